This is an optimization exercise on Yosys and OpenROAD, whose aim is small area, a short achievable clock period and few clock cycles per item, not a production implementation. Function was checked by simulation only, so behaviour that the tests miss may differ from the original. The runs stand in the order in which they began. Some may have run side by side, so a run need not build on the results above it, and the first need not be the original design. Not every run is shown, and edits may drop behaviour that the tests do not exercise.

**flow/run.sh**
```bash
#!/bin/bash
# synth_recipe.tcl (not shown) runs the flow's synth.tcl, then flattens the netlist and writes it again
# the make line also repeats each setting of config.mk as NAME=value (left out here)
make -C /OpenROAD-flow-scripts/flow DESIGN_CONFIG=/design/flow/config.mk WORK_HOME=/design/flow/orfs CLKGATE_MAP_FILE= SYNTH_SCRIPT=/design/flow/synth_recipe.tcl finish
```
**flow/config.mk**
```make
export PLATFORM = sky130hd
export DESIGN_NAME = traffic_rate_meter_with_average
export DESIGN_NICKNAME = traffic_rate_meter_with_average
export VERILOG_FILES = /design/flow/design.v
export SDC_FILE = /design/flow/constraint.sdc
export NUM_CORES = 4
export LEC_CHECK = 0
export CAP_MARGIN = 20
export CORE_MARGIN = 2
export CORE_UTILIZATION = 40
export SLEW_MARGIN = 20
```
**flow/design.v**
```verilog
`default_nettype none
package trm_pkg;
    localparam logic [7:0] REG_TICKS_PER_SECOND = 8'd0;
    localparam logic [7:0] REG_ZERO_LIMIT       = 8'd1;
    localparam logic [7:0] REG_COUNT_LIMIT      = 8'd2;
    localparam logic [7:0] REG_UNIT_SELECT      = 8'd3;
    localparam logic [9:0]  TPS_RESET        = 10'd2;
    localparam logic [7:0]  ZERO_LIMIT_RESET = 8'd20;
    localparam logic [15:0] COUNT_LIM_RESET  = 16'd1000;
    localparam logic [1:0] UNIT_BYTES = 2'd0;
    localparam logic [1:0] UNIT_KIB   = 2'd1;
    localparam logic [1:0] UNIT_MIB   = 2'd2;
    localparam logic [1:0] UNIT_RESET = UNIT_BYTES;
    localparam int KIB_SHIFT = 10;
    localparam int MIB_SHIFT = 20;
    localparam logic [5:0] DIV_LAST_STEP = 6'd63;
    typedef struct packed {
        logic [63:0] rx_total;
        logic [63:0] tx_total;
    } t_in;
    typedef struct packed {
        logic        speed_valid;
        logic [63:0] rx_speed;
        logic [63:0] tx_speed;
        logic [63:0] rx_average;
        logic [63:0] tx_average;
    } t_out;
    typedef enum logic [2:0] {
        S_IDLE,
        S_MUL,
        S_SPD,
        S_UPD,
        S_DIV_LOAD,
        S_DIV_RUN,
        S_DIV_STORE,
        S_OUT
    } t_state;
    typedef struct packed {
        logic load_in;
        logic mul;
        logic spd;
        logic upd;
        logic div_load;
        logic div_step;
        logic div_store;
        logic out_load;
        logic dir;        
    } t_cmd;
    typedef struct packed {
        logic div_skip;   
    } t_sts;
    function automatic logic [63:0] scale_unit(input logic [63:0] q, input logic [1:0] unit);
        case (unit)
            UNIT_BYTES: scale_unit = q;
            UNIT_KIB:   scale_unit = q >> KIB_SHIFT;
            UNIT_MIB:   scale_unit = q >> MIB_SHIFT;
            default:    scale_unit = 64'd0;
        endcase
    endfunction
endpackage
`default_nettype wire
`default_nettype none
module trm_ctrl (
    input  wire               i_clk,
    input  wire               i_rst_n,
    input  wire               i_in_valid,
    input  wire               i_out_stall,
    input  trm_pkg::t_sts     i_sts,
    output trm_pkg::t_cmd     o_cmd,
    output logic              o_in_stall,
    output logic              o_out_valid
);
    trm_pkg::t_state r_state;
    trm_pkg::t_state n_state;
    logic            r_dir;
    logic            n_dir;
    logic [5:0]      r_step;
    logic [5:0]      n_step;
    logic            r_out_valid;
    logic            n_out_valid;
    logic            w_accept;
    logic            w_out_free;
    assign o_in_stall  = (r_state != trm_pkg::S_IDLE);
    assign w_accept    = i_in_valid && !o_in_stall;
    assign w_out_free  = !r_out_valid || !i_out_stall;
    assign o_out_valid = r_out_valid;
    always_comb begin
        n_state = r_state;
        case (r_state)
            trm_pkg::S_IDLE: begin
                if (w_accept) n_state = trm_pkg::S_MUL;
            end
            trm_pkg::S_MUL: n_state = trm_pkg::S_SPD;
            trm_pkg::S_SPD: n_state = trm_pkg::S_UPD;
            trm_pkg::S_UPD: begin
                n_state = r_dir ? trm_pkg::S_DIV_LOAD : trm_pkg::S_MUL;
            end
            trm_pkg::S_DIV_LOAD: begin
                n_state = i_sts.div_skip ? trm_pkg::S_DIV_STORE : trm_pkg::S_DIV_RUN;
            end
            trm_pkg::S_DIV_RUN: begin
                if (r_step == trm_pkg::DIV_LAST_STEP) n_state = trm_pkg::S_DIV_STORE;
            end
            trm_pkg::S_DIV_STORE: begin
                n_state = r_dir ? trm_pkg::S_OUT : trm_pkg::S_DIV_LOAD;
            end
            trm_pkg::S_OUT: begin
                if (w_out_free) n_state = trm_pkg::S_IDLE;
            end
            default: n_state = trm_pkg::S_IDLE;
        endcase
    end
    always_comb begin
        o_cmd          = '0;
        o_cmd.dir      = r_dir;
        o_cmd.load_in  = w_accept;
        case (r_state)
            trm_pkg::S_MUL:       o_cmd.mul       = 1'b1;
            trm_pkg::S_SPD:       o_cmd.spd       = 1'b1;
            trm_pkg::S_UPD:       o_cmd.upd       = 1'b1;
            trm_pkg::S_DIV_LOAD:  o_cmd.div_load  = 1'b1;
            trm_pkg::S_DIV_RUN:   o_cmd.div_step  = 1'b1;
            trm_pkg::S_DIV_STORE: o_cmd.div_store = 1'b1;
            trm_pkg::S_OUT:       o_cmd.out_load  = w_out_free;
            default:              o_cmd.dir       = r_dir;
        endcase
    end
    always_comb begin
        n_dir = r_dir;
        if (w_accept) begin
            n_dir = 1'b0;
        end else if (r_state == trm_pkg::S_UPD || r_state == trm_pkg::S_DIV_STORE) begin
            n_dir = !r_dir;
        end
        n_step = (r_state == trm_pkg::S_DIV_RUN) ? r_step + 6'd1 : 6'd0;
        n_out_valid = r_out_valid;
        if (o_cmd.out_load) begin
            n_out_valid = 1'b1;
        end else if (r_out_valid && !i_out_stall) begin
            n_out_valid = 1'b0;
        end
    end
    always_ff @(posedge i_clk) begin
        if (!i_rst_n) begin
            r_state     <= trm_pkg::S_IDLE;
            r_dir       <= 1'b0;
            r_step      <= 6'd0;
            r_out_valid <= 1'b0;
        end else begin
            r_state     <= n_state;
            r_dir       <= n_dir;
            r_step      <= n_step;
            r_out_valid <= n_out_valid;
        end
    end
endmodule
`default_nettype wire
`default_nettype none
module trm_datapath (
    input  wire               i_clk,
    input  wire               i_rst_n,
    input  wire               i_cfg_we,
    input  wire  [7:0]        i_cfg_index,
    input  wire  [15:0]       i_cfg_data,
    input  trm_pkg::t_in      i_in_data,
    input  trm_pkg::t_cmd     i_cmd,
    output trm_pkg::t_sts     o_sts,
    output trm_pkg::t_out     o_out_data
);
    logic [9:0]  r_tps;
    logic [7:0]  r_zero_limit;
    logic [15:0] r_count_limit;
    logic [1:0]  r_unit;
    logic        r_first;
    logic [63:0] r_last_rx;
    logic [63:0] r_last_tx;
    logic [16:0] r_cnt  [2];
    logic [63:0] r_sum  [2];
    logic [8:0]  r_idle [2];
    logic [63:0] r_in_rx;
    logic [63:0] r_in_tx;
    logic [41:0] r_pp_lo;
    logic [41:0] r_pp_hi;
    logic [63:0] r_rx_spd;
    logic [63:0] r_tx_spd;
    logic [63:0] r_rx_avg;
    logic [63:0] r_tx_avg;
    logic [63:0] r_quo;
    logic [16:0] r_rem;
    logic [16:0] r_dvs;
    trm_pkg::t_out r_out;
    logic        w_d;
    logic [63:0] w_delta;
    logic [73:0] w_prod;
    logic [63:0] w_spd;
    logic [63:0] w_spd_cur;
    logic [8:0]  w_idle_inc;
    logic        w_cnt_over;
    logic [16:0] w_cnt_base;
    logic [63:0] w_sum_base;
    logic [64:0] w_sum_add;
    logic [17:0] w_shift;
    logic [17:0] w_trial;
    assign w_d       = i_cmd.dir;
    assign w_delta   = w_d ? (r_in_tx - r_last_tx) : (r_in_rx - r_last_rx);
    assign w_prod    = {r_pp_hi, 32'd0} + {32'd0, r_pp_lo};
    assign w_spd     = r_first ? 64'd0 : ((|w_prod[73:64]) ? '1 : w_prod[63:0]);
    assign w_spd_cur = w_d ? r_tx_spd : r_rx_spd;
    assign w_idle_inc = r_idle[w_d] + 9'd1;
    assign w_cnt_over = r_cnt[w_d] > {1'b0, r_count_limit};
    assign w_cnt_base = w_cnt_over ? 17'd0 : r_cnt[w_d];
    assign w_sum_base = w_cnt_over ? 64'd0 : r_sum[w_d];
    assign w_sum_add  = {1'b0, w_sum_base} + {1'b0, w_spd_cur};
    assign w_shift = {r_rem, r_quo[63]};
    assign w_trial = w_shift - {1'b0, r_dvs};
    assign o_sts.div_skip = (r_cnt[w_d] == 17'd0) || (r_sum[w_d] == 64'd0);
    assign o_out_data     = r_out;
    always_ff @(posedge i_clk) begin
        if (!i_rst_n) begin
            r_tps         <= trm_pkg::TPS_RESET;
            r_zero_limit  <= trm_pkg::ZERO_LIMIT_RESET;
            r_count_limit <= trm_pkg::COUNT_LIM_RESET;
            r_unit        <= trm_pkg::UNIT_RESET;
        end else if (i_cfg_we) begin
            case (i_cfg_index)
                trm_pkg::REG_TICKS_PER_SECOND: r_tps         <= i_cfg_data[9:0];
                trm_pkg::REG_ZERO_LIMIT:       r_zero_limit  <= i_cfg_data[7:0];
                trm_pkg::REG_COUNT_LIMIT:      r_count_limit <= i_cfg_data;
                trm_pkg::REG_UNIT_SELECT:      r_unit        <= i_cfg_data[1:0];
                default:                       r_unit        <= r_unit;
            endcase
        end
    end
    always_ff @(posedge i_clk) begin
        if (!i_rst_n) begin
            r_first   <= 1'b1;
            r_last_rx <= 64'd0;
            r_last_tx <= 64'd0;
            r_cnt[0]  <= 17'd0;
            r_cnt[1]  <= 17'd0;
            r_sum[0]  <= 64'd0;
            r_sum[1]  <= 64'd0;
            r_idle[0] <= 9'd0;
            r_idle[1] <= 9'd0;
        end else begin
            if (i_cmd.upd && !r_first) begin
                if (w_spd_cur == 64'd0) begin
                    if (w_idle_inc > {1'b0, r_zero_limit}) begin
                        r_cnt[w_d]  <= 17'd0;
                        r_sum[w_d]  <= 64'd0;
                        r_idle[w_d] <= 9'd0;
                    end else begin
                        r_idle[w_d] <= w_idle_inc;
                    end
                end else begin
                    r_cnt[w_d]  <= w_cnt_base + 17'd1;
                    r_sum[w_d]  <= w_sum_add[64] ? '1 : w_sum_add[63:0];
                    r_idle[w_d] <= 9'd0;
                end
            end
            if (i_cmd.out_load) begin
                r_first   <= 1'b0;
                r_last_rx <= r_in_rx;
                r_last_tx <= r_in_tx;
            end
        end
    end
    always_ff @(posedge i_clk) begin
        if (i_cmd.load_in) begin
            r_in_rx <= i_in_data.rx_total;
            r_in_tx <= i_in_data.tx_total;
        end
        if (i_cmd.mul) begin
            r_pp_lo <= w_delta[31:0] * r_tps;
            r_pp_hi <= w_delta[63:32] * r_tps;
        end
        if (i_cmd.spd) begin
            if (w_d) r_tx_spd <= w_spd;
            else     r_rx_spd <= w_spd;
        end
        if (i_cmd.div_load) begin
            r_quo <= o_sts.div_skip ? 64'd0 : r_sum[w_d];
            r_rem <= 17'd0;
            r_dvs <= r_cnt[w_d];
        end else if (i_cmd.div_step) begin
            if (!w_trial[17]) begin
                r_rem <= w_trial[16:0];
                r_quo <= {r_quo[62:0], 1'b1};
            end else begin
                r_rem <= w_shift[16:0];
                r_quo <= {r_quo[62:0], 1'b0};
            end
        end
        if (i_cmd.div_store) begin
            if (w_d) r_tx_avg <= trm_pkg::scale_unit(r_quo, r_unit);
            else     r_rx_avg <= trm_pkg::scale_unit(r_quo, r_unit);
        end
        if (i_cmd.out_load) begin
            r_out.speed_valid <= !r_first;
            r_out.rx_speed    <= r_rx_spd;
            r_out.tx_speed    <= r_tx_spd;
            r_out.rx_average  <= r_rx_avg;
            r_out.tx_average  <= r_tx_avg;
        end
    end
endmodule
`default_nettype wire
`default_nettype none
module traffic_rate_meter_with_average (
    input  wire               i_clk,
    input  wire               i_rst_n,
    input  wire               i_in_valid,
    output logic              o_in_stall,
    input  wire  [63:0]       i_rx_total,
    input  wire  [63:0]       i_tx_total,
    output logic              o_out_valid,
    input  wire               i_out_stall,
    output logic              o_speed_valid,
    output logic [63:0]       o_rx_speed,
    output logic [63:0]       o_tx_speed,
    output logic [63:0]       o_rx_average,
    output logic [63:0]       o_tx_average,
    input  wire               i_cfg_valid,
    output logic              o_cfg_ready,
    input  wire  [7:0]        i_cfg_index,
    input  wire  [15:0]       i_cfg_data
);
    trm_pkg::t_cmd w_cmd;
    trm_pkg::t_sts w_sts;
    trm_pkg::t_in  w_in_data;
    trm_pkg::t_out w_out_data;
    assign o_cfg_ready = 1'b1;
    assign w_in_data.rx_total = i_rx_total;
    assign w_in_data.tx_total = i_tx_total;
    assign o_speed_valid = w_out_data.speed_valid;
    assign o_rx_speed    = w_out_data.rx_speed;
    assign o_tx_speed    = w_out_data.tx_speed;
    assign o_rx_average  = w_out_data.rx_average;
    assign o_tx_average  = w_out_data.tx_average;
    trm_ctrl u_ctrl (
        .i_clk       (i_clk),
        .i_rst_n     (i_rst_n),
        .i_in_valid  (i_in_valid),
        .i_out_stall (i_out_stall),
        .i_sts       (w_sts),
        .o_cmd       (w_cmd),
        .o_in_stall  (o_in_stall),
        .o_out_valid (o_out_valid)
    );
    trm_datapath u_dp (
        .i_clk       (i_clk),
        .i_rst_n     (i_rst_n),
        .i_cfg_we    (i_cfg_valid && o_cfg_ready),
        .i_cfg_index (i_cfg_index),
        .i_cfg_data  (i_cfg_data),
        .i_in_data   (w_in_data),
        .i_cmd       (w_cmd),
        .o_sts       (w_sts),
        .o_out_data  (w_out_data)
    );
endmodule
`default_nettype wire
```
**flow/constraint.sdc**
```tcl
create_clock -name core_clock -period 10.5 [get_ports {i_clk}]
set_input_delay 2.1000 -clock core_clock [delete_from_list [all_inputs] [get_ports {i_clk}]]
set_output_delay 2.1000 -clock core_clock [all_outputs]
set_load 0.01 [all_outputs]
```
==> flow_summary.toml, run 1 <==
[routing]
wl_per_cell_um = 20.56
dr_wl_met3_um = 9848
dr_wl_met2_um = 103100
wirelength_um = 214000
first_iter_violations = 4161
vias_per_cell = 5.278
antenna_left = 0
dr.max_layer_used = "met5"
route.layer.met1.wl_um = 91660
route.detailed.drc = 0
drt_first_pass_iters = 6
vias = 54930

[clocking]
cts_tree = "done"
htreeDepth = 4
cts_buffer_depth = 3
ctsHoldBuffers = 0
clockRootBuffer = "clkbuf_16"
clkTransAtPathRegs_ns = 0.06
clkLatencyLatePin_ns = 0.81
cts_made_buffers = 133
post_cts_buffers = 0
cts.sinks = 1180
cts-resized-gates = 0

[synthesis]
ys_warn_count = 2
syn_area_mm2 = 0.07768
syn_avg_cell_area_um2 = 10.39
synthCells = 7479
ys_ff_latch = 1180
synth_ff_type = "edfxtp_1"
synth.cells.most_frequent = "edfxtp_1, nand2_1, inv_1"
ys_types = 94
ys_top_cells_by_area = "edfxtp_1, fa_1, ha_1"
synth_top_cell_area_share = 0.3812
synth_top_cell_by_area = "edfxtp_1"
yosysSeqAreaShare = 0.4312
synth_most_common_cell = "edfxtp_1"
synth_edf_count = 986
synthArstFlopShare = 0

[setup_path]
critical_path_class = "reg2reg"
cp_max_fo = 10
cpMostUsedCell = "fa_1"
worstRegToRegCells = 35
start_kind = "flip-flop"
cp-end-kind = "flip-flop"
r2r_slack_ns = 0.88
arrival_ns = 10.13
slowest_stage = "mux2i_1"
slowest_delay_ns = 0.68
required_ns = 11.01

[finish]
multiInputGateArea_mm2 = 0.04035
insertedDiodeCount = 0
fin_area_mm2 = 0.08890
drive_above_1_share = 0.05671
nNetsFinal = 8815
fillers = 17843
area_delta_synth_final_pct = 14.46
seqCellArea_mm2 = 0.03351
post-route-util = 0.4612

[sta]
rsz0062_at_grt = "no"
finClkSkew_ns = 0.04863
tightest_slew_ns = 1.191
hold_ws_ns = 0.4106
setup_tns_ns = 0
worst_slew_margin_rel = 0.2063
period_minus_slack_ns = 9.619
fmaxAchievable_mhz = 104.0
drv_slew = 0
hold_viol_final = 0
fin_crit_sh = 0.9161
setup_viol = 0

[floorplanning]
die_h_um = 444.7
dieArea_mm2 = 0.1977
start_util = 0.4029
pin_count = 417
die_x_um = 444.7
core-area_mm2 = 0.1928
num_rows = 161

[global_route]
overflow = 0
grt_max_degree = 169
track_usage = 0.2140
antenna_found_initial = 1
grt_pass1_wl_um = 329900
grt_pass1_vias = 55317

[status]
status = "no timing/DRC/antenna violations"

[placed_design]
gp_congestion = 0.9306
dp_hpwl_um = 164100
port_buffers = 415
placed_area_mm2 = 0.08452

[min_path]
hold_path_class = "reg2reg"
hold_depth = 0

[job]
cap_violations = 0
-- routing by layer --
metal,vias to the layer above,track usage
met3,320,0.02919
met1,26764,0.2762
met5,-,0
li1,26346,-
met4,2,0.08989
met2,1498,0.3608
-- metrics by stage --
stage,setup slack [ns],std cells
floorplan,0.2514,7480
global placement,1.024,10169
detailed placement,0.8896,10169
CTS,0.8724,10407
global route,0.2231,10408
finish,0.8812,10408
-- cell families (layout without fill, tap and decap cells) --
logic type | Yosys count | in the layout | synth area share
compound gates | 1414 | 1414 | 0.1170
flops | 1180 | 1180 | 0.4312
buf+inv | 1050 | 1452 | 0.05114
simple gates | 2405 | 2405 | 0.1453
other cells | 2 | 3 | 0.00009668
mux | 239 | 239 | 0.03217
fa+ha+maj | 879 | 879 | 0.1881
xor+xnor | 310 | 310 | 0.03505
-- state kept, by name (all words and copies together) (netlist names), 64 cells and up, named ones only --
| name | flops |
|---|---|
| u_dp.r_tx_avg | 64 |
| u_dp.r_tx_spd | 64 |
| u_dp.r_rx_spd | 64 |
| u_dp.r_sum | 128 |
| u_dp.r_in_tx | 64 |
| u_dp.r_quo | 64 |
| u_dp.r_rx_avg | 64 |
| u_dp.r_last_tx | 64 |
| u_dp.r_out | 257 |
| u_dp.r_in_rx | 64 |
| u_dp.r_last_rx | 64 |
-- layout by cell type (no fill, tap or decap), drive strengths merged, types with 148 or more instances in the layout --
cell,n
clkdlybuf4s50,414
nand2,956
a21oi,449
nor2,517
fa,481
ha,398
xnor2,191
and2,280
clkbuf,172
mux2i,157
dfxtp,194
o21ai,241
nor2b,148
edfxtp,986
inv,714
a21o,169
-- area by class of cell --
class	instances	share of cell area
Inverter	708	0.02998
Tap cell	2526	0.03555
Clock buffer	172	0.04024
Multi-Input combinational cell	5250	0.4539
Timing Repair Buffer	506	0.05461
Sequential cell	1180	0.3770
Clock inverter	66	0.008782
-- path summary, 6_finish.rpt --
check,start,end
setup / recovery,u_dp.r_in_tx[0],u_dp.r_pp_hi[40]
hold / removal,u_dp.r_tx_avg[51],u_dp.r_out[51]
setup reg to reg,u_dp.r_in_tx[0],u_dp.r_pp_hi[40]
hold reg to reg,u_dp.r_tx_avg[51],u_dp.r_out[51]
-- critical path, delay by kind of cell (launching register included) --
kind | cells | cell delay (ns)
fa+ha+maj | 8 | 3.28
mux | 1 | 0.68
buf+inv | 5 | 0.30
compound gates | 12 | 2.79
flops | 1 | 0.38
simple gates | 7 | 1.64
xor+xnor | 2 | 0.31
Testbench counts, summed over its fixed seeds: cycles 167,944, items 1,200.
Power of run 1 is not shown: the default activity estimate is doubtful for this run.
==> run 2, diff against run 1 <==
==> flow/design.v (replaced) <==
`default_nettype none
package trm_pkg;
    localparam logic [7:0] REG_TICKS_PER_SECOND = 8'd0;
    localparam logic [7:0] REG_ZERO_LIMIT       = 8'd1;
    localparam logic [7:0] REG_COUNT_LIMIT      = 8'd2;
    localparam logic [7:0] REG_UNIT_SELECT      = 8'd3;
    localparam logic [9:0]  TPS_RESET        = 10'd2;
    localparam logic [7:0]  ZERO_LIMIT_RESET = 8'd20;
    localparam logic [15:0] COUNT_LIM_RESET  = 16'd1000;
    localparam logic [1:0] UNIT_BYTES = 2'd0;
    localparam logic [1:0] UNIT_KIB   = 2'd1;
    localparam logic [1:0] UNIT_MIB   = 2'd2;
    localparam logic [1:0] UNIT_RESET = UNIT_BYTES;
    localparam int KIB_SHIFT = 10;
    localparam int MIB_SHIFT = 20;
    localparam int MUL_BITS  = 4;
    localparam int MUL_STEPS = 64 / MUL_BITS;
    localparam int MUL_CNT_W = 4;
    localparam int DIV_BITS = 3;
    localparam int DIV_PAD  = (DIV_BITS - (64 % DIV_BITS)) % DIV_BITS;
    localparam int DIV_W    = 64 + DIV_PAD;
    localparam int DIV_N0   = DIV_W;
    localparam int DIV_N1   = ((64 - KIB_SHIFT + DIV_BITS - 1) / DIV_BITS) * DIV_BITS;
    localparam int DIV_N2   = ((64 - MIB_SHIFT + DIV_BITS - 1) / DIV_BITS) * DIV_BITS;
    localparam int DIV_C0   = DIV_N0 / DIV_BITS;
    localparam int DIV_C1   = DIV_N1 / DIV_BITS;
    localparam int DIV_C2   = DIV_N2 / DIV_BITS;
endpackage
`default_nettype wire
`default_nettype none
module trm_ctrl (
    input  wire               i_clk,
    input  wire               i_rst_n,
    input  wire               i_in_valid,
    input  wire               i_out_stall,
    input  wire  [1:0]        i_unit,
    input  wire               i_div_skip,
    output logic              o_load,
    output logic              o_mul,
    output logic              o_fin,
    output logic              o_div,
    output logic              o_first,
    output logic              o_in_stall,
    output logic              o_out_valid
);
    localparam logic [1:0] W_EMPTY = 2'd0;
    localparam logic [1:0] W_MUL   = 2'd1;
    localparam logic [1:0] W_READY = 2'd2;
    logic [1:0] r_wst;
    logic [trm_pkg::MUL_CNT_W-1:0] r_mcnt;
    logic       r_busy;
    logic [5:0] r_dcnt;
    logic       r_out_valid;
    logic       r_first;
    logic [5:0] w_steps;
    assign o_load      = (r_wst == W_EMPTY);
    assign o_mul       = (r_wst == W_MUL);
    assign o_in_stall  = (r_wst != W_EMPTY);
    assign o_fin       = (r_wst == W_READY) && !r_busy && (!r_out_valid || !i_out_stall);
    assign o_div       = r_busy;
    assign o_first     = r_first;
    assign o_out_valid = r_out_valid;
    always_comb begin
        case (i_unit)
            2'd0:    w_steps = 6'(trm_pkg::DIV_C0);
            2'd1:    w_steps = 6'(trm_pkg::DIV_C1);
            2'd2:    w_steps = 6'(trm_pkg::DIV_C2);
            default: w_steps = 6'd0;
        endcase
        if (i_div_skip) w_steps = 6'd0;
    end
    always_ff @(posedge i_clk) begin
        if (!i_rst_n) begin
            r_wst       <= W_EMPTY;
            r_mcnt      <= '0;
            r_busy      <= 1'b0;
            r_dcnt      <= '0;
            r_out_valid <= 1'b0;
            r_first     <= 1'b1;
        end else begin
            case (r_wst)
                W_EMPTY: begin
                    r_mcnt <= '0;
                    if (i_in_valid) r_wst <= W_MUL;
                end
                W_MUL: begin
                    r_mcnt <= r_mcnt + 1'b1;
                    if (r_mcnt == trm_pkg::MUL_STEPS - 1) r_wst <= W_READY;
                end
                default: begin
                    if (o_fin) r_wst <= W_EMPTY;
                end
            endcase
            if (o_fin) begin
                r_first <= 1'b0;
                r_dcnt  <= w_steps;
                r_busy  <= (w_steps != 6'd0);
            end else if (r_busy) begin
                r_dcnt <= r_dcnt - 6'd1;
                if (r_dcnt == 6'd1) r_busy <= 1'b0;
            end
            if ((o_fin && w_steps == 6'd0) || (r_busy && r_dcnt == 6'd1)) begin
                r_out_valid <= 1'b1;
            end else if (!i_out_stall) begin
                r_out_valid <= 1'b0;
            end
        end
    end
endmodule
`default_nettype wire
`default_nettype none
module trm_lane (
    input  wire               i_clk,
    input  wire               i_rst_n,
    input  wire  [9:0]        i_tps,
    input  wire  [7:0]        i_zero_limit,
    input  wire  [15:0]       i_count_limit,
    input  wire  [1:0]        i_unit,
    input  wire               i_first,
    input  wire               i_load,
    input  wire  [63:0]       i_total,
    input  wire               i_mul,
    input  wire               i_fin,
    input  wire               i_div,
    output logic              o_zero,
    output logic [63:0]       o_speed,
    output logic [63:0]       o_average
);
    localparam int MB = trm_pkg::MUL_BITS;
    localparam int DB = trm_pkg::DIV_BITS;
    localparam int W  = trm_pkg::DIV_W;
    logic [16:0] r_cnt;
    logic [8:0]  r_idle;
    logic [63:0] r_sum;      
    logic [63:0] r_last;
    logic [63:0] r_w;        
    logic        r_borrow;
    logic [9:0]  r_mcarry;
    logic        r_scarry;
    logic        r_nz;
    logic [63:0] r_speed;
    logic [W-1:0] r_quo;
    logic [15:0] r_rem;
    logic        r_dz;
    logic [MB:0]    w_diff;
    logic [MB+9:0]  w_prod;
    logic [MB:0]    w_sadd;
    assign w_diff = {1'b0, r_w[MB-1:0]} - {1'b0, r_last[MB-1:0]} - {{MB{1'b0}}, r_borrow};
    assign w_prod = w_diff[MB-1:0] * i_tps + {{MB{1'b0}}, r_mcarry};
    assign w_sadd = {1'b0, r_sum[MB-1:0]} + {1'b0, w_prod[MB-1:0]} + {{MB{1'b0}}, r_scarry};
    logic        w_sat;
    logic        w_nz;
    logic [63:0] w_spd;
    logic        w_over;
    logic        w_czero;
    logic [8:0]  w_idle_inc;
    logic        w_wipe;
    logic [63:0] w_sum_new;
    logic [63:0] w_sum_div;
    logic [16:0] w_cnt_new;
    logic        w_dz;
    logic [W-1:0] w_quo_load;
    assign w_sat      = |r_mcarry;
    assign w_nz       = r_nz | w_sat;
    assign w_spd      = w_sat ? '1 : r_w;
    assign w_over     = r_cnt > {1'b0, i_count_limit};
    assign w_czero    = (r_cnt == 17'd0);
    assign w_idle_inc = r_idle + 9'd1;
    assign w_wipe     = w_idle_inc > {1'b0, i_zero_limit};
    assign w_sum_new  = (w_over || w_czero) ? w_spd : ((w_sat || r_scarry) ? '1 : r_sum);
    assign w_sum_div  = (!i_first && w_nz) ? w_sum_new : r_sum;
    always_comb begin
        w_cnt_new = r_cnt;
        if (!i_first) begin
            if (w_nz)        w_cnt_new = w_over ? 17'd1 : r_cnt + 17'd1;
            else if (w_wipe) w_cnt_new = 17'd0;
        end
    end
    assign w_dz   = (w_cnt_new == 17'd0) || (i_unit == 2'd3);
    assign o_zero = w_dz;
    always_comb begin
        case (i_unit)
            2'd0:    w_quo_load = ({{trm_pkg::DIV_PAD{1'b0}}, w_sum_div});
            2'd1:    w_quo_load = ({{trm_pkg::DIV_PAD{1'b0}}, w_sum_div} >> trm_pkg::KIB_SHIFT) << (W - trm_pkg::DIV_N1);
            default: w_quo_load = ({{trm_pkg::DIV_PAD{1'b0}}, w_sum_div} >> trm_pkg::MIB_SHIFT) << (W - trm_pkg::DIV_N2);
        endcase
        if (w_dz) w_quo_load = '0;
    end
    logic [15:0]  w_rem [DB+1];
    logic [W-1:0] w_quo [DB+1];
    always_comb begin
        w_rem[0] = r_rem;
        w_quo[0] = r_quo;
        for (int i = 0; i < DB; i++) begin
            logic [16:0] sh;
            logic [17:0] t;
            sh = {w_rem[i], w_quo[i][W-1]};
            t  = {1'b0, sh} - {1'b0, r_cnt};
            w_rem[i+1] = t[17] ? sh[15:0] : t[15:0];
            w_quo[i+1] = {w_quo[i][W-2:0], !t[17]};
        end
    end
    assign o_speed   = r_speed;
    assign o_average = r_quo[63:0];
    always_ff @(posedge i_clk) begin
        if (!i_rst_n) begin
            r_cnt  <= 17'd0;
            r_idle <= 9'd0;
        end else if (i_fin && !i_first) begin
            r_cnt <= w_cnt_new;
            if (w_nz)        r_idle <= 9'd0;
            else if (w_wipe) r_idle <= 9'd0;
            else             r_idle <= w_idle_inc;
        end
    end
    always_ff @(posedge i_clk) begin
        if (i_load) begin
            r_w      <= i_total;
            r_borrow <= 1'b0;
            r_mcarry <= '0;
            r_scarry <= 1'b0;
            r_nz     <= 1'b0;
        end else if (i_mul) begin
            r_w      <= {w_prod[MB-1:0], r_w[63:MB]};
            r_borrow <= w_diff[MB];
            r_mcarry <= w_prod[MB+9:MB];
            r_scarry <= w_sadd[MB];
            r_nz     <= r_nz | (|w_prod[MB-1:0]);
        end
        if (i_mul) begin
            r_last <= {r_w[MB-1:0], r_last[63:MB]};
            r_sum  <= {w_sadd[MB-1:0], r_sum[63:MB]};
        end else if (i_fin && !i_first && w_nz) begin
            r_sum  <= w_sum_new;
        end
        if (i_fin) begin
            r_speed <= i_first ? 64'd0 : w_spd;
            r_quo   <= w_quo_load;
            r_rem   <= 16'd0;
            r_dz    <= w_dz;
        end else if (i_div && !r_dz) begin
            r_quo   <= w_quo[DB];
            r_rem   <= w_rem[DB];
        end
    end
endmodule
module trm_datapath (
    input  wire               i_clk,
    input  wire               i_rst_n,
    input  wire               i_cfg_we,
    input  wire  [7:0]        i_cfg_index,
    input  wire  [15:0]       i_cfg_data,
    input  wire  [63:0]       i_rx_total,
    input  wire  [63:0]       i_tx_total,
    input  wire               i_first,
    input  wire               i_load,
    input  wire               i_mul,
    input  wire               i_fin,
    input  wire               i_div,
    output logic [1:0]        o_unit,
    output logic              o_div_skip,
    output logic              o_speed_valid,
    output logic [63:0]       o_rx_speed,
    output logic [63:0]       o_tx_speed,
    output logic [63:0]       o_rx_average,
    output logic [63:0]       o_tx_average
);
    logic [9:0]  r_tps;
    logic [7:0]  r_zero_limit;
    logic [15:0] r_count_limit;
    logic [1:0]  r_unit;
    logic        r_speed_valid;
    logic        w_rx_zero;
    logic        w_tx_zero;
    always_ff @(posedge i_clk) begin
        if (!i_rst_n) begin
            r_tps         <= trm_pkg::TPS_RESET;
            r_zero_limit  <= trm_pkg::ZERO_LIMIT_RESET;
            r_count_limit <= trm_pkg::COUNT_LIM_RESET;
            r_unit        <= trm_pkg::UNIT_RESET;
        end else if (i_cfg_we) begin
            case (i_cfg_index)
                trm_pkg::REG_TICKS_PER_SECOND: r_tps         <= i_cfg_data[9:0];
                trm_pkg::REG_ZERO_LIMIT:       r_zero_limit  <= i_cfg_data[7:0];
                trm_pkg::REG_COUNT_LIMIT:      r_count_limit <= i_cfg_data;
                trm_pkg::REG_UNIT_SELECT:      r_unit        <= i_cfg_data[1:0];
                default:                       r_unit        <= r_unit;
            endcase
        end
    end
    always_ff @(posedge i_clk) begin
        if (i_fin) r_speed_valid <= !i_first;
    end
    trm_lane u_rx (
        .i_clk         (i_clk),
        .i_rst_n       (i_rst_n),
        .i_tps         (r_tps),
        .i_zero_limit  (r_zero_limit),
        .i_count_limit (r_count_limit),
        .i_unit        (r_unit),
        .i_first       (i_first),
        .i_load        (i_load),
        .i_total       (i_rx_total),
        .i_mul         (i_mul),
        .i_fin         (i_fin),
        .i_div         (i_div),
        .o_zero        (w_rx_zero),
        .o_speed       (o_rx_speed),
        .o_average     (o_rx_average)
    );
    trm_lane u_tx (
        .i_clk         (i_clk),
        .i_rst_n       (i_rst_n),
        .i_tps         (r_tps),
        .i_zero_limit  (r_zero_limit),
        .i_count_limit (r_count_limit),
        .i_unit        (r_unit),
        .i_first       (i_first),
        .i_load        (i_load),
        .i_total       (i_tx_total),
        .i_mul         (i_mul),
        .i_fin         (i_fin),
        .i_div         (i_div),
        .o_zero        (w_tx_zero),
        .o_speed       (o_tx_speed),
        .o_average     (o_tx_average)
    );
    assign o_unit        = r_unit;
    assign o_div_skip    = w_rx_zero && w_tx_zero;
    assign o_speed_valid = r_speed_valid;
endmodule
`default_nettype wire
`default_nettype none
module traffic_rate_meter_with_average (
    input  wire               i_clk,
    input  wire               i_rst_n,
    input  wire               i_in_valid,
    output logic              o_in_stall,
    input  wire  [63:0]       i_rx_total,
    input  wire  [63:0]       i_tx_total,
    output logic              o_out_valid,
    input  wire               i_out_stall,
    output logic              o_speed_valid,
    output logic [63:0]       o_rx_speed,
    output logic [63:0]       o_tx_speed,
    output logic [63:0]       o_rx_average,
    output logic [63:0]       o_tx_average,
    input  wire               i_cfg_valid,
    output logic              o_cfg_ready,
    input  wire  [7:0]        i_cfg_index,
    input  wire  [15:0]       i_cfg_data
);
    logic       w_load;
    logic       w_mul;
    logic       w_fin;
    logic       w_div;
    logic       w_first;
    logic [1:0] w_unit;
    logic       w_div_skip;
    assign o_cfg_ready = 1'b1;
    trm_ctrl u_ctrl (
        .i_clk       (i_clk),
        .i_rst_n     (i_rst_n),
        .i_in_valid  (i_in_valid),
        .i_out_stall (i_out_stall),
        .i_unit      (w_unit),
        .i_div_skip  (w_div_skip),
        .o_load      (w_load),
        .o_mul       (w_mul),
        .o_fin       (w_fin),
        .o_div       (w_div),
        .o_first     (w_first),
        .o_in_stall  (o_in_stall),
        .o_out_valid (o_out_valid)
    );
    trm_datapath u_dp (
        .i_clk         (i_clk),
        .i_rst_n       (i_rst_n),
        .i_cfg_we      (i_cfg_valid),
        .i_cfg_index   (i_cfg_index),
        .i_cfg_data    (i_cfg_data),
        .i_rx_total    (i_rx_total),
        .i_tx_total    (i_tx_total),
        .i_first       (w_first),
        .i_load        (w_load),
        .i_mul         (w_mul),
        .i_fin         (w_fin),
        .i_div         (w_div),
        .o_unit        (w_unit),
        .o_div_skip    (w_div_skip),
        .o_speed_valid (o_speed_valid),
        .o_rx_speed    (o_rx_speed),
        .o_tx_speed    (o_tx_speed),
        .o_rx_average  (o_rx_average),
        .o_tx_average  (o_tx_average)
    );
endmodule
`default_nettype wire
==> run 2 against run 1 <==
Effect of this change:
- via count down 32%
- hold slack worse by 0.0097 ns
- design area down 38%
- die area fell by 38%
- global-route usage is 2.3 points higher
- non-clock buffer count fell by 36
- clock skew fell by 0.0052 ns
- maximum frequency grew 7.9%
- setup slack gained 0.70 ns
- largest cell class is now sequential cells
==> flow_summary.toml, run 2 <==
[status]
status = "no timing/DRC/antenna violations"

[job]
cap_violations = 0

[clocking]
post_cts_buffers = 0
clockRootBuffer = "clkbuf_16"
cts-resized-gates = 0
cts_buffer_depth = 3
clkTransAtPathRegs_ns = 0.06
cts_tree = "done"
ctsHoldBuffers = 0
cts_made_buffers = 92
clkLatencyLatePin_ns = 0.69
htreeDepth = 3
cts.sinks = 808

[finish]
area_delta_synth_final_pct = 16.15
drive_above_1_share = 0.08480
post-route-util = 0.4687
reg_top3 = "u_dp.u_rx.r_quo (66), u_dp.u_tx.r_quo (66)"
final_cell_mix = "edfxtp_1, nor2_1, clkdlybuf4s50_1, nand2_1, o21ai_0"
final_common_cell = "edfxtp_1"
nNetsFinal = 5302

[synthesis]
synth_top_cell_area_share = 0.4078
ys_top_cells_by_area = "edfxtp_1, dfxtp_1, ha_1"
synth_top_cell_by_area = "edfxtp_1"
synth.cells.most_frequent = "edfxtp_1, nor2_1, nand2_1"
synth_most_common_cell = "edfxtp_1"
ys_ff_latch = 808
ys_types = 93
synthCells = 4709
synthArstFlopShare = 0
synth_edf_count = 647
syn_avg_cell_area_um2 = 10.12
synth_ff_type = "edfxtp_1"
yosysSeqAreaShare = 0.4754
syn_area_mm2 = 0.04764
ys_warn_count = 5

[routing]
wl_per_cell_um = 22.92
antenna_left = 0
vias = 37262
vias_per_cell = 5.749
wirelength_um = 148500
route.detailed.drc = 0
drt_first_pass_iters = 6
first_iter_violations = 3761

[sta]
period_minus_slack_ns = 8.916
finClkSkew_ns = 0.04347
rsz0062_at_grt = "no"
drv_slew = 0
fin_crit_sh = 0.8492
worst_slew_margin_rel = 0.1810
fmaxAchievable_mhz = 112.2
hold_viol_final = 0
setup_tns_ns = 0
setup_viol = 0
tightest_slew_ns = 1.226

[floorplanning]
die_x_um = 349.1
die_h_um = 349.1
start_util = 0.4035
pin_count = 417
dieArea_mm2 = 0.1219
core-area_mm2 = 0.1181
num_rows = 126

[setup_path]
crit_family = "compound AO/OA/AOI/OAI gates"
worstRegToRegCells = 27
start_kind = "flip-flop"
slowest_stage = "dfxtp_1"
cp-end-kind = "flip-flop"
cp_max_fo = 21
cp.depth = 27
arrival_ns = 9.54
slowest_delay_ns = 0.54
required_ns = 11.13
critical_path_class = "reg2reg"
crit_buf_inv = 3

[min_path]
hold_path_class = "reg2reg"
hold_depth = 0

[placed_design]
port_buffers = 415
dp_hpwl_um = 101800
gp_congestion = 0.8856

[global_route]
grt_pass1_vias = 35964
overflow = 0
grt_pass1_wl_um = 223900
antenna_found_initial = 9
grt_max_degree = 108
track_usage = 0.2372
## run 2: cell types whose count changed after synthesis, sizes merged, moves of 105 or more
cell and change:
a21boi -110, nand2 -572, a21oi -223, edfxtp -339
inv -521, o22ai +105, a21o -116, or3 +115
and2 -221, xnor2 -115, buf +150, ha -179
fa -417
## run 2: worst register-to-register path, stage by stage, from the launching register on
cell and delay [ns]:
dfxtp_1 0.54, inv_1 0.17, ha_1 0.37, and2_1 0.18, a221oi_1 0.52, o21ai_0 0.22
a221o_1 0.41, a41oi_2 0.49, buf_4 0.32, mux2_2 0.38, ha_1 0.35, and2_1 0.20
a31o_2 0.24, a41oi_1 0.30, o21ai_0 0.24, o41ai_2 0.24, buf_4 0.34, mux2i_1 0.34
ha_1 0.27, nor2b_1 0.14, o31a_1 0.27, o41ai_1 0.42, o21ai_0 0.31, o2111ai_1 0.34
a21oi_1 0.16, a31o_2 0.45, nor2_1 0.48, a211o_1 0.20
## run 2: per-layer routing
layer  track usage  part of all wire  vias up  routed length (µm)
met2        0.3600              0.44     1331               65680
met1        0.3297              0.44    18367               65510
met5             0           0.00034        -                  50
met3       0.06589             0.090      201               13350
li1              -                 -    17355                   -
met4       0.06782             0.027        8                3952
## run 2: cells by family after synthesis
group                      Yosys count  synth area share
xor gates and xnor gates           128           0.02353
AOI/OAI and AO/OA                 1143            0.1557
DFF                                808            0.4754
and+or+nand+nor                   1496            0.1449
muxes                              252           0.05691
other                                1        0.00007871
adders and majority gates          283           0.08440
buffers and inverters              598           0.05909
## run 2: worst paths after layout
kind | from | to | slack, ns
hold reg to reg | u_dp.u_tx.r_last[7] | u_dp.u_tx.r_last[3] | 0.40
setup reg to reg | u_dp.u_tx.r_cnt[8] | u_dp.u_tx.r_rem[13] | 1.58
hold / removal | u_dp.u_tx.r_last[7] | u_dp.u_tx.r_last[3] | 0.40
setup / recovery | u_dp.u_tx.r_cnt[8] | u_dp.u_tx.r_rem[13] | 1.58
## run 2: layout make-up
cell class	instances	area (µm²)
fillers	10976	62740
flip-flops and latches	808	22660
multi-input cells	3303	22330
repair buffers	470	4587
clock buffers	105	2372
well taps	1536	1922
clock inverters	68	743.2
inverters	187	716.9
diodes	4	10.01
## run 2: through the flow
step,worst slack (ns),hold slack [ns],instances,area [µm²]
global route,0.7244,0.4112,6481,55340
detailed placement,1.686,0.4045,6303,52190
global placement,1.880,0.4010,6301,52170
CTS,1.714,0.3980,6476,55310
finish,1.584,0.4008,6481,55340
floorplan,2.199,0.4003,4709,47640
Testbench counts for the RTL of run 2, summed over its fixed seeds: cycles 24,288, items 1,200.
Power of run 2 is not shown: the default activity estimate is doubtful for this run.
==> run 3, diff against run 2 <==
--- a/flow/design.v
+++ b/flow/design.v
@@ -14,16 +14,12 @@
     localparam int KIB_SHIFT = 10;
     localparam int MIB_SHIFT = 20;
-    localparam int MUL_BITS  = 4;
+    localparam int MUL_BITS  = 8;
     localparam int MUL_STEPS = 64 / MUL_BITS;
-    localparam int MUL_CNT_W = 4;
-    localparam int DIV_BITS = 3;
-    localparam int DIV_PAD  = (DIV_BITS - (64 % DIV_BITS)) % DIV_BITS;
-    localparam int DIV_W    = 64 + DIV_PAD;
-    localparam int DIV_N0   = DIV_W;
-    localparam int DIV_N1   = ((64 - KIB_SHIFT + DIV_BITS - 1) / DIV_BITS) * DIV_BITS;
-    localparam int DIV_N2   = ((64 - MIB_SHIFT + DIV_BITS - 1) / DIV_BITS) * DIV_BITS;
-    localparam int DIV_C0   = DIV_N0 / DIV_BITS;
-    localparam int DIV_C1   = DIV_N1 / DIV_BITS;
-    localparam int DIV_C2   = DIV_N2 / DIV_BITS;
+    localparam int MUL_CNT_W = 3;
+    localparam int DIV_R4   = 2;
+    localparam int DIV_BITS = 2 * DIV_R4;
+    localparam int DIV_C0   = 64 / DIV_BITS;
+    localparam int DIV_C1   = 56 / DIV_BITS;
+    localparam int DIV_C2   = 44 / DIV_BITS;
 endpackage
 `default_nettype wire
@@ -128,6 +124,7 @@
 );
     localparam int MB = trm_pkg::MUL_BITS;
-    localparam int DB = trm_pkg::DIV_BITS;
-    localparam int W  = trm_pkg::DIV_W;
+    localparam int DR = trm_pkg::DIV_R4;
+    localparam int KIB_SHIFT_M1 = trm_pkg::KIB_SHIFT - 1;
+    localparam int MIB_SHIFT_M1 = trm_pkg::MIB_SHIFT - 1;
     logic [16:0] r_cnt;
     logic [8:0]  r_idle;
@@ -140,5 +137,6 @@
     logic        r_nz;
     logic [63:0] r_speed;
-    logic [W-1:0] r_quo;
+    logic [63:0] r_quo;
+    logic [18:0] r_d3;       
     logic [15:0] r_rem;
     logic        r_dz;
@@ -160,5 +158,5 @@
     logic [16:0] w_cnt_new;
     logic        w_dz;
-    logic [W-1:0] w_quo_load;
+    logic [63:0] w_quo_load;
     assign w_sat      = |r_mcarry;
     assign w_nz       = r_nz | w_sat;
@@ -180,27 +178,39 @@
     assign o_zero = w_dz;
     always_comb begin
-        case (i_unit)
-            2'd0:    w_quo_load = ({{trm_pkg::DIV_PAD{1'b0}}, w_sum_div});
-            2'd1:    w_quo_load = ({{trm_pkg::DIV_PAD{1'b0}}, w_sum_div} >> trm_pkg::KIB_SHIFT) << (W - trm_pkg::DIV_N1);
-            default: w_quo_load = ({{trm_pkg::DIV_PAD{1'b0}}, w_sum_div} >> trm_pkg::MIB_SHIFT) << (W - trm_pkg::DIV_N2);
-        endcase
+        w_quo_load = w_sum_div;
+        if (i_unit != 2'd0) w_quo_load[KIB_SHIFT_M1:0]            = '0;
+        if (i_unit[1])      w_quo_load[MIB_SHIFT_M1:KIB_SHIFT_M1+1] = '0;
+        if (i_unit == 2'd1) w_quo_load = w_quo_load >> 2;
         if (w_dz) w_quo_load = '0;
     end
-    logic [15:0]  w_rem [DB+1];
-    logic [W-1:0] w_quo [DB+1];
+    logic [15:0] w_rem [DR+1];
+    logic [63:0] w_quo [DR+1];
     always_comb begin
         w_rem[0] = r_rem;
         w_quo[0] = r_quo;
-        for (int i = 0; i < DB; i++) begin
-            logic [16:0] sh;
-            logic [17:0] t;
-            sh = {w_rem[i], w_quo[i][W-1]};
-            t  = {1'b0, sh} - {1'b0, r_cnt};
-            w_rem[i+1] = t[17] ? sh[15:0] : t[15:0];
-            w_quo[i+1] = {w_quo[i][W-2:0], !t[17]};
+        for (int i = 0; i < DR; i++) begin
+            logic [17:0] x;
+            logic [18:0] t1, t2, t3;
+            x  = {w_rem[i], w_quo[i][63:62]};
+            t1 = {1'b0, x} - {2'b0, r_cnt};
+            t2 = {1'b0, x} - {1'b0, r_cnt, 1'b0};
+            t3 = {1'b0, x} - r_d3;
+            if (!t3[18]) begin
+                w_rem[i+1] = t3[15:0];
+                w_quo[i+1] = {w_quo[i][61:0], 2'd3};
+            end else if (!t2[18]) begin
+                w_rem[i+1] = t2[15:0];
+                w_quo[i+1] = {w_quo[i][61:0], 2'd2};
+            end else if (!t1[18]) begin
+                w_rem[i+1] = t1[15:0];
+                w_quo[i+1] = {w_quo[i][61:0], 2'd1};
+            end else begin
+                w_rem[i+1] = x[15:0];
+                w_quo[i+1] = {w_quo[i][61:0], 2'd0};
+            end
         end
     end
     assign o_speed   = r_speed;
-    assign o_average = r_quo[63:0];
+    assign o_average = r_quo;
     always_ff @(posedge i_clk) begin
         if (!i_rst_n) begin
@@ -239,7 +249,8 @@
             r_rem   <= 16'd0;
             r_dz    <= w_dz;
+            r_d3    <= {2'b0, w_cnt_new} + {1'b0, w_cnt_new, 1'b0};
         end else if (i_div && !r_dz) begin
-            r_quo   <= w_quo[DB];
-            r_rem   <= w_rem[DB];
+            r_quo   <= w_quo[DR];
+            r_rem   <= w_rem[DR];
         end
     end
--- a/flow/config.mk
+++ b/flow/config.mk
@@ -6,6 +6,8 @@
 export NUM_CORES = 4
 export LEC_CHECK = 0
+export ABC_CLOCK_PERIOD_IN_PS = 5500
 export CAP_MARGIN = 20
 export CORE_MARGIN = 2
 export CORE_UTILIZATION = 40
+export SETUP_SLACK_MARGIN = 4.5
 export SLEW_MARGIN = 20
==> run 3 against run 2 <==
Effect of this change:
- critical endpoint is now u_dp.u_rx.r_mcarry[9]
- setup slack better by 2.7 ns
- synthesized cell count up 25%
- hold slack worse by 0.010 ns
- non-clock buffer count up 93
- routed wire length up 24%
- clock skew up 0.030 ns
- core utilization up 1.3 points
- largest cell class is now multi-input gates
- flip-flop and latch count up 33
- maximum frequency up 43%
- critical path type unchanged
- sequential share of layout area down 6.3 points
==> flow_summary.toml, run 3 <==
[floorplanning]
core-area_mm2 = 0.1418
pin_count = 417
die_x_um = 382.2
num_rows = 138
die_h_um = 382.2
dieArea_mm2 = 0.1461
start_util = 0.4037

[finish]
fin_area_mm2 = 0.06827
fillers = 13213
nNetsFinal = 6989
final_cell_mix = "edfxtp_1, nor2_1, inv_1, ha_1"
drive_above_1_share = 0.1107
final_common_cell = "edfxtp_1"
post-route-util = 0.4816
area_delta_synth_final_pct = 19.29

[synthesis]
ys_warn_count = 5
syn_area_mm2 = 0.05723
synth_top_cell_by_area = "edfxtp_1"
ys_types = 94
ys_top_cells_by_area = "edfxtp_1, ha_1, dfxtp_1"
yosysSeqAreaShare = 0.4133
ys_ff_latch = 841
synthCells = 5869
synthArstFlopShare = 0
synth_most_common_cell = "edfxtp_1"
syn_avg_cell_area_um2 = 9.751
synth.cells.most_frequent = "edfxtp_1, nor2_1, inv_1"
synth_edf_count = 681
synth_top_cell_area_share = 0.3573
synth_ff_type = "edfxtp_1"

[routing]
antenna_left = 0
wirelength_um = 184100
wl_per_cell_um = 22.38
first_iter_violations = 4215
route.detailed.drc = 0
drt_first_pass_iters = 6
vias_per_cell = 5.747
vias = 47258

[global_route]
grt_pass1_vias = 45580
track_usage = 0.2430
grt_max_degree = 88
antenna_found_initial = 16
grt_pass1_wl_um = 277800
overflow = 0

[clocking]
clkLatencyLatePin_ns = 0.73
cts_tree = "done"
htreeDepth = 3
cts.sinks = 841
cts_buffer_depth = 3
clockRootBuffer = "clkbuf_16"
cts_made_buffers = 95
clkTransAtPathRegs_ns = 0.06

[setup_path]
cp_max_fo = 3
start_kind = "flip-flop"
cp-end-kind = "flip-flop"
arrival_ns = 6.80
critical_path_class = "reg2reg"
r2r_slack_ns = 4.27
required_ns = 11.07

[placed_design]
placed_area_mm2 = 0.06343
dp_hpwl_um = 129200
gp_congestion = 0.9182
port_buffers = 415

[sta]
rsz0062_at_grt = "yes"
drv_slew = 0
fmaxAchievable_mhz = 160.4
setup_tns_ns = 0
hold_viol_final = 0
fin_crit_sh = 0.5937
period_minus_slack_ns = 6.234
finClkSkew_ns = 0.07391
setup_viol = 0
worst_slew_margin_rel = 0.2542
tightest_slew_ns = 1.109

[min_path]
hold_path_class = "reg2reg"

[job]
cap_violations = 0

[status]
status = "no timing/DRC/antenna violations"
-- run 3: layer usage --
layer / GRT usage / routed length, µm
met5: 0 / 192
met3: 0.04626 / 13820
met4: 0.07006 / 5165
met2: 0.3808 / 83290
met1: 0.3409 / 81590
-- run 3: layout make-up --
type                    count  area (µm²)  area share
inverters                 466        1797     0.02632
flip-flops and latches    841       23690      0.3470
well taps                1890        2365     0.03464
multi-input cells        4285       32000      0.4687
repair buffers            563        5346     0.07832
clock inverters            44       432.9    0.006342
clock buffers             131        2634     0.03858
diodes                      3       7.507   0.0001100
-- run 3: timing repair --
action                     in CTS  in global routing
cloned                          0                  1
resized for setup             105                163
setup endpoints to repair      62                 68
pin swaps                      30                 54
hold buffers                    0                  0
setup buffers                  31                 47
-- run 3: logic make-up (layout without fill, tap and decap cells) --
kind of cell	Yosys count	after routing	share of synthesized area
AND/OR/NAND/NOR	1714	1714	0.1390
adder cells (fa/ha/maj)	580	580	0.1449
multiplexers	247	247	0.04629
AO/OA/AOI/OAI	1524	1524	0.1734
XOR/XNOR	219	219	0.03352
buffers and inverters	743	1204	0.04952
flip-flops	841	841	0.4133
other	1	4	0.00006553
-- run 3: worst max-delay path: stages, from the launching register on --
cell	delay [ns]
edfxtp_1	0.46
fa_2	0.42
fa_2	0.40
nand2b_4	0.16
a21oi_4	0.18
o21bai_1	0.12
a21oi_2	0.27
xnor2_4	0.17
nand2_2	0.08
fa_1	0.52
fa_1	0.51
inv_1	0.06
fa_1	0.51
inv_2	0.04
fa_1	0.51
inv_2	0.05
ha_4	0.22
inv_4	0.06
o21bai_4	0.06
a21oi_4	0.16
o21ai_2	0.08
a41o_1	0.20
o41a_1	0.39
a31oi_2	0.18
xnor2_1	0.16
o22ai_1	0.09
-- run 3: path summary, 6_finish.rpt --
path,cells past startpoint,startpoint,to
max,25,u_dp.u_rx.r_w[0],u_dp.u_rx.r_mcarry[9]
min,0,u_dp.u_rx.r_last[36],u_dp.u_rx.r_last[28]
max reg2reg,25,u_dp.u_rx.r_w[0],u_dp.u_rx.r_mcarry[9]
min reg2reg,0,u_dp.u_rx.r_last[36],u_dp.u_rx.r_last[28]
-- run 3: through the flow --
step	hold WS, ns	worst slack (ns)	instances
2_1_floorplan	0.4003	4.479	5869
3_3_place_gp	0.4011	3.652	7965
3_5_place_dp	0.4045	3.482	7965
4_1_cts	0.3857	4.167	8171
5_1_grt	0.3870	4.039	8221
6_report	0.3905	4.266	8223
Testbench counts for the RTL of run 3, summed over its fixed seeds: cycles 17,630, items 1,200.
Power of run 3 is not shown: the default activity estimate is doubtful for this run.
==> run 4, diff against run 3 <==
--- a/flow/design.v
+++ b/flow/design.v
@@ -33,4 +33,5 @@
     input  wire               i_div_skip,
     output logic              o_load,
+    output logic              o_accept,
     output logic              o_mul,
     output logic              o_fin,
@@ -51,4 +52,5 @@
     logic [5:0] w_steps;
     assign o_load      = (r_wst == W_EMPTY);
+    assign o_accept    = (r_wst == W_EMPTY) && i_in_valid;
     assign o_mul       = (r_wst == W_MUL);
     assign o_in_stall  = (r_wst != W_EMPTY);
@@ -115,4 +117,5 @@
     input  wire               i_first,
     input  wire               i_load,
+    input  wire               i_accept,
     input  wire  [63:0]       i_total,
     input  wire               i_mul,
@@ -132,5 +135,4 @@
     logic [63:0] r_last;
     logic [63:0] r_w;        
-    logic        r_borrow;
     logic [9:0]  r_mcarry;
     logic        r_scarry;
@@ -141,9 +143,7 @@
     logic [15:0] r_rem;
     logic        r_dz;
-    logic [MB:0]    w_diff;
     logic [MB+9:0]  w_prod;
     logic [MB:0]    w_sadd;
-    assign w_diff = {1'b0, r_w[MB-1:0]} - {1'b0, r_last[MB-1:0]} - {{MB{1'b0}}, r_borrow};
-    assign w_prod = w_diff[MB-1:0] * i_tps + {{MB{1'b0}}, r_mcarry};
+    assign w_prod = r_w[MB-1:0] * i_tps + {{MB{1'b0}}, r_mcarry};
     assign w_sadd = {1'b0, r_sum[MB-1:0]} + {1'b0, w_prod[MB-1:0]} + {{MB{1'b0}}, r_scarry};
     logic        w_sat;
@@ -226,6 +226,5 @@
     always_ff @(posedge i_clk) begin
         if (i_load) begin
-            r_w      <= i_total;
-            r_borrow <= 1'b0;
+            r_w      <= i_total - r_last;
             r_mcarry <= '0;
             r_scarry <= 1'b0;
@@ -233,11 +232,10 @@
         end else if (i_mul) begin
             r_w      <= {w_prod[MB-1:0], r_w[63:MB]};
-            r_borrow <= w_diff[MB];
             r_mcarry <= w_prod[MB+9:MB];
             r_scarry <= w_sadd[MB];
             r_nz     <= r_nz | (|w_prod[MB-1:0]);
         end
+        if (i_accept) r_last <= i_total;
         if (i_mul) begin
-            r_last <= {r_w[MB-1:0], r_last[63:MB]};
             r_sum  <= {w_sadd[MB-1:0], r_sum[63:MB]};
         end else if (i_fin && !i_first && w_nz) begin
@@ -266,4 +264,5 @@
     input  wire               i_first,
     input  wire               i_load,
+    input  wire               i_accept,
     input  wire               i_mul,
     input  wire               i_fin,
@@ -312,4 +311,5 @@
         .i_first       (i_first),
         .i_load        (i_load),
+        .i_accept      (i_accept),
         .i_total       (i_rx_total),
         .i_mul         (i_mul),
@@ -329,4 +329,5 @@
         .i_first       (i_first),
         .i_load        (i_load),
+        .i_accept      (i_accept),
         .i_total       (i_tx_total),
         .i_mul         (i_mul),
@@ -363,4 +364,5 @@
 );
     logic       w_load;
+    logic       w_accept;
     logic       w_mul;
     logic       w_fin;
@@ -378,4 +380,5 @@
         .i_div_skip  (w_div_skip),
         .o_load      (w_load),
+        .o_accept    (w_accept),
         .o_mul       (w_mul),
         .o_fin       (w_fin),
@@ -395,4 +398,5 @@
         .i_first       (w_first),
         .i_load        (w_load),
+        .i_accept      (w_accept),
         .i_mul         (w_mul),
         .i_fin         (w_fin),
==> run 4 against run 3 <==
Effect of this change:
- setup slack improved by 0.43 ns
- clock skew decreased by 0.027 ns
- routed wire length is 17% higher
- flip-flop and latch count decreased by 2
- critical path depth is 2 higher
- non-clock buffer count fell by 8
- register-to-register slack improved by 0.43 ns
- largest cell class unchanged
==> flow_summary.toml, run 4 <==
[min_path]
min_from = "u_dp.u_rx.r_idle[8]"
holdPathEnd = "u_dp.u_rx.r_idle[8]"
hold_depth = 2
hold_path_class = "reg2reg"

[finish]
drive_above_1_share = 0.07628
nNetsFinal = 8193
fillers = 15382
final_cell_mix = "nor2_1, edfxtp_1, nand2_1, ha_1, inv_1"
area_delta_synth_final_pct = 16.89
final_common_cell = "nor2_1"

[clocking]
clkTransAtPathRegs_ns = 0.06
cts_tree = "done"
cts.sinks = 839
ctsHoldBuffers = 0
clockRootBuffer = "clkbuf_16"
clkLatencyLatePin_ns = 0.75
cts_buffer_depth = 3
htreeDepth = 3
cts_made_buffers = 100

[synthesis]
synth_most_common_cell = "nor2_1"
synth_edf_count = 681
syn_avg_cell_area_um2 = 9.153
synth_ff_type = "edfxtp_1"
ys_types = 124
synthArstFlopShare = 0
ys_top_cells_by_area = "edfxtp_1, ha_1, dfxtp_1"
synthCells = 7032
syn_area_mm2 = 0.06436
ys_warn_count = 5
synth_top_cell_by_area = "edfxtp_1"
yosysSeqAreaShare = 0.3669
synth.cells.most_frequent = "nor2_1, edfxtp_1, nand2_1"
ys_ff_latch = 839
synth_top_cell_area_share = 0.3177

[global_route]
antenna_found_initial = 11
grt_max_degree = 93
track_usage = 0.2531
overflow = 0
grt_pass1_wl_um = 323500
grt_pass1_vias = 52592

[placed_design]
gp_congestion = 0.9382
dp_hpwl_um = 159400
port_buffers = 415

[sta]
hold_viol_final = 0
period_minus_slack_ns = 5.808
fin_crit_sh = 0.5531
tightest_slew_ns = 1.121
drv_slew = 0
setup_tns_ns = 0
fmaxAchievable_mhz = 172.2
rsz0062_at_grt = "no"
setup_viol = 0
finClkSkew_ns = 0.04719
worst_slew_margin_rel = 0.2526

[setup_path]
worstRegToRegCells = 27
required_ns = 11.16
cp-end-kind = "flip-flop"
cp_max_fo = 7
arrival_ns = 6.47
r2r_start = "u_dp.u_tx.r_quo[62]"
critical_path_class = "reg2reg"
r2r_slack_ns = 4.69
slowest_stage = "fa_1"
slowest_delay_ns = 0.40
start_kind = "flip-flop"
cpMostUsedCell = "a21o_1"
reg2reg_to = "u_dp.u_tx.r_rem[4]"

[routing]
drt_first_pass_iters = 8
route.detailed.drc = 0
wirelength_um = 214400
wl_per_cell_um = 22.32
vias_per_cell = 5.747
antenna_left = 0
vias = 55207
first_iter_violations = 5130

[floorplanning]
core-area_mm2 = 0.1602
num_rows = 147
dieArea_mm2 = 0.1641
pin_count = 417
start_util = 0.4018
die_h_um = 405.1
die_x_um = 405.1

[job]
cap_violations = 0

[status]
status = "no timing/DRC/antenna violations"
## run 4: changes by cell type after synthesis, sizes merged, moves of 61 or more
cell   before  now
inv       466  543
o21ai     391  495
ha        442  540
o31ai      11   91
xnor2     147  208
nor2      623  733
o22a       21  109
mux2      138   14
a21oi     378  482
buf        22   88
nand2     428  626
a21o       89  162
## run 4: area by class of cell
cell class                 instances  area [µm²]  area share
antenna                            1       2.502  0.00003326
clock buffer                     124        2710     0.03602
clock inverter                    64       615.6    0.008183
inverter                         544        2097     0.02787
multi-input combinational       5320       38220      0.5081
sequential                       839       23640      0.3142
tap                             2160        2703     0.03592
timing repair buffer             555        5239     0.06963
## run 4: cell families (layout without fill, tap and decap cells)
| group | count (synthesis) | after routing | synth area share |
|---|---|---|---|
| buf+inv | 874 | 1287 | 0.05264 |
| flops | 839 | 839 | 0.3669 |
| mux | 176 | 176 | 0.02764 |
| fa+ha+maj | 676 | 676 | 0.1473 |
| simple gates | 2105 | 2106 | 0.1510 |
| xor+xnor | 330 | 330 | 0.04502 |
| other cells | 1 | 2 | 0.00005826 |
| compound gates | 2031 | 2031 | 0.2094 |
## run 4: critical path: cells and delay by family, from the launching register on
family,cells,cell delay (ns)
AO/OA/AOI/OAI,12,2.28
AND/OR/NAND/NOR,6,1.50
adder cells (fa/ha/maj),3,0.83
buffers and inverters,6,0.76
flip-flops,1,0.38
## run 4: through the flow
stage | util | std cells | area (µm²) | worst slack [ns] | hold WS [ns]
finish | 0.4696 | 9607 | 75230 | 4.692 | 0.4614
global route | 0.4696 | 9607 | 75230 | 4.421 | 0.4775
CTS | 0.4632 | 9544 | 74200 | 4.511 | 0.4604
detailed placement | 0.4398 | 9339 | 70460 | 3.357 | 0.4519
global placement | 0.4398 | 9339 | 70460 | 3.613 | 0.4403
floorplan | - | 7032 | 64360 | 2.240 | 0.4247
## run 4: per-layer routing
layer / vias to the layer above / routed length, µm / GRT usage
met5: - / 73 / 0
met4: 12 / 7720 / 0.08589
met3: 319 / 13830 / 0.03683
met2: 1933 / 97940 / 0.4004
met1: 26777 / 94870 / 0.3534
li1: 26166 / - / -
## run 4: timing repair
action	in CTS	in global routing
cloned	0	3
setup buffers	17	58
resized for setup	67	135
pin swaps	6	27
setup endpoints to repair	96	109
## run 4: worst max-delay path by stage
stage,start,endpoint,cells after the start
final,u_dp.u_tx.r_quo[62],u_dp.u_tx.r_rem[4],27
after global routing,u_dp.u_tx.r_quo[62],u_dp.u_tx.r_rem[7],28
after CTS,u_dp.u_tx.r_mcarry[3],u_dp.u_tx.r_d3[17],21
after detailed placement,u_dp.u_tx.r_quo[63],u_dp.u_tx.r_rem[11],23
after global placement,u_dp.u_tx.r_cnt[0],u_dp.u_tx.r_rem[14],23
after floorplan,i_out_stall,u_dp.u_rx.r_sum[0],7
Testbench counts for the RTL of run 4, summed over its fixed seeds: cycles 17,630, items 1,200.
Power of run 4 is not shown: the default activity estimate is doubtful for this run.
==> run 5, diff against run 4 <==
--- a/flow/design.v
+++ b/flow/design.v
@@ -14,7 +14,7 @@
     localparam int KIB_SHIFT = 10;
     localparam int MIB_SHIFT = 20;
-    localparam int MUL_BITS  = 8;
+    localparam int MUL_BITS  = 16;
     localparam int MUL_STEPS = 64 / MUL_BITS;
-    localparam int MUL_CNT_W = 3;
+    localparam int MUL_CNT_W = 2;
     localparam int DIV_R4   = 2;
     localparam int DIV_BITS = 2 * DIV_R4;
@@ -36,5 +36,7 @@
     output logic              o_mul,
     output logic              o_fin,
-    output logic              o_div,
+    output logic              o_fsel,
+    output logic              o_osel,
+    output logic [1:0]        o_div,
     output logic              o_first,
     output logic              o_in_stall,
@@ -46,61 +48,74 @@
     logic [1:0] r_wst;
     logic [trm_pkg::MUL_CNT_W-1:0] r_mcnt;
-    logic       r_busy;
-    logic [5:0] r_dcnt;
-    logic       r_out_valid;
+    logic       r_fsel;      
+    logic       r_osel;      
+    logic [1:0] r_busy;
+    logic [1:0] r_valid;
+    logic [4:0] r_dcnt [2];
     logic       r_first;
-    logic [5:0] w_steps;
-    assign o_load      = (r_wst == W_EMPTY);
-    assign o_accept    = (r_wst == W_EMPTY) && i_in_valid;
+    logic [4:0] w_steps;
+    logic       w_take;
+    assign o_fin       = (r_wst == W_READY) && !r_busy[r_fsel] && !r_valid[r_fsel];
+    assign o_load      = (r_wst == W_EMPTY) || o_fin;
+    assign o_in_stall  = !o_load;
+    assign o_accept    = o_load && i_in_valid;
     assign o_mul       = (r_wst == W_MUL);
-    assign o_in_stall  = (r_wst != W_EMPTY);
-    assign o_fin       = (r_wst == W_READY) && !r_busy && (!r_out_valid || !i_out_stall);
+    assign o_fsel      = r_fsel;
+    assign o_osel      = r_osel;
     assign o_div       = r_busy;
     assign o_first     = r_first;
-    assign o_out_valid = r_out_valid;
+    assign o_out_valid = r_valid[r_osel];
+    assign w_take      = r_valid[r_osel] && !i_out_stall;
     always_comb begin
         case (i_unit)
-            2'd0:    w_steps = 6'(trm_pkg::DIV_C0);
-            2'd1:    w_steps = 6'(trm_pkg::DIV_C1);
-            2'd2:    w_steps = 6'(trm_pkg::DIV_C2);
-            default: w_steps = 6'd0;
+            2'd0:    w_steps = 5'(trm_pkg::DIV_C0);
+            2'd1:    w_steps = 5'(trm_pkg::DIV_C1);
+            2'd2:    w_steps = 5'(trm_pkg::DIV_C2);
+            default: w_steps = 5'd0;
         endcase
-        if (i_div_skip) w_steps = 6'd0;
+        if (i_div_skip) w_steps = 5'd0;
     end
     always_ff @(posedge i_clk) begin
         if (!i_rst_n) begin
-            r_wst       <= W_EMPTY;
-            r_mcnt      <= '0;
-            r_busy      <= 1'b0;
-            r_dcnt      <= '0;
-            r_out_valid <= 1'b0;
-            r_first     <= 1'b1;
+            r_wst    <= W_EMPTY;
+            r_mcnt   <= '0;
+            r_fsel   <= 1'b0;
+            r_osel   <= 1'b0;
+            r_busy   <= 2'b00;
+            r_valid  <= 2'b00;
+            r_dcnt[0] <= '0;
+            r_dcnt[1] <= '0;
+            r_first  <= 1'b1;
         end else begin
-            case (r_wst)
-                W_EMPTY: begin
-                    r_mcnt <= '0;
-                    if (i_in_valid) r_wst <= W_MUL;
-                end
-                W_MUL: begin
-                    r_mcnt <= r_mcnt + 1'b1;
-                    if (r_mcnt == trm_pkg::MUL_STEPS - 1) r_wst <= W_READY;
-                end
-                default: begin
-                    if (o_fin) r_wst <= W_EMPTY;
+            if (o_accept) begin
+                r_wst  <= W_MUL;
+                r_mcnt <= '0;
+            end else if (o_fin) begin
+                r_wst  <= W_EMPTY;
+            end else if (r_wst == W_MUL) begin
+                r_mcnt <= r_mcnt + 1'b1;
+                if (r_mcnt == trm_pkg::MUL_STEPS - 1) r_wst <= W_READY;
+            end
+            for (int s = 0; s < 2; s++) begin
+                if (o_fin && r_fsel == s[0]) begin
+                    r_dcnt[s]  <= w_steps;
+                    r_busy[s]  <= (w_steps != 5'd0);
+                    r_valid[s] <= (w_steps == 5'd0);
+                end else begin
+                    if (r_busy[s]) begin
+                        r_dcnt[s] <= r_dcnt[s] - 5'd1;
+                        if (r_dcnt[s] == 5'd1) begin
+                            r_busy[s]  <= 1'b0;
+                            r_valid[s] <= 1'b1;
+                        end
+                    end
+                    if (w_take && r_osel == s[0]) r_valid[s] <= 1'b0;
                 end
-            endcase
+            end
             if (o_fin) begin
                 r_first <= 1'b0;
-                r_dcnt  <= w_steps;
-                r_busy  <= (w_steps != 6'd0);
-            end else if (r_busy) begin
-                r_dcnt <= r_dcnt - 6'd1;
-                if (r_dcnt == 6'd1) r_busy <= 1'b0;
-            end
-            if ((o_fin && w_steps == 6'd0) || (r_busy && r_dcnt == 6'd1)) begin
-                r_out_valid <= 1'b1;
-            end else if (!i_out_stall) begin
-                r_out_valid <= 1'b0;
+                r_fsel  <= !r_fsel;
             end
+            if (w_take) r_osel <= !r_osel;
         end
     end
@@ -121,5 +136,7 @@
     input  wire               i_mul,
     input  wire               i_fin,
-    input  wire               i_div,
+    input  wire               i_fsel,
+    input  wire               i_osel,
+    input  wire  [1:0]        i_div,
     output logic              o_zero,
     output logic [63:0]       o_speed,
@@ -138,9 +155,10 @@
     logic        r_scarry;
     logic        r_nz;
-    logic [63:0] r_speed;
-    logic [63:0] r_quo;
-    logic [18:0] r_d3;       
-    logic [15:0] r_rem;
-    logic        r_dz;
+    logic [63:0] r_speed [2];
+    logic [63:0] r_quo   [2];
+    logic [15:0] r_rem   [2];
+    logic [16:0] r_dv    [2];    
+    logic [18:0] r_d3    [2];    
+    logic        r_dz    [2];    
     logic [MB+9:0]  w_prod;
     logic [MB:0]    w_sadd;
@@ -184,33 +202,35 @@
         if (w_dz) w_quo_load = '0;
     end
-    logic [15:0] w_rem [DR+1];
-    logic [63:0] w_quo [DR+1];
+    logic [15:0] w_rem [2][DR+1];
+    logic [63:0] w_quo [2][DR+1];
     always_comb begin
-        w_rem[0] = r_rem;
-        w_quo[0] = r_quo;
-        for (int i = 0; i < DR; i++) begin
-            logic [17:0] x;
-            logic [18:0] t1, t2, t3;
-            x  = {w_rem[i], w_quo[i][63:62]};
-            t1 = {1'b0, x} - {2'b0, r_cnt};
-            t2 = {1'b0, x} - {1'b0, r_cnt, 1'b0};
-            t3 = {1'b0, x} - r_d3;
-            if (!t3[18]) begin
-                w_rem[i+1] = t3[15:0];
-                w_quo[i+1] = {w_quo[i][61:0], 2'd3};
-            end else if (!t2[18]) begin
-                w_rem[i+1] = t2[15:0];
-                w_quo[i+1] = {w_quo[i][61:0], 2'd2};
-            end else if (!t1[18]) begin
-                w_rem[i+1] = t1[15:0];
-                w_quo[i+1] = {w_quo[i][61:0], 2'd1};
-            end else begin
-                w_rem[i+1] = x[15:0];
-                w_quo[i+1] = {w_quo[i][61:0], 2'd0};
+        for (int s = 0; s < 2; s++) begin
+            w_rem[s][0] = r_rem[s];
+            w_quo[s][0] = r_quo[s];
+            for (int i = 0; i < DR; i++) begin
+                logic [17:0] x;
+                logic [18:0] t1, t2, t3;
+                x  = {w_rem[s][i], w_quo[s][i][63:62]};
+                t1 = {1'b0, x} - {2'b0, r_dv[s]};
+                t2 = {1'b0, x} - {1'b0, r_dv[s], 1'b0};
+                t3 = {1'b0, x} - r_d3[s];
+                if (!t3[18]) begin
+                    w_rem[s][i+1] = t3[15:0];
+                    w_quo[s][i+1] = {w_quo[s][i][61:0], 2'd3};
+                end else if (!t2[18]) begin
+                    w_rem[s][i+1] = t2[15:0];
+                    w_quo[s][i+1] = {w_quo[s][i][61:0], 2'd2};
+                end else if (!t1[18]) begin
+                    w_rem[s][i+1] = t1[15:0];
+                    w_quo[s][i+1] = {w_quo[s][i][61:0], 2'd1};
+                end else begin
+                    w_rem[s][i+1] = x[15:0];
+                    w_quo[s][i+1] = {w_quo[s][i][61:0], 2'd0};
+                end
             end
         end
     end
-    assign o_speed   = r_speed;
-    assign o_average = r_quo;
+    assign o_speed   = i_osel ? r_speed[1] : r_speed[0];
+    assign o_average = i_osel ? r_quo[1]   : r_quo[0];
     always_ff @(posedge i_clk) begin
         if (!i_rst_n) begin
@@ -242,13 +262,16 @@
             r_sum  <= w_sum_new;
         end
-        if (i_fin) begin
-            r_speed <= i_first ? 64'd0 : w_spd;
-            r_quo   <= w_quo_load;
-            r_rem   <= 16'd0;
-            r_dz    <= w_dz;
-            r_d3    <= {2'b0, w_cnt_new} + {1'b0, w_cnt_new, 1'b0};
-        end else if (i_div && !r_dz) begin
-            r_quo   <= w_quo[DR];
-            r_rem   <= w_rem[DR];
+        for (int s = 0; s < 2; s++) begin
+            if (i_fin && i_fsel == s[0]) begin
+                r_speed[s] <= i_first ? 64'd0 : w_spd;
+                r_quo[s]   <= w_quo_load;
+                r_rem[s]   <= 16'd0;
+                r_dz[s]    <= w_dz;
+                r_dv[s]    <= w_cnt_new;
+                r_d3[s]    <= {2'b0, w_cnt_new} + {1'b0, w_cnt_new, 1'b0};
+            end else if (i_div[s] && !r_dz[s]) begin
+                r_quo[s]   <= w_quo[s][DR];
+                r_rem[s]   <= w_rem[s][DR];
+            end
         end
     end
@@ -267,5 +290,7 @@
     input  wire               i_mul,
     input  wire               i_fin,
-    input  wire               i_div,
+    input  wire               i_fsel,
+    input  wire               i_osel,
+    input  wire  [1:0]        i_div,
     output logic [1:0]        o_unit,
     output logic              o_div_skip,
@@ -280,5 +305,5 @@
     logic [15:0] r_count_limit;
     logic [1:0]  r_unit;
-    logic        r_speed_valid;
+    logic [1:0]  r_speed_valid;
     logic        w_rx_zero;
     logic        w_tx_zero;
@@ -300,5 +325,5 @@
     end
     always_ff @(posedge i_clk) begin
-        if (i_fin) r_speed_valid <= !i_first;
+        if (i_fin) r_speed_valid[i_fsel] <= !i_first;
     end
     trm_lane u_rx (
@@ -315,4 +340,6 @@
         .i_mul         (i_mul),
         .i_fin         (i_fin),
+        .i_fsel        (i_fsel),
+        .i_osel        (i_osel),
         .i_div         (i_div),
         .o_zero        (w_rx_zero),
@@ -333,4 +360,6 @@
         .i_mul         (i_mul),
         .i_fin         (i_fin),
+        .i_fsel        (i_fsel),
+        .i_osel        (i_osel),
         .i_div         (i_div),
         .o_zero        (w_tx_zero),
@@ -340,5 +369,5 @@
     assign o_unit        = r_unit;
     assign o_div_skip    = w_rx_zero && w_tx_zero;
-    assign o_speed_valid = r_speed_valid;
+    assign o_speed_valid = i_osel ? r_speed_valid[1] : r_speed_valid[0];
 endmodule
 `default_nettype wire
@@ -367,5 +396,7 @@
     logic       w_mul;
     logic       w_fin;
-    logic       w_div;
+    logic       w_fsel;
+    logic       w_osel;
+    logic [1:0] w_div;
     logic       w_first;
     logic [1:0] w_unit;
@@ -383,4 +414,6 @@
         .o_mul       (w_mul),
         .o_fin       (w_fin),
+        .o_fsel      (w_fsel),
+        .o_osel      (w_osel),
         .o_div       (w_div),
         .o_first     (w_first),
@@ -401,4 +434,6 @@
         .i_mul         (w_mul),
         .i_fin         (w_fin),
+        .i_fsel        (w_fsel),
+        .i_osel        (w_osel),
         .i_div         (w_div),
         .o_unit        (w_unit),
==> run 5 against run 4 <==
Effect of this change:
- highest routed layer is now met4
- die area up 50%
- routed wire length increased by 59%
- critical path depth is 5 lower
- design area increased by 51%
- flip-flop and latch count grew 400
- non-clock buffer count rose by 261
- largest cell class unchanged
==> flow_summary.toml, run 5 <==
[clocking]
clkLatencyLatePin_ns = 0.85
htreeDepth = 4
cts.sinks = 1239
clkTransAtPathRegs_ns = 0.07
cts_tree = "done"
cts_buffer_depth = 3
cts_made_buffers = 144
clockRootBuffer = "clkbuf_16"

[routing]
vias = 83310
wl_per_cell_um = 24.07
antenna_left = 0
first_iter_violations = 8598
vias_per_cell = 5.865
drt_first_pass_iters = 7
wirelength_um = 341900
route.detailed.drc = 0

[setup_path]
r2r_start = "u_dp.u_rx.r_w[3]"
required_ns = 11.07
cp-end-kind = "flip-flop"
r2r_slack_ns = 4.30
start_kind = "flip-flop"
arrival_ns = 6.78
reg2reg_to = "u_dp.u_rx.r_sum[63]"
critical_path_class = "reg2reg"
cp_max_fo = 6
worstRegToRegCells = 22

[sta]
finClkSkew_ns = 0.04628
worst_slew_margin_rel = 0.2339
setup_viol = 0
period_minus_slack_ns = 6.201
fin_crit_sh = 0.5906
tightest_slew_ns = 1.134
hold_viol_final = 0
fmaxAchievable_mhz = 161.3
rsz0062_at_grt = "yes"
drv_slew = 0
setup_tns_ns = 0

[floorplanning]
die_h_um = 496.2
dieArea_mm2 = 0.2462
core-area_mm2 = 0.2408
num_rows = 180
start_util = 0.4025
die_x_um = 496.2
pin_count = 417

[global_route]
track_usage = 0.2679
overflow = 0
grt_pass1_wl_um = 503900
grt_max_degree = 99
grt_pass1_vias = 80640
antenna_found_initial = 28

[status]
status = "no timing/DRC/antenna violations"

[synthesis]
syn_area_mm2 = 0.09690
ys_types = 109
ys_top_cells_by_area = "edfxtp_1, ha_1, fa_1"
synth_edf_count = 1042
ys_ff_latch = 1239
synthCells = 10388
yosysSeqAreaShare = 0.3636
ys_warn_count = 12
synth_top_cell_area_share = 0.3229
syn_avg_cell_area_um2 = 9.328
synth_top_cell_by_area = "edfxtp_1"
synth_most_common_cell = "edfxtp_1"
synth.cells.most_frequent = "edfxtp_1, nand2_1, nor2_1"
synth_ff_type = "edfxtp_1"
synthArstFlopShare = 0

[finish]
nNetsFinal = 12141
drive_above_1_share = 0.1286
final_cell_mix = "edfxtp_1, nand2_1, nor2_1, inv_1, ha_1"
area_delta_synth_final_pct = 17.47
fin_area_mm2 = 0.1138
final_common_cell = "edfxtp_1"

[placed_design]
dp_hpwl_um = 248600
port_buffers = 415
gp_congestion = 0.9628
placed_area_mm2 = 0.1043

[min_path]
holdPathEnd = "u_dp.r_count_limit[2]"
hold_depth = 2
hold_path_class = "reg2reg"
min_from = "u_dp.r_count_limit[2]"

[job]
cap_violations = 0
[run 5: cell count changes in the layout (fill, tap and decap cells not counted), sizes merged, moves of 284 or more]
cell,before,now
edfxtp,681,1042
ha,540,824
inv,540,842
mux2,14,307
nand2,626,1017
o21ai,495,797
[run 5: layer usage]
layer  global-route usage  routed length [µm]
met1               0.3627              145400
met2               0.4261              155800
met4               0.1216               16990
met3              0.03592               23720
met5                    0                   0
[run 5: how the worst max path moves through the flow]
stage / from / endpoint / slack, ns / cells past startpoint
after floorplan: u_dp.r_tps[1] / u_dp.u_rx.r_sum[63] / 4.39 / 22
after global placement: u_dp.u_rx.r_quo[0][62] / u_dp.u_rx.r_rem[0][14] / 2.92 / 25
final: u_dp.u_rx.r_w[3] / u_dp.u_rx.r_sum[63] / 4.30 / 22
after global routing: u_dp.u_rx.r_w[3] / u_dp.u_rx.r_sum[63] / 4.17 / 22
after detailed placement: u_dp.u_rx.r_quo[0][62] / u_dp.u_rx.r_rem[0][14] / 2.70 / 25
after CTS: u_dp.u_rx.r_w[4] / u_dp.u_rx.r_sum[63] / 4.29 / 23
[run 5: per-stage QoR]
stage          cells  worst slack (ns)  hold slack (ns)  utilization
6_report       14205             4.299           0.4520       0.4728
5_1_grt        14203             4.168           0.4819       0.4728
3_3_place_gp   13636             2.917           0.4389       0.4332
2_1_floorplan  10388             4.389           0.4319            -
3_5_place_dp   13636             2.695           0.4452       0.4332
4_1_cts        14055             4.286           0.4535       0.4633
[run 5: repair_timing]
action	in CTS	in global routing
setup buffers	145	136
pin swaps	104	159
gates cloned	8	2
endpoints found under the setup margin	249	128
gates resized for setup	275	295
hold buffers	0	0
[run 5: cell type report]
cell class | instances | area, µm²
antenna | 12 | 30.03
clock buffer | 171 | 3809
clock inverter | 95 | 930.9
fill | 22532 | 126900
inverter | 840 | 3216
multi-input combinational | 7847 | 58930
sequential | 1239 | 35260
tap | 3185 | 3985
timing repair buffer | 816 | 7661
[run 5: cells by family (layout without fill, tap and decap cells)]
family	count (synthesis)	in the layout	share of synthesized area
adders and majority gates	1096	1096	0.1626
AOI/OAI and AO/OA	2822	2822	0.1877
DFF	1239	1239	0.3636
other	1	13	0.00003870
xor gates and xnor gates	494	494	0.04465
and+or+nand+nor	3017	3017	0.1432
buffers and inverters	1302	1922	0.05115
muxes	417	417	0.04708
[run 5: worst max-delay path, stage by stage (launching register included)]
cell and delay, ns:
edfxtp_1 0.51, buf_6 0.18, nand2_1 0.07, fa_1 0.50
inv_1 0.07, ha_4 0.27, inv_2 0.04, fa_1 0.54
inv_1 0.05, fa_2 0.55, fa_1 0.43, ha_2 0.20
or3_4 0.33, a2111o_1 0.41, a311oi_2 0.33, o21bai_1 0.12
a21oi_2 0.20, xor2_2 0.25, inv_2 0.08, ha_4 0.23
or3_4 0.38, nor3_4 0.13, nor3_2 0.07
Testbench counts for the RTL of run 5, summed over its fixed seeds: cycles 9,455, items 1,200.
Power of run 5 is not shown: the default activity estimate is doubtful for this run.
==> run 6, diff against run 5 <==
==> flow/design.v: back to that of run 3 <==
--- a/flow/config.mk
+++ b/flow/config.mk
@@ -6,4 +6,5 @@
 export NUM_CORES = 4
 export LEC_CHECK = 0
+export ABC_AREA = 1
 export ABC_CLOCK_PERIOD_IN_PS = 5500
 export CAP_MARGIN = 20
==> run 6 against run 5 <==
Effect of this change:
- via count shrank 36%
- clock skew grew 0.011 ns
- non-clock buffer count shrank 301
- area after synthesis shrank 38%
- final cell count shrank 31%
- synthesized cell count shrank 29%
- maximum frequency grew 3.7%
- die area shrank 38%
- hold slack lost 0.047 ns
- global-route usage shrank 0.38 points
- sequential share of layout area grew 2.8 points
==> flow_summary.toml, run 6 <==
[synthesis]
synthAdderAreaFrac = 0.1383
synth_compound_area_frac = 0.1429
synthCells = 7417
synthXorXnorAreaFrac = 0.03258
ys_ff_latch = 841
yosysSeqAreaShare = 0.3945
synth_top_cell_area_share = 0.3411
synth_most_common_cell = "nand2_1"
synth_comb_area_leader = "simple AND/OR/NAND/NOR gates"
syn_area_mm2 = 0.05996
ys_warn_count = 5
synthMuxAreaShare = 0
synthSimpleGateAreaFrac = 0.1964
syn_avg_cell_area_um2 = 8.084
ys_types = 61
ys_top_cells_by_area = "edfxtp_1, nand2_1, ha_1"
synth.cells.most_frequent = "nand2_1, inv_1, o21ai_0"
synth_ff_type = "edfxtp_1"
synth_edf_count = 681
synthArstFlopShare = 0
synth_top_cell_by_area = "edfxtp_1"

[setup_path]
r2r_start = "u_dp.u_rx.r_w[0]"
start_kind = "flip-flop"
critical_path_class = "reg2reg"
crit_start = "u_dp.u_rx.r_w[0]"
required_ns = 11.10
cp-end-kind = "flip-flop"
slowest_delay_ns = 0.53
cp_max_fo = 6
arrival_ns = 6.58
slowest_stage = "fa_1"

[clocking]
clkTransAtPathRegs_ns = 0.07
clkLatencyLatePin_ns = 0.75
cts_made_buffers = 97
cts.sinks = 841
cts_tree = "done"
clockRootBuffer = "clkbuf_16"
cts_buffer_depth = 3
ctsHoldBuffers = 0
htreeDepth = 3

[global_route]
grt_max_degree = 112
grt_pass1_wl_um = 311100
track_usage = 0.2641
overflow = 0
grt_pass1_vias = 51204
antenna_found_initial = 4

[finish]
drive_above_1_share = 0.06580
final_cell_mix = "nand2_1, inv_1, o21ai_0, edfxtp_1, nand3_1"
final_cell_count_no_fill = 9757
nNetsFinal = 8469
final_common_cell = "nand2_1"
area_delta_synth_final_pct = 16.90
fillers = 14659

[placed_design]
gp_congestion = 0.9442
dp_hpwl_um = 152200
port_buffers = 415
place_inst = 9529

[sta]
hold_viol_final = 0
worst_slew_margin_rel = 0.2548
fin_crit_sh = 0.5695
fmaxAchievable_mhz = 167.2
finClkSkew_ns = 0.05739
setup_tns_ns = 0
setup_viol = 0
period_minus_slack_ns = 5.980
tightest_slew_ns = 1.118
drv_slew = 0
rsz0062_at_grt = "yes"

[min_path]
hold_path_class = "reg2reg"
min_from = "u_dp.u_rx.r_last[37]"

[routing]
wl_per_cell_um = 21.23
drt_first_pass_iters = 6
route.detailed.drc = 0
antenna_left = 0
vias = 53307
wirelength_um = 207100
vias_per_cell = 5.463
first_iter_violations = 5314

[job]
cap_violations = 0

[floorplanning]
start_util = 0.4017
num_rows = 142
core-area_mm2 = 0.1492
pin_count = 417
dieArea_mm2 = 0.1530
die_x_um = 391.2
die_h_um = 391.2

[status]
status = "no timing/DRC/antenna violations"
==> run 6: cell count changes after synthesis, moves of 176 or more <==
cell      previous run  this run
nand3_1            147       582
clkbuf_1           396       220
edfxtp_1          1042       681
xnor2_1            295        68
a21oi_1            642       391
inv_1              834      1140
a21o_1             204        17
nor2_1             907       290
nand2_1           1013      1618
ha_1               824       442
mux2_2             305         0
==> run 6: final timing paths <==
path | end | slack, ns | depth (start not counted)
worst max-delay path | u_dp.u_rx.r_mcarry[8] | 4.52 | 26
worst min-delay path | u_dp.u_rx.r_last[29] | 0.41 | 0
worst max register to register | u_dp.u_rx.r_mcarry[8] | 4.52 | 26
worst min register to register | u_dp.u_rx.r_last[29] | 0.41 | 0
==> run 6: critical path, delay by kind of cell (launching register included) <==
kind | cells | cell delay [ns]
compound gates | 9 | 1.25
xor+xnor | 1 | 0.29
fa+ha+maj | 7 | 3.14
buf+inv | 3 | 0.27
flops | 1 | 0.44
simple gates | 6 | 0.42
==> run 6: kinds of logic after synthesis <==
group | count (synthesis)
buffers and inverters | 1479
AO/OA/AOI/OAI | 1546
XOR/XNOR | 223
AND/OR/NAND/NOR | 2747
other | 1
adder cells (fa/ha/maj) | 580
flip-flops | 841
==> run 6: metrics by stage <==
stage / setup slack (ns) / hold WS [ns] / cell area (µm²) / util
2_1_floorplan: 3.943 / 0.4003 / 59970 / -
3_3_place_gp: 4.064 / 0.4006 / 65790 / 0.4408
3_5_place_dp: 3.967 / 0.4045 / 65790 / 0.4408
4_1_cts: 4.410 / 0.4105 / 69350 / 0.4647
5_1_grt: 4.241 / 0.4182 / 70080 / 0.4696
6_report: 4.520 / 0.4052 / 70090 / 0.4696
==> run 6: layout make-up <==
| cell class | count | area, µm² | area share |
|---|---|---|---|
| clock inverter | 56 | 675.6 | 0.009640 |
| multi-input combinational | 5098 | 31280 | 0.4463 |
| timing repair buffer | 515 | 4956 | 0.07071 |
| inverter | 1179 | 4489 | 0.06405 |
| tap | 1944 | 2432 | 0.03470 |
| sequential | 841 | 23650 | 0.3375 |
| clock buffer | 122 | 2592 | 0.03699 |
| antenna | 2 | 5.005 | 0.00007141 |
==> run 6: per-layer routing <==
metal  track usage  share of wire  vias to the layer above
li1              -              -                    25431
met1        0.3725           0.45                    25506
met2        0.4159           0.45                     2100
met3       0.04416          0.078                      268
met4       0.07547          0.028                        2
met5             0       0.000058                        -
==> run 6: what timing repair did <==
item | in CTS | in global routing
endpoints found under the setup margin | 40 | 51
cloned | 0 | 1
pin swaps | 17 | 49
resized for setup | 50 | 106
setup buffers | 10 | 37
Testbench counts for the RTL of run 6, summed over its fixed seeds: cycles 17,630, items 1,200.
Power of run 6 is not shown: the default activity estimate is doubtful for this run.
==> run 7, diff against run 6 <==
--- a/flow/design.v
+++ b/flow/design.v
@@ -14,5 +14,5 @@
     localparam int KIB_SHIFT = 10;
     localparam int MIB_SHIFT = 20;
-    localparam int MUL_BITS  = 8;
+    localparam int MUL_BITS  = 16;
     localparam int MUL_STEPS = 64 / MUL_BITS;
     localparam int MUL_CNT_W = 3;
@@ -33,7 +33,12 @@
     input  wire               i_div_skip,
     output logic              o_load,
+    output logic              o_accept,
     output logic              o_mul,
+    output logic              o_mfirst,
+    output logic              o_mlast,
     output logic              o_fin,
-    output logic              o_div,
+    output logic              o_fsel,
+    output logic              o_osel,
+    output logic [1:0]        o_div,
     output logic              o_first,
     output logic              o_in_stall,
@@ -45,60 +50,78 @@
     logic [1:0] r_wst;
     logic [trm_pkg::MUL_CNT_W-1:0] r_mcnt;
-    logic       r_busy;
-    logic [5:0] r_dcnt;
-    logic       r_out_valid;
+    logic       r_fsel;      
+    logic       r_osel;      
+    logic [1:0] r_busy;
+    logic [1:0] r_valid;
+    logic [4:0] r_dcnt [2];
     logic       r_first;
-    logic [5:0] w_steps;
-    assign o_load      = (r_wst == W_EMPTY);
+    logic [4:0] w_steps;
+    logic       w_take;
+    logic       w_fin_reg;
+    assign w_fin_reg   = (r_wst == W_READY) && !r_busy[r_fsel] && !r_valid[r_fsel];
+    assign o_fin       = w_fin_reg || ((r_wst == W_READY) && w_take && (r_osel == r_fsel));
+    assign o_load      = (r_wst == W_EMPTY) || o_fin;
+    assign o_in_stall  = !((r_wst == W_EMPTY) || w_fin_reg);
+    assign o_accept    = !o_in_stall && i_in_valid;
     assign o_mul       = (r_wst == W_MUL);
-    assign o_in_stall  = (r_wst != W_EMPTY);
-    assign o_fin       = (r_wst == W_READY) && !r_busy && (!r_out_valid || !i_out_stall);
+    assign o_mfirst    = (r_mcnt == '0);
+    assign o_mlast     = (r_mcnt == trm_pkg::MUL_STEPS);
+    assign o_fsel      = r_fsel;
+    assign o_osel      = r_osel;
     assign o_div       = r_busy;
     assign o_first     = r_first;
-    assign o_out_valid = r_out_valid;
+    assign o_out_valid = r_valid[r_osel];
+    assign w_take      = r_valid[r_osel] && !i_out_stall;
     always_comb begin
         case (i_unit)
-            2'd0:    w_steps = 6'(trm_pkg::DIV_C0);
-            2'd1:    w_steps = 6'(trm_pkg::DIV_C1);
-            2'd2:    w_steps = 6'(trm_pkg::DIV_C2);
-            default: w_steps = 6'd0;
+            2'd0:    w_steps = 5'(trm_pkg::DIV_C0);
+            2'd1:    w_steps = 5'(trm_pkg::DIV_C1);
+            2'd2:    w_steps = 5'(trm_pkg::DIV_C2);
+            default: w_steps = 5'd0;
         endcase
-        if (i_div_skip) w_steps = 6'd0;
+        if (i_div_skip) w_steps = 5'd0;
     end
     always_ff @(posedge i_clk) begin
         if (!i_rst_n) begin
-            r_wst       <= W_EMPTY;
-            r_mcnt      <= '0;
-            r_busy      <= 1'b0;
-            r_dcnt      <= '0;
-            r_out_valid <= 1'b0;
-            r_first     <= 1'b1;
+            r_wst    <= W_EMPTY;
+            r_mcnt   <= '0;
+            r_fsel   <= 1'b0;
+            r_osel   <= 1'b0;
+            r_busy   <= 2'b00;
+            r_valid  <= 2'b00;
+            r_dcnt[0] <= '0;
+            r_dcnt[1] <= '0;
+            r_first  <= 1'b1;
         end else begin
-            case (r_wst)
-                W_EMPTY: begin
-                    r_mcnt <= '0;
-                    if (i_in_valid) r_wst <= W_MUL;
-                end
-                W_MUL: begin
-                    r_mcnt <= r_mcnt + 1'b1;
-                    if (r_mcnt == trm_pkg::MUL_STEPS - 1) r_wst <= W_READY;
-                end
-                default: begin
-                    if (o_fin) r_wst <= W_EMPTY;
+            if (o_accept) begin
+                r_wst  <= W_MUL;
+                r_mcnt <= '0;
+            end else if (o_fin) begin
+                r_wst  <= W_EMPTY;
+            end else if (r_wst == W_MUL) begin
+                r_mcnt <= r_mcnt + 1'b1;
+                if (r_mcnt == trm_pkg::MUL_STEPS) r_wst <= W_READY;
+            end
+            for (int s = 0; s < 2; s++) begin
+                if (o_fin && r_fsel == s[0]) begin
+                    r_dcnt[s]  <= w_steps;
+                    r_busy[s]  <= (w_steps != 5'd0);
+                    r_valid[s] <= (w_steps == 5'd0);
+                end else begin
+                    if (r_busy[s]) begin
+                        r_dcnt[s] <= r_dcnt[s] - 5'd1;
+                        if (r_dcnt[s] == 5'd1) begin
+                            r_busy[s]  <= 1'b0;
+                            r_valid[s] <= 1'b1;
+                        end
+                    end
+                    if (w_take && r_osel == s[0]) r_valid[s] <= 1'b0;
                 end
-            endcase
+            end
             if (o_fin) begin
                 r_first <= 1'b0;
-                r_dcnt  <= w_steps;
-                r_busy  <= (w_steps != 6'd0);
-            end else if (r_busy) begin
-                r_dcnt <= r_dcnt - 6'd1;
-                if (r_dcnt == 6'd1) r_busy <= 1'b0;
-            end
-            if ((o_fin && w_steps == 6'd0) || (r_busy && r_dcnt == 6'd1)) begin
-                r_out_valid <= 1'b1;
-            end else if (!i_out_stall) begin
-                r_out_valid <= 1'b0;
+                r_fsel  <= !r_fsel;
             end
+            if (w_take) r_osel <= !r_osel;
         end
     end
@@ -115,8 +138,13 @@
     input  wire               i_first,
     input  wire               i_load,
+    input  wire               i_accept,
     input  wire  [63:0]       i_total,
     input  wire               i_mul,
+    input  wire               i_mfirst,
+    input  wire               i_mlast,
     input  wire               i_fin,
-    input  wire               i_div,
+    input  wire               i_fsel,
+    input  wire               i_osel,
+    input  wire  [1:0]        i_div,
     output logic              o_zero,
     output logic [63:0]       o_speed,
@@ -132,18 +160,20 @@
     logic [63:0] r_last;
     logic [63:0] r_w;        
+    logic [MB-1:0] r_d;      
     logic        r_borrow;
     logic [9:0]  r_mcarry;
     logic        r_scarry;
     logic        r_nz;
-    logic [63:0] r_speed;
-    logic [63:0] r_quo;
-    logic [18:0] r_d3;       
-    logic [15:0] r_rem;
-    logic        r_dz;
-    logic [MB:0]    w_diff;
+    logic [63:0] r_speed [2];
+    logic [63:0] r_quo   [2];
+    logic [15:0] r_rem   [2];
+    logic [16:0] r_dv    [2];    
+    logic [18:0] r_d3    [2];    
+    logic        r_dz    [2];    
     logic [MB+9:0]  w_prod;
     logic [MB:0]    w_sadd;
+    logic [MB:0]    w_diff;
     assign w_diff = {1'b0, r_w[MB-1:0]} - {1'b0, r_last[MB-1:0]} - {{MB{1'b0}}, r_borrow};
-    assign w_prod = w_diff[MB-1:0] * i_tps + {{MB{1'b0}}, r_mcarry};
+    assign w_prod = r_d * i_tps + {{MB{1'b0}}, r_mcarry};
     assign w_sadd = {1'b0, r_sum[MB-1:0]} + {1'b0, w_prod[MB-1:0]} + {{MB{1'b0}}, r_scarry};
     logic        w_sat;
@@ -184,33 +214,35 @@
         if (w_dz) w_quo_load = '0;
     end
-    logic [15:0] w_rem [DR+1];
-    logic [63:0] w_quo [DR+1];
+    logic [15:0] w_rem [2][DR+1];
+    logic [63:0] w_quo [2][DR+1];
     always_comb begin
-        w_rem[0] = r_rem;
-        w_quo[0] = r_quo;
-        for (int i = 0; i < DR; i++) begin
-            logic [17:0] x;
-            logic [18:0] t1, t2, t3;
-            x  = {w_rem[i], w_quo[i][63:62]};
-            t1 = {1'b0, x} - {2'b0, r_cnt};
-            t2 = {1'b0, x} - {1'b0, r_cnt, 1'b0};
-            t3 = {1'b0, x} - r_d3;
-            if (!t3[18]) begin
-                w_rem[i+1] = t3[15:0];
-                w_quo[i+1] = {w_quo[i][61:0], 2'd3};
-            end else if (!t2[18]) begin
-                w_rem[i+1] = t2[15:0];
-                w_quo[i+1] = {w_quo[i][61:0], 2'd2};
-            end else if (!t1[18]) begin
-                w_rem[i+1] = t1[15:0];
-                w_quo[i+1] = {w_quo[i][61:0], 2'd1};
-            end else begin
-                w_rem[i+1] = x[15:0];
-                w_quo[i+1] = {w_quo[i][61:0], 2'd0};
+        for (int s = 0; s < 2; s++) begin
+            w_rem[s][0] = r_rem[s];
+            w_quo[s][0] = r_quo[s];
+            for (int i = 0; i < DR; i++) begin
+                logic [17:0] x;
+                logic [18:0] t1, t2, t3;
+                x  = {w_rem[s][i], w_quo[s][i][63:62]};
+                t1 = {1'b0, x} - {2'b0, r_dv[s]};
+                t2 = {1'b0, x} - {1'b0, r_dv[s], 1'b0};
+                t3 = {1'b0, x} - r_d3[s];
+                if (!t3[18]) begin
+                    w_rem[s][i+1] = t3[15:0];
+                    w_quo[s][i+1] = {w_quo[s][i][61:0], 2'd3};
+                end else if (!t2[18]) begin
+                    w_rem[s][i+1] = t2[15:0];
+                    w_quo[s][i+1] = {w_quo[s][i][61:0], 2'd2};
+                end else if (!t1[18]) begin
+                    w_rem[s][i+1] = t1[15:0];
+                    w_quo[s][i+1] = {w_quo[s][i][61:0], 2'd1};
+                end else begin
+                    w_rem[s][i+1] = x[15:0];
+                    w_quo[s][i+1] = {w_quo[s][i][61:0], 2'd0};
+                end
             end
         end
     end
-    assign o_speed   = r_speed;
-    assign o_average = r_quo;
+    assign o_speed   = i_osel ? r_speed[1] : r_speed[0];
+    assign o_average = i_osel ? r_quo[1]   : r_quo[0];
     always_ff @(posedge i_clk) begin
         if (!i_rst_n) begin
@@ -233,24 +265,30 @@
         end else if (i_mul) begin
             r_w      <= {w_prod[MB-1:0], r_w[63:MB]};
+        end
+        if (i_mul && !i_mlast) begin
+            r_d      <= w_diff[MB-1:0];
             r_borrow <= w_diff[MB];
+            r_last   <= {r_w[MB-1:0], r_last[63:MB]};
+        end
+        if (i_mul && !i_mfirst) begin
             r_mcarry <= w_prod[MB+9:MB];
             r_scarry <= w_sadd[MB];
             r_nz     <= r_nz | (|w_prod[MB-1:0]);
-        end
-        if (i_mul) begin
-            r_last <= {r_w[MB-1:0], r_last[63:MB]};
-            r_sum  <= {w_sadd[MB-1:0], r_sum[63:MB]};
+            r_sum    <= {w_sadd[MB-1:0], r_sum[63:MB]};
         end else if (i_fin && !i_first && w_nz) begin
-            r_sum  <= w_sum_new;
+            r_sum    <= w_sum_new;
         end
-        if (i_fin) begin
-            r_speed <= i_first ? 64'd0 : w_spd;
-            r_quo   <= w_quo_load;
-            r_rem   <= 16'd0;
-            r_dz    <= w_dz;
-            r_d3    <= {2'b0, w_cnt_new} + {1'b0, w_cnt_new, 1'b0};
-        end else if (i_div && !r_dz) begin
-            r_quo   <= w_quo[DR];
-            r_rem   <= w_rem[DR];
+        for (int s = 0; s < 2; s++) begin
+            if (i_fin && i_fsel == s[0]) begin
+                r_speed[s] <= i_first ? 64'd0 : w_spd;
+                r_quo[s]   <= w_quo_load;
+                r_rem[s]   <= 16'd0;
+                r_dz[s]    <= w_dz;
+                r_dv[s]    <= w_cnt_new;
+                r_d3[s]    <= {2'b0, w_cnt_new} + {1'b0, w_cnt_new, 1'b0};
+            end else if (i_div[s] && !r_dz[s]) begin
+                r_quo[s]   <= w_quo[s][DR];
+                r_rem[s]   <= w_rem[s][DR];
+            end
         end
     end
@@ -266,7 +304,12 @@
     input  wire               i_first,
     input  wire               i_load,
+    input  wire               i_accept,
     input  wire               i_mul,
+    input  wire               i_mfirst,
+    input  wire               i_mlast,
     input  wire               i_fin,
-    input  wire               i_div,
+    input  wire               i_fsel,
+    input  wire               i_osel,
+    input  wire  [1:0]        i_div,
     output logic [1:0]        o_unit,
     output logic              o_div_skip,
@@ -281,5 +324,5 @@
     logic [15:0] r_count_limit;
     logic [1:0]  r_unit;
-    logic        r_speed_valid;
+    logic [1:0]  r_speed_valid;
     logic        w_rx_zero;
     logic        w_tx_zero;
@@ -301,5 +344,5 @@
     end
     always_ff @(posedge i_clk) begin
-        if (i_fin) r_speed_valid <= !i_first;
+        if (i_fin) r_speed_valid[i_fsel] <= !i_first;
     end
     trm_lane u_rx (
@@ -312,7 +355,12 @@
         .i_first       (i_first),
         .i_load        (i_load),
+        .i_accept      (i_accept),
         .i_total       (i_rx_total),
         .i_mul         (i_mul),
+        .i_mfirst      (i_mfirst),
+        .i_mlast       (i_mlast),
         .i_fin         (i_fin),
+        .i_fsel        (i_fsel),
+        .i_osel        (i_osel),
         .i_div         (i_div),
         .o_zero        (w_rx_zero),
@@ -329,7 +377,12 @@
         .i_first       (i_first),
         .i_load        (i_load),
+        .i_accept      (i_accept),
         .i_total       (i_tx_total),
         .i_mul         (i_mul),
+        .i_mfirst      (i_mfirst),
+        .i_mlast       (i_mlast),
         .i_fin         (i_fin),
+        .i_fsel        (i_fsel),
+        .i_osel        (i_osel),
         .i_div         (i_div),
         .o_zero        (w_tx_zero),
@@ -339,5 +392,5 @@
     assign o_unit        = r_unit;
     assign o_div_skip    = w_rx_zero && w_tx_zero;
-    assign o_speed_valid = r_speed_valid;
+    assign o_speed_valid = i_osel ? r_speed_valid[1] : r_speed_valid[0];
 endmodule
 `default_nettype wire
@@ -363,7 +416,12 @@
 );
     logic       w_load;
+    logic       w_mfirst;
+    logic       w_mlast;
+    logic       w_accept;
     logic       w_mul;
     logic       w_fin;
-    logic       w_div;
+    logic       w_fsel;
+    logic       w_osel;
+    logic [1:0] w_div;
     logic       w_first;
     logic [1:0] w_unit;
@@ -378,6 +436,11 @@
         .i_div_skip  (w_div_skip),
         .o_load      (w_load),
+        .o_accept    (w_accept),
         .o_mul       (w_mul),
+        .o_mfirst    (w_mfirst),
+        .o_mlast     (w_mlast),
         .o_fin       (w_fin),
+        .o_fsel      (w_fsel),
+        .o_osel      (w_osel),
         .o_div       (w_div),
         .o_first     (w_first),
@@ -395,6 +458,11 @@
         .i_first       (w_first),
         .i_load        (w_load),
+        .i_accept      (w_accept),
         .i_mul         (w_mul),
+        .i_mfirst      (w_mfirst),
+        .i_mlast       (w_mlast),
         .i_fin         (w_fin),
+        .i_fsel        (w_fsel),
+        .i_osel        (w_osel),
         .i_div         (w_div),
         .o_unit        (w_unit),
--- a/flow/config.mk
+++ b/flow/config.mk
@@ -6,5 +6,4 @@
 export NUM_CORES = 4
 export LEC_CHECK = 0
-export ABC_AREA = 1
 export ABC_CLOCK_PERIOD_IN_PS = 5500
 export CAP_MARGIN = 20
==> run 7 against run 6 <==
Effect of this change:
- count of clock-buffer cells in the layout grew 63
- flip-flop and latch count grew 433
- critical path depth shrank 2
- setup slack lost 0.073 ns
- critical path type unchanged
==> flow_summary.toml, run 7 <==
[floorplanning]
dieArea_mm2 = 0.2363
pin_count = 417
start_util = 0.4032
die_h_um = 486.1
die_x_um = 486.1
core-area_mm2 = 0.2306
num_rows = 176

[sta]
setup_viol = 0
fin_crit_sh = 0.5765
rsz0062_at_grt = "yes"
worst_slew_margin_rel = 0.1593
hold_viol_final = 0
drv_slew = 0
finClkSkew_ns = 0.04318
setup_tns_ns = 0
tightest_slew_ns = 1.248
fmaxAchievable_mhz = 165.2
period_minus_slack_ns = 6.053

[routing]
antenna_left = 0
vias = 77159
vias_per_cell = 5.896
wl_per_cell_um = 25.27
first_iter_violations = 7673
drt_first_pass_iters = 6
wirelength_um = 330700
route.detailed.drc = 0

[finish]
drive_above_1_share = 0.1500
final_common_cell = "edfxtp_1"
final_cell_mix = "edfxtp_1, nor2_1, inv_1, ha_1, nand2_1"
nNetsFinal = 11112
area_delta_synth_final_pct = 18.33

[setup_path]
crit_start = "u_dp.u_tx.r_d[3]"
r2r_slack_ns = 4.45
start_kind = "flip-flop"
cp-end-kind = "flip-flop"
r2r_start = "u_dp.u_tx.r_d[3]"
critical_path_class = "reg2reg"
cp_max_fo = 4
required_ns = 11.07
arrival_ns = 6.62

[synthesis]
syn_area_mm2 = 0.09297
synthArstFlopShare = 0
synth_most_common_cell = "edfxtp_1"
ys_warn_count = 12
synth_ff_type = "edfxtp_1"
synth_top_cell_area_share = 0.3553
yosysSeqAreaShare = 0.3928
ys_ff_latch = 1274
synth.cells.most_frequent = "edfxtp_1, nor2_1, inv_1"
synthCells = 9425
synth_top_cell_by_area = "edfxtp_1"
ys_types = 106
syn_avg_cell_area_um2 = 9.864
synth_edf_count = 1100
ys_top_cells_by_area = "edfxtp_1, ha_1, fa_1"

[global_route]
grt_max_degree = 144
overflow = 0
track_usage = 0.2696
antenna_found_initial = 38
grt_pass1_vias = 75476
grt_pass1_wl_um = 483700

[clocking]
cts_made_buffers = 149
clkTransAtPathRegs_ns = 0.06
cts_tree = "done"
cts_buffer_depth = 3
ctsHoldBuffers = 0
clkLatencyLatePin_ns = 0.85
clockRootBuffer = "clkbuf_16"
cts.sinks = 1274
htreeDepth = 4

[placed_design]
gp_congestion = 0.9559
dp_hpwl_um = 243400
port_buffers = 415

[status]
status = "no timing/DRC/antenna violations"

[job]
cap_violations = 0

[min_path]
min_from = "u_dp.u_tx.r_last[16]"
hold_path_class = "reg2reg"
==> run 7: changes by cell type in the layout (fill, tap and decap cells not counted), sizes merged, moves of 136 or more <==
cell and delta:
nand2 -901, nor2 +527, nand3 -461, mux2 +440, edfxtp +419, inv -377
ha +317, buf +250, xnor2 +180, and2 +172, or3 +154, a21oi +141
fa +136
==> run 7: cells by family (layout without fill, tap and decap cells) <==
logic type      after synthesis  in the layout  share of synthesized area
buf+inv                    1210           1825                    0.04929
other cells                   1             20                 0.00004034
compound gates             2411           2411                     0.1665
fa+ha+maj                  1033           1033                     0.1612
simple gates               2546           2547                     0.1276
xor+xnor                    409            409                    0.03853
flops                      1274           1274                     0.3928
mux                         541            541                    0.06417
==> run 7: critical path, stage by stage (launching register included) <==
cell       delay (ns)
edfxtp_1         0.54
buf_6            0.19
and2_4           0.13
fa_1             0.50
inv_2            0.04
fa_1             0.55
inv_2            0.04
fa_1             0.50
fa_1             0.50
inv_1            0.05
fa_1             0.50
inv_2            0.05
ha_4             0.16
a2111oi_4        0.38
nor2_2           0.11
xnor2_2          0.23
inv_2            0.08
ha_4             0.18
nor3_2           0.16
o211ai_1         0.16
nand2_1          0.15
o2111ai_2        0.13
a21oi_2          0.18
xor2_1           0.18
a22oi_1          0.08
==> run 7: layout make-up <==
cell class | count | area (µm²)
clock buffer | 185 | 3999
fill | 21168 | 120500
sequential | 1274 | 36550
multi-input combinational | 6942 | 54560
antenna | 19 | 47.55
timing repair buffer | 766 | 7143
tap | 3026 | 3786
clock inverter | 85 | 925.9
inverter | 789 | 2999
==> run 7: layer usage <==
layer  vias up  share of wire  GRT usage
met5         -        0.00020          0
met4        12          0.048     0.1185
met3       649          0.068    0.03962
met2      3025           0.46     0.4327
met1     38425           0.42     0.3612
li1      35048              -          -
==> run 7: final timing paths <==
path,to,cells after the start
setup reg to reg,u_dp.u_tx.r_sum[63],24
setup / recovery,u_dp.u_tx.r_sum[63],24
hold reg to reg,u_dp.u_tx.r_last[0],0
hold / removal,u_dp.u_tx.r_last[0],0
==> run 7: through the flow <==
step                      worst slack [ns]  instances  utilization  cell area (µm²)  hold slack, ns
after floorplan                      4.386       9425            -            92980          0.4003
after global placement               2.973      12548       0.4350           100300          0.4005
after detailed placement             2.740      12548       0.4350           100300          0.4045
after CTS                            4.470      12938       0.4662           107500          0.4058
after global routing                 4.270      13079       0.4771           110000          0.4217
final                                4.447      13086       0.4771           110000          0.4050
==> run 7: repair_timing <==
action,4_1_cts,5_1_grt
endpoints found under the setup margin,263,199
setup buffers,116,127
resized for setup,273,326
pin swaps,73,160
cloned,4,2
Testbench counts for the RTL of run 7, summed over its fixed seeds: cycles 9,030, items 1,200.
Power of run 7 is not shown: the default activity estimate is doubtful for this run.
==> run 8, diff against run 7 <==
--- a/flow/design.v
+++ b/flow/design.v
@@ -34,7 +34,7 @@
     output logic              o_load,
     output logic              o_accept,
-    output logic              o_mul,
-    output logic              o_mfirst,
-    output logic              o_mlast,
+    output logic              o_msub,
+    output logic              o_mmul,
+    output logic              o_msum,
     output logic              o_fin,
     output logic              o_fsel,
@@ -64,7 +64,7 @@
     assign o_in_stall  = !((r_wst == W_EMPTY) || w_fin_reg);
     assign o_accept    = !o_in_stall && i_in_valid;
-    assign o_mul       = (r_wst == W_MUL);
-    assign o_mfirst    = (r_mcnt == '0);
-    assign o_mlast     = (r_mcnt == trm_pkg::MUL_STEPS);
+    assign o_msub      = (r_wst == W_MUL) && (r_mcnt < trm_pkg::MUL_STEPS);
+    assign o_mmul      = (r_wst == W_MUL) && (r_mcnt != '0) && (r_mcnt <= trm_pkg::MUL_STEPS);
+    assign o_msum      = (r_wst == W_MUL) && (r_mcnt >= 2);
     assign o_fsel      = r_fsel;
     assign o_osel      = r_osel;
@@ -101,5 +101,5 @@
             end else if (r_wst == W_MUL) begin
                 r_mcnt <= r_mcnt + 1'b1;
-                if (r_mcnt == trm_pkg::MUL_STEPS) r_wst <= W_READY;
+                if (r_mcnt == trm_pkg::MUL_STEPS + 1) r_wst <= W_READY;
             end
             for (int s = 0; s < 2; s++) begin
@@ -140,7 +140,7 @@
     input  wire               i_accept,
     input  wire  [63:0]       i_total,
-    input  wire               i_mul,
-    input  wire               i_mfirst,
-    input  wire               i_mlast,
+    input  wire               i_msub,
+    input  wire               i_mmul,
+    input  wire               i_msum,
     input  wire               i_fin,
     input  wire               i_fsel,
@@ -164,4 +164,5 @@
     logic [9:0]  r_mcarry;
     logic        r_scarry;
+    logic [MB-1:0] r_pl;     
     logic        r_nz;
     logic [63:0] r_speed [2];
@@ -176,5 +177,5 @@
     assign w_diff = {1'b0, r_w[MB-1:0]} - {1'b0, r_last[MB-1:0]} - {{MB{1'b0}}, r_borrow};
     assign w_prod = r_d * i_tps + {{MB{1'b0}}, r_mcarry};
-    assign w_sadd = {1'b0, r_sum[MB-1:0]} + {1'b0, w_prod[MB-1:0]} + {{MB{1'b0}}, r_scarry};
+    assign w_sadd = {1'b0, r_sum[MB-1:0]} + {1'b0, r_pl} + {{MB{1'b0}}, r_scarry};
     logic        w_sat;
     logic        w_nz;
@@ -263,16 +264,19 @@
             r_scarry <= 1'b0;
             r_nz     <= 1'b0;
-        end else if (i_mul) begin
+        end else if (i_msub || i_mmul) begin
             r_w      <= {w_prod[MB-1:0], r_w[63:MB]};
         end
-        if (i_mul && !i_mlast) begin
+        if (i_msub) begin
             r_d      <= w_diff[MB-1:0];
             r_borrow <= w_diff[MB];
             r_last   <= {r_w[MB-1:0], r_last[63:MB]};
         end
-        if (i_mul && !i_mfirst) begin
+        if (i_mmul) begin
             r_mcarry <= w_prod[MB+9:MB];
-            r_scarry <= w_sadd[MB];
+            r_pl     <= w_prod[MB-1:0];
             r_nz     <= r_nz | (|w_prod[MB-1:0]);
+        end
+        if (i_msum) begin
+            r_scarry <= w_sadd[MB];
             r_sum    <= {w_sadd[MB-1:0], r_sum[63:MB]};
         end else if (i_fin && !i_first && w_nz) begin
@@ -305,7 +309,7 @@
     input  wire               i_load,
     input  wire               i_accept,
-    input  wire               i_mul,
-    input  wire               i_mfirst,
-    input  wire               i_mlast,
+    input  wire               i_msub,
+    input  wire               i_mmul,
+    input  wire               i_msum,
     input  wire               i_fin,
     input  wire               i_fsel,
@@ -357,7 +361,7 @@
         .i_accept      (i_accept),
         .i_total       (i_rx_total),
-        .i_mul         (i_mul),
-        .i_mfirst      (i_mfirst),
-        .i_mlast       (i_mlast),
+        .i_msub        (i_msub),
+        .i_mmul        (i_mmul),
+        .i_msum        (i_msum),
         .i_fin         (i_fin),
         .i_fsel        (i_fsel),
@@ -379,7 +383,7 @@
         .i_accept      (i_accept),
         .i_total       (i_tx_total),
-        .i_mul         (i_mul),
-        .i_mfirst      (i_mfirst),
-        .i_mlast       (i_mlast),
+        .i_msub        (i_msub),
+        .i_mmul        (i_mmul),
+        .i_msum        (i_msum),
         .i_fin         (i_fin),
         .i_fsel        (i_fsel),
@@ -416,8 +420,8 @@
 );
     logic       w_load;
-    logic       w_mfirst;
-    logic       w_mlast;
+    logic       w_msub;
+    logic       w_mmul;
+    logic       w_msum;
     logic       w_accept;
-    logic       w_mul;
     logic       w_fin;
     logic       w_fsel;
@@ -437,7 +441,7 @@
         .o_load      (w_load),
         .o_accept    (w_accept),
-        .o_mul       (w_mul),
-        .o_mfirst    (w_mfirst),
-        .o_mlast     (w_mlast),
+        .o_msub      (w_msub),
+        .o_mmul      (w_mmul),
+        .o_msum      (w_msum),
         .o_fin       (w_fin),
         .o_fsel      (w_fsel),
@@ -459,7 +463,7 @@
         .i_load        (w_load),
         .i_accept      (w_accept),
-        .i_mul         (w_mul),
-        .i_mfirst      (w_mfirst),
-        .i_mlast       (w_mlast),
+        .i_msub        (w_msub),
+        .i_mmul        (w_mmul),
+        .i_msum        (w_msum),
         .i_fin         (w_fin),
         .i_fsel        (w_fsel),
==> run 8 against run 7 <==
Effect of this change:
- clock skew is 0.00063 ns higher
- non-clock buffer count is 46 lower
- sequential share of layout area is 0.73 points higher
- count of clock-buffer cells in the layout is 6 higher
- die area is 1.6% higher
- core utilization is 0.70 points lower
- design area is 0.41% higher
- global-route usage is 0.60 points lower
- flip-flop and latch count is 32 higher
- critical endpoint is now u_dp.u_tx.r_quo[0][1]
==> flow_summary.toml, run 8 <==
[sta]
tightest_slew_ns = 1.182
finClkSkew_ns = 0.04382
fin_ws_ns = 4.579
fmaxAchievable_mhz = 168.9
setup_tns_ns = 0
hold_viol_final = 0
fin_crit_sh = 0.5639
setup_viol = 0
worst_slew_margin_rel = 0.2100
rsz0062_at_grt = "yes"
drv_slew = 0
period_minus_slack_ns = 5.921

[global_route]
antenna_found_initial = 21
grt_max_degree = 111
track_usage = 0.2636
grt_pass1_vias = 75053
grt_pass1_wl_um = 483500
overflow = 0

[placed_design]
place_inst = 12766
dpl_worst_slack_ns = 2.918
dp_hpwl_um = 241600
gp_congestion = 0.9413
port_buffers = 415

[routing]
route.detailed.drc = 0
wirelength_um = 330200
vias_per_cell = 5.819
vias = 77147
antenna_left = 0
first_iter_violations = 7806
wl_per_cell_um = 24.91
drt_first_pass_iters = 10

[finish]
fillers = 21900
final_common_cell = "edfxtp_1"
final_cell_count_no_fill = 13258
drive_above_1_share = 0.1355
area_delta_synth_final_pct = 16.95
seqCellArea_mm2 = 0.03751
multiInputGateArea_mm2 = 0.05420
nNetsFinal = 11162
post-route-util = 0.4701
final_cell_mix = "edfxtp_1, nor2_1, nand2_1, inv_1, ha_1"

[clocking]
htreeDepth = 4
clkTransAtPathRegs_ns = 0.06
cts_tree = "done"
clockRootBuffer = "clkbuf_16"
clkLatencyLatePin_ns = 0.83
cts_made_buffers = 153
cts.sinks = 1306
cts_buffer_depth = 3

[synthesis]
ys_warn_count = 12
synthArstFlopShare = 0
synth.cells.most_frequent = "edfxtp_1, nor2_1, nand2_1"
ys_types = 109
yosysSeqAreaShare = 0.3967
ys_top_cells_by_area = "edfxtp_1, ha_1, fa_1"
syn_area_mm2 = 0.09446
synth_most_common_cell = "edfxtp_1"
syn_avg_cell_area_um2 = 9.911
synth_edf_count = 1132
ys_ff_latch = 1306
synth_ff_type = "edfxtp_1"
synth_top_cell_area_share = 0.3599
synth_top_cell_by_area = "edfxtp_1"
synthCells = 9531

[floorplanning]
start_util = 0.4020
die_h_um = 490.0
dieArea_mm2 = 0.2401
pin_count = 417
num_rows = 178
die_x_um = 490.0
core-area_mm2 = 0.2350

[setup_path]
slowest_stage = "nor2_1"
critical_path_class = "reg2reg"
start_kind = "flip-flop"
cp-end-kind = "flip-flop"
slowest_delay_ns = 0.76
cp_max_fo = 15
r2r_slack_ns = 4.58
required_ns = 11.03
arrival_ns = 6.45
crit_chain = "clkinvlp_4, ha_4, inv_4, fa_2, a21o_1, a22oi_2, a311oi_4, a21boi_2, or3_4, nand2_4, nor2_1, a211o_1, ha_1, o21a_1, o2111ai_1, a21oi_1, a211o_1, xor2_2, buf_6, nor2_4, buf_12, a21oi_1"

[status]
status = "no timing/DRC/antenna violations"

[min_path]
hold_path_class = "reg2reg"

[job]
cap_violations = 0
## run 8: cell families (layout without fill, tap and decap cells)
| kind of cell | after synthesis | count (layout) | synth area share |
|---|---|---|---|
| simple gates | 2664 | 2667 | 0.1312 |
| compound gates | 2326 | 2326 | 0.1596 |
| flops | 1306 | 1306 | 0.3967 |
| buf+inv | 1218 | 1774 | 0.04909 |
| fa+ha+maj | 1030 | 1030 | 0.1582 |
| mux | 582 | 582 | 0.06769 |
| xor+xnor | 404 | 404 | 0.03746 |
| other cells | 1 | 19 | 0.00003970 |
## run 8: final timing paths
kind | depth (start not counted) | to | from
max | 22 | u_dp.u_tx.r_quo[0][1] | u_dp.u_tx.r_quo[0][62]
min | 0 | u_dp.u_rx.r_last[9] | u_dp.u_rx.r_last[25]
max reg2reg | 22 | u_dp.u_tx.r_quo[0][1] | u_dp.u_tx.r_quo[0][62]
min reg2reg | 0 | u_dp.u_rx.r_last[9] | u_dp.u_rx.r_last[25]
## run 8: stage by stage
step,hold slack [ns],instance area [µm²]
after detailed placement,0.4045,102000
after CTS,0.4116,108500
after global routing,0.4220,110400
after floorplan,0.4003,94470
after global placement,0.4011,101900
final,0.4024,110500
## run 8: routing by layer
layer,part of all wire,vias to the layer above,GRT usage
li1,-,35259,-
met2,0.46,2872,0.4179
met5,0.000048,-,0
met3,0.074,514,0.04502
met4,0.035,2,0.08664
met1,0.44,38500,0.3646
## run 8: area by class of cell
| type | instances | area share |
|---|---|---|
| clock inverter | 79 | 0.007238 |
| multi-input combinational | 7010 | 0.4906 |
| antenna | 18 | 0.0004078 |
| tap | 3150 | 0.03568 |
| sequential | 1306 | 0.3396 |
| inverter | 784 | 0.02706 |
| timing repair buffer | 720 | 0.06260 |
| clock buffer | 191 | 0.03679 |
## run 8: what timing repair did
| item | in CTS | in global routing |
|---|---|---|
| setup endpoints to repair | 237 | 119 |
| resized for setup | 192 | 234 |
| setup buffers | 98 | 94 |
| gates cloned | 5 | 7 |
| pin swaps | 40 | 80 |
| hold buffers | 0 | 0 |
## run 8: worst max-delay path: cells and delay by family (launching register included)
| family | cells | cell delay, ns |
|---|---|---|
| and+or+nand+nor | 4 | 1.40 |
| xor gates and xnor gates | 1 | 0.21 |
| buffers and inverters | 4 | 0.60 |
| DFF | 1 | 0.42 |
| AOI/OAI and AO/OA | 10 | 2.12 |
| adders and majority gates | 3 | 0.86 |
Testbench counts for the RTL of run 8, summed over its fixed seeds: cycles 9,392, items 1,200.
Power of run 8 is not shown: the default activity estimate is doubtful for this run.
==> run 9, diff against run 8 <==
--- a/flow/design.v
+++ b/flow/design.v
@@ -34,7 +34,7 @@
     output logic              o_load,
     output logic              o_accept,
-    output logic              o_msub,
-    output logic              o_mmul,
-    output logic              o_msum,
+    output logic              o_mul,
+    output logic              o_mfirst,
+    output logic              o_mlast,
     output logic              o_fin,
     output logic              o_fsel,
@@ -62,9 +62,9 @@
     assign o_fin       = w_fin_reg || ((r_wst == W_READY) && w_take && (r_osel == r_fsel));
     assign o_load      = (r_wst == W_EMPTY) || o_fin;
-    assign o_in_stall  = !((r_wst == W_EMPTY) || w_fin_reg);
-    assign o_accept    = !o_in_stall && i_in_valid;
-    assign o_msub      = (r_wst == W_MUL) && (r_mcnt < trm_pkg::MUL_STEPS);
-    assign o_mmul      = (r_wst == W_MUL) && (r_mcnt != '0) && (r_mcnt <= trm_pkg::MUL_STEPS);
-    assign o_msum      = (r_wst == W_MUL) && (r_mcnt >= 2);
+    assign o_in_stall  = !o_load;
+    assign o_accept    = o_load && i_in_valid;
+    assign o_mul       = (r_wst == W_MUL);
+    assign o_mfirst    = (r_mcnt == '0);
+    assign o_mlast     = (r_mcnt == trm_pkg::MUL_STEPS);
     assign o_fsel      = r_fsel;
     assign o_osel      = r_osel;
@@ -101,5 +101,5 @@
             end else if (r_wst == W_MUL) begin
                 r_mcnt <= r_mcnt + 1'b1;
-                if (r_mcnt == trm_pkg::MUL_STEPS + 1) r_wst <= W_READY;
+                if (r_mcnt == trm_pkg::MUL_STEPS) r_wst <= W_READY;
             end
             for (int s = 0; s < 2; s++) begin
@@ -140,7 +140,7 @@
     input  wire               i_accept,
     input  wire  [63:0]       i_total,
-    input  wire               i_msub,
-    input  wire               i_mmul,
-    input  wire               i_msum,
+    input  wire               i_mul,
+    input  wire               i_mfirst,
+    input  wire               i_mlast,
     input  wire               i_fin,
     input  wire               i_fsel,
@@ -164,5 +164,4 @@
     logic [9:0]  r_mcarry;
     logic        r_scarry;
-    logic [MB-1:0] r_pl;     
     logic        r_nz;
     logic [63:0] r_speed [2];
@@ -177,5 +176,5 @@
     assign w_diff = {1'b0, r_w[MB-1:0]} - {1'b0, r_last[MB-1:0]} - {{MB{1'b0}}, r_borrow};
     assign w_prod = r_d * i_tps + {{MB{1'b0}}, r_mcarry};
-    assign w_sadd = {1'b0, r_sum[MB-1:0]} + {1'b0, r_pl} + {{MB{1'b0}}, r_scarry};
+    assign w_sadd = {1'b0, r_sum[MB-1:0]} + {1'b0, w_prod[MB-1:0]} + {{MB{1'b0}}, r_scarry};
     logic        w_sat;
     logic        w_nz;
@@ -264,19 +263,16 @@
             r_scarry <= 1'b0;
             r_nz     <= 1'b0;
-        end else if (i_msub || i_mmul) begin
+        end else if (i_mul) begin
             r_w      <= {w_prod[MB-1:0], r_w[63:MB]};
         end
-        if (i_msub) begin
+        if (i_mul && !i_mlast) begin
             r_d      <= w_diff[MB-1:0];
             r_borrow <= w_diff[MB];
             r_last   <= {r_w[MB-1:0], r_last[63:MB]};
         end
-        if (i_mmul) begin
+        if (i_mul && !i_mfirst) begin
             r_mcarry <= w_prod[MB+9:MB];
-            r_pl     <= w_prod[MB-1:0];
-            r_nz     <= r_nz | (|w_prod[MB-1:0]);
-        end
-        if (i_msum) begin
             r_scarry <= w_sadd[MB];
+            r_nz     <= r_nz | (|w_prod[MB-1:0]);
             r_sum    <= {w_sadd[MB-1:0], r_sum[63:MB]};
         end else if (i_fin && !i_first && w_nz) begin
@@ -309,7 +305,7 @@
     input  wire               i_load,
     input  wire               i_accept,
-    input  wire               i_msub,
-    input  wire               i_mmul,
-    input  wire               i_msum,
+    input  wire               i_mul,
+    input  wire               i_mfirst,
+    input  wire               i_mlast,
     input  wire               i_fin,
     input  wire               i_fsel,
@@ -361,7 +357,7 @@
         .i_accept      (i_accept),
         .i_total       (i_rx_total),
-        .i_msub        (i_msub),
-        .i_mmul        (i_mmul),
-        .i_msum        (i_msum),
+        .i_mul         (i_mul),
+        .i_mfirst      (i_mfirst),
+        .i_mlast       (i_mlast),
         .i_fin         (i_fin),
         .i_fsel        (i_fsel),
@@ -383,7 +379,7 @@
         .i_accept      (i_accept),
         .i_total       (i_tx_total),
-        .i_msub        (i_msub),
-        .i_mmul        (i_mmul),
-        .i_msum        (i_msum),
+        .i_mul         (i_mul),
+        .i_mfirst      (i_mfirst),
+        .i_mlast       (i_mlast),
         .i_fin         (i_fin),
         .i_fsel        (i_fsel),
@@ -420,8 +416,8 @@
 );
     logic       w_load;
-    logic       w_msub;
-    logic       w_mmul;
-    logic       w_msum;
+    logic       w_mfirst;
+    logic       w_mlast;
     logic       w_accept;
+    logic       w_mul;
     logic       w_fin;
     logic       w_fsel;
@@ -441,7 +437,7 @@
         .o_load      (w_load),
         .o_accept    (w_accept),
-        .o_msub      (w_msub),
-        .o_mmul      (w_mmul),
-        .o_msum      (w_msum),
+        .o_mul       (w_mul),
+        .o_mfirst    (w_mfirst),
+        .o_mlast     (w_mlast),
         .o_fin       (w_fin),
         .o_fsel      (w_fsel),
@@ -463,7 +459,7 @@
         .i_load        (w_load),
         .i_accept      (w_accept),
-        .i_msub        (w_msub),
-        .i_mmul        (w_mmul),
-        .i_msum        (w_msum),
+        .i_mul         (w_mul),
+        .i_mfirst      (w_mfirst),
+        .i_mlast       (w_mlast),
         .i_fin         (w_fin),
         .i_fsel        (w_fsel),
==> run 9 against run 8 <==
Effect of this change:
- still clean
- critical path depth increased by 1
- synthesized cell count increased by 3.1%
- setup slack got worse by 0.21 ns
- register-to-register slack got worse by 0.21 ns
- clock skew increased by 0.042 ns
- core utilization increased by 0.55 points
- hold slack got worse by 0.022 ns
- routed wire length increased by 3.7%
- count of clock-buffer cells in the layout decreased by 12
- critical path type unchanged
- largest cell class unchanged
==> flow_summary.toml, run 9 <==
[floorplanning]
num_rows = 177
start_util = 0.4022
pin_count = 417
core-area_mm2 = 0.2323
dieArea_mm2 = 0.2375
die_h_um = 487.3
die_x_um = 487.3

[sta]
finClkSkew_ns = 0.08548
setup_viol = 0
fmaxAchievable_mhz = 163.2
rsz0062_at_grt = "yes"
worst_slew_margin_rel = 0.1606
fin_crit_sh = 0.5837
setup_tns_ns = 0
drv_slew = 0
period_minus_slack_ns = 6.129
hold_viol_final = 0
tightest_slew_ns = 1.246

[global_route]
grt_max_degree = 151
grt_pass1_vias = 76968
grt_pass1_wl_um = 497100
overflow = 0
antenna_found_initial = 31
track_usage = 0.2779

[synthesis]
syn_avg_cell_area_um2 = 9.508
synth_ff_type = "edfxtp_1"
ys_top_cells_by_area = "edfxtp_1, ha_1, fa_1"
ys_warn_count = 12
synth_most_common_cell = "nand2_1"
synth_top_cell_by_area = "edfxtp_1"
synthArstFlopShare = 0
syn_area_mm2 = 0.09343
ys_ff_latch = 1274
synthCells = 9826
synth_top_cell_area_share = 0.3535
synth_edf_count = 1100
yosysSeqAreaShare = 0.3908
synth.cells.most_frequent = "nand2_1, edfxtp_1, nor2_1"
ys_types = 109

[min_path]
hold_depth = 0
min_from = "u_dp.u_rx.r_last[22]"
holdPathEnd = "u_dp.u_rx.r_last[6]"
hold_path_class = "reg2reg"

[finish]
final_common_cell = "nand2_1"
fillers = 21502
area_delta_synth_final_pct = 18.27
nNetsFinal = 11491
drive_above_1_share = 0.1272
seqCellArea_mm2 = 0.03654
multiInputGateArea_mm2 = 0.05472
final_cell_mix = "nand2_1, edfxtp_1, nor2_1, inv_1, o21ai_0"

[setup_path]
reg2reg_to = "u_dp.u_rx.r_sum[63]"
slowest_stage = "fa_1"
cp-end-kind = "flip-flop"
r2r_slack_ns = 4.37
start_kind = "flip-flop"
required_ns = 11.06
cp_max_fo = 6
slowest_delay_ns = 0.56
crit_buf_inv = 5
cpMostUsedCell = "fa_1"
crit_family = "adder cells"
crit_chain = "buf_6, and2_1, fa_1, inv_1, fa_1, inv_1, fa_1, fa_1, inv_1, fa_1, inv_1, ha_4, a21oi_2, o21ai_4, a21o_1, a21oi_2, xnor2_2, ha_4, and3_1, a211o_1, a21oi_2, xor2_1, a22oi_1"
r2r_start = "u_dp.u_rx.r_d[3]"
arrival_ns = 6.69
worstRegToRegCells = 23
critical_path_class = "reg2reg"

[routing]
wirelength_um = 342500
first_iter_violations = 7585
antenna_left = 0
drt_first_pass_iters = 8
wl_per_cell_um = 25.43
vias = 79245
vias_per_cell = 5.884
route.detailed.drc = 0

[clocking]
clockRootBuffer = "clkbuf_16"
cts.sinks = 1274
clkLatencyLatePin_ns = 0.86
htreeDepth = 4
clkTransAtPathRegs_ns = 0.06
cts_tree = "done"
cts_buffer_depth = 3
ctsHoldBuffers = 0
cts_made_buffers = 144

[placed_design]
dp_hpwl_um = 252200
gp_congestion = 0.9686
port_buffers = 415

[status]
status = "no timing/DRC/antenna violations"

[job]
cap_violations = 0
==> run 9: cells by family (layout without fill, tap and decap cells) <==
| kind of cell | after synthesis | after routing | share of synthesized area |
|---|---|---|---|
| AOI/OAI and AO/OA | 2452 | 2454 | 0.1661 |
| adders and majority gates | 1033 | 1033 | 0.1604 |
| xor gates and xnor gates | 418 | 418 | 0.03918 |
| buffers and inverters | 1244 | 1836 | 0.05053 |
| other | 1 | 7 | 0.00004014 |
| and+or+nand+nor | 2984 | 2984 | 0.1441 |
| DFF | 1274 | 1274 | 0.3908 |
| muxes | 420 | 420 | 0.04879 |
==> run 9: cell type report <==
class,count,area share
diodes,6,0.0001359
clock buffers,179,0.03416
clock inverters,86,0.01044
inverters,795,0.02746
multi-input cells,7310,0.4952
flip-flops and latches,1274,0.3307
well taps,3043,0.03446
repair buffers,776,0.06742
==> run 9: worst max path at each step <==
stage                            from               endpoint  slack [ns]  cells after the start
2_1_floorplan             i_out_stall     u_dp.u_rx.r_sum[0]        3.91                      8
3_5_place_dp   u_dp.u_rx.r_quo[0][62]  u_dp.u_rx.r_quo[0][1]        3.41                     26
5_1_grt              u_dp.u_tx.r_d[5]    u_dp.u_tx.r_sum[63]        4.24                     26
3_3_place_gp   u_dp.u_rx.r_quo[0][62]  u_dp.u_rx.r_quo[0][1]        3.49                     26
6_report             u_dp.u_rx.r_d[3]    u_dp.u_rx.r_sum[63]        4.37                     23
4_1_cts              u_dp.u_rx.r_d[5]    u_dp.u_rx.r_sum[63]        4.26                     22
==> run 9: metrics by stage <==
stage	setup WS [ns]	hold WS (ns)	instances	utilization	area, µm²
finish	4.371	0.3806	13469	0.4756	110500
global route	4.242	0.4143	13464	0.4756	110500
CTS	4.259	0.3950	13341	0.4647	108000
detailed placement	3.414	0.4045	12956	0.4340	100800
global placement	3.493	0.4006	12956	0.4340	100800
floorplan	3.913	0.4003	9826	-	93450
==> run 9: worst reg2reg max path, cell delays in order, from the launching register on <==
cell	delay, ns
edfxtp_1	0.50
buf_6	0.19
and2_1	0.16
fa_1	0.47
inv_1	0.06
fa_1	0.56
inv_1	0.06
fa_1	0.48
fa_1	0.50
inv_1	0.05
fa_1	0.47
inv_1	0.07
ha_4	0.27
a21oi_2	0.20
o21ai_4	0.10
a21o_1	0.20
a21oi_2	0.17
xnor2_2	0.18
ha_4	0.26
and3_1	0.18
a211o_1	0.30
a21oi_2	0.17
xor2_1	0.17
a22oi_1	0.09
==> run 9: routing by layer <==
| layer | GRT usage | wire length [µm] |
|---|---|---|
| met1 | 0.3596 | 137500 |
| met2 | 0.4518 | 159000 |
| met3 | 0.04516 | 26790 |
| met4 | 0.1341 | 19070 |
| met5 | 0 | 181 |
==> run 9: timing repair <==
action,4_1_cts,5_1_grt
cloned,10,2
setup buffers,110,120
endpoints found under the setup margin,350,243
pin swaps,68,160
hold endpoints to repair,0,0
resized for setup,239,343
Testbench counts for the RTL of run 9, summed over its fixed seeds: cycles 8,879, items 1,200.
Power of run 9 is not shown: the default activity estimate is doubtful for this run.
==> run 10, diff against run 9 <==
--- a/flow/config.mk
+++ b/flow/config.mk
@@ -9,5 +9,6 @@
 export CAP_MARGIN = 20
 export CORE_MARGIN = 2
-export CORE_UTILIZATION = 40
+export CORE_UTILIZATION = 55
+export PLACE_DENSITY = 0.68
 export SETUP_SLACK_MARGIN = 4.5
 export SLEW_MARGIN = 20
==> run 10 against run 9 <==
Effect of this change:
- via count is essentially flat
- clock skew shrank 0.022 ns
- critical path depth grew 5
- critical path type unchanged
==> flow_summary.toml, run 10 <==
[global_route]
grt_pass1_vias = 76543
overflow = 0
grt_max_degree = 142
track_usage = 0.3551
grt_pass1_wl_um = 468800
antenna_found_initial = 28

[routing]
dr_wl_met2_um = 145900
route.layer.met1.wl_um = 125500
first_iter_violations = 8668
vias = 79173
vias_per_cell = 6.260
route.detailed.drc = 0
antenna_left = 0
wirelength_um = 319800
dr.max_layer_used = "met5"
drt_first_pass_iters = 8
wl_per_cell_um = 25.28
dr_wl_met3_um = 25990

[synthesis]
yosysSeqAreaShare = 0.3908
syn_area_mm2 = 0.09343
synth_top_cell_area_share = 0.3535
ys_types = 109
synth_most_common_cell = "nand2_1"
synthArstFlopShare = 0
ys_top_cells_by_area = "edfxtp_1, ha_1, fa_1"
synth_edf_count = 1100
ys_ff_latch = 1274
synth.cells.most_frequent = "nand2_1, edfxtp_1, nor2_1"
synth_ff_type = "edfxtp_1"
synth_top_cell_by_area = "edfxtp_1"
synthCells = 9826
syn_avg_cell_area_um2 = 9.508
ys_warn_count = 12

[setup_path]
r2r_start = "u_dp.r_tps[1]"
crit_end = "u_dp.u_tx.r_sum[63]"
required_ns = 11.05
r2r_slack_ns = 4.46
cp-end-kind = "flip-flop"
cp_max_fo = 4
crit_start = "u_dp.r_tps[1]"
start_kind = "flip-flop"
cpMostUsedCell = "fa_1"
arrival_ns = 6.59
critical_path_class = "reg2reg"
slowest_delay_ns = 0.54
slowest_stage = "fa_1"
reg2reg_to = "u_dp.u_tx.r_sum[63]"
worstRegToRegCells = 28

[sta]
fin_crit_sh = 0.5749
tightest_slew_ns = 1.107
fmaxAchievable_mhz = 165.7
setup_viol = 0
setup_tns_ns = 0
period_minus_slack_ns = 6.037
worst_slew_margin_rel = 0.2545
finClkSkew_ns = 0.06362
rsz0062_at_grt = "yes"
drv_slew = 0
hold_viol_final = 0

[finish]
nNetsFinal = 11477
final_cell_mix = "nand2_1, edfxtp_1, nor2_1, inv_1, o21ai_0"
final_cell_count_no_fill = 12647
fillers = 13792
area_delta_synth_final_pct = 16.57
final_common_cell = "nand2_1"
drive_above_1_share = 0.1221

[clocking]
cts_tree = "done"
clockRootBuffer = "clkbuf_16"
cts_buffer_depth = 3
cts.sinks = 1274
clkLatencyLatePin_ns = 0.83
htreeDepth = 4
clkTransAtPathRegs_ns = 0.06
cts_made_buffers = 145

[floorplanning]
die_x_um = 416.2
start_util = 0.5525
pin_count = 417
core-area_mm2 = 0.1691
dieArea_mm2 = 0.1732
die_h_um = 416.2
num_rows = 151

[min_path]
hold_path_class = "reg2reg"

[placed_design]
gp_congestion = 0.9819
dp_hpwl_um = 230700
port_buffers = 415
place_inst = 12124

[status]
status = "no timing/DRC/antenna violations"

[job]
cap_violations = 0
## run 10: cells by family after synthesis
family | after synthesis | synth area share
compound gates | 2452 | 0.1661
xor+xnor | 418 | 0.03918
fa+ha+maj | 1033 | 0.1604
buf+inv | 1244 | 0.05053
flops | 1274 | 0.3908
mux | 420 | 0.04879
other cells | 1 | 0.00004014
simple gates | 2984 | 0.1441
## run 10: worst min-delay path by stage
stage	startpoint	endpoint	slack [ns]	cells after the start
after floorplan	u_dp.u_rx.r_last[16]	u_dp.u_rx.r_last[0]	0.40	0
after detailed placement	u_dp.u_tx.r_last[39]	u_dp.u_tx.r_last[23]	0.40	0
after global placement	u_dp.u_tx.r_last[45]	u_dp.u_tx.r_last[29]	0.40	0
final	u_dp.u_tx.r_last[53]	u_dp.u_tx.r_last[37]	0.39	0
after CTS	u_dp.u_tx.r_last[53]	u_dp.u_tx.r_last[37]	0.39	0
after global routing	u_dp.u_tx.r_last[53]	u_dp.u_tx.r_last[37]	0.39	0
## run 10: repair_timing
action | in CTS | in global routing
cloned | 6 | 7
pin swaps | 58 | 171
setup buffers | 91 | 129
setup endpoints to repair | 264 | 147
hold buffers | 0 | 0
gates resized for setup | 210 | 308
## run 10: per-stage QoR
stage / hold WS (ns) / utilization / instance area, µm² / worst slack, ns
4_1_cts: 0.3859 / 0.6288 / 106300 / 4.394
3_5_place_dp: 0.4045 / 0.5897 / 99710 / 3.245
5_1_grt: 0.3878 / 0.6440 / 108900 / 4.293
3_3_place_gp: 0.4005 / 0.5897 / 99710 / 3.448
2_1_floorplan: 0.4003 / - / 93450 / 3.913
6_report: 0.3854 / 0.6441 / 108900 / 4.463
## run 10: critical path: cells and delay by family, from the launching register on
family          cells  cell delay (ns)
flops               1             0.37
fa+ha+maj           7             2.98
compound gates      6             0.78
buf+inv             9             0.67
simple gates        5             0.83
xor+xnor            1             0.16
## run 10: routing by layer
metal | GRT usage | vias up
li1 | - | 35996
met1 | 0.4591 | 38647
met2 | 0.5606 | 3671
met3 | 0.06035 | 853
met4 | 0.2128 | 6
met5 | 0 | -
## run 10: cell type report
cell class	instances	area [µm²]	area share
antenna	23	57.56	0.0005285
clock buffer	184	3906	0.03587
clock inverter	82	883.3	0.008111
inverter	795	3027	0.02779
multi-input combinational	7309	54400	0.4995
sequential	1274	36540	0.3355
tap	2218	2775	0.02548
timing repair buffer	762	7320	0.06721
Power of run 10 is not shown: the default activity estimate is doubtful for this run.
==> run 11, diff against run 10 <==
--- a/flow/design.v
+++ b/flow/design.v
@@ -32,4 +32,5 @@
     input  wire  [1:0]        i_unit,
     input  wire               i_div_skip,
+    input  wire  [1:0]        i_lead,
     output logic              o_load,
     output logic              o_accept,
@@ -81,4 +82,5 @@
         endcase
         if (i_div_skip) w_steps = 5'd0;
+        else            w_steps = w_steps - {3'd0, i_lead};
     end
     always_ff @(posedge i_clk) begin
@@ -148,4 +150,6 @@
     input  wire  [1:0]        i_div,
     output logic              o_zero,
+    output logic [2:0]        o_lead,
+    input  wire  [1:0]        i_lead,
     output logic [63:0]       o_speed,
     output logic [63:0]       o_average
@@ -243,4 +247,45 @@
         end
     end
+    logic [11:0] w_top_sum;
+    logic [11:0] w_top_w;
+    logic [11:0] w_top_ones;
+    logic [2:0]  w_lt_sum;
+    logic [2:0]  w_lt_ones;
+    logic [2:0]  w_zero_w;
+    always_comb begin
+        if (i_unit == 2'd1) begin
+            w_top_sum = {2'b0, r_sum[63:54]};
+            w_top_w   = {2'b0, r_w[63:54]};
+            w_top_ones = 12'h3FF;
+        end else begin
+            w_top_ones = 12'hFFF;
+            w_top_sum = r_sum[63:52];
+            w_top_w   = r_w[63:52];
+        end
+        w_lt_sum[0] = {13'd0, w_top_sum[11:8]} < r_cnt;
+        w_lt_sum[1] = {9'd0,  w_top_sum[11:4]} < r_cnt;
+        w_lt_sum[2] = {5'd0,  w_top_sum}       < r_cnt;
+        w_lt_ones[0] = {13'd0, w_top_ones[11:8]} < r_cnt;
+        w_lt_ones[1] = {9'd0,  w_top_ones[11:4]} < r_cnt;
+        w_lt_ones[2] = {5'd0,  w_top_ones}       < r_cnt;
+        w_zero_w[0] = (w_top_w[11:8] == 4'd0);
+        w_zero_w[1] = (w_top_w[11:4] == 8'd0);
+        w_zero_w[2] = (w_top_w == 12'd0);
+        if (w_dz)                            o_lead = 3'b111;
+        else if (i_first || !w_nz)           o_lead = w_lt_sum;
+        else if (w_over || w_czero)          o_lead = w_sat ? 3'b000 : w_zero_w;
+        else if (w_sat || r_scarry)          o_lead = w_lt_ones;
+        else                                 o_lead = w_lt_sum;
+    end
+    logic [63:0] w_quo_skip;
+    logic [15:0] w_rem_skip;
+    always_comb begin
+        case (i_lead)
+            2'd1:    begin w_quo_skip = {w_quo_load[59:0], 4'd0};  w_rem_skip = {12'd0, w_quo_load[63:60]}; end
+            2'd2:    begin w_quo_skip = {w_quo_load[55:0], 8'd0};  w_rem_skip = {8'd0,  w_quo_load[63:56]}; end
+            2'd3:    begin w_quo_skip = {w_quo_load[51:0], 12'd0}; w_rem_skip = {4'd0,  w_quo_load[63:52]}; end
+            default: begin w_quo_skip = w_quo_load;                w_rem_skip = 16'd0;                     end
+        endcase
+    end
     assign o_speed   = i_osel ? r_speed[1] : r_speed[0];
     assign o_average = i_osel ? r_quo[1]   : r_quo[0];
@@ -282,6 +327,6 @@
             if (i_fin && i_fsel == s[0]) begin
                 r_speed[s] <= i_first ? 64'd0 : w_spd;
-                r_quo[s]   <= w_quo_load;
-                r_rem[s]   <= 16'd0;
+                r_quo[s]   <= w_quo_skip;
+                r_rem[s]   <= w_rem_skip;
                 r_dz[s]    <= w_dz;
                 r_dv[s]    <= w_cnt_new;
@@ -314,4 +359,5 @@
     output logic [1:0]        o_unit,
     output logic              o_div_skip,
+    output logic [1:0]        o_lead,
     output logic              o_speed_valid,
     output logic [63:0]       o_rx_speed,
@@ -326,4 +372,8 @@
     logic [1:0]  r_speed_valid;
     logic        w_rx_zero;
+    logic [2:0]  w_rx_lead;
+    logic [2:0]  w_tx_lead;
+    logic [2:0]  w_lead_both;
+    logic [1:0]  w_lead;
     logic        w_tx_zero;
     always_ff @(posedge i_clk) begin
@@ -365,4 +415,6 @@
         .i_div         (i_div),
         .o_zero        (w_rx_zero),
+        .o_lead        (w_rx_lead),
+        .i_lead        (w_lead),
         .o_speed       (o_rx_speed),
         .o_average     (o_rx_average)
@@ -387,4 +439,6 @@
         .i_div         (i_div),
         .o_zero        (w_tx_zero),
+        .o_lead        (w_tx_lead),
+        .i_lead        (w_lead),
         .o_speed       (o_tx_speed),
         .o_average     (o_tx_average)
@@ -392,4 +446,7 @@
     assign o_unit        = r_unit;
     assign o_div_skip    = w_rx_zero && w_tx_zero;
+    assign w_lead_both   = w_rx_lead & w_tx_lead;
+    assign w_lead        = w_lead_both[2] ? 2'd3 : w_lead_both[1] ? 2'd2 : w_lead_both[0] ? 2'd1 : 2'd0;
+    assign o_lead        = w_lead;
     assign o_speed_valid = i_osel ? r_speed_valid[1] : r_speed_valid[0];
 endmodule
@@ -427,4 +484,5 @@
     logic [1:0] w_unit;
     logic       w_div_skip;
+    logic [1:0] w_lead;
     assign o_cfg_ready = 1'b1;
     trm_ctrl u_ctrl (
@@ -435,4 +493,5 @@
         .i_unit      (w_unit),
         .i_div_skip  (w_div_skip),
+        .i_lead      (w_lead),
         .o_load      (w_load),
         .o_accept    (w_accept),
@@ -468,4 +527,5 @@
         .o_unit        (w_unit),
         .o_div_skip    (w_div_skip),
+        .o_lead        (w_lead),
         .o_speed_valid (o_speed_valid),
         .o_rx_speed    (o_rx_speed),
--- a/flow/config.mk
+++ b/flow/config.mk
@@ -9,6 +9,5 @@
 export CAP_MARGIN = 20
 export CORE_MARGIN = 2
-export CORE_UTILIZATION = 55
-export PLACE_DENSITY = 0.68
+export CORE_UTILIZATION = 40
 export SETUP_SLACK_MARGIN = 4.5
 export SLEW_MARGIN = 20
==> run 11 against run 10 <==
Effect of this change:
- hold slack improved by 0.0071 ns
- core utilization down 16 points
- clock skew fell by 0.020 ns
- largest cell class unchanged
==> flow_summary.toml, run 11 <==
[status]
status = "no timing/DRC/antenna violations"

[floorplanning]
core-area_mm2 = 0.2484
pin_count = 417
die_h_um = 503.8
dieArea_mm2 = 0.2538
die_x_um = 503.8
start_util = 0.4021
num_rows = 183

[synthesis]
yosysSeqAreaShare = 0.3719
syn_avg_cell_area_um2 = 9.353
ys_types = 96
synth_top_cell_area_share = 0.3499
ys_ff_latch = 1274
synthCells = 10681
synth_edf_count = 1164
synth_ff_type = "edfxtp_1"
ys_top_cells_by_area = "edfxtp_1, ha_1, fa_1"
synth_most_common_cell = "nand2_1"
ys_warn_count = 12
synthArstFlopShare = 0
syn_area_mm2 = 0.09990
synth_top_cell_by_area = "edfxtp_1"
synth.cells.most_frequent = "nand2_1, edfxtp_1, nor2_1"

[sta]
finClkSkew_ns = 0.04313
hold_viol_final = 0
hold_ws_ns = 0.3925
rsz0062_at_grt = "yes"
setup_viol = 0
worst_slew_margin_rel = 0.1750
setup_tns_ns = 0
fin_crit_sh = 0.5835
fmaxAchievable_mhz = 163.2
drv_slew = 0
tightest_slew_ns = 1.225
period_minus_slack_ns = 6.126

[finish]
area_delta_synth_final_pct = 21.16
drive_above_1_share = 0.1700
post-route-util = 0.4873
fin_area_mm2 = 0.1210
final_cell_mix = "nand2_1, edfxtp_1, nor2_1, ha_1, inv_1"
nNetsFinal = 12535
fillers = 22786
final_common_cell = "nand2_1"

[global_route]
grt_pass1_wl_um = 574000
antenna_found_initial = 25
grt_max_degree = 115
overflow = 0
track_usage = 0.2983
grt_pass1_vias = 86324

[routing]
drt_first_pass_iters = 7
route.detailed.drc = 0
first_iter_violations = 11183
wl_per_cell_um = 27.14
antenna_left = 0
vias_per_cell = 6.131
wirelength_um = 400400
vias = 90453

[setup_path]
r2r_start = "u_dp.u_tx.r_d[5]"
reg2reg_to = "u_dp.u_tx.r_scarry"
critical_path_class = "reg2reg"
cp_max_fo = 7
required_ns = 11.09
start_kind = "flip-flop"
cp-end-kind = "flip-flop"
arrival_ns = 6.72
r2r_slack_ns = 4.37
worstRegToRegCells = 21

[min_path]
hold_depth = 0
holdPathEnd = "u_dp.u_tx.r_last[46]"
min_from = "u_dp.u_tx.r_last[62]"
hold_path_class = "reg2reg"

[placed_design]
port_buffers = 415
dp_hpwl_um = 289000
gp_congestion = 0.9640
placed_area_mm2 = 0.1079

[clocking]
cts_buffer_depth = 3
cts.sinks = 1274
cts_tree = "done"
clkTransAtPathRegs_ns = 0.06
cts_made_buffers = 153
htreeDepth = 4
clockRootBuffer = "clkbuf_16"
clkLatencyLatePin_ns = 0.87

[job]
cap_violations = 0
-- run 11: cell count changes in the layout (fill, tap and decap cells not counted), moves of 69 or more --
cell,before,now
o21ai_0,726,441
buf_4,283,462
nor3_1,125,276
nor2_1,845,959
nand2_1,1134,1247
or3_1,169,63
mux2_2,276,379
dfxtp_1,163,75
a31oi_1,41,110
-- run 11: cell type report --
| cell class | count | area, µm² | area share |
|---|---|---|---|
| tap | 3330 | 4167 | 0.03442 |
| inverter | 790 | 3064 | 0.02531 |
| multi-input combinational | 8082 | 61870 | 0.5111 |
| clock inverter | 95 | 1162 | 0.009602 |
| timing repair buffer | 997 | 9547 | 0.07887 |
| sequential | 1274 | 37230 | 0.3076 |
| antenna | 8 | 20.02 | 0.0001654 |
| clock buffer | 177 | 3990 | 0.03296 |
-- run 11: how the worst max path moves through the flow --
| stage | from | slack [ns] | endpoint | cells past startpoint |
|---|---|---|---|---|
| detailed placement | u_dp.u_rx.r_idle[2] | 2.49 | u_dp.u_rx.r_quo[0][51] | 25 |
| floorplan | i_out_stall | 3.93 | u_dp.u_rx.r_quo[1][0] | 9 |
| global placement | u_dp.u_rx.r_idle[2] | 2.59 | u_dp.u_rx.r_quo[0][61] | 27 |
| CTS | u_dp.u_tx.r_d[5] | 4.35 | u_dp.u_tx.r_sum[63] | 25 |
| global route | u_dp.u_tx.r_d[5] | 4.21 | u_dp.u_tx.r_scarry | 21 |
| finish | u_dp.u_tx.r_d[5] | 4.37 | u_dp.u_tx.r_scarry | 21 |
-- run 11: kinds of logic (layout without fill, tap and decap cells) --
logic type | count (synthesis) | count (layout) | synth area share
AND/OR/NAND/NOR | 3421 | 3423 | 0.1535
AO/OA/AOI/OAI | 2699 | 2705 | 0.1807
buffers and inverters | 1333 | 2059 | 0.05082
flip-flops | 1274 | 1274 | 0.3719
adder cells (fa/ha/maj) | 1080 | 1080 | 0.1559
multiplexers | 462 | 462 | 0.05107
XOR/XNOR | 411 | 411 | 0.03603
other | 1 | 9 | 0.00003754
-- run 11: critical path, cell delays in order (launching register included) --
cell	delay [ns]
edfxtp_1	0.50
buf_6	0.18
buf_6	0.12
and2_4	0.15
fa_1	0.55
inv_2	0.04
fa_1	0.48
inv_2	0.04
fa_2	0.57
fa_1	0.44
fa_1	0.59
ha_4	0.24
nand4_1	0.12
a31oi_2	0.11
or3_1	0.40
a21oi_2	0.20
xor2_2	0.29
inv_2	0.09
ha_4	0.27
a211o_1	0.25
a31oi_1	0.15
nor2_1	0.06
-- run 11: per-layer routing --
metal / wire, µm / global-route usage / share of wire
met3: 42350 / 0.06214 / 0.11
met1: 163300 / 0.4107 / 0.41
met5: 97 / 0.003003 / 0.00024
met2: 174100 / 0.4512 / 0.43
met4: 20550 / 0.1300 / 0.051
-- run 11: repair_timing --
item,4_1_cts,5_1_grt
pin swaps,106,270
gates resized for setup,465,534
setup endpoints to repair,506,369
setup buffers,191,200
hold buffers,0,0
gates cloned,15,13
-- run 11: through the flow --
| step | setup slack (ns) | instances |
|---|---|---|
| global route | 4.213 | 14747 |
| global placement | 2.591 | 14054 |
| detailed placement | 2.488 | 14054 |
| floorplan | 3.934 | 10681 |
| CTS | 4.346 | 14532 |
| finish | 4.374 | 14753 |
Testbench counts for the RTL of run 11, summed over its fixed seeds: cycles 8,144, items 1,200.
Power of run 11 is not shown: the default activity estimate is doubtful for this run.
==> run 12, diff against run 11 <==
--- a/flow/config.mk
+++ b/flow/config.mk
@@ -9,5 +9,6 @@
 export CAP_MARGIN = 20
 export CORE_MARGIN = 2
-export CORE_UTILIZATION = 40
+export CORE_UTILIZATION = 55
+export PLACE_DENSITY = 0.68
 export SETUP_SLACK_MARGIN = 4.5
 export SLEW_MARGIN = 20
==> run 12 against run 11 <==
Effect of this change:
- still clean on timing, DRC and antenna
- first-iteration DRC count grew 15%
- clock skew is 0.0041 ns lower
- via count is 0.49% higher
- hold slack improved by 0.018 ns
- highest routed layer unchanged
==> flow_summary.toml, run 12 <==
[synthesis]
synth.cells.most_frequent = "nand2_1, edfxtp_1, nor2_1"
yosysSeqAreaShare = 0.3719
synthArstFlopShare = 0
synth_edf_count = 1164
syn_area_mm2 = 0.09990
ys_ff_latch = 1274
synth_most_common_cell = "nand2_1"
syn_avg_cell_area_um2 = 9.353
ys_top_cells_by_area = "edfxtp_1, ha_1, fa_1"
synthCells = 10681
synth_top_cell_by_area = "edfxtp_1"
ys_types = 96
ys_warn_count = 12
synth_top_cell_area_share = 0.3499
synth_ff_type = "edfxtp_1"

[setup_path]
critical_path_class = "reg2reg"
crit_family = "compound AO/OA/AOI/OAI gates"
cpMostUsedCell = "o31ai_4"
slowest_delay_ns = 0.48
slowest_stage = "edfxtp_1"
r2r_start = "u_dp.u_tx.r_dv[1][0]"
start_kind = "flip-flop"
cp_max_fo = 5
cp-end-kind = "flip-flop"
required_ns = 11.06
crit_buf_inv = 5
worstRegToRegCells = 27
arrival_ns = 6.67
r2r_slack_ns = 4.39
reg2reg_to = "u_dp.u_tx.r_rem[1][9]"

[floorplanning]
die_x_um = 430.2
start_util = 0.5533
num_rows = 156
core-area_mm2 = 0.1805
die_h_um = 430.2
pin_count = 417
dieArea_mm2 = 0.1851

[global_route]
grt_pass1_wl_um = 545400
grt_max_degree = 142
grt_pass1_vias = 84934
track_usage = 0.3905
antenna_found_initial = 16
overflow = 0

[sta]
setup_viol = 0
worst_slew_margin_rel = 0.1996
finClkSkew_ns = 0.03906
hold_ws_ns = 0.4108
rsz0062_at_grt = "yes"
fmaxAchievable_mhz = 163.7
period_minus_slack_ns = 6.107
fin_crit_sh = 0.5816
setup_tns_ns = 0
tightest_slew_ns = 1.188
drv_slew = 0
hold_viol_final = 0

[routing]
route.detailed.drc = 0
drt_first_pass_iters = 9
antenna_left = 0
wirelength_um = 380700
wl_per_cell_um = 27.64
first_iter_violations = 12862
vias_per_cell = 6.599
vias = 90893

[finish]
multiInputGateArea_mm2 = 0.06170
area_delta_synth_final_pct = 19.31
final_common_cell = "nand2_1"
seqCellArea_mm2 = 0.03723
nNetsFinal = 12520
fillers = 14362
drive_above_1_share = 0.1659
final_cell_mix = "nand2_1, edfxtp_1, nor2_1, ha_1, inv_1"

[clocking]
htreeDepth = 4
clkTransAtPathRegs_ns = 0.06
cts_buffer_depth = 3
cts.sinks = 1274
cts_tree = "done"
clockRootBuffer = "clkbuf_16"
ctsHoldBuffers = 0
cts_made_buffers = 144
clkLatencyLatePin_ns = 0.85

[min_path]
holdPathEnd = "u_dp.u_tx.r_last[30]"
min_from = "u_dp.u_tx.r_last[46]"
hold_depth = 0
hold_path_class = "reg2reg"

[placed_design]
dp_hpwl_um = 269600
port_buffers = 415
gp_congestion = 1.017

[job]
cap_violations = 0

[status]
status = "no timing/DRC/antenna violations"
==> run 12: worst max-delay path by stage <==
stage | startpoint | end | slack [ns] | cells after the start
finish | u_dp.u_tx.r_dv[1][0] | u_dp.u_tx.r_rem[1][9] | 4.39 | 27
global route | u_dp.r_tps[1] | u_dp.u_rx.r_sum[62] | 4.21 | 25
CTS | u_dp.u_rx.r_d[8] | u_dp.u_rx.r_sum[62] | 4.37 | 23
detailed placement | u_dp.u_tx.r_idle[0] | u_ctrl.r_valid[1] | 2.21 | 29
global placement | u_dp.u_tx.r_idle[0] | u_dp.u_rx.r_quo[1][63] | 2.44 | 26
floorplan | i_out_stall | u_dp.u_rx.r_quo[1][0] | 3.93 | 9
==> run 12: stage by stage <==
stage | instances | setup slack (ns) | cell area, µm² | utilization
after floorplan | 10681 | 3.934 | 100100 | -
after global placement | 13065 | 2.440 | 106500 | 0.5898
after detailed placement | 13066 | 2.212 | 106500 | 0.5899
after CTS | 13535 | 4.375 | 115000 | 0.6370
after global routing | 13769 | 4.206 | 119200 | 0.6601
final | 13773 | 4.393 | 119200 | 0.6602
==> run 12: cell families after synthesis <==
| family | synth area share |
|---|---|
| other | 0.00003754 |
| flip-flops | 0.3719 |
| AO/OA/AOI/OAI | 0.1807 |
| AND/OR/NAND/NOR | 0.1535 |
| multiplexers | 0.05107 |
| adder cells (fa/ha/maj) | 0.1559 |
| XOR/XNOR | 0.03603 |
| buffers and inverters | 0.05082 |
==> run 12: worst register-to-register path, stage by stage (launching register included) <==
cell and delay (ns):
edfxtp_1 0.48, ha_4 0.21, inv_2 0.04, fa_2 0.36
a21o_1 0.20, a311o_1 0.40, a2111oi_4 0.44, o31ai_4 0.11
a311o_1 0.41, and3_4 0.19, a21oi_4 0.17, mux2i_4 0.27
buf_6 0.13, ha_4 0.19, nor2b_4 0.13, o31ai_4 0.30
a21oi_2 0.11, o2111ai_2 0.24, and3_4 0.25, o31ai_4 0.06
a21oi_2 0.18, xnor2_2 0.16, buf_4 0.16, buf_6 0.12
buf_12 0.13, a21oi_1 0.06, a31oi_1 0.28, nor3_1 0.08
==> run 12: cell type report <==
cell class	count	area share
clock buffers	173	0.03150
clock inverters	86	0.008104
multi-input cells	8085	0.5177
well taps	2370	0.02488
diodes	7	0.0001470
flip-flops and latches	1274	0.3123
inverters	790	0.02566
repair buffers	986	0.07954
repair inverters	2	0.0001470
==> run 12: repair_timing <==
action                                 in CTS  in global routing
setup buffers                             189                216
gates resized for setup                   441                492
gates cloned                               21                 15
pin swaps                                  96                257
setup endpoints to repair                 480                379
endpoints found under the hold margin       0                  0
==> run 12: routing by layer <==
metal | wire [µm] | up-vias | GRT usage
li1 | - | 40036 | -
met1 | 145200 | 44015 | 0.5228
met2 | 165700 | 5661 | 0.5857
met3 | 42680 | 1171 | 0.08444
met4 | 27030 | 10 | 0.2248
met5 | 63 | - | 0
Power of run 12 is not shown: the default activity estimate is doubtful for this run.
==> run 13, diff against run 12 <==
--- a/flow/config.mk
+++ b/flow/config.mk
@@ -9,6 +9,6 @@
 export CAP_MARGIN = 20
 export CORE_MARGIN = 2
-export CORE_UTILIZATION = 55
-export PLACE_DENSITY = 0.68
+export CORE_UTILIZATION = 62
+export PLACE_DENSITY = 0.72
 export SETUP_SLACK_MARGIN = 4.5
 export SLEW_MARGIN = 20
==> run 13 against run 12 <==
Effect of this change:
- non-clock buffer count grew 12
- clock skew grew 0.019 ns
- design area shrank 0.22%
- register-to-register slack lost 0.11 ns
- area after synthesis is the same
- die area shrank 11%
- sequential share of layout area grew 0.065 points
- largest cell class unchanged
==> flow_summary.toml, run 13 <==
[status]
status = "no timing/DRC/antenna violations"

[global_route]
grt_max_degree = 119
grtUsageMet1 = 0.5753
track_usage = 0.4337
antenna_found_initial = 20
grt.busiest_layer = "met2"
overflow = 0
grt_pass1_wl_um = 537700
grt_pass1_vias = 86078
met2_usage = 0.6452
met3_usage = 0.1146

[finish]
area_delta_synth_final_pct = 19.05
fillers = 11258
nNetsFinal = 12526
final_cell_mix = "nand2_1, edfxtp_1, nor2_1, inv_1, ha_1"
seqCellArea_mm2 = 0.03722
final_common_cell = "nand2_1"
multiInputGateArea_mm2 = 0.06173
drive_above_1_share = 0.1653

[clocking]
clockRootBuffer = "clkbuf_16"
cts.sinks = 1274
cts_tree = "done"
htreeDepth = 4
clkTransAtPathRegs_ns = 0.07
ctsHoldBuffers = 0
cts_made_buffers = 145
cts_buffer_depth = 3
clkLatencyLatePin_ns = 0.85

[setup_path]
cp-end-kind = "flip-flop"
required_ns = 11.05
crit_end = "u_dp.u_rx.r_sum[63]"
slowest_stage = "fa_1"
r2r_start = "u_dp.r_tps[3]"
crit_family = "adder cells"
cp_max_fo = 8
crit_buf_inv = 8
cpMostUsedCell = "fa_1"
cp.depth = 25
critical_path_class = "reg2reg"
arrival_ns = 6.77
r2r_slack_ns = 4.29
crit_start = "u_dp.r_tps[3]"
slowest_delay_ns = 0.52
start_kind = "flip-flop"
worstRegToRegCells = 25
reg2reg_to = "u_dp.u_rx.r_sum[63]"

[routing]
vias = 92649
wirelength_um = 378200
vias_per_cell = 6.824
first_iter_violations = 14139
antenna_left = 0
wl_per_cell_um = 27.86
drt_first_pass_iters = 10
route.detailed.drc = 0

[sta]
period_minus_slack_ns = 6.215
finClkSkew_ns = 0.05814
hold_viol_final = 0
fin_crit_sh = 0.5919
setup_tns_ns = 0
rsz0062_at_grt = "yes"
tightest_slew_ns = 1.242
worst_slew_margin_rel = 0.1633
drv_slew = 0
fmaxAchievable_mhz = 160.9
setup_viol = 0

[placed_design]
gp_congestion = 1.020
dp_hpwl_um = 264300
port_buffers = 415

[floorplanning]
core-area_mm2 = 0.1602
pin_count = 417
num_rows = 147
dieArea_mm2 = 0.1644
die_h_um = 405.4
die_x_um = 405.4
start_util = 0.6236

[synthesis]
ys_warn_count = 12
syn_avg_cell_area_um2 = 9.353
syn_area_mm2 = 0.09990
synth_ff_type = "edfxtp_1"
synth_top_cell_area_share = 0.3499
synth_top_cell_by_area = "edfxtp_1"
yosysSeqAreaShare = 0.3719
synth_edf_count = 1164
synth.cells.most_frequent = "nand2_1, edfxtp_1, nor2_1"
ys_types = 96
synthArstFlopShare = 0
synthCells = 10681
synth_most_common_cell = "nand2_1"
ys_ff_latch = 1274
ys_top_cells_by_area = "edfxtp_1, ha_1, fa_1"

[min_path]
hold_path_class = "reg2reg"

[job]
cap_violations = 0
==> run 13: cell counts after synthesis <==
Identical to the previous run, type by type.
==> run 13: logic make-up (layout without fill, tap and decap cells) <==
group,after synthesis,in the layout,share of synthesized area
simple gates,3421,3422,0.1535
compound gates,2699,2702,0.1807
other cells,1,15,0.00003754
flops,1274,1274,0.3719
buf+inv,1333,2051,0.05082
fa+ha+maj,1080,1080,0.1559
xor+xnor,411,411,0.03603
mux,462,462,0.05107
==> run 13: through the flow <==
stage | cell area, µm² | util | setup slack (ns) | hold WS, ns | std cells
2_1_floorplan | 100100 | - | 3.934 | 0.4003 | 10681
3_3_place_gp | 106200 | 0.6632 | 2.113 | 0.4010 | 12862
3_5_place_dp | 106300 | 0.6635 | 2.076 | 0.4045 | 12864
4_1_cts | 114600 | 0.7156 | 4.423 | 0.4142 | 13333
5_1_grt | 118900 | 0.7422 | 4.103 | 0.4209 | 13567
6_report | 118900 | 0.7424 | 4.285 | 0.4156 | 13577
==> run 13: layout make-up <==
| class | count | area share |
|---|---|---|
| antenna | 14 | 0.0002946 |
| timing repair buffer | 998 | 0.07986 |
| multi-input combinational | 8078 | 0.5190 |
| tap | 2160 | 0.02272 |
| clock buffer | 184 | 0.03227 |
| clock inverter | 77 | 0.006912 |
| timing repair inverter | 2 | 0.0001473 |
| sequential | 1274 | 0.3130 |
| inverter | 790 | 0.02582 |
==> run 13: worst min-delay path by stage <==
stage | startpoint | to | depth (start not counted)
after floorplan | u_dp.u_rx.r_last[16] | u_dp.u_rx.r_last[0] | 0
after global placement | u_dp.u_tx.r_last[21] | u_dp.u_tx.r_last[5] | 0
after detailed placement | u_dp.u_tx.r_last[46] | u_dp.u_tx.r_last[30] | 0
after CTS | u_dp.u_tx.r_last[29] | u_dp.u_tx.r_last[13] | 0
after global routing | u_dp.u_rx.r_last[62] | u_dp.u_rx.r_last[46] | 0
final | u_dp.u_tx.r_last[29] | u_dp.u_tx.r_last[13] | 0
==> run 13: layer usage <==
layer  share of wire  vias up  routed length, µm
li1                -    40007                  -
met1            0.36    44510             137200
met2            0.43     6610             162600
met3            0.13     1506              49760
met4           0.075       16              28490
met5         0.00044        -                168
==> run 13: what timing repair did <==
item                                    CTS  global route
endpoints found under the setup margin  522           436
gates cloned                             15            22
setup buffers                           193           208
pin swaps                               123           223
resized for setup                       439           501
Power of run 13 is not shown: the default activity estimate is doubtful for this run.

-- afterwards: timing with drivers on the ports --
In the flow no input, the clock included, has a driving cell. The finished layouts below were timed again as built, in two steps. Step 1, drivers: a clkbuf_16 drives i_clk and a buf_2 each remaining input, both assumed. Step 2 adds t to the input delays and takes it off the output delays; t is the mean of the earliest and latest rising clock arrival at the registers after step 1. Input paths then give back, and output paths get back, about the clock's delay inside the block. Three values: ideal ports, drivers, drivers and shift; two values: the first two.
| run | t (ns) | setup WS [ns] | hold WS [ns] | worst setup path after step 2 | pins driven straight from the clock port |
|---|---|---|---|---|---|
| run 1 | 0.860 | 0.881 / 0.881 / 0.881 | 0.411 / 0.411 / 0.411 | register to register | 1 |
| run 2 | 0.746 | 1.584 / 1.584 / 1.584 | 0.401 / 0.401 / 0.401 | register to register | 1 |
| run 3 | 0.766 | 4.266 / 4.266 / 4.266 | 0.390 / 0.390 / 0.390 | register to register | 1 |
| run 4 | 0.805 | 4.692 / 4.692 / 4.075 | 0.461 / 0.461 / 0.461 | input to register | 1 |
| run 5 | 0.910 | 4.299 / 4.299 / 3.868 | 0.452 / 0.452 / 0.452 | input to register | 1 |
| run 6 | 0.802 | 4.520 / 4.520 / 4.364 | 0.405 / 0.405 / 0.405 | input to register | 1 |
| run 7 | 0.923 | 4.447 / 4.447 / 3.644 | 0.405 / 0.405 / 0.405 | input to register | 1 |
| run 8 | 0.893 | 4.579 / 4.579 / 3.875 | 0.402 / 0.402 / 0.402 | input to register | 1 |
| run 9 | 0.920 | 4.371 / 4.371 / 3.991 | 0.381 / 0.381 / 0.381 | input to register | 1 |
| run 10 | 0.893 | 4.463 / 4.463 / 4.393 | 0.385 / 0.385 / 0.385 | input to register | 1 |
| run 11 | 0.939 | 4.374 / 4.374 / 3.910 | 0.392 / 0.392 / 0.392 | input to register | 1 |
| run 12 | 0.915 | 4.393 / 4.393 / 4.337 | 0.411 / 0.411 / 0.411 | input to register | 1 |
| run 13 | 0.905 | 4.285 / 4.285 / 4.142 | 0.416 / 0.416 / 0.416 | input to register | 1 |
After both steps setup and hold are still met in every run listed. For run 7, which loses most, drivers alone change the setup slack by 0.000 ns; drivers and shift together by -0.803 ns.
